This design comes from an exercise in tuning for small area and a short achievable clock period on the open sky130 flow, not from production work. At most, simulation tests tie the RTL to the original design; equivalence was not proved. Order is by start time. A run may have started before the one above it ended, and the first run may already hold edits. Some runs may be left out. An edit can pass the tests and still lose a function that they never use. For runs 2, 4, 5, 7, 11, 12, 15 and 16, only the layout was checked, not whether the RTL still works.

`run.sh`:
```
#!/bin/bash
# synth_recipe.tcl (not shown) runs the flow's synth.tcl, then flattens the netlist and writes it again
# the make line also repeats each setting of config.mk as NAME=value (left out here)
make -C /OpenROAD-flow-scripts/flow DESIGN_CONFIG=/design/flow/config.mk WORK_HOME=/design/flow/orfs CLKGATE_MAP_FILE= SYNTH_SCRIPT=/design/flow/synth_recipe.tcl finish
```
`config.mk`:
```
export PLATFORM = sky130hd
export DESIGN_NAME = normal_reorder_buffer
export DESIGN_NICKNAME = normal_reorder_buffer
export VERILOG_FILES = /design/flow/design.v
export SDC_FILE = /design/flow/constraint.sdc
export NUM_CORES = 4
export LEC_CHECK = 0
export CAP_MARGIN = 20
export CORE_MARGIN = 2
export CORE_UTILIZATION = 45
export SLEW_MARGIN = 20
```
`constraint.sdc`:
```
create_clock -name core_clock -period 4.5 [get_ports {clk}]
set_input_delay 0.9000 -clock core_clock [delete_from_list [all_inputs] [get_ports {clk}]]
set_output_delay 0.9000 -clock core_clock [all_outputs]
set_load 0.01 [all_outputs]
```
`design.v`:
```
module normal_reorder_buffer #(
  parameter int WIDTH    = 16,
  parameter int Q_BITS   = 8,
  parameter int TAG_BITS = 5
) (
  input  logic                  clk,
  input  logic                  reset,
  input  logic                  alloc_req,
  output logic                  alloc_gnt,
  output logic [TAG_BITS-1:0]   alloc_tag,
  input  logic                  wr_valid,
  input  logic [TAG_BITS-1:0]   wr_tag,
  input  logic [3*WIDTH-1:0]    wr_data,    
  output logic                  out_valid,
  input  logic                  out_ready,
  output logic [3*WIDTH-1:0]    out_data,   
  output logic [TAG_BITS-1:0]   out_tag,
  output logic [TAG_BITS:0]     count,
  output logic                  full,
  output logic                  err
);
  localparam int DEPTH = 1 << TAG_BITS;
  localparam int CW    = TAG_BITS + 1;
  logic [TAG_BITS-1:0] head_q, tail_q;
  logic [CW-1:0]       cnt_q;
  logic [DEPTH-1:0]    alloc_q, done_q;
  logic                err_q;
  logic [3*WIDTH-1:0]  mem [DEPTH];
  logic gnt, retire, wr_ok, wr_bad, full_w, valid_w;
  assign full_w    = (cnt_q == CW'(DEPTH));
  assign gnt       = alloc_req & ~full_w & ~reset;
  assign valid_w   = alloc_q[head_q] & done_q[head_q];
  assign retire    = valid_w & out_ready;
  assign wr_ok     = wr_valid & alloc_q[wr_tag] & ~done_q[wr_tag];
  assign wr_bad    = wr_valid & ~wr_ok;
  assign alloc_gnt = gnt;
  assign alloc_tag = tail_q;
  assign out_valid = valid_w;
  assign out_data  = valid_w ? mem[head_q] : '0;
  assign out_tag   = valid_w ? head_q : '0;
  assign count     = cnt_q;
  assign full      = full_w;
  assign err       = err_q;
  always_ff @(posedge clk or posedge reset) begin
    if (reset) begin
      head_q <= '0;
      tail_q <= '0;
      cnt_q  <= '0;
      err_q  <= 1'b0;
    end else begin
      if (gnt)    tail_q <= tail_q + 1'b1;
      if (retire) head_q <= head_q + 1'b1;
      cnt_q <= cnt_q + CW'(gnt) - CW'(retire);
      err_q <= wr_bad;
    end
  end
  always_ff @(posedge clk or posedge reset) begin
    if (reset) begin
      alloc_q <= '0;
      done_q  <= '0;
    end else begin
      for (int i = 0; i < DEPTH; i++) begin
        if (gnt && tail_q == TAG_BITS'(i)) begin
          alloc_q[i] <= 1'b1;
          done_q[i]  <= 1'b0;
        end else if (retire && head_q == TAG_BITS'(i)) begin
          alloc_q[i] <= 1'b0;
          done_q[i]  <= 1'b0;
        end else if (wr_ok && wr_tag == TAG_BITS'(i)) begin
          done_q[i]  <= 1'b1;
        end
      end
    end
  end
  always_ff @(posedge clk) begin
    if (wr_ok) mem[wr_tag] <= wr_data;
  end
endmodule
```
==> results of run 1 <==
-- routing by layer --
layer | vias up | track usage (%)
li1 | 12600 | -
met1 | 17100 | 32.4
met2 | 1409 | 36.0
met3 | 248 | 4.22
met4 | 8 | 5.80
met5 | - | 0
-- cell type report --
type                       count  area (um^2)
antenna                        1         2.50
inverter                     128          507
sequential                  1617        48200
multi-input combinational    955        14500
timing repair buffer         295         3770
clock inverter               108         1100
clock buffer                 192         4210
tap                         1876         2350
fill                       10500        65200
-- cells in the mapped netlist (5+ instances only) --
cell type     n
a21oi_1      29
and2_1        7
xnor2_1       8
nor3_1       12
o211ai_1     11
nand3_1      26
edfxtp_1   1536
a31oi_1       7
mux2i_1      12
a311oi_1      6
mux4_1        7
buf_6         6
buf_4         8
nand2_1      85
dfrtp_1      81
nor2_1       60
ha_1         20
buf_1         7
o21ai_0      34
o2bb2ai_1     8
clkbuf_1     36
o221a_2       5
buf_2        87
o22ai_1      37
mux4_2      489
inv_1       126
nor2b_1       7
a211oi_1      8
o31ai_1       8
-- critical path: stages, from the launching register on --
cell and delay (ps):
dfrtp_4 510, buf_8 180, o311ai_0 390, a21oi_1 160, o311a_4 460, buf_4 170, buf_12 160, o22ai_1 290
dlygate4sd2_1 340
-- per-stage QoR --
step	TNS, ps	hold WS, ps
after floorplan	-130660	461
after global placement	-227	497
after detailed placement	0	519
after CTS	-1160	534
after global routing	-171	581
final	0	536
-- registers in the layout (all words and copies together), names as in the netlist --
name,count
mem,1536
alloc_q,32
done_q,32
cnt_q,6
head_q,5
tail_q,5
err_q,1
-- cells by family (layout without fill, tap and decap cells) --
group | Yosys count | after routing | synth area share, %
adder cells (fa/ha/maj) | 21 | 21 | 0.426
XOR/XNOR | 10 | 10 | 0.138
buffers and inverters | 276 | 723 | 1.98
flip-flops | 1617 | 1617 | 75.9
multiplexers | 509 | 509 | 17.8
AO/OA/AOI/OAI | 190 | 190 | 2.09
AND/OR/NAND/NOR | 225 | 225 | 1.67
other | 0 | 1 | 0
-- what timing repair did --
| item | in CTS | in global routing |
|---|---|---|
| pin swaps | 2 | 2 |
| setup buffers | 15 | 4 |
| resized for setup | 114 | 21 |
| gates cloned | 10 | 2 |
| endpoints found under the setup margin | 54 | 19 |
-- worst max path at each step --
stage	startpoint	endpoint	slack (ps)	cells after the start
finish	head_q[1]	out_data[28]	70	8
global route	head_q[0]	out_data[28]	-30	8
CTS	head_q[0]	out_data[45]	-170	7
detailed placement	wr_tag[0]	mem[8][6]	20	8
global placement	wr_tag[0]	mem[8][36]	-30	8
floorplan	wr_tag[0]	done_q[21]	-1400	8
==> flow_summary.ini, run 1 <==
[floorplan]
io_pins = 126
die_area_um2 = 144000
die_w_um = 380
std_cell_rows = 137
die_h_um = 380
initial_core_util_pct = 45.4
core_area_um2 = 140000

[synth]
syn_area_um2 = 63500
yosysUniqueCellTypes = 73
async_flop_share_pct = 5.01
ys_top_cells_by_area = edfxtp_1, mux4_2, dfrtp_1
synth_seq_area_share_pct = 75.9
ys_warn_count = 1
yosys.area.top_type_share_pct = 72.7
syn_avg_cell_area_um2 = 22.3
syn-num-nets = 2927
ys_ff_latch = 1617
synth_ff_type = edfxtp_1
synth_edf_count = 1536
syn-instance-count = 2848
synth_top_cell_by_area = edfxtp_1

[setup_path]
end_kind = primary output
r2r_slack_ps = 520
r2r_start = head_q[0]
required_ps = 3600
cp-start-kind = flip-flop
r2r_end = cnt_q[4]
critPathKind = reg -> out
cp_max_fo = 19
cp.arrival_ps = 3530
r2r_cells = 16

[outcome]
status = timing/DRC/antenna clean

[timing]
finalHoldViolations = 0
layout_min_cycle_time_ps = 4430
post-route-period-util_pct = 98.5
fin_ws_ps = 67.9
slew_headroom_pct = 25.3
worstMarginPinSlew_ps = 1120
finalSetupViolations = 0
maxSlewViolCount = 0
fmax_ghz = 0.226
rsz0062_at_grt = true
skew_ps = 29.5

[clock_network]
clk_latency_ps = 800
cts.sinks = 1617
numCtsBuffers = 164
htreeDepth = 4
tritoncts = built
hold_buffers = 0
cts_root_buffer = clkbuf_16
cts.clk_slew.worst_paths_ps = 60
clk_path_buf_depth = 3

[global_route]
grt_pass1_wl_um = 233000
grt_max_degree = 94
grt_pass1_vias = 31900
grt_usage_pct = 22.6
antenna_found_initial = 9
grt_overflow = 0

[worst_hold_path]
hp-start = alloc_q[18]
hold_class = reg -> reg
whs_path_depth = 2
hold_end = alloc_q[18]

[final_layout]
fin_cells = 5172
final_nets = 3240
area_delta_synth_final_pct = 17.4
stdcell_area_um2 = 74600
utilization_pct = 53.4
final_common_cell = edfxtp_1
layout_common_cells = edfxtp_1, mux4_2, clkbuf_16, inv_1, nand2_1
drive_above_1_share_pct = 30.5

[placed_design]
placed_area_um2 = 68400
gp_congestion = 0.955
place_inst = 4840
dpl.hpwl_um = 86100
pre_cts_slack_ps = 16.3
io_buffers = 125

[detailed_routing]
drt-initial-drc-count = 3398
drtPass1Iterations = 6
viasPerCell = 6.07
wl_per_cell_um = 31.4
routed_wirelength_um = 163000
highest_layer = met5
vias = 31400
ant_nets = 0
met3_length_um = 12700
route.detailed.drc = 0
met2_length_um = 79100
met1Wirelength_um = 67200

[job]
max-cap-violations = 0
Power of run 1 is not shown: the default activity estimate is doubtful for this run.
==> run 2, diff against run 1 <==
==> design.v (replaced) <==
module normal_reorder_buffer #(
  parameter int WIDTH    = 16,
  parameter int Q_BITS   = 8,
  parameter int TAG_BITS = 5
) (
  input  logic                  clk,
  input  logic                  reset,
  input  logic                  alloc_req,
  output logic                  alloc_gnt,
  output logic [TAG_BITS-1:0]   alloc_tag,
  input  logic                  wr_valid,
  input  logic [TAG_BITS-1:0]   wr_tag,
  input  logic [3*WIDTH-1:0]    wr_data,    
  output logic                  out_valid,
  input  logic                  out_ready,
  output logic [3*WIDTH-1:0]    out_data,   
  output logic [TAG_BITS-1:0]   out_tag,
  output logic [TAG_BITS:0]     count,
  output logic                  full,
  output logic                  err
);
  localparam int DEPTH = 1 << TAG_BITS;
  localparam int CW    = TAG_BITS + 1;
  localparam int DW    = 3 * WIDTH;
  logic [TAG_BITS-1:0] head_q, tail_q;
  logic [CW-1:0]       cnt_q;
  logic [DEPTH-1:0]    done_q;
  logic                err_q;
  logic [DW-1:0]       mem [DEPTH];
  logic [TAG_BITS-1:0] wr_off;
  logic                wr_alloc, wr_ok, gnt, retire, valid_w;
  logic [DEPTH-1:0]    head_dec, wr_dec, sel;
  assign wr_off   = wr_tag - head_q;
  assign wr_alloc = {1'b0, wr_off} < cnt_q;
  assign wr_ok    = wr_valid & wr_alloc & ~done_q[wr_tag];
  assign gnt      = alloc_req & ~cnt_q[CW-1] & ~reset;
  always_comb begin
    for (int i = 0; i < DEPTH; i++) begin
      head_dec[i] = (head_q == TAG_BITS'(i));
      wr_dec[i]   = (wr_tag == TAG_BITS'(i));
    end
  end
  assign sel     = head_dec & done_q;
  assign valid_w = |sel;
  assign retire  = valid_w & out_ready;
  always_comb begin
    out_data = '0;
    for (int i = 0; i < DEPTH; i++)
      out_data = out_data | ({DW{sel[i]}} & mem[i]);
  end
  assign alloc_gnt = gnt;
  assign alloc_tag = tail_q;
  assign out_valid = valid_w;
  assign out_tag   = valid_w ? head_q : '0;
  assign count     = cnt_q;
  assign full      = cnt_q[CW-1];
  assign err       = err_q;
  always_ff @(posedge clk or posedge reset) begin
    if (reset) begin
      head_q <= '0;
      tail_q <= '0;
      cnt_q  <= '0;
      err_q  <= 1'b0;
    end else begin
      if (gnt)    tail_q <= tail_q + 1'b1;
      if (retire) head_q <= head_q + 1'b1;
      cnt_q <= cnt_q + CW'(gnt) - CW'(retire);
      err_q <= wr_valid & ~wr_ok;
    end
  end
  always_ff @(posedge clk or posedge reset) begin
    if (reset) begin
      done_q <= '0;
    end else begin
      for (int i = 0; i < DEPTH; i++) begin
        if (done_q[i]) begin
          if (retire && head_dec[i]) done_q[i] <= 1'b0;
        end else begin
          if (wr_ok && wr_dec[i]) done_q[i] <= 1'b1;
        end
      end
    end
  end
  always_ff @(posedge clk) begin
    for (int i = 0; i < DEPTH; i++)
      if (wr_valid && wr_dec[i] && !done_q[i]) mem[i] <= wr_data;
  end
endmodule
==> run 2 against run 1 <==
Net effect: now fails the layout checks on setup timing; utilization rose by 1.3 points; largest cell class unchanged; clock skew shrank 7.8 ps; global-route usage is 8.9 points higher; critical endpoint is now out_data[35]; first-iteration DRC count up 80%.
==> flow_summary.ini, run 2 <==
[outcome]
status = finished with violations
violations = setup timing

[final_layout]
largest_reg_flops = 1536
top_register = mem
layout_common_cells = edfxtp_1, a22oi_1, buf_4, clkbuf_16, nand4_1
drive_above_1_share_pct = 21.6
final_nets = 3579
area_delta_synth_final_pct = 20.8
final_common_cell = edfxtp_1
fin_cells = 5289
reg.largest.list = mem (1536), done_q (32), cnt_q (6)

[floorplan]
io_pins = 126
die_area_um2 = 131000
initial_core_util_pct = 45.3
std_cell_rows = 131
core_area_um2 = 127000
die_h_um = 362
die_w_um = 362

[synth]
yosysUniqueCellTypes = 53
ys_top_cells_by_area = edfxtp_1, a22oi_1, dfrtp_1
synth_common_cells = edfxtp_1, a22oi_1, clkbuf_1, nand4_1, a222oi_1
syn_area_um2 = 57600
yosys.area.top_type_share_pct = 80.0
ys_ff_latch = 1585
syn-instance-count = 3094
async_flop_share_pct = 3.09
synth-compound-area-share_pct = 10.7
ys_warn_count = 2
syn_avg_cell_area_um2 = 18.6
synth_top_cell_by_area = edfxtp_1
yosysMostFrequentCell = edfxtp_1
synth_seq_area_share_pct = 82.2
muxShareOfSynthArea_pct = 0.462
synth_edf_count = 1536
synth_comb_area_leader = compound AO/OA/AOI/OAI gates
synth_fa_ha_area_share_pct = 0.525
syn-num-nets = 3175
synth_ff_type = edfxtp_1
synth_simple_gate_area_share_pct = 4.24
synthXorXnorAreaFrac_pct = 0.228

[setup_path]
slowest_stage = or4_4
cp-start-kind = flip-flop
critPathKind = reg -> out
r2r_start = head_q[0]
crit_buf_inv = 4
critPathMaxStageDelay_ps = 580
end_kind = primary output
crit_chain = buf_4 > inv_2 > ha_4 > and2_4 > and3_4 > buf_12 > a222oi_1 > nand3_1 > or4_4 > dlygate4sd2_1
cp.arrival_ps = 3670
cp_max_fo = 27
r2r_end = cnt_q[5]
critical-path-top-delay-family = simple AND/OR/NAND/NOR gates
required_ps = 3600
r2r_cells = 24
r2r_slack_ps = 40

[job]
max-cap-violations = 0

[timing]
setup_tns_ps = -127
fin_ws_ps = -69.1
skew_ps = 21.7
rsz0062_at_grt = true
layout_min_cycle_time_ps = 4570
fmax_ghz = 0.219
worstMarginPinSlew_ps = 1130
finalSetupViolations = 2
finalHoldViolations = 0
maxSlewViolCount = 0
slew_headroom_pct = 24.6
post-route-period-util_pct = 102

[clock_network]
clk_latency_ps = 780
htreeDepth = 4
cts_root_buffer = clkbuf_16
numCtsBuffers = 157
tritoncts = built
hold_buffers = 0
cts.sinks = 1585
cts.clk_slew.worst_paths_ps = 60
clk_path_buf_depth = 3

[detailed_routing]
routed_wirelength_um = 208000
viasPerCell = 6.91
vias = 36500
ant_nets = 0
route.detailed.drc = 0
drtPass1Iterations = 7
drt-initial-drc-count = 6131
wl_per_cell_um = 39.4

[global_route]
grt_pass1_vias = 34800
grt_overflow = 0
grt_max_degree = 50
grt_pass1_wl_um = 283000
antenna_found_initial = 7
grt_usage_pct = 31.5

[placed_design]
pre_cts_slack_ps = 145
gp_congestion = 0.878
dpl.hpwl_um = 100000
io_buffers = 125
place_inst = 4847

[worst_hold_path]
hold_class = reg -> reg
hp-start = tail_q[4]
hold_end = tail_q[4]
whs_path_depth = 1
run 2: kinds of logic after synthesis:
| logic type | after synthesis |
|---|---|
| and+or+nand+nor | 415 |
| xor gates and xnor gates | 15 |
| adders and majority gates | 23 |
| AOI/OAI and AO/OA | 808 |
| DFF | 1585 |
| buffers and inverters | 233 |
| muxes | 15 |
run 2: worst max path at each step:
stage / startpoint / end / slack, ps / depth (start not counted)
2_1_floorplan: wr_tag[0] / done_q[5] / -1060 / 6
3_3_place_gp: head_q[0] / out_data[9] / 170 / 9
3_5_place_dp: head_q[0] / out_data[32] / 140 / 9
4_1_cts: head_q[0] / out_data[35] / -50 / 9
5_1_grt: head_q[0] / out_data[35] / -130 / 10
6_report: head_q[0] / out_data[35] / -70 / 10
run 2: layout make-up:
type	instances	area, um^2
tap	1662	2080
inverter	21	78.8
clock buffer	201	4170
clock inverter	83	729
timing repair buffer	446	4860
multi-input combinational	1287	10300
antenna	4	10.0
fill	9606	57700
sequential	1585	47400
run 2: metrics by stage:
step           util (%)  hold WS (ps)  area, um^2
4_1_cts            54.5           489       69400
3_3_place_gp       49.3           464       62800
6_report           54.7           483       69600
2_1_floorplan         -           508       57800
3_5_place_dp       49.3           480       62800
5_1_grt            54.7           494       69600
run 2: repair_timing:
action	4_1_cts	5_1_grt
cloned	16	1
endpoints found under the setup margin	54	46
hold endpoints to repair	0	0
pin swaps	104	81
gates resized for setup	265	71
setup buffers	111	30
run 2: per-layer routing:
metal  wire, um  track usage [%]  share of wire (%)
met1      74000             42.8                 35
met3      28200             6.92                 14
met4      10800             14.3                5.2
met2      95500             49.0                 46
met5         31                0              0.015
Power of run 2 is not shown: the default activity estimate is doubtful for this run.
==> run 3, diff against run 2 <==
--- a/design.v
+++ b/design.v
@@ -23,49 +23,78 @@
   localparam int CW    = TAG_BITS + 1;
   localparam int DW    = 3 * WIDTH;
   logic [TAG_BITS-1:0] head_q, tail_q;
+  logic [DEPTH-1:0]    hp1_q;           
   logic [CW-1:0]       cnt_q;
   logic [DEPTH-1:0]    done_q;
   logic                err_q;
   logic [DW-1:0]       mem [DEPTH];
-  logic [TAG_BITS-1:0] wr_off;
-  logic                wr_alloc, wr_ok, gnt, retire, valid_w;
-  logic [DEPTH-1:0]    head_dec, wr_dec, sel;
+  logic                ov_q;
+  logic [DW-1:0]       od_q;
+  logic [TAG_BITS-1:0] ot_q;
+  logic [TAG_BITS-1:0] wr_off, head_p1;
+  logic                wr_alloc, wr_ok, gnt, retire;
+  logic [DEPTH-1:0]    head_oh, wr_dec, sel1;
+  logic                nxt_done, pw0, pw1, valid_n;
+  logic [DW-1:0]       rd1, data_n;
   assign wr_off   = wr_tag - head_q;
   assign wr_alloc = {1'b0, wr_off} < cnt_q;
   assign wr_ok    = wr_valid & wr_alloc & ~done_q[wr_tag];
   assign gnt      = alloc_req & ~cnt_q[CW-1] & ~reset;
+  assign retire   = ov_q & out_ready;
+  assign head_p1  = head_q + 1'b1;
   always_comb begin
     for (int i = 0; i < DEPTH; i++) begin
-      head_dec[i] = (head_q == TAG_BITS'(i));
-      wr_dec[i]   = (wr_tag == TAG_BITS'(i));
+      head_oh[i] = hp1_q[(i + 1) % DEPTH];
+      wr_dec[i]  = (wr_tag == TAG_BITS'(i));
     end
   end
-  assign sel     = head_dec & done_q;
-  assign valid_w = |sel;
-  assign retire  = valid_w & out_ready;
+  assign sel1     = hp1_q & done_q;
+  assign nxt_done = |sel1;
   always_comb begin
-    out_data = '0;
+    rd1 = '0;
     for (int i = 0; i < DEPTH; i++)
-      out_data = out_data | ({DW{sel[i]}} & mem[i]);
+      rd1 = rd1 | ({DW{sel1[i]}} & mem[i]);
+  end
+  assign pw0 = wr_valid & (wr_tag == head_q) & (cnt_q != '0) & ~ov_q;
+  assign pw1 = wr_valid & (wr_tag == head_p1) & (cnt_q > CW'(1)) & ~nxt_done;
+  always_comb begin
+    if (retire) begin
+      valid_n = nxt_done | pw1;
+      data_n  = rd1 | (pw1 ? wr_data : '0);
+    end else begin
+      valid_n = ov_q | pw0;
+      data_n  = ov_q ? od_q : (pw0 ? wr_data : '0);
+    end
   end
   assign alloc_gnt = gnt;
   assign alloc_tag = tail_q;
-  assign out_valid = valid_w;
-  assign out_tag   = valid_w ? head_q : '0;
+  assign out_valid = ov_q;
+  assign out_data  = od_q;
+  assign out_tag   = ot_q;
   assign count     = cnt_q;
   assign full      = cnt_q[CW-1];
   assign err       = err_q;
   always_ff @(posedge clk or posedge reset) begin
     if (reset) begin
       head_q <= '0;
+      hp1_q  <= DEPTH'(2);
       tail_q <= '0;
       cnt_q  <= '0;
       err_q  <= 1'b0;
+      ov_q   <= 1'b0;
+      od_q   <= '0;
+      ot_q   <= '0;
     end else begin
-      if (gnt)    tail_q <= tail_q + 1'b1;
-      if (retire) head_q <= head_q + 1'b1;
+      if (gnt) tail_q <= tail_q + 1'b1;
+      if (retire) begin
+        head_q <= head_p1;
+        hp1_q  <= {hp1_q[DEPTH-2:0], hp1_q[DEPTH-1]};
+      end
       cnt_q <= cnt_q + CW'(gnt) - CW'(retire);
       err_q <= wr_valid & ~wr_ok;
+      ov_q  <= valid_n;
+      od_q  <= data_n;
+      ot_q  <= valid_n ? (retire ? head_p1 : head_q) : '0;
     end
   end
   always_ff @(posedge clk or posedge reset) begin
@@ -74,7 +103,7 @@
     end else begin
       for (int i = 0; i < DEPTH; i++) begin
         if (done_q[i]) begin
-          if (retire && head_dec[i]) done_q[i] <= 1'b0;
+          if (retire && head_oh[i]) done_q[i] <= 1'b0;
         end else begin
           if (wr_ok && wr_dec[i]) done_q[i] <= 1'b1;
         end
==> run 3 against run 2 <==
Net effect: the run now finishes clean; flip-flop and latch count rose by 86; non-clock buffer count fell by 183; final area rose by 1.5%; utilization fell by 2.4 points; global-route usage fell by 1.9 points; worst setup slack improved by 1300 ps; critical path type is now in -> out.
==> flow_summary.ini, run 3 <==
[setup_path]
end_kind = primary output
cp-start-kind = input port
cp.arrival_ps = 2380
critPathKind = in -> out
required_ps = 3600
cp_max_fo = 7

[synth]
synth_ff_type = edfxtp_1
syn-num-nets = 3469
async_flop_share_pct = 8.08
yosysMostFrequentCell = edfxtp_1
ys_top_cells_by_area = edfxtp_1, dfrtp_1, a22o_1
yosysUniqueCellTypes = 57
syn_avg_cell_area_um2 = 18.1
syn-instance-count = 3391
synth_common_cells = edfxtp_1, a22o_1, a221oi_1, a22oi_1, nand2_1
yosys.area.top_type_share_pct = 75.4
ys_warn_count = 2
synth_top_cell_by_area = edfxtp_1
synth_seq_area_share_pct = 80.9
ys_ff_latch = 1671
synth_edf_count = 1536
syn_area_um2 = 61200

[clock_network]
cts_root_buffer = clkbuf_16
tritoncts = built
clk_path_buf_depth = 3
hold_buffers = 0
cts_resized = 0
cts.sinks = 1671
cts.clk_slew.worst_paths_ps = 60
cts_setup_buffers = 0
clk_latency_ps = 810
htreeDepth = 4
numCtsBuffers = 165

[detailed_routing]
routed_wirelength_um = 208000
viasPerCell = 6.75
drt-initial-drc-count = 5821
wl_per_cell_um = 37.7
ant_nets = 0
vias = 37200
route.detailed.drc = 0
drtPass1Iterations = 6

[final_layout]
drive_above_1_share_pct = 12.9
final_common_cell = edfxtp_1
final_nets = 3669
fin_cells = 5509
area_delta_synth_final_pct = 15.4
multi_input_area_um2 = 11100
reg.largest.list = mem (1536), od_q (48)
fillCellCount = 10700
layout_common_cells = edfxtp_1, a22o_1, a221oi_1, a22oi_1, nand2_1
regArea_um2 = 49500
largest_reg_flops = 1536
top_register = mem

[timing]
fmax_ghz = 0.305
layout_min_cycle_time_ps = 3280
worstMarginPinSlew_ps = 1140
post-route-period-util_pct = 72.9
maxSlewViolCount = 0
rsz0062_at_grt = false
slew_headroom_pct = 23.8
skew_ps = 33.4
fin_ws_ps = 1220
finalSetupViolations = 0
finalHoldViolations = 0

[floorplan]
die_w_um = 373
std_cell_rows = 135
core_area_um2 = 135000
initial_core_util_pct = 45.2
io_pins = 126
die_h_um = 373
die_area_um2 = 139000

[worst_hold_path]
hold_class = reg -> reg

[placed_design]
io_buffers = 125
place_inst = 5205
pre_cts_slack_ps = 638
gp_congestion = 0.826
dpl.hpwl_um = 105000

[global_route]
grt_pass1_wl_um = 286000
grt_pass1_vias = 35500
grt_max_degree = 54
grt_overflow = 0
grt_usage_pct = 29.6
antenna_found_initial = 11

[job]
max-cap-violations = 0

[outcome]
status = timing/DRC/antenna clean
## run 3: changes by cell type in the layout (fill, tap and decap cells not counted), moves of 46 or more
cell | previous run | this run
dfrtp_1 | 44 | 133
buf_4 | 193 | 97
nand2_1 | 43 | 185
a22o_1 | 1 | 279
o21ai_0 | 5 | 77
a22oi_1 | 617 | 201
buf_12 | 95 | 41
a222oi_1 | 90 | 23
o2bb2ai_1 | 1 | 47
a221oi_1 | 1 | 248
a21oi_1 | 61 | 5
## run 3: path summary, 6_finish.rpt
check | start | end | slack, ps | cells past startpoint
worst min-delay path | tail_q[4] | tail_q[4] | 470 | 1
worst min register to register | tail_q[4] | tail_q[4] | 470 | 1
max in group asynchronous | reset | ov_q | 2290 | 4
worst max-delay path | reset | alloc_gnt | 1220 | 4
worst max register to register | done_q[9] | od_q[45] | 1400 | 8
min in group asynchronous | reset | cnt_q[0] | 750 | 3
## run 3: kinds of logic (layout without fill, tap and decap cells)
logic type / Yosys count / after routing / share of synthesized area, %
DFF: 1671 / 1671 / 80.9
AOI/OAI and AO/OA: 922 / 922 / 12.2
and+or+nand+nor: 497 / 497 / 4.17
buffers and inverters: 250 / 586 / 1.70
adders and majority gates: 20 / 20 / 0.433
xor gates and xnor gates: 20 / 20 / 0.286
muxes: 11 / 11 / 0.366
other: 0 / 1 / 0
## run 3: area by class of cell
| type | instances | share of cell area, % |
|---|---|---|
| sequential | 1671 | 70.1 |
| clock inverter | 87 | 0.864 |
| antenna | 1 | 0.00354 |
| timing repair buffer | 263 | 3.78 |
| tap | 1781 | 3.15 |
| clock buffer | 216 | 6.32 |
| multi-input combinational | 1470 | 15.7 |
| inverter | 20 | 0.115 |
## run 3: per-layer routing
| metal | GRT usage [%] | routed length (um) | up-vias | part of all wire, % |
|---|---|---|---|---|
| li1 | - | - | 14600 | - |
| met1 | 40.7 | 78800 | 19500 | 38 |
| met2 | 47.3 | 98400 | 2582 | 47 |
| met3 | 6.35 | 23800 | 451 | 11 |
| met4 | 9.45 | 6840 | 6 | 3.3 |
| met5 | 0 | 38 | - | 0.018 |
## run 3: worst max-delay path, cell delays in order
cell	delay (ps)
clkdlybuf4s50_1	440
clkinvlp_4	90
and3_1	340
clkdlybuf4s50_1	610
## run 3: per-stage QoR
| stage | util (%) | hold slack, ps | area [um^2] | setup TNS (ps) |
|---|---|---|---|---|
| 3_5_place_dp | 48.6 | 473 | 65700 | 0 |
| 4_1_cts | 52.3 | 481 | 70800 | 0 |
| 2_1_floorplan | - | 444 | 61400 | -385340 |
| 3_3_place_gp | 48.6 | 456 | 65700 | 0 |
| 6_report | 52.2 | 469 | 70700 | 0 |
| 5_1_grt | 52.2 | 499 | 70700 | 0 |
Power of run 3 is not shown: the default activity estimate is doubtful for this run.
==> run 4, diff against run 3 <==
--- a/design.v
+++ b/design.v
@@ -26,19 +26,18 @@
   logic [DEPTH-1:0]    hp1_q;           
   logic [CW-1:0]       cnt_q;
   logic [DEPTH-1:0]    done_q;
+  logic [DEPTH-1:0]    pend_q;          
   logic                err_q;
   logic [DW-1:0]       mem [DEPTH];
   logic                ov_q;
   logic [DW-1:0]       od_q;
   logic [TAG_BITS-1:0] ot_q;
-  logic [TAG_BITS-1:0] wr_off, head_p1;
-  logic                wr_alloc, wr_ok, gnt, retire;
-  logic [DEPTH-1:0]    head_oh, wr_dec, sel1;
+  logic [TAG_BITS-1:0] head_p1;
+  logic                wr_ok, gnt, retire;
+  logic [DEPTH-1:0]    head_oh, wr_dec, tail_dec, sel1;
   logic                nxt_done, pw0, pw1, valid_n;
   logic [DW-1:0]       rd1, data_n;
-  assign wr_off   = wr_tag - head_q;
-  assign wr_alloc = {1'b0, wr_off} < cnt_q;
-  assign wr_ok    = wr_valid & wr_alloc & ~done_q[wr_tag];
+  assign wr_ok    = wr_valid & pend_q[wr_tag];
   assign gnt      = alloc_req & ~cnt_q[CW-1] & ~reset;
   assign retire   = ov_q & out_ready;
   assign head_p1  = head_q + 1'b1;
@@ -46,6 +45,7 @@
     for (int i = 0; i < DEPTH; i++) begin
       head_oh[i] = hp1_q[(i + 1) % DEPTH];
       wr_dec[i]  = (wr_tag == TAG_BITS'(i));
+      tail_dec[i] = (tail_q == TAG_BITS'(i));
     end
   end
   assign sel1     = hp1_q & done_q;
@@ -55,8 +55,8 @@
     for (int i = 0; i < DEPTH; i++)
       rd1 = rd1 | ({DW{sel1[i]}} & mem[i]);
   end
-  assign pw0 = wr_valid & (wr_tag == head_q) & (cnt_q != '0) & ~ov_q;
-  assign pw1 = wr_valid & (wr_tag == head_p1) & (cnt_q > CW'(1)) & ~nxt_done;
+  assign pw0 = wr_valid & (wr_tag == head_q) & |(head_oh & pend_q);
+  assign pw1 = wr_valid & (wr_tag == head_p1) & |(hp1_q & pend_q);
   always_comb begin
     if (retire) begin
       valid_n = nxt_done | pw1;
@@ -100,12 +100,18 @@
   always_ff @(posedge clk or posedge reset) begin
     if (reset) begin
       done_q <= '0;
+      pend_q <= '0;
     end else begin
       for (int i = 0; i < DEPTH; i++) begin
-        if (done_q[i]) begin
+        if (pend_q[i]) begin
+          if (wr_valid && wr_dec[i]) begin
+            pend_q[i] <= 1'b0;
+            done_q[i] <= 1'b1;
+          end
+        end else if (done_q[i]) begin
           if (retire && head_oh[i]) done_q[i] <= 1'b0;
         end else begin
-          if (wr_ok && wr_dec[i]) done_q[i] <= 1'b1;
+          if (gnt && tail_dec[i]) pend_q[i] <= 1'b1;
         end
       end
     end
--- a/config.mk
+++ b/config.mk
@@ -8,4 +8,7 @@
 export CAP_MARGIN = 20
 export CORE_MARGIN = 2
 export CORE_UTILIZATION = 45
+export CTS_BUF_LIST = sky130_fd_sc_hd__clkbuf_8
+export CTS_CLUSTER_SIZE = 30
+export SETUP_SLACK_MARGIN = 2.3
 export SLEW_MARGIN = 20
==> run 4 against run 3 <==
Net effect: still clean; first-iteration DRC count rose by 35%; clock skew increased by 35 ps; utilization increased by 3.9 points; worst setup slack improved by 620 ps; die area rose by 2.1%; cell count grew 13%; sequential share of layout area decreased by 4.7 points; fmax increased by 23%; synthesized area grew 2.1%; critical path type is now reg -> reg; highest routed layer unchanged.
==> flow_summary.ini, run 4 <==
[timing]
setup_tns_ps = 0
skew_ps = 68.8
layout_min_cycle_time_ps = 2660
fmax_ghz = 0.376
finalHoldViolations = 0
worstMarginPinSlew_ps = 1110
maxSlewViolCount = 0
slew_headroom_pct = 25.7
finalSetupViolations = 0
post-route-period-util_pct = 59.1
rsz0062_at_grt = true

[setup_path]
crit_chain = a22oi_1 > nand4_1 > nor4_4 > a211oi_4 > a21o_4 > buf_6 > buf_12 > a221o_1
crit_buf_inv = 2
cp.arrival_ps = 3500
required_ps = 5340
critical-path-top-delay-family = compound AO/OA/AOI/OAI gates
critPathKind = reg -> reg
cp-start-kind = flip-flop
critPathMaxStageDelay_ps = 500
slowest_stage = dfrtp_2
end_kind = flip-flop
cp_max_fo = 6

[floorplan]
die_w_um = 377
std_cell_rows = 136
initial_core_util_pct = 45.4
io_pins = 126
die_h_um = 377
core_area_um2 = 138000
die_area_um2 = 142000

[synth]
yosysMostFrequentCell = edfxtp_1
syn_area_um2 = 62500
synth_top_cell_by_area = edfxtp_1
async_flop_share_pct = 9.81
syn-instance-count = 3522
synth_edf_count = 1536
synth_common_cells = edfxtp_1, a22oi_1, a22o_1, a221oi_1, dfrtp_1
synth_ff_type = edfxtp_1
ys_warn_count = 2
syn_avg_cell_area_um2 = 17.7
ys_ff_latch = 1703
yosysUniqueCellTypes = 51
synth_seq_area_share_pct = 80.5
ys_top_cells_by_area = edfxtp_1, dfrtp_1, a22oi_1
yosys.area.top_type_share_pct = 73.8
syn-num-nets = 3594

[clock_network]
htreeDepth = 5
cts_root_buffer = clkbuf_8
cts.sinks = 1703
hold_buffers = 0
cts.clk_slew.worst_paths_ps = 60
clk_latency_ps = 1020
clk_path_buf_depth = 4
numCtsBuffers = 288
tritoncts = built

[global_route]
grt_max_degree = 108
grt_pass1_wl_um = 350000
grt_pass1_vias = 40700
grt_usage_pct = 36.7
antenna_found_initial = 23
grt_overflow = 0

[detailed_routing]
ant_nets = 0
viasPerCell = 6.97
met3_length_um = 41300
drtPass1Iterations = 8
route.detailed.drc = 0
wl_per_cell_um = 42.3
met1Wirelength_um = 89300
highest_layer = met5
vias = 43400
routed_wirelength_um = 263000
drt-initial-drc-count = 7852
met2_length_um = 114000

[placed_design]
gp_congestion = 0.927
placed_area_um2 = 67500
dpl.hpwl_um = 118000
io_buffers = 125

[final_layout]
final_nets = 4322
top_register = mem
area_delta_synth_final_pct = 23.5
final_common_cell = edfxtp_1
utilization_pct = 56.1
fillCellCount = 10600
reg.largest.list = mem (1536), od_q (48)
stdcell_area_um2 = 77200
layout_common_cells = edfxtp_1, a22oi_1, clkbuf_8, buf_4, a22o_1
largest_reg_flops = 1536
drive_above_1_share_pct = 27.9

[worst_hold_path]
hold_class = in -> reg

[job]
max-cap-violations = 0

[outcome]
status = timing/DRC/antenna clean
[run 4: changes by cell type after synthesis, sizes merged, moves of 60 or more]
cell,before,now
a22oi,201,438
o21ai,98,2
nor3,75,15
nand3,9,79
a22o,279,174
a221oi,248,172
nor2,9,85
a21oi,6,77
[run 4: layer usage]
metal | vias up | global-route usage, %
li1 | 16200 | -
met1 | 22200 | 47.1
met2 | 4003 | 53.6
met3 | 929 | 13.7
met4 | 30 | 21.1
met5 | - | 0
[run 4: area by class of cell]
class                   count  area [um^2]  share of cell area, %
well taps                1794         2240                   2.91
repair inverters            1         6.26                0.00810
diodes                      6         15.0                 0.0194
inverters                  26          109                  0.141
clock inverters           159          679                  0.880
repair buffers            602         6630                   8.59
clock buffers             309         4250                   5.51
flip-flops and latches   1703        50400                   65.3
multi-input cells        1628        12800                   16.6
[run 4: timing repair]
action                     4_1_cts  5_1_grt
setup buffers                  257       38
gates cloned                    53        3
setup endpoints to repair     1472      231
resized for setup              564      108
pin swaps                      105       68
[run 4: path summary, 6_finish.rpt]
path,to,cells after the start,slack [ps],startpoint
max in group asynchronous,od_q[15],4,3290,reset
min in group asynchronous,pend_q[19],4,430,reset
setup reg to reg,od_q[9],8,1840,pend_q[4]
setup / recovery,od_q[9],8,1840,pend_q[4]
hold / removal,mem[31][34],1,410,wr_data[34]
hold reg to reg,od_q[14],1,510,od_q[14]
[run 4: kinds of logic after synthesis]
kind of cell,count (synthesis),share of synthesized area (%)
xor+xnor,20,0.280
flops,1703,80.5
compound gates,987,12.6
buf+inv,228,1.52
simple gates,559,4.45
mux,11,0.376
fa+ha+maj,14,0.292
[run 4: through the flow]
step	setup WS, ps	cells	hold slack [ps]
finish	1840	6228	413
detailed placement	686	5403	498
global placement	712	5403	498
CTS	1780	6181	378
global route	1790	6224	409
floorplan	-907	3522	466
Power of run 4 is not shown: the default activity estimate is doubtful for this run.
==> run 5, diff against run 4 <==
--- a/config.mk
+++ b/config.mk
@@ -8,7 +8,5 @@
 export CAP_MARGIN = 20
 export CORE_MARGIN = 2
 export CORE_UTILIZATION = 45
-export CTS_BUF_LIST = sky130_fd_sc_hd__clkbuf_8
-export CTS_CLUSTER_SIZE = 30
 export SETUP_SLACK_MARGIN = 2.3
 export SLEW_MARGIN = 20
==> run 5 against run 4 <==
Net effect: fmax is 1.8% higher; wire length shrank 0.82%; worst setup slack gained 46 ps; register-to-register slack improved by 50 ps; non-clock buffer count rose by 43; synthesized area unchanged; die area unchanged; via count decreased by 1.1%; sequential share of layout area down 0.82 points; clock skew is 41 ps lower; first-iteration DRC count decreased by 1.5%; utilization rose by 0.71 points; critical path type unchanged; largest cell class unchanged.
==> flow_summary.ini, run 5 <==
[detailed_routing]
ant_nets = 0
drt-initial-drc-count = 7734
viasPerCell = 7.02
routed_wirelength_um = 261000
drtPass1Iterations = 7
vias = 42900
wl_per_cell_um = 42.7
route.detailed.drc = 0

[placed_design]
pre_cts_slack_ps = 686
gp_congestion = 0.927
place_inst = 5403
io_buffers = 125
dpl.hpwl_um = 118000
placed_area_um2 = 67500

[synth]
syn-num-nets = 3594
syn_avg_cell_area_um2 = 17.7
ys_top_cells_by_area = edfxtp_1, dfrtp_1, a22oi_1
yosys.area.top_type_share_pct = 73.8
synth_ff_type = edfxtp_1
synth_common_cells = edfxtp_1, a22oi_1, a22o_1, a221oi_1, dfrtp_1
synth_edf_count = 1536
syn_area_um2 = 62500
yosysMostFrequentCell = edfxtp_1
syn-instance-count = 3522
synth_top_cell_by_area = edfxtp_1
ys_warn_count = 2
synth_seq_area_share_pct = 80.5
async_flop_share_pct = 9.81
ys_ff_latch = 1703
yosysUniqueCellTypes = 51

[global_route]
grt_overflow = 0
antenna_found_initial = 15
grt_pass1_vias = 39700
grt_usage_pct = 36.2
grt_max_degree = 108
grt_pass1_wl_um = 346000

[timing]
skew_ps = 27.4
maxSlewViolCount = 0
fin_ws_ps = 1880
post-route-period-util_pct = 58.1
slew_headroom_pct = 23.4
finalSetupViolations = 0
finalHoldViolations = 0
worstMarginPinSlew_ps = 1150
fmax_ghz = 0.382
layout_min_cycle_time_ps = 2620
rsz0062_at_grt = true

[final_layout]
layout_common_cells = edfxtp_1, a22oi_1, buf_4, clkbuf_16, a22o_1
utilization_pct = 56.8
fillCellCount = 10300
top_register = mem
area_delta_synth_final_pct = 25.1
regArea_um2 = 50400
final_common_cell = edfxtp_1
largest_reg_flops = 1536
fin_cells = 6115
drive_above_1_share_pct = 28.0
final_nets = 4246
reg.largest.list = mem (1536), od_q (48)
stdcell_area_um2 = 78200
multi_input_area_um2 = 12900

[setup_path]
cp_max_fo = 5
cp-start-kind = flip-flop
cp.arrival_ps = 3290
end_kind = flip-flop
critPathKind = reg -> reg
required_ps = 5180

[clock_network]
cts_root_buffer = clkbuf_16
tritoncts = built
numCtsBuffers = 170
hold_buffers = 0
clk_latency_ps = 820
clk_path_buf_depth = 3
cts.clk_slew.worst_paths_ps = 60
htreeDepth = 4
cts.sinks = 1703

[outcome]
status = timing/DRC/antenna clean

[floorplan]
initial_core_util_pct = 45.4
core_area_um2 = 138000
die_w_um = 377
io_pins = 126
die_h_um = 377
std_cell_rows = 136
die_area_um2 = 142000

[job]
max-cap-violations = 0

[worst_hold_path]
hold_class = in -> reg
==> run 5: cell counts after synthesis <==
No cell type changed its count.
==> run 5: worst max-delay path, stage by stage, from the launching register on <==
cell and delay (ps):
dfrtp_4 510, buf_12 140, a22oi_2 130, nand4_1 160, nor4_4 500, a211oi_4 70
a21o_4 280, buf_12 180, clkbuf_16 180, a221o_1 320
==> run 5: cells by family after synthesis <==
family | count (synthesis) | synth area share, %
AO/OA/AOI/OAI | 987 | 12.6
XOR/XNOR | 20 | 0.280
adder cells (fa/ha/maj) | 14 | 0.292
buffers and inverters | 228 | 1.52
flip-flops | 1703 | 80.5
multiplexers | 11 | 0.376
AND/OR/NAND/NOR | 559 | 4.45
==> run 5: timing repair <==
item | CTS | global route
setup buffers | 298 | 34
cloned | 53 | 7
endpoints found under the setup margin | 1695 | 434
resized for setup | 652 | 67
pin swaps | 148 | 50
==> run 5: cell type report <==
cell class / count / area share (%)
multi-input cells: 1628 / 16.5
repair buffers: 645 / 9.00
clock inverters: 75 / 0.810
clock buffers: 235 / 6.08
well taps: 1794 / 2.87
flip-flops and latches: 1703 / 64.5
diodes: 9 / 0.0288
inverters: 26 / 0.139
==> run 5: metrics by stage <==
| step | hold slack (ps) | TNS, ps |
|---|---|---|
| after detailed placement | 498 | 0 |
| after CTS | 500 | 0 |
| after floorplan | 466 | -8190 |
| final | 493 | 0 |
| after global placement | 498 | 0 |
| after global routing | 494 | 0 |
==> run 5: path summary, 6_finish.rpt <==
kind	startpoint	slack, ps	cells after the start	to
setup / recovery	hp1_q[30]	1880	9	od_q[0]
hold / removal	wr_valid	490	2	err_q
setup reg to reg	hp1_q[30]	1880	9	od_q[0]
hold reg to reg	od_q[14]	510	1	od_q[14]
max in group asynchronous	reset	3250	4	od_q[15]
min in group asynchronous	reset	500	4	pend_q[19]
==> run 5: metal layers <==
| layer | share of wire (%) | routed length [um] | vias to the layer above | GRT usage [%] |
|---|---|---|---|---|
| met2 | 44 | 114000 | 3927 | 53.5 |
| met3 | 15 | 39500 | 815 | 11.3 |
| li1 | - | - | 16100 | - |
| met4 | 7.0 | 18300 | 12 | 20.3 |
| met1 | 34 | 89700 | 22100 | 47.5 |
| met5 | 0.032 | 84 | - | 0 |
Power of run 5 is not shown: the default activity estimate is doubtful for this run.
==> run 6, diff against run 5 <==
--- a/design.v
+++ b/design.v
@@ -26,18 +26,19 @@
   logic [DEPTH-1:0]    hp1_q;           
   logic [CW-1:0]       cnt_q;
   logic [DEPTH-1:0]    done_q;
-  logic [DEPTH-1:0]    pend_q;          
   logic                err_q;
   logic [DW-1:0]       mem [DEPTH];
   logic                ov_q;
   logic [DW-1:0]       od_q;
   logic [TAG_BITS-1:0] ot_q;
-  logic [TAG_BITS-1:0] head_p1;
-  logic                wr_ok, gnt, retire;
-  logic [DEPTH-1:0]    head_oh, wr_dec, tail_dec, sel1;
+  logic [TAG_BITS-1:0] wr_off, head_p1;
+  logic                wr_alloc, wr_ok, gnt, retire;
+  logic [DEPTH-1:0]    head_oh, wr_dec, sel1;
   logic                nxt_done, pw0, pw1, valid_n;
   logic [DW-1:0]       rd1, data_n;
-  assign wr_ok    = wr_valid & pend_q[wr_tag];
+  assign wr_off   = wr_tag - head_q;
+  assign wr_alloc = {1'b0, wr_off} < cnt_q;
+  assign wr_ok    = wr_valid & wr_alloc & ~done_q[wr_tag];
   assign gnt      = alloc_req & ~cnt_q[CW-1] & ~reset;
   assign retire   = ov_q & out_ready;
   assign head_p1  = head_q + 1'b1;
@@ -45,7 +46,6 @@
     for (int i = 0; i < DEPTH; i++) begin
       head_oh[i] = hp1_q[(i + 1) % DEPTH];
       wr_dec[i]  = (wr_tag == TAG_BITS'(i));
-      tail_dec[i] = (tail_q == TAG_BITS'(i));
     end
   end
   assign sel1     = hp1_q & done_q;
@@ -55,8 +55,8 @@
     for (int i = 0; i < DEPTH; i++)
       rd1 = rd1 | ({DW{sel1[i]}} & mem[i]);
   end
-  assign pw0 = wr_valid & (wr_tag == head_q) & |(head_oh & pend_q);
-  assign pw1 = wr_valid & (wr_tag == head_p1) & |(hp1_q & pend_q);
+  assign pw0 = wr_valid & (wr_tag == head_q) & (cnt_q != '0) & ~ov_q;
+  assign pw1 = wr_valid & (wr_tag == head_p1) & (cnt_q > CW'(1)) & ~nxt_done;
   always_comb begin
     if (retire) begin
       valid_n = nxt_done | pw1;
@@ -100,18 +100,12 @@
   always_ff @(posedge clk or posedge reset) begin
     if (reset) begin
       done_q <= '0;
-      pend_q <= '0;
     end else begin
       for (int i = 0; i < DEPTH; i++) begin
-        if (pend_q[i]) begin
-          if (wr_valid && wr_dec[i]) begin
-            pend_q[i] <= 1'b0;
-            done_q[i] <= 1'b1;
-          end
-        end else if (done_q[i]) begin
+        if (done_q[i]) begin
           if (retire && head_oh[i]) done_q[i] <= 1'b0;
         end else begin
-          if (gnt && tail_dec[i]) pend_q[i] <= 1'b1;
+          if (wr_ok && wr_dec[i]) done_q[i] <= 1'b1;
         end
       end
     end
--- a/config.mk
+++ b/config.mk
@@ -5,8 +5,9 @@
 export SDC_FILE = /design/flow/constraint.sdc
 export NUM_CORES = 4
 export LEC_CHECK = 0
+export ABC_CLOCK_PERIOD_IN_PS = 2000
 export CAP_MARGIN = 20
 export CORE_MARGIN = 2
 export CORE_UTILIZATION = 45
-export SETUP_SLACK_MARGIN = 2.3
+export SETUP_SLACK_MARGIN = 2.2
 export SLEW_MARGIN = 20
==> run 6 against run 5 <==
Net effect: still clean; critical path depth rose by 6; final area fell by 5.0%; utilization decreased by 1.9 points; wire length is 12% lower; non-clock buffer count fell by 207; cell count decreased by 6.8%; synthesized cell count decreased by 3.7%; worst hold slack got worse by 19 ps; first-iteration DRC count shrank 11%; via count down 8.5%; worst setup slack worse by 110 ps; largest cell class unchanged; highest routed layer unchanged.
==> flow_summary.ini, run 6 <==
[global_route]
grt_pass1_vias = 36100
grt_usage_pct = 32.0
grt_max_degree = 112
grt_pass1_wl_um = 306000
met3_usage_pct = 7.69
top_usage_layer = met2
grtUsageMet2_pct = 49.1
grtUsageMet1_pct = 44.2
grt_overflow = 0
antenna_found_initial = 11

[floorplan]
io_pins = 126
core_area_um2 = 135000
initial_core_util_pct = 45.2
die_w_um = 373
std_cell_rows = 135
die_h_um = 373
die_area_um2 = 139000

[timing]
slew_headroom_pct = 25.9
fmax_ghz = 0.366
finalHoldViolations = 0
maxSlewViolCount = 0
fin_ws_ps = 1770
layout_min_cycle_time_ps = 2730
worstMarginPinSlew_ps = 1110
post-route-period-util_pct = 60.7
rsz0062_at_grt = true
skew_ps = 48.8
finalSetupViolations = 0
fin_hold_ws_ps = 474

[setup_path]
cp-endpoint = done_q[9]
cp.arrival_ps = 3480
cp-start-kind = input port
critPathKind = in -> reg
required_ps = 5250
crit_path_start = wr_tag[0]
r2r_end = done_q[9]
r2r_slack_ps = 1790
cp_max_fo = 8
end_kind = flip-flop
r2r_start = head_q[0]
r2r_cells = 13

[synth]
synth_common_cells = edfxtp_1, a22o_1, a221oi_1, a22oi_1, nand2_1
yosys.area.top_type_share_pct = 75.4
ys_warn_count = 2
synth_ff_type = edfxtp_1
synth_edf_count = 1536
syn-num-nets = 3469
syn_area_um2 = 61200
async_flop_share_pct = 8.08
synth_seq_area_share_pct = 80.9
syn-instance-count = 3391
ys_top_cells_by_area = edfxtp_1, dfrtp_1, a22o_1
yosysMostFrequentCell = edfxtp_1
yosysUniqueCellTypes = 57
ys_ff_latch = 1671
synth_top_cell_by_area = edfxtp_1
syn_avg_cell_area_um2 = 18.1

[job]
max-cap-violations = 0

[clock_network]
clk_latency_ps = 830
tritoncts = built
cts.sinks = 1671
numCtsBuffers = 166
clk_path_buf_depth = 3
cts_root_buffer = clkbuf_16
htreeDepth = 4
cts.clk_slew.worst_paths_ps = 60

[detailed_routing]
viasPerCell = 6.88
ant_nets = 0
drtPass1Iterations = 5
drt-initial-drc-count = 6886
routed_wirelength_um = 231000
wl_per_cell_um = 40.4
vias = 39300
route.detailed.drc = 0

[placed_design]
io_buffers = 125
pre_cts_slack_ps = 544
dpl.hpwl_um = 103000
placed_area_um2 = 65900
gp_congestion = 0.806

[final_layout]
stdcell_area_um2 = 74300
final_nets = 3855
fillCellCount = 10400
largest_reg_flops = 1536
drive_above_1_share_pct = 23.7
top_register = mem
final_common_cell = edfxtp_1
regArea_um2 = 49600
layout_common_cells = edfxtp_1, a22o_1, a221oi_1, a22oi_1, nand2_1
multi_input_area_um2 = 12200
reg.largest.list = mem (1536), od_q (48)
area_delta_synth_final_pct = 21.4

[outcome]
status = timing/DRC/antenna clean

[worst_hold_path]
hold_class = reg -> reg
==> run 6: cell types whose count changed after synthesis, sizes merged, moves of 71 or more <==
| cell | delta |
|---|---|
| nor2 | -76 |
| a21oi | -71 |
| a22oi | -237 |
| a22o | +105 |
| a221oi | +76 |
| o21ai | +96 |
==> run 6: repair_timing <==
item	CTS	global route
setup buffers	111	47
gates cloned	25	13
resized for setup	468	186
hold buffers	0	0
endpoints found under the setup margin	1609	656
pin swaps	41	67
==> run 6: worst max-delay path: stages <==
cell             delay [ps]
clkdlybuf4s15_2         230
inv_6                    90
ha_2                    170
inv_2                    40
fa_1                    440
ha_1                    270
a21boi_1                130
o21a_1                  170
o21a_1                  160
o21a_1                  190
o21ai_4                 170
buf_6                   120
buf_12                  120
buf_16                  130
a22o_1                  130
==> run 6: how the worst min path moves through the flow <==
stage                  start  endpoint  cells after the start  slack (ps)
floorplan           hp1_q[1]  hp1_q[1]                      2         440
global placement    hp1_q[1]  hp1_q[1]                      2         460
detailed placement  hp1_q[1]  hp1_q[1]                      2         480
CTS                 hp1_q[1]  hp1_q[1]                      2         490
global route        hp1_q[1]  hp1_q[1]                      2         490
finish              hp1_q[1]  hp1_q[1]                      2         470
==> run 6: metal layers <==
metal / up-vias / routed length [um] / part of all wire [%]
met1: 20400 / 84400 / 37
met3: 581 / 30500 / 13
met2: 3187 / 104000 / 45
met5: - / 68 / 0.029
met4: 12 / 11700 / 5.1
li1: 15100 / - / -
==> run 6: stage by stage <==
stage / instances / TNS (ps) / utilization (%)
detailed placement: 5193 / 0 / 48.7
floorplan: 3391 / -377 / -
global route: 5700 / 0 / 54.9
global placement: 5193 / 0 / 48.7
CTS: 5638 / 0 / 54.0
finish: 5702 / 0 / 54.9
==> run 6: layout make-up <==
class / count / share of cell area [%]
multi-input cells: 1480 / 16.4
inverters: 20 / 0.116
clock buffers: 238 / 6.17
diodes: 3 / 0.0101
clock inverters: 71 / 0.842
well taps: 1781 / 3.00
flip-flops and latches: 1671 / 66.7
repair buffers: 438 / 6.78
==> run 6: kinds of logic (layout without fill, tap and decap cells) <==
family                   after synthesis  count (layout)  synth area share, %
multiplexers                          11              11                0.366
other                                  0               3                    0
AO/OA/AOI/OAI                        922             922                 12.2
adder cells (fa/ha/maj)               20              20                0.433
AND/OR/NAND/NOR                      497             507                 4.17
XOR/XNOR                              20              20                0.286
flip-flops                          1671            1671                 80.9
buffers and inverters                250             767                 1.70
Power of run 6 is not shown: the default activity estimate is doubtful for this run.
==> run 7, diff against run 6 <==
--- a/design.v
+++ b/design.v
@@ -26,19 +26,18 @@
   logic [DEPTH-1:0]    hp1_q;           
   logic [CW-1:0]       cnt_q;
   logic [DEPTH-1:0]    done_q;
+  logic [DEPTH-1:0]    pend_q;          
   logic                err_q;
   logic [DW-1:0]       mem [DEPTH];
   logic                ov_q;
   logic [DW-1:0]       od_q;
   logic [TAG_BITS-1:0] ot_q;
-  logic [TAG_BITS-1:0] wr_off, head_p1;
-  logic                wr_alloc, wr_ok, gnt, retire;
-  logic [DEPTH-1:0]    head_oh, wr_dec, sel1;
-  logic                nxt_done, pw0, pw1, valid_n;
+  logic [TAG_BITS-1:0] head_p1;
+  logic                wr_ok, gnt, retire;
+  logic [DEPTH-1:0]    head_oh, wr_dec, tail_dec, sel1;
+  logic                nxt_done, pw0, pw1, pw, hold, valid_n;
   logic [DW-1:0]       rd1, data_n;
-  assign wr_off   = wr_tag - head_q;
-  assign wr_alloc = {1'b0, wr_off} < cnt_q;
-  assign wr_ok    = wr_valid & wr_alloc & ~done_q[wr_tag];
+  assign wr_ok    = wr_valid & pend_q[wr_tag];
   assign gnt      = alloc_req & ~cnt_q[CW-1] & ~reset;
   assign retire   = ov_q & out_ready;
   assign head_p1  = head_q + 1'b1;
@@ -46,6 +45,7 @@
     for (int i = 0; i < DEPTH; i++) begin
       head_oh[i] = hp1_q[(i + 1) % DEPTH];
       wr_dec[i]  = (wr_tag == TAG_BITS'(i));
+      tail_dec[i] = (tail_q == TAG_BITS'(i));
     end
   end
   assign sel1     = hp1_q & done_q;
@@ -55,17 +55,12 @@
     for (int i = 0; i < DEPTH; i++)
       rd1 = rd1 | ({DW{sel1[i]}} & mem[i]);
   end
-  assign pw0 = wr_valid & (wr_tag == head_q) & (cnt_q != '0) & ~ov_q;
-  assign pw1 = wr_valid & (wr_tag == head_p1) & (cnt_q > CW'(1)) & ~nxt_done;
-  always_comb begin
-    if (retire) begin
-      valid_n = nxt_done | pw1;
-      data_n  = rd1 | (pw1 ? wr_data : '0);
-    end else begin
-      valid_n = ov_q | pw0;
-      data_n  = ov_q ? od_q : (pw0 ? wr_data : '0);
-    end
-  end
+  assign pw0 = wr_ok & (wr_tag == head_q);
+  assign pw1 = wr_ok & (wr_tag == head_p1);
+  assign hold    = ov_q & ~out_ready;
+  assign pw      = retire ? pw1 : pw0;
+  assign valid_n = retire ? (nxt_done | pw1) : (ov_q | pw0);
+  assign data_n  = ({DW{retire}} & rd1) | ({DW{hold}} & od_q) | ({DW{pw}} & wr_data);
   assign alloc_gnt = gnt;
   assign alloc_tag = tail_q;
   assign out_valid = ov_q;
@@ -100,12 +95,18 @@
   always_ff @(posedge clk or posedge reset) begin
     if (reset) begin
       done_q <= '0;
+      pend_q <= '0;
     end else begin
       for (int i = 0; i < DEPTH; i++) begin
-        if (done_q[i]) begin
+        if (pend_q[i]) begin
+          if (wr_valid && wr_dec[i]) begin
+            pend_q[i] <= 1'b0;
+            done_q[i] <= 1'b1;
+          end
+        end else if (done_q[i]) begin
           if (retire && head_oh[i]) done_q[i] <= 1'b0;
         end else begin
-          if (wr_ok && wr_dec[i]) done_q[i] <= 1'b1;
+          if (gnt && tail_dec[i]) pend_q[i] <= 1'b1;
         end
       end
     end
--- a/config.mk
+++ b/config.mk
@@ -5,9 +5,8 @@
 export SDC_FILE = /design/flow/constraint.sdc
 export NUM_CORES = 4
 export LEC_CHECK = 0
-export ABC_CLOCK_PERIOD_IN_PS = 2000
 export CAP_MARGIN = 20
 export CORE_MARGIN = 2
-export CORE_UTILIZATION = 45
-export SETUP_SLACK_MARGIN = 2.2
+export CORE_UTILIZATION = 55
+export SETUP_SLACK_MARGIN = 2.3
 export SLEW_MARGIN = 20
==> run 7 against run 6 <==
Net effect: fmax fell by 2.8%; final area rose by 0.61%; die area decreased by 17%; via count rose by 6.5%; utilization is 12 points higher; synthesized cell count rose by 1.9%; count of clock-buffer cells in the layout shrank 3; sequential share of layout area increased by 0.72 points.
==> flow_summary.ini, run 7 <==
[outcome]
status = timing/DRC/antenna clean

[synth]
syn_area_um2 = 62000
syn_avg_cell_area_um2 = 17.9
async_flop_share_pct = 9.81
synth_top_cell_by_area = edfxtp_1
ys_top_cells_by_area = edfxtp_1, dfrtp_1, a22oi_1
yosysUniqueCellTypes = 54
synth_seq_area_share_pct = 81.2
synth_common_cells = edfxtp_1, a22oi_1, nand2_1, dfrtp_1, nand4_1
syn-instance-count = 3454
synth_edf_count = 1536
ys_warn_count = 2
synth_ff_type = edfxtp_1
ys_ff_latch = 1703
yosysMostFrequentCell = edfxtp_1
yosys.area.top_type_share_pct = 74.4
syn-num-nets = 3526

[detailed_routing]
vias = 41800
viasPerCell = 7.48
drt-initial-drc-count = 8314
ant_nets = 0
wl_per_cell_um = 45.2
route.detailed.drc = 0
drtPass1Iterations = 7
routed_wirelength_um = 252000

[setup_path]
cp_max_fo = 44
cp-start-kind = flip-flop
cp.arrival_ps = 3460
critPathKind = reg -> reg
end_kind = flip-flop
required_ps = 5160
r2r_cells = 6

[floorplan]
core_area_um2 = 112000
die_area_um2 = 115000
std_cell_rows = 123
initial_core_util_pct = 55.2
die_w_um = 340
io_pins = 126
die_h_um = 340

[timing]
fmax_ghz = 0.356
finalSetupViolations = 0
slew_headroom_pct = 19.6
skew_ps = 26.7
layout_min_cycle_time_ps = 2810
finalHoldViolations = 0
post-route-period-util_pct = 62.4
rsz0062_at_grt = true
maxSlewViolCount = 0
worstMarginPinSlew_ps = 1210

[clock_network]
clk_path_buf_depth = 3
tritoncts = built
cts.sinks = 1703
cts_root_buffer = clkbuf_16
clk_latency_ps = 790
htreeDepth = 4
numCtsBuffers = 169
cts.clk_slew.worst_paths_ps = 60

[final_layout]
stdcell_area_um2 = 74700
area_delta_synth_final_pct = 20.6
reg.largest.list = mem (1536), od_q (48)
layout_common_cells = edfxtp_1, a22oi_1, buf_4, nand2_1, clkbuf_16
fillCellCount = 7497
fin_cells = 5590
utilization_pct = 66.6
final_nets = 4008
top_register = mem
drive_above_1_share_pct = 23.6
final_common_cell = edfxtp_1
largest_reg_flops = 1536

[global_route]
grt_pass1_wl_um = 332000
grt_overflow = 0
antenna_found_initial = 26
grt_pass1_vias = 38800
grt_usage_pct = 42.9
grt_max_degree = 146

[placed_design]
place_inst = 4990
dpl.hpwl_um = 103000
gp_congestion = 0.869
io_buffers = 125
placed_area_um2 = 66100

[worst_hold_path]
hold_class = in -> async

[job]
max-cap-violations = 0
==> run 7: cell count changes in the layout (fill, tap and decap cells not counted), moves of 34 or more <==
cell,delta
a22oi_1,+286
a22o_1,-137
a221oi_1,-113
buf_4,+74
a221o_1,+48
nor2_4,+37
nor3_4,-36
nand3_1,+35
o31a_1,+35
o21ai_2,-34
==> run 7: area by class of cell <==
cell class	count	area, um^2	share of cell area, %
Sequential cell	1703	50400	67.4
Multi-Input combinational cell	1564	11900	16.0
Timing Repair Buffer	479	5000	6.68
Clock buffer	235	4700	6.29
Tap cell	1500	1880	2.51
Clock inverter	77	716	0.958
Inverter	19	92.6	0.124
Antenna cell	13	32.5	0.0435
==> run 7: metrics by stage <==
step | hold WS, ps | setup TNS, ps | setup slack [ps]
2_1_floorplan | 444 | -5130 | -816
3_3_place_gp | 471 | 0 | 338
3_5_place_dp | 468 | 0 | 338
4_1_cts | 415 | 0 | 1950
5_1_grt | 461 | 0 | 1870
6_report | 419 | 0 | 1690
==> run 7: kinds of logic (layout without fill, tap and decap cells) <==
kind of cell	after synthesis	after routing	share of synthesized area, %
other cells	0	13	0
simple gates	548	583	4.43
flops	1703	1703	81.2
mux	11	11	0.301
compound gates	936	936	12.1
fa+ha+maj	14	14	0.295
xor+xnor	20	20	0.283
buf+inv	222	810	1.40
==> run 7: path summary, 6_finish.rpt <==
kind	from	endpoint	slack (ps)
min in group core_clock	od_q[39]	od_q[39]	510
max in group asynchronous	reset	done_q[8]	2610
min reg2reg	od_q[39]	od_q[39]	510
max	done_q[3]	od_q[32]	1690
max reg2reg	done_q[3]	od_q[32]	1690
min	reset	cnt_q[1]	420
==> run 7: what timing repair did <==
item,4_1_cts,5_1_grt
cloned,40,8
endpoints found under the hold margin,0,0
endpoints found under the setup margin,1674,947
hold buffers,0,0
setup buffers,174,53
pin swaps,109,35
resized for setup,496,69
==> run 7: critical path, cell delays in order (launching register included) <==
cell and delay, ps:
dfrtp_1 450, and2_4 260, buf_12 180, a221oi_4 420, nand4_1 440, o31a_1 430, a221o_1 260
==> run 7: routing by layer <==
metal,track usage [%],up-vias,part of all wire (%)
met5,1.02,-,0.12
met4,25.6,22,7.5
met3,16.1,906,17
met2,60.1,4316,42
met1,57.5,21100,33
li1,-,15500,-
Power of run 7 is not shown: the default activity estimate is doubtful for this run.
==> run 8, diff against run 7 <==
--- a/design.v
+++ b/design.v
@@ -23,7 +23,7 @@
   localparam int CW    = TAG_BITS + 1;
   localparam int DW    = 3 * WIDTH;
   logic [TAG_BITS-1:0] head_q, tail_q;
-  logic [DEPTH-1:0]    hp1_q;           
+  logic [DEPTH-1:0]    sel1_q;          
   logic [CW-1:0]       cnt_q;
   logic [DEPTH-1:0]    done_q;
   logic [DEPTH-1:0]    pend_q;          
@@ -34,7 +34,7 @@
   logic [TAG_BITS-1:0] ot_q;
   logic [TAG_BITS-1:0] head_p1;
   logic                wr_ok, gnt, retire;
-  logic [DEPTH-1:0]    head_oh, wr_dec, tail_dec, sel1;
+  logic [DEPTH-1:0]    head_oh, hp1, wr_dec, tail_dec, done_n, sel1_n;
   logic                nxt_done, pw0, pw1, pw, hold, valid_n;
   logic [DW-1:0]       rd1, data_n;
   assign wr_ok    = wr_valid & pend_q[wr_tag];
@@ -43,17 +43,17 @@
   assign head_p1  = head_q + 1'b1;
   always_comb begin
     for (int i = 0; i < DEPTH; i++) begin
-      head_oh[i] = hp1_q[(i + 1) % DEPTH];
+      hp1[i]     = (head_p1 == TAG_BITS'(i));
+      head_oh[i] = (head_q == TAG_BITS'(i));
       wr_dec[i]  = (wr_tag == TAG_BITS'(i));
       tail_dec[i] = (tail_q == TAG_BITS'(i));
     end
   end
-  assign sel1     = hp1_q & done_q;
-  assign nxt_done = |sel1;
+  assign nxt_done = |sel1_q;
   always_comb begin
     rd1 = '0;
     for (int i = 0; i < DEPTH; i++)
-      rd1 = rd1 | ({DW{sel1[i]}} & mem[i]);
+      rd1 = rd1 | ({DW{sel1_q[i]}} & mem[i]);
   end
   assign pw0 = wr_ok & (wr_tag == head_q);
   assign pw1 = wr_ok & (wr_tag == head_p1);
@@ -72,7 +72,6 @@
   always_ff @(posedge clk or posedge reset) begin
     if (reset) begin
       head_q <= '0;
-      hp1_q  <= DEPTH'(2);
       tail_q <= '0;
       cnt_q  <= '0;
       err_q  <= 1'b0;
@@ -81,10 +80,7 @@
       ot_q   <= '0;
     end else begin
       if (gnt) tail_q <= tail_q + 1'b1;
-      if (retire) begin
-        head_q <= head_p1;
-        hp1_q  <= {hp1_q[DEPTH-2:0], hp1_q[DEPTH-1]};
-      end
+      if (retire) head_q <= head_p1;
       cnt_q <= cnt_q + CW'(gnt) - CW'(retire);
       err_q <= wr_valid & ~wr_ok;
       ov_q  <= valid_n;
@@ -92,20 +88,24 @@
       ot_q  <= valid_n ? (retire ? head_p1 : head_q) : '0;
     end
   end
+  always_comb begin
+    for (int i = 0; i < DEPTH; i++) begin
+      done_n[i] = pend_q[i] ? (wr_valid & wr_dec[i]) : (done_q[i] & ~(retire & head_oh[i]));
+      sel1_n[i] = done_n[i] & (retire ? hp1[(i + DEPTH - 1) % DEPTH] : hp1[i]);
+    end
+  end
   always_ff @(posedge clk or posedge reset) begin
     if (reset) begin
       done_q <= '0;
       pend_q <= '0;
+      sel1_q <= '0;
     end else begin
+      done_q <= done_n;
+      sel1_q <= sel1_n;
       for (int i = 0; i < DEPTH; i++) begin
         if (pend_q[i]) begin
-          if (wr_valid && wr_dec[i]) begin
-            pend_q[i] <= 1'b0;
-            done_q[i] <= 1'b1;
-          end
-        end else if (done_q[i]) begin
-          if (retire && head_oh[i]) done_q[i] <= 1'b0;
-        end else begin
+          if (wr_valid && wr_dec[i]) pend_q[i] <= 1'b0;
+        end else if (!done_q[i]) begin
           if (gnt && tail_dec[i]) pend_q[i] <= 1'b1;
         end
       end
--- a/config.mk
+++ b/config.mk
@@ -8,5 +8,8 @@
 export CAP_MARGIN = 20
 export CORE_MARGIN = 2
 export CORE_UTILIZATION = 55
-export SETUP_SLACK_MARGIN = 2.3
+export CTS_BUF_LIST = sky130_fd_sc_hd__clkbuf_16
+export CTS_CLUSTER_DIAMETER = 60
+export CTS_CLUSTER_SIZE = 30
+export SETUP_SLACK_MARGIN = 2.4
 export SLEW_MARGIN = 20
==> run 8 against run 7 <==
Net effect: utilization is 0.28 points lower; cell count is 0.30% lower; via count is 1.2% lower; die area is 0.22% higher; worst setup slack better by 190 ps; fmax is 7.4% higher; synthesized area is 0.22% higher; sequential share of layout area is 0.36 points higher; first-iteration DRC count is 11% lower.
==> flow_summary.ini, run 8 <==
[clock_network]
tritoncts = built
clk_latency_ps = 790
numCtsBuffers = 131
clk_path_buf_depth = 3
cts.sinks = 1703
htreeDepth = 4
cts.clk_slew.worst_paths_ps = 80
cts_root_buffer = clkbuf_16
hold_buffers = 0

[timing]
post-route-period-util_pct = 58.1
finalSetupViolations = 0
maxSlewViolCount = 0
worstMarginPinSlew_ps = 1170
skew_ps = 28.3
fin_ws_ps = 1890
slew_headroom_pct = 21.7
rsz0062_at_grt = true
fin_hold_ws_ps = 515
fmax_ghz = 0.383
finalHoldViolations = 0
layout_min_cycle_time_ps = 2610

[synth]
yosysUniqueCellTypes = 50
ys_ff_latch = 1703
synth_edf_count = 1536
synth_seq_area_share_pct = 81.0
ys_warn_count = 2
synth-compound-area-share_pct = 11.6
syn-num-nets = 3617
synth_ff_type = edfxtp_1
synth_fa_ha_area_share_pct = 0.415
synthXorXnorAreaFrac_pct = 0.324
synth_comb_area_leader = compound AO/OA/AOI/OAI gates
ys_top_cells_by_area = edfxtp_1, a22oi_1, dfrtp_1
synth_simple_gate_area_share_pct = 4.81
syn_area_um2 = 62100
syn_avg_cell_area_um2 = 17.5
async_flop_share_pct = 9.81
synth_common_cells = edfxtp_1, a22oi_1, nand4_1, dfrtp_1, clkbuf_1
muxShareOfSynthArea_pct = 0.415
syn-instance-count = 3539
yosys.area.top_type_share_pct = 74.3
yosysMostFrequentCell = edfxtp_1
synth_top_cell_by_area = edfxtp_1

[placed_design]
dpl.hpwl_um = 112000
gp_congestion = 0.899
io_buffers = 125
pre_cts_slack_ps = 309

[setup_path]
critPathKind = in -> out
cp_max_fo = 2
end_kind = primary output
required_ps = 3600
cp-start-kind = input port
cp.arrival_ps = 1710

[final_layout]
reg.largest.list = mem (1536), od_q (48)
largest_reg_flops = 1536
drive_above_1_share_pct = 21.7
top_register = mem
layout_common_cells = edfxtp_1, a22oi_1, buf_4, nand4_1, clkbuf_16
final_common_cell = edfxtp_1
area_delta_synth_final_pct = 19.8
final_nets = 4038

[global_route]
antenna_found_initial = 9
grt_pass1_wl_um = 325000
grt_usage_pct = 41.8
grt_pass1_vias = 38600
grt_overflow = 0
grt_max_degree = 138

[floorplan]
die_area_um2 = 116000
die_h_um = 340
initial_core_util_pct = 55.4
core_area_um2 = 112000
die_w_um = 340
std_cell_rows = 123
io_pins = 126

[worst_hold_path]
hold_class = in -> reg

[detailed_routing]
routed_wirelength_um = 244000
met3_length_um = 36800
met1Wirelength_um = 85000
vias = 41300
ant_nets = 0
route.detailed.drc = 0
highest_layer = met5
met2_length_um = 107000
viasPerCell = 7.41
wl_per_cell_um = 43.9
drtPass1Iterations = 6
drt-initial-drc-count = 7433

[job]
max-cap-violations = 0

[outcome]
status = timing/DRC/antenna clean
run 8: cell types whose count changed after synthesis, moves of 35 or more:
cell,before,now
o31a_1,35,0
a21oi_1,4,53
nand4_1,158,196
a221o_1,48,0
nor2_1,58,103
a221oi_1,140,0
a22o_1,142,49
nand2_1,208,94
nor4_1,21,57
a22oi_1,489,769
run 8: routing by layer:
metal / global-route usage (%) / up-vias
li1: - / 15500
met1: 57.8 / 21200
met2: 61.9 / 3824
met3: 12.0 / 740
met4: 19.7 / 11
met5: 0 / -
run 8: final timing paths:
kind | startpoint | slack, ps | cells past startpoint | end
min in group asynchronous | reset | 550 | 3 | sel1_q[17]
worst max register to register | head_q[1] | 1940 | 11 | od_q[35]
worst max-delay path | reset | 1890 | 5 | alloc_gnt
worst min register to register | pend_q[20] | 530 | 1 | pend_q[20]
worst min-delay path | wr_valid | 510 | 2 | err_q
max in group asynchronous | reset | 2540 | 4 | ov_q
run 8: area by class of cell:
cell class	instances	area, um^2
multi-input cells	1605	11800
diodes	9	22.5
fillers	7593	37800
flip-flops and latches	1703	50400
repair buffers	494	5680
clock buffers	135	3380
inverters	25	104
clock inverters	102	1130
well taps	1500	1880
run 8: cell families after synthesis:
| kind of cell | count (synthesis) |
|---|---|
| flip-flops | 1703 |
| AO/OA/AOI/OAI | 978 |
| AND/OR/NAND/NOR | 562 |
| buffers and inverters | 235 |
| XOR/XNOR | 23 |
| adder cells (fa/ha/maj) | 20 |
| multiplexers | 18 |
run 8: critical path, cell delays in order:
cell        delay [ps]
buf_6               80
clkinvlp_4         220
nand3b_1           260
clkinvlp_4         130
buf_6              130
run 8: what timing repair did:
action | CTS | global route
endpoints found under the setup margin | 1862 | 837
gates resized for setup | 457 | 58
pin swaps | 50 | 15
hold endpoints to repair | 0 | 0
setup buffers | 175 | 39
cloned | 14 | 7
run 8: through the flow:
step	area (um^2)	utilization [%]	std cells	TNS [ps]
3_3_place_gp	66600	59.4	5091	0
6_report	74400	66.3	5573	0
4_1_cts	73900	65.9	5518	0
5_1_grt	74400	66.3	5564	0
3_5_place_dp	66600	59.4	5092	0
2_1_floorplan	62600	-	3539	-3500
Power of run 8 is not shown: the default activity estimate is doubtful for this run.
==> run 9, diff against run 8 <==
--- a/config.mk
+++ b/config.mk
@@ -8,8 +8,7 @@
 export CAP_MARGIN = 20
 export CORE_MARGIN = 2
 export CORE_UTILIZATION = 55
-export CTS_BUF_LIST = sky130_fd_sc_hd__clkbuf_16
-export CTS_CLUSTER_DIAMETER = 60
-export CTS_CLUSTER_SIZE = 30
+export CTS_CLUSTER_DIAMETER = 70
+export CTS_CLUSTER_SIZE = 24
 export SETUP_SLACK_MARGIN = 2.4
 export SLEW_MARGIN = 20
==> run 9 against run 8 <==
Net effect: flip-flop and latch count unchanged; die area unchanged; cell count decreased by 0.95%; register-to-register slack about the same; critical path depth unchanged; critical path type unchanged.
==> flow_summary.ini, run 9 <==
[outcome]
status = timing/DRC/antenna clean

[floorplan]
die_h_um = 340
initial_core_util_pct = 55.4
core_area_um2 = 112000
std_cell_rows = 123
die_w_um = 340
io_pins = 126
die_area_um2 = 116000

[synth]
syn-instance-count = 3539
syn_area_um2 = 62100
synthXorXnorAreaFrac_pct = 0.324
ys_warn_count = 2
ys_top_cells_by_area = edfxtp_1, a22oi_1, dfrtp_1
synth_common_cells = edfxtp_1, a22oi_1, nand4_1, dfrtp_1, clkbuf_1
synth_simple_gate_area_share_pct = 4.81
synth-compound-area-share_pct = 11.6
yosysUniqueCellTypes = 50
synth_edf_count = 1536
synth_ff_type = edfxtp_1
synth_fa_ha_area_share_pct = 0.415
synth_seq_area_share_pct = 81.0
syn-num-nets = 3617
synth_top_cell_by_area = edfxtp_1
muxShareOfSynthArea_pct = 0.415
async_flop_share_pct = 9.81
ys_ff_latch = 1703
yosysMostFrequentCell = edfxtp_1
synth_comb_area_leader = compound AO/OA/AOI/OAI gates
syn_avg_cell_area_um2 = 17.5
yosys.area.top_type_share_pct = 74.3

[final_layout]
layout_common_cells = edfxtp_1, a22oi_1, buf_4, nand4_1, dfrtp_1
stdcell_area_um2 = 73300
final_nets = 4010
reg.largest.list = mem (1536), od_q (48)
largest_reg_flops = 1536
area_delta_synth_final_pct = 18.0
top_register = mem
final_common_cell = edfxtp_1
drive_above_1_share_pct = 20.4

[global_route]
grt_pass1_wl_um = 324000
grt_pass1_vias = 38400
grt_overflow = 0
antenna_found_initial = 5
grt_usage_pct = 41.6
grt_max_degree = 138

[clock_network]
cts.clk_slew.worst_paths_ps = 100
htreeDepth = 3
numCtsBuffers = 98
clk_path_buf_depth = 3
cts_root_buffer = clkbuf_16
cts.sinks = 1703
tritoncts = built
clk_latency_ps = 740

[placed_design]
gp_congestion = 0.899
placed_area_um2 = 66600
dpl.hpwl_um = 112000
io_buffers = 125
pre_cts_slack_ps = 309

[timing]
post-route-period-util_pct = 58.1
layout_min_cycle_time_ps = 2610
rsz0062_at_grt = true
finalSetupViolations = 0
worstMarginPinSlew_ps = 1140
fmax_ghz = 0.383
finalHoldViolations = 0
fin_ws_ps = 1890
fin_hold_ws_ps = 538
slew_headroom_pct = 24.0
maxSlewViolCount = 0
skew_ps = 36.6

[job]
max-cap-violations = 0

[setup_path]
cp_max_fo = 2
cp-start-kind = input port
critPathKind = in -> out
required_ps = 3600
cp.arrival_ps = 1710
end_kind = primary output

[detailed_routing]
drt-initial-drc-count = 7157
drtPass1Iterations = 7
routed_wirelength_um = 244000
ant_nets = 0
wl_per_cell_um = 44.3
vias = 41000
viasPerCell = 7.42
route.detailed.drc = 0

[worst_hold_path]
hold_class = reg -> reg
==> run 9: repair_timing <==
action,in CTS,in global routing
gates cloned,12,7
hold buffers,0,0
setup buffers,182,39
setup endpoints to repair,1870,723
resized for setup,458,64
pin swaps,47,18
==> run 9: final cells by class <==
class | count | area (um^2)
multi-input combinational | 1604 | 11800
timing repair buffer | 500 | 5770
fill | 7716 | 38900
clock buffer | 126 | 2610
tap | 1500 | 1880
clock inverter | 56 | 692
inverter | 25 | 104
antenna | 6 | 15.0
sequential | 1703 | 50400
==> run 9: kinds of logic after synthesis <==
kind of cell,after synthesis
xor+xnor,23
fa+ha+maj,20
flops,1703
compound gates,978
simple gates,562
buf+inv,235
mux,18
==> run 9: path summary, 6_finish.rpt <==
| check | start | to | slack, ps | cells after the start |
|---|---|---|---|---|
| worst min-delay path | done_q[3] | pend_q[3] | 540 | 1 |
| worst max register to register | sel1_q[22] | od_q[33] | 1940 | 6 |
| worst min register to register | done_q[3] | pend_q[3] | 540 | 1 |
| min in group asynchronous | reset | od_q[7] | 580 | 3 |
| max in group asynchronous | reset | ov_q | 2580 | 4 |
| worst max-delay path | reset | alloc_gnt | 1890 | 5 |
==> run 9: metrics by stage <==
stage                     std cells  setup TNS (ps)  utilization, %
final                          5520               0            65.3
after global routing           5515               0            65.3
after CTS                      5468               0            64.8
after detailed placement       5092               0            59.4
after global placement         5091               0            59.4
after floorplan                3539           -3500               -
==> run 9: worst max-delay path: stages <==
cell and delay [ps]:
buf_6 80, clkinvlp_4 220, nand3b_1 250, clkinvlp_4 130
buf_6 130
==> run 9: routing by layer <==
metal / track usage (%) / vias up / wire length (um)
met5: 0 / - / 73
met4: 19.5 / 8 / 14700
met3: 11.5 / 698 / 36900
met2: 61.8 / 3717 / 108000
met1: 57.6 / 21100 / 84900
li1: - / 15400 / -
Power of run 9 is not shown: the default activity estimate is doubtful for this run.
==> run 10, diff against run 9 <==
--- a/config.mk
+++ b/config.mk
@@ -7,7 +7,7 @@
 export LEC_CHECK = 0
 export CAP_MARGIN = 20
 export CORE_MARGIN = 2
-export CORE_UTILIZATION = 55
+export CORE_UTILIZATION = 65
 export CTS_CLUSTER_DIAMETER = 70
 export CTS_CLUSTER_SIZE = 24
 export SETUP_SLACK_MARGIN = 2.4
==> run 10 against run 9 <==
Net effect: critical path depth increased by 6; fmax increased by 0.86%; non-clock buffer count decreased by 34; critical endpoint is now od_q[24].
==> flow_summary.ini, run 10 <==
[clock_network]
htreeDepth = 3
clk_latency_ps = 710
clk_path_buf_depth = 3
tritoncts = built
numCtsBuffers = 85
hold_buffers = 0
cts_root_buffer = clkbuf_16
cts.clk_slew.worst_paths_ps = 90
cts.sinks = 1703

[final_layout]
largest_reg_flops = 1536
final_common_cell = edfxtp_1
reg.largest.list = mem (1536), od_q (48)
final_nets = 3963
top_register = mem
layout_common_cells = edfxtp_1, a22oi_1, nand4_1, buf_4, dfrtp_1
area_delta_synth_final_pct = 16.0
drive_above_1_share_pct = 18.5

[detailed_routing]
routed_wirelength_um = 232000
drtPass1Iterations = 7
wl_per_cell_um = 44.4
viasPerCell = 7.88
route.detailed.drc = 0
drt-initial-drc-count = 8768
vias = 41200
ant_nets = 0

[outcome]
status = timing/DRC/antenna clean

[global_route]
grt_max_degree = 138
top_usage_layer = met2
grtUsageMet2_pct = 68.3
met3_usage_pct = 15.0
grt_overflow = 0
antenna_found_initial = 5
grt_pass1_wl_um = 311000
grt_pass1_vias = 39000
grt_usage_pct = 47.0
grtUsageMet1_pct = 63.7

[setup_path]
critPathKind = reg -> reg
required_ps = 5090
slowest_stage = dfrtp_2
end_kind = flip-flop
cp_max_fo = 5
cpMostUsedCell = buf_12
cp.arrival_ps = 3180
crit_chain = ha_4 > buf_4 > xnor2_2 > xnor2_1 > nor3_2 > mux2_4 > buf_12 > and3_4 > buf_6 > buf_12 > a22o_1
critPathMaxStageDelay_ps = 430
cp-start-kind = flip-flop

[timing]
maxSlewViolCount = 0
setup_tns_ps = 0
fmax_ghz = 0.386
slew_headroom_pct = 21.1
post-route-period-util_pct = 57.6
skew_ps = 40.6
finalHoldViolations = 0
rsz0062_at_grt = true
layout_min_cycle_time_ps = 2590
worstMarginPinSlew_ps = 1180
finalSetupViolations = 0

[floorplan]
io_pins = 126
die_area_um2 = 98000
core_area_um2 = 94900
std_cell_rows = 113
initial_core_util_pct = 65.5
die_w_um = 313
die_h_um = 313

[synth]
synth_ff_type = edfxtp_1
async_flop_share_pct = 9.81
synth_common_cells = edfxtp_1, a22oi_1, nand4_1, dfrtp_1, clkbuf_1
syn-num-nets = 3617
ys_ff_latch = 1703
yosysMostFrequentCell = edfxtp_1
synth_seq_area_share_pct = 81.0
ys_warn_count = 2
syn-instance-count = 3539
yosys.area.top_type_share_pct = 74.3
synth_edf_count = 1536
ys_top_cells_by_area = edfxtp_1, a22oi_1, dfrtp_1
yosysUniqueCellTypes = 50
syn_avg_cell_area_um2 = 17.5
syn_area_um2 = 62100
synth_top_cell_by_area = edfxtp_1

[placed_design]
gp_congestion = 0.886
dpl.hpwl_um = 105000
io_buffers = 125

[job]
max-cap-violations = 0

[worst_hold_path]
hold_class = in -> async
[run 10: worst paths after layout]
path / startpoint / end / slack (ps) / cells past startpoint
setup / recovery: head_q[0] / od_q[24] / 1910 / 11
hold / removal: reset / sel1_q[25] / 380 / 3
setup reg to reg: head_q[0] / od_q[24] / 1910 / 11
hold reg to reg: done_q[8] / pend_q[8] / 550 / 1
max in group asynchronous: reset / od_q[45] / 2700 / 4
min in group core_clock: done_q[8] / pend_q[8] / 550 / 1
[run 10: kinds of logic (layout without fill, tap and decap cells)]
family / count (synthesis) / in the layout / synth area share [%]
other: 0 / 4 / 0
XOR/XNOR: 23 / 23 / 0.324
buffers and inverters: 235 / 648 / 1.48
flip-flops: 1703 / 1703 / 81.0
AO/OA/AOI/OAI: 978 / 978 / 11.6
AND/OR/NAND/NOR: 562 / 565 / 4.81
multiplexers: 18 / 18 / 0.415
adder cells (fa/ha/maj): 20 / 20 / 0.415
[run 10: metrics by stage]
stage | util (%) | worst slack [ps] | hold slack (ps) | cells | instance area (um^2)
5_1_grt | 75.9 | 1830 | 420 | 5220 | 72000
3_3_place_gp | 69.6 | 438 | 498 | 4833 | 66000
4_1_cts | 75.3 | 1930 | 394 | 5169 | 71500
6_report | 75.9 | 1910 | 384 | 5224 | 72000
3_5_place_dp | 69.6 | 389 | 529 | 4833 | 66000
2_1_floorplan | - | -692 | 448 | 3539 | 62600
[run 10: routing by layer]
metal	part of all wire [%]	wire, um
met5	0.042	98
met3	18	41900
met4	7.9	18400
met2	43	99900
met1	31	71900
[run 10: final cells by class]
| type | count | area, um^2 |
|---|---|---|
| fillers | 5349 | 22800 |
| inverters | 25 | 104 |
| clock inverters | 21 | 229 |
| clock buffers | 136 | 2370 |
| flip-flops and latches | 1703 | 50400 |
| repair buffers | 466 | 5550 |
| well taps | 1265 | 1580 |
| diodes | 4 | 10.0 |
| multi-input cells | 1604 | 11700 |
[run 10: what timing repair did]
action                                 4_1_cts  5_1_grt
pin swaps                                   40       14
setup buffers                              162       42
endpoints found under the hold margin        0        0
cloned                                      17        9
resized for setup                          468       63
setup endpoints to repair                 1743      817
[run 10: worst max-delay path, delay by kind of cell, from the launching register on]
family                     cells  cell delay (ps)
buffers and inverters          4              580
xor gates and xnor gates       2              480
DFF                            1              430
and+or+nand+nor                2              290
muxes                          1              290
AOI/OAI and AO/OA              1              230
adders and majority gates      1              170
Power of run 10 is not shown: the default activity estimate is doubtful for this run.
==> run 11, diff against run 10 <==
--- a/design.v
+++ b/design.v
@@ -24,6 +24,7 @@
   localparam int DW    = 3 * WIDTH;
   logic [TAG_BITS-1:0] head_q, tail_q;
   logic [DEPTH-1:0]    sel1_q;          
+  logic                nd_q;            
   logic [CW-1:0]       cnt_q;
   logic [DEPTH-1:0]    done_q;
   logic [DEPTH-1:0]    pend_q;          
@@ -49,7 +50,7 @@
       tail_dec[i] = (tail_q == TAG_BITS'(i));
     end
   end
-  assign nxt_done = |sel1_q;
+  assign nxt_done = nd_q;
   always_comb begin
     rd1 = '0;
     for (int i = 0; i < DEPTH; i++)
@@ -99,9 +100,11 @@
       done_q <= '0;
       pend_q <= '0;
       sel1_q <= '0;
+      nd_q   <= 1'b0;
     end else begin
       done_q <= done_n;
       sel1_q <= sel1_n;
+      nd_q   <= |sel1_n;
       for (int i = 0; i < DEPTH; i++) begin
         if (pend_q[i]) begin
           if (wr_valid && wr_dec[i]) pend_q[i] <= 1'b0;
--- a/config.mk
+++ b/config.mk
@@ -7,7 +7,7 @@
 export LEC_CHECK = 0
 export CAP_MARGIN = 20
 export CORE_MARGIN = 2
-export CORE_UTILIZATION = 65
+export CORE_UTILIZATION = 55
 export CTS_CLUSTER_DIAMETER = 70
 export CTS_CLUSTER_SIZE = 24
 export SETUP_SLACK_MARGIN = 2.4
==> run 11 against run 10 <==
Net effect: still clean on timing, DRC and antenna; critical path depth decreased by 4; clock skew barely moved; utilization shrank 11 points; final area increased by 2.4%; flip-flop and latch count grew 1; worst hold slack better by 84 ps; global-route usage shrank 6.0 points; fmax is 4.9% lower; cell count rose by 5.7%; critical path type unchanged; largest cell class unchanged.
==> flow_summary.ini, run 11 <==
[outcome]
status = timing/DRC/antenna clean

[synth]
synth_common_cells = edfxtp_1, a22oi_1, a22o_1, a221oi_1, clkbuf_1
ys_warn_count = 2
synth_seq_area_share_pct = 80.0
synth_ff_type = edfxtp_1
yosys.area.top_type_share_pct = 73.3
async_flop_share_pct = 9.86
synth_edf_count = 1536
yosysMostFrequentCell = edfxtp_1
syn-num-nets = 3659
syn-instance-count = 3581
synth_top_cell_by_area = edfxtp_1
syn_avg_cell_area_um2 = 17.6
ys_ff_latch = 1704
yosysUniqueCellTypes = 74
syn_area_um2 = 62900
ys_top_cells_by_area = edfxtp_1, dfrtp_1, a22oi_1

[global_route]
grt_overflow = 0
grt_pass1_vias = 38700
grt_pass1_wl_um = 324000
grt_usage_pct = 41.1
antenna_found_initial = 21
grt_max_degree = 126

[final_layout]
drive_above_1_share_pct = 20.3
final_common_cell = edfxtp_1
reg.largest.list = mem (1536), od_q (48)
top_register = mem
stdcell_area_um2 = 73700
largest_reg_flops = 1536
layout_common_cells = edfxtp_1, a22oi_1, a22o_1, a221oi_1, buf_4
fin_cells = 5520
final_nets = 3999
area_delta_synth_final_pct = 17.2
utilization_pct = 64.7

[clock_network]
tritoncts = built
cts_root_buffer = clkbuf_16
clk_latency_ps = 750
clk_path_buf_depth = 3
cts.clk_slew.worst_paths_ps = 90
htreeDepth = 3
numCtsBuffers = 96
hold_buffers = 0
cts.sinks = 1704

[floorplan]
die_area_um2 = 117000
initial_core_util_pct = 55.3
die_w_um = 342
std_cell_rows = 124
io_pins = 126
core_area_um2 = 114000
die_h_um = 342

[timing]
finalHoldViolations = 0
fmax_ghz = 0.367
worstMarginPinSlew_ps = 1120
slew_headroom_pct = 24.9
maxSlewViolCount = 0
layout_min_cycle_time_ps = 2720
skew_ps = 40.4
finalSetupViolations = 0
rsz0062_at_grt = true
post-route-period-util_pct = 60.5

[detailed_routing]
wl_per_cell_um = 44.6
routed_wirelength_um = 246000
viasPerCell = 7.48
drtPass1Iterations = 6
ant_nets = 0
vias = 41300
drt-initial-drc-count = 7452
route.detailed.drc = 0

[worst_hold_path]
hold_class = in -> async

[setup_path]
r2r_start = sel1_q[12]
cp.arrival_ps = 3340
crit_path_start = sel1_q[12]
cp_max_fo = 19
critPathKind = reg -> reg
cp-start-kind = flip-flop
end_kind = flip-flop
required_ps = 5120

[job]
max-cap-violations = 0

[placed_design]
place_inst = 5135
io_buffers = 125
placed_area_um2 = 67400
dpl.hpwl_um = 119000
gp_congestion = 0.919
## run 11: cell types whose count changed after synthesis, moves of 15 or more
cell	previous run	this run
nor4_1	57	5
a22o_1	49	240
inv_1	25	50
nor3_1	6	55
o21ai_0	61	23
nor2b_1	7	22
a221oi_1	0	195
a22oi_1	769	384
clkbuf_1	145	172
nand4_1	196	150
## run 11: area by class of cell
type / instances / area (um^2)
timing repair buffer: 466 / 5440
inverter: 50 / 199
antenna: 14 / 35.0
clock inverter: 50 / 622
sequential: 1704 / 50500
multi-input combinational: 1603 / 12500
clock buffer: 121 / 2600
tap: 1512 / 1890
fill: 7924 / 40200
## run 11: repair_timing
action                                  in CTS  in global routing
pin swaps                                   50                 18
endpoints found under the setup margin    1877                914
setup buffers                              133                 40
cloned                                      12                 14
gates resized for setup                    518                 85
## run 11: path summary, 6_finish.rpt
kind	depth (start not counted)	slack, ps	end
max	7	1780	od_q[31]
max in group asynchronous	4	2680	sel1_q[31]
min	3	470	cnt_q[3]
max reg2reg	7	1780	od_q[31]
min reg2reg	1	530	pend_q[16]
min in group core_clock	1	530	pend_q[16]
## run 11: metal layers
metal	share of wire [%]	GRT usage (%)	wire length, um
met1	34	56.7	84900
met2	45	63.1	112000
met3	15	9.54	36000
met4	5.5	17.8	13600
met5	0.023	0	57
## run 11: metrics by stage
stage	setup WS [ps]	hold slack [ps]	TNS (ps)
final	1780	468	0
after detailed placement	512	506	0
after CTS	1840	497	0
after global routing	1770	541	0
after floorplan	-708	448	-3630
after global placement	514	498	0
## run 11: logic make-up (layout without fill, tap and decap cells)
| logic type | Yosys count | count (layout) | synth area share (%) |
|---|---|---|---|
| AOI/OAI and AO/OA | 1011 | 1011 | 12.8 |
| xor gates and xnor gates | 23 | 23 | 0.342 |
| adders and majority gates | 20 | 20 | 0.410 |
| buffers and inverters | 274 | 687 | 1.70 |
| DFF | 1704 | 1704 | 80.0 |
| muxes | 14 | 14 | 0.344 |
| other | 0 | 14 | 0 |
| and+or+nand+nor | 535 | 535 | 4.45 |
## run 11: critical path, stage by stage (launching register included)
cell      delay (ps)
dfrtp_4          710
buf_4            370
a22o_1           270
a221oi_1         350
nand4_1          170
nor3_1           360
a21oi_1          120
a22o_1           210
Power of run 11 is not shown: the default activity estimate is doubtful for this run.
==> run 12, diff against run 11 <==
--- a/config.mk
+++ b/config.mk
@@ -7,7 +7,7 @@
 export LEC_CHECK = 0
 export CAP_MARGIN = 20
 export CORE_MARGIN = 2
-export CORE_UTILIZATION = 55
+export CORE_UTILIZATION = 72
 export CTS_CLUSTER_DIAMETER = 70
 export CTS_CLUSTER_SIZE = 24
 export SETUP_SLACK_MARGIN = 2.4
==> run 12 against run 11 <==
Net effect: still clean; critical path depth unchanged; sequential share of layout area is 1.1 points higher; register-to-register slack worse by 380 ps; count of clock-buffer cells in the layout is 18 higher; worst setup slack lost 380 ps; wire length increased by 5.9%; fmax shrank 12%; critical path type unchanged; largest cell class unchanged.
==> flow_summary.ini, run 12 <==
[final_layout]
final_common_cell = edfxtp_1
layout_common_cells = edfxtp_1, a22oi_1, a22o_1, buf_4, a221oi_1
area_delta_synth_final_pct = 15.3
stdcell_area_um2 = 72500
largest_reg_flops = 1536
utilization_pct = 83.6
top_register = mem
final_nets = 3984
drive_above_1_share_pct = 19.5
reg.largest.list = mem (1536), od_q (48)

[placed_design]
io_buffers = 125
dpl.hpwl_um = 115000
placed_area_um2 = 66600
pre_cts_slack_ps = 644
gp_congestion = 0.964

[synth]
syn-instance-count = 3581
async_flop_share_pct = 9.86
synth_seq_area_share_pct = 80.0
synth_common_cells = edfxtp_1, a22oi_1, a22o_1, a221oi_1, clkbuf_1
synth_top_cell_by_area = edfxtp_1
ys_ff_latch = 1704
ys_warn_count = 2
syn_area_um2 = 62900
synth_ff_type = edfxtp_1
ys_top_cells_by_area = edfxtp_1, dfrtp_1, a22oi_1
yosysMostFrequentCell = edfxtp_1
yosysUniqueCellTypes = 74
synth_edf_count = 1536
yosys.area.top_type_share_pct = 73.3
syn_avg_cell_area_um2 = 17.6
syn-num-nets = 3659

[clock_network]
numCtsBuffers = 85
hold_buffers = 0
htreeDepth = 3
tritoncts = built
clk_latency_ps = 750
cts.clk_slew.worst_paths_ps = 100
clk_path_buf_depth = 3
cts_root_buffer = clkbuf_16
cts.sinks = 1704

[setup_path]
critPathKind = reg -> reg
cp-start-kind = flip-flop
end_kind = flip-flop
cp.arrival_ps = 3730
required_ps = 5130
r2r_slack_ps = 1400
cp_max_fo = 38

[global_route]
antenna_found_initial = 19
grt_usage_pct = 54.1
grt_overflow = 0
grt_max_degree = 144
grt_pass1_wl_um = 329000
grt_pass1_vias = 43300

[detailed_routing]
ant_nets = 0
route.detailed.drc = 0
wl_per_cell_um = 50.5
viasPerCell = 8.89
drt-initial-drc-count = 12000
drtPass1Iterations = 13
vias = 45900
routed_wirelength_um = 261000

[timing]
fin_ws_ps = 1400
worstMarginPinSlew_ps = 1210
rsz0062_at_grt = true
slew_headroom_pct = 18.8
finalHoldViolations = 0
layout_min_cycle_time_ps = 3100
post-route-period-util_pct = 69.0
fmax_ghz = 0.322
finalSetupViolations = 0
setup_tns_ps = 0
skew_ps = 76.3
maxSlewViolCount = 0

[floorplan]
die_w_um = 300
core_area_um2 = 86800
die_h_um = 300
std_cell_rows = 108
initial_core_util_pct = 72.5
io_pins = 126
die_area_um2 = 89800

[outcome]
status = timing/DRC/antenna clean

[job]
max-cap-violations = 0

[worst_hold_path]
hold_class = reg -> reg
[run 12: changes by cell type in the layout (fill, tap and decap cells not counted), sizes merged]
cell,change
inv,-18
clkbuf,+17
diode,+15
clkinv,-11
buf,-3
bufbuf,+2
bufinv,-2
clkdlybuf4s50,-2
clkinvlp,-1
[run 12: logic make-up after synthesis]
logic type,synth area share (%)
and+or+nand+nor,4.45
muxes,0.344
DFF,80.0
adders and majority gates,0.410
AOI/OAI and AO/OA,12.8
buffers and inverters,1.70
xor gates and xnor gates,0.342
[run 12: path summary, 6_finish.rpt]
check / startpoint / cells after the start / end
max in group asynchronous: reset / 6 / pend_q[15]
setup / recovery: sel1_q[29] / 7 / od_q[10]
hold / removal: done_q[16] / 1 / pend_q[16]
setup reg to reg: sel1_q[29] / 7 / od_q[10]
min in group asynchronous: reset / 5 / od_q[27]
hold reg to reg: done_q[16] / 1 / pend_q[16]
[run 12: metrics by stage]
step | hold slack, ps | std cells
global route | 564 | 5137
global placement | 503 | 4771
detailed placement | 511 | 4772
CTS | 540 | 5061
finish | 542 | 5160
floorplan | 448 | 3581
[run 12: worst max-delay path: stages (launching register included)]
cell and delay (ps):
dfrtp_2 560, buf_4 410, a22o_1 320, a221oi_1 510, nand4_1 290, nor3_4 440, a21oi_1 210, a22o_1 240
[run 12: cell type report]
cell class / count / area [um^2]
Antenna cell: 29 / 72.6
Clock buffer: 139 / 2350
Clock inverter: 18 / 293
Fill cell: 3477 / 14200
Inverter: 50 / 199
Multi-Input combinational cell: 1603 / 12500
Sequential cell: 1704 / 50400
Tap cell: 1155 / 1450
Timing Repair Buffer: 462 / 5220
[run 12: layer usage]
metal  up-vias  wire (um)  track usage [%]
met5         -        681            0.952
met2      6821     104000             76.5
met1     21100      69300             65.0
li1      15500          -                -
met3      2425      56500             25.9
met4        24      30700             40.2
[run 12: repair_timing]
action                     4_1_cts  5_1_grt
gates cloned                    19       13
setup endpoints to repair     1900      704
setup buffers                  113       57
gates resized for setup        547      116
pin swaps                       30       19
Power of run 12 is not shown: the default activity estimate is doubtful for this run.
==> run 13, diff against run 12 <==
--- a/design.v
+++ b/design.v
@@ -24,7 +24,6 @@
   localparam int DW    = 3 * WIDTH;
   logic [TAG_BITS-1:0] head_q, tail_q;
   logic [DEPTH-1:0]    sel1_q;          
-  logic                nd_q;            
   logic [CW-1:0]       cnt_q;
   logic [DEPTH-1:0]    done_q;
   logic [DEPTH-1:0]    pend_q;          
@@ -50,7 +49,7 @@
       tail_dec[i] = (tail_q == TAG_BITS'(i));
     end
   end
-  assign nxt_done = nd_q;
+  assign nxt_done = |sel1_q;
   always_comb begin
     rd1 = '0;
     for (int i = 0; i < DEPTH; i++)
@@ -100,11 +99,9 @@
       done_q <= '0;
       pend_q <= '0;
       sel1_q <= '0;
-      nd_q   <= 1'b0;
     end else begin
       done_q <= done_n;
       sel1_q <= sel1_n;
-      nd_q   <= |sel1_n;
       for (int i = 0; i < DEPTH; i++) begin
         if (pend_q[i]) begin
           if (wr_valid && wr_dec[i]) pend_q[i] <= 1'b0;
--- a/config.mk
+++ b/config.mk
@@ -5,9 +5,10 @@
 export SDC_FILE = /design/flow/constraint.sdc
 export NUM_CORES = 4
 export LEC_CHECK = 0
+export ABC_AREA = 1
 export CAP_MARGIN = 20
 export CORE_MARGIN = 2
-export CORE_UTILIZATION = 72
+export CORE_UTILIZATION = 65
 export CTS_CLUSTER_DIAMETER = 70
 export CTS_CLUSTER_SIZE = 24
 export SETUP_SLACK_MARGIN = 2.4
==> run 13 against run 12 <==
Net effect: synthesized cell count is 30% higher; critical path depth is 1 higher; worst setup slack better by 630 ps; final area is 3.0% higher; cell count is 23% higher; wire length is 8.8% lower; utilization is 7.8 points lower; via count is 2.5% lower; flip-flop and latch count is 1 lower; global-route usage is 10 points lower; critical endpoint is now od_q[40]; highest routed layer unchanged.
==> flow_summary.ini, run 13 <==
[outcome]
status = timing/DRC/antenna clean

[detailed_routing]
drt-initial-drc-count = 8010
vias = 44700
ant_nets = 0
viasPerCell = 7.03
route.detailed.drc = 0
drtPass1Iterations = 7
wl_per_cell_um = 37.4
routed_wirelength_um = 238000

[final_layout]
reg.largest.list = mem (1536), od_q (48)
final_common_cell = edfxtp_1
final_nets = 5058
fin_cells = 6361
area_delta_synth_final_pct = 15.3
top_register = mem
drive_above_1_share_pct = 15.0
layout_common_cells = edfxtp_1, nand2_1, inv_1, a221oi_1, nand4_1
fillCellCount = 5994
largest_reg_flops = 1536

[setup_path]
cp_max_fo = 49
required_ps = 5100
slowest_stage = dfrtp_4
end_kind = flip-flop
critPathMaxStageDelay_ps = 820
critical-path-top-delay-family = simple AND/OR/NAND/NOR gates
critPathKind = reg -> reg
crit_chain = nand2_1 > nand2_1 > a221oi_1 > nand4_1 > nor2_1 > nand2_1 > a21boi_0 > nand2_1
cpMostUsedCell = nand2_1
crit_buf_inv = 0
cp-start-kind = flip-flop
cp.arrival_ps = 3070

[synth]
yosysUniqueCellTypes = 42
muxShareOfSynthArea_pct = 0
synth-compound-area-share_pct = 6.74
synth_fa_ha_area_share_pct = 0.398
syn_avg_cell_area_um2 = 13.9
async_flop_share_pct = 9.81
yosys.area.top_type_share_pct = 71.1
synth_comb_area_leader = simple AND/OR/NAND/NOR gates
synth_top_cell_by_area = edfxtp_1
synthXorXnorAreaFrac_pct = 0.203
syn-num-nets = 4741
syn-instance-count = 4663
yosysMostFrequentCell = edfxtp_1
ys_warn_count = 2
synth_edf_count = 1536
ys_top_cells_by_area = edfxtp_1, nand2_1, dfrtp_1
syn_area_um2 = 64800
synth_common_cells = edfxtp_1, nand2_1, inv_1, nor2_1, a221oi_1
synth_seq_area_share_pct = 77.6
synth_simple_gate_area_share_pct = 12.3
synth_ff_type = edfxtp_1
ys_ff_latch = 1703

[clock_network]
hold_buffers = 0
cts_root_buffer = clkbuf_16
clk_latency_ps = 720
cts.clk_slew.worst_paths_ps = 90
tritoncts = built
cts.sinks = 1703
htreeDepth = 3
numCtsBuffers = 89
clk_path_buf_depth = 3

[floorplan]
die_h_um = 320
core_area_um2 = 98600
std_cell_rows = 115
die_area_um2 = 102000
die_w_um = 320
io_pins = 126
initial_core_util_pct = 65.8

[placed_design]
io_buffers = 125
gp_congestion = 0.934
place_inst = 5967
pre_cts_slack_ps = 610
dpl.hpwl_um = 104000

[global_route]
grt_pass1_wl_um = 307000
grt_pass1_vias = 40200
grt_overflow = 0
antenna_found_initial = 7
grt_max_degree = 117
grt_usage_pct = 44.0

[timing]
post-route-period-util_pct = 54.9
setup_tns_ps = 0
finalSetupViolations = 0
slew_headroom_pct = 22.7
skew_ps = 41.0
maxSlewViolCount = 0
worstMarginPinSlew_ps = 1160
rsz0062_at_grt = true
fin_ws_ps = 2030
fmax_ghz = 0.404
finalHoldViolations = 0
layout_min_cycle_time_ps = 2470

[job]
max-cap-violations = 0

[worst_hold_path]
hold_class = in -> async
[run 13: cell types whose count changed after synthesis, sizes merged, moves of 18 or more]
cell,before,now
nor2b,22,0
and3,19,0
nand3,39,105
inv,50,247
nor2,99,219
a21boi,7,46
a22oi,384,0
nand4,150,171
a22o,240,154
nand2,99,1413
a221oi,195,213
nor3,55,9
[run 13: worst paths after layout]
check	from	endpoint	slack (ps)	depth (start not counted)
max in group asynchronous	reset	od_q[23]	3330	3
min	reset	tail_q[0]	340	3
max reg2reg	sel1_q[10]	od_q[40]	2030	8
min reg2reg	pend_q[9]	pend_q[9]	510	1
max	sel1_q[10]	od_q[40]	2030	8
min in group core_clock	pend_q[9]	pend_q[9]	510	1
[run 13: logic make-up (layout without fill, tap and decap cells)]
logic type               Yosys count  count (layout)
AO/OA/AOI/OAI                    537             537
XOR/XNOR                          15              15
adder cells (fa/ha/maj)           20              20
buffers and inverters            457             848
flip-flops                      1703            1703
other                              0              20
AND/OR/NAND/NOR                 1931            1931
[run 13: final cells by class]
cell class / instances / area, um^2 / share of cell area [%]
clock inverter: 28 / 347 / 0.464
tap: 1287 / 1610 / 2.15
multi-input combinational: 2503 / 13700 / 18.3
timing repair buffer: 433 / 5110 / 6.83
clock buffer: 137 / 2490 / 3.33
antenna: 20 / 50.0 / 0.0670
timing repair inverter: 1 / 8.76 / 0.0117
sequential: 1703 / 50400 / 67.5
inverter: 249 / 1020 / 1.37
[run 13: worst register-to-register path: stages, from the launching register on]
cell	delay, ps
dfrtp_4	820
nand2_1	360
nand2_1	90
a221oi_1	260
nand4_1	190
nor2_1	240
nand2_1	140
a21boi_0	200
nand2_1	70
[run 13: layer usage]
metal	vias to the layer above	global-route usage, %	wire length, um
li1	17600	-	-
met1	21900	60.7	77100
met2	4231	65.5	103000
met3	994	12.5	40300
met4	8	21.3	16800
met5	-	0	195
[run 13: timing repair]
item / CTS / global route
resized for setup: 427 / 106
pin swaps: 39 / 43
setup buffers: 106 / 76
gates cloned: 11 / 16
endpoints found under the setup margin: 1736 / 800
[run 13: metrics by stage]
step / hold WS (ps) / util (%) / area, um^2
after floorplan: 468 / - / 65400
after global placement: 491 / 69.8 / 68800
after detailed placement: 500 / 69.8 / 68800
after CTS: 512 / 74.4 / 73400
after global routing: 470 / 75.8 / 74700
final: 340 / 75.8 / 74700
Power of run 13 is not shown: the default activity estimate is doubtful for this run.
==> run 14, diff against run 13 <==
--- a/design.v
+++ b/design.v
@@ -31,7 +31,6 @@
   logic [DW-1:0]       mem [DEPTH];
   logic                ov_q;
   logic [DW-1:0]       od_q;
-  logic [TAG_BITS-1:0] ot_q;
   logic [TAG_BITS-1:0] head_p1;
   logic                wr_ok, gnt, retire;
   logic [DEPTH-1:0]    head_oh, hp1, wr_dec, tail_dec, done_n, sel1_n;
@@ -65,7 +64,7 @@
   assign alloc_tag = tail_q;
   assign out_valid = ov_q;
   assign out_data  = od_q;
-  assign out_tag   = ot_q;
+  assign out_tag   = ov_q ? head_q : '0;
   assign count     = cnt_q;
   assign full      = cnt_q[CW-1];
   assign err       = err_q;
@@ -77,7 +76,6 @@
       err_q  <= 1'b0;
       ov_q   <= 1'b0;
       od_q   <= '0;
-      ot_q   <= '0;
     end else begin
       if (gnt) tail_q <= tail_q + 1'b1;
       if (retire) head_q <= head_p1;
@@ -85,7 +83,6 @@
       err_q <= wr_valid & ~wr_ok;
       ov_q  <= valid_n;
       od_q  <= data_n;
-      ot_q  <= valid_n ? (retire ? head_p1 : head_q) : '0;
     end
   end
   always_comb begin
--- a/config.mk
+++ b/config.mk
@@ -5,10 +5,9 @@
 export SDC_FILE = /design/flow/constraint.sdc
 export NUM_CORES = 4
 export LEC_CHECK = 0
-export ABC_AREA = 1
 export CAP_MARGIN = 20
 export CORE_MARGIN = 2
-export CORE_UTILIZATION = 65
+export CORE_UTILIZATION = 60
 export CTS_CLUSTER_DIAMETER = 70
 export CTS_CLUSTER_SIZE = 24
 export SETUP_SLACK_MARGIN = 2.4
==> run 14 against run 13 <==
Net effect: critical path type is now reg -> out; via count decreased by 8.5%; sequential share of layout area rose by 1.7 points; worst hold slack improved by 200 ps; non-clock buffer count up 69; utilization fell by 4.7 points; register-to-register slack got worse by 170 ps; worst setup slack lost 180 ps; highest routed layer unchanged; clock skew fell by 4.4 ps; flip-flop and latch count shrank 5.
==> flow_summary.ini, run 14 <==
[outcome]
status = timing/DRC/antenna clean

[setup_path]
r2r_start = sel1_q[10]
required_ps = 3600
cp.arrival_ps = 1750
cp_max_fo = 7
end_kind = primary output
critPathKind = reg -> out
cp-start-kind = flip-flop
crit_path_start = ov_q

[clock_network]
cts_root_buffer = clkbuf_16
htreeDepth = 3
tritoncts = built
numCtsBuffers = 88
cts.sinks = 1698
cts.clk_slew.worst_paths_ps = 90
clk_path_buf_depth = 3
clk_latency_ps = 730

[synth]
yosysMostFrequentCell = edfxtp_1
syn-num-nets = 3607
yosysUniqueCellTypes = 47
synth_common_cells = edfxtp_1, a22oi_1, nand4_1, dfrtp_1, clkbuf_1
ys_top_cells_by_area = edfxtp_1, a22oi_1, dfrtp_1
syn-instance-count = 3529
synth_top_cell_by_area = edfxtp_1
synth_seq_area_share_pct = 80.9
ys_ff_latch = 1698
ys_warn_count = 2
syn_area_um2 = 62000
synth_edf_count = 1536
yosys.area.top_type_share_pct = 74.4
async_flop_share_pct = 9.54
synth_ff_type = edfxtp_1
syn_avg_cell_area_um2 = 17.6

[timing]
skew_ps = 36.6
layout_min_cycle_time_ps = 2650
finalSetupViolations = 0
finalHoldViolations = 0
post-route-period-util_pct = 58.8
maxSlewViolCount = 0
slew_headroom_pct = 13.3
rsz0062_at_grt = true
fmax_ghz = 0.378
setup_tns_ps = 0
worstMarginPinSlew_ps = 1300

[placed_design]
dpl.hpwl_um = 108000
gp_congestion = 0.922
place_inst = 4949
io_buffers = 125

[floorplan]
die_area_um2 = 106000
core_area_um2 = 102000
std_cell_rows = 117
die_h_um = 325
io_pins = 126
initial_core_util_pct = 60.7
die_w_um = 325

[final_layout]
final_nets = 3991
layout_common_cells = edfxtp_1, a22oi_1, buf_4, nand4_1, dfrtp_1
area_delta_synth_final_pct = 17.2
largest_reg_flops = 1536
top_register = mem
fillCellCount = 6549
drive_above_1_share_pct = 19.8
fin_cells = 5365
reg.largest.list = mem (1536), od_q (48)
final_common_cell = edfxtp_1

[detailed_routing]
drtPass1Iterations = 8
ant_nets = 0
vias = 40900
routed_wirelength_um = 237000
wl_per_cell_um = 44.2
drt-initial-drc-count = 7693
route.detailed.drc = 0
viasPerCell = 7.63

[global_route]
grt_pass1_vias = 38400
grt_pass1_wl_um = 314000
grt_usage_pct = 43.8
grt_overflow = 0
antenna_found_initial = 8
grt_max_degree = 107

[job]
max-cap-violations = 0

[worst_hold_path]
hold_class = in -> async
-- run 14: cell types whose count changed in the layout (fill, tap and decap cells not counted), moves of 94 or more --
cell      before  now
nand2_1     1380   64
a22oi_1        0  769
a221oi_1     212    0
inv_1        228   16
a22o_1       154   51
nor2_1       154   60
-- run 14: path summary, 6_finish.rpt --
| path | endpoint | cells past startpoint | slack [ps] |
|---|---|---|---|
| worst min-delay path | sel1_q[19] | 4 | 540 |
| max in group asynchronous | sel1_q[24] | 5 | 2820 |
| worst max-delay path | out_tag[2] | 4 | 1850 |
| worst max register to register | od_q[46] | 6 | 1860 |
| min in group core_clock | pend_q[23] | 1 | 540 |
| worst min register to register | pend_q[23] | 1 | 540 |
-- run 14: area by class of cell --
class | instances | area [um^2] | share of cell area (%)
Tap cell | 1368 | 1710 | 2.36
Multi-Input combinational cell | 1600 | 11800 | 16.3
Timing Repair Buffer | 502 | 5890 | 8.10
Inverter | 23 | 93.8 | 0.129
Clock buffer | 135 | 2470 | 3.40
Sequential cell | 1698 | 50300 | 69.2
Antenna cell | 10 | 25.0 | 0.0344
Clock inverter | 29 | 337 | 0.463
-- run 14: cell families (layout without fill, tap and decap cells) --
kind of cell             count (synthesis)  count (layout)  share of synthesized area (%)
adder cells (fa/ha/maj)                 20              20                          0.416
other                                    0              10                              0
flip-flops                            1698            1698                           80.9
XOR/XNOR                                24              24                          0.339
multiplexers                            18              18                          0.432
AO/OA/AOI/OAI                          974             974                           11.5
buffers and inverters                  231             689                           1.48
AND/OR/NAND/NOR                        564             564                           4.88
-- run 14: metal layers --
| layer | vias to the layer above | part of all wire [%] | global-route usage [%] |
|---|---|---|---|
| li1 | 15400 | - | - |
| met1 | 20800 | 33 | 58.3 |
| met2 | 3968 | 44 | 65.2 |
| met3 | 811 | 16 | 14.3 |
| met5 | - | 0.039 | 0 |
| met4 | 12 | 6.9 | 22.4 |
-- run 14: repair_timing --
item,4_1_cts,5_1_grt
endpoints found under the setup margin,1784,824
pin swaps,37,23
hold endpoints to repair,0,0
gates cloned,25,8
hold buffers,0,0
resized for setup,474,72
setup buffers,157,52
-- run 14: stage by stage --
step	setup WS [ps]	utilization, %	hold WS [ps]	cell area (um^2)
2_1_floorplan	-712	-	447	62400
6_report	1850	71.1	539	72700
3_3_place_gp	816	64.7	496	66100
3_5_place_dp	765	64.7	502	66100
4_1_cts	1840	70.3	524	71800
5_1_grt	1810	71.1	549	72600
-- run 14: worst max-delay path, stage by stage (launching register included) --
cell     delay, ps
dfrtp_4        510
buf_16         150
buf_6          110
and2_4         150
buf_6          110
Power of run 14 is not shown: the default activity estimate is doubtful for this run.
==> run 15, diff against run 14 <==
--- a/design.v
+++ b/design.v
@@ -23,12 +23,12 @@
   localparam int CW    = TAG_BITS + 1;
   localparam int DW    = 3 * WIDTH;
   logic [TAG_BITS-1:0] head_q, tail_q;
-  logic [DEPTH-1:0]    sel1_q;          
+  logic [DEPTH-1:0]    nsel1_q;         
   logic [CW-1:0]       cnt_q;
   logic [DEPTH-1:0]    done_q;
   logic [DEPTH-1:0]    pend_q;          
   logic                err_q;
-  logic [DW-1:0]       mem [DEPTH];
+  logic [DW-1:0]       nmem [DEPTH];    
   logic                ov_q;
   logic [DW-1:0]       od_q;
   logic [TAG_BITS-1:0] head_p1;
@@ -48,11 +48,11 @@
       tail_dec[i] = (tail_q == TAG_BITS'(i));
     end
   end
-  assign nxt_done = |sel1_q;
+  assign nxt_done = ~&nsel1_q;
   always_comb begin
     rd1 = '0;
     for (int i = 0; i < DEPTH; i++)
-      rd1 = rd1 | ({DW{sel1_q[i]}} & mem[i]);
+      rd1 = rd1 | ~({DW{nsel1_q[i]}} | nmem[i]);
   end
   assign pw0 = wr_ok & (wr_tag == head_q);
   assign pw1 = wr_ok & (wr_tag == head_p1);
@@ -95,10 +95,10 @@
     if (reset) begin
       done_q <= '0;
       pend_q <= '0;
-      sel1_q <= '0;
+      nsel1_q <= '1;
     end else begin
       done_q <= done_n;
-      sel1_q <= sel1_n;
+      nsel1_q <= ~sel1_n;
       for (int i = 0; i < DEPTH; i++) begin
         if (pend_q[i]) begin
           if (wr_valid && wr_dec[i]) pend_q[i] <= 1'b0;
@@ -110,6 +110,6 @@
   end
   always_ff @(posedge clk) begin
     for (int i = 0; i < DEPTH; i++)
-      if (wr_valid && wr_dec[i] && !done_q[i]) mem[i] <= wr_data;
+      if (wr_valid && wr_dec[i] && !done_q[i]) nmem[i] <= ~wr_data;
   end
 endmodule
--- a/config.mk
+++ b/config.mk
@@ -7,7 +7,7 @@
 export LEC_CHECK = 0
 export CAP_MARGIN = 20
 export CORE_MARGIN = 2
-export CORE_UTILIZATION = 60
+export CORE_UTILIZATION = 65
 export CTS_CLUSTER_DIAMETER = 70
 export CTS_CLUSTER_SIZE = 24
 export SETUP_SLACK_MARGIN = 2.4
==> run 15 against run 14 <==
Net effect: synthesized cell count rose by 1.8%; clock skew rose by 10 ps; fmax rose by 3.3%; non-clock buffer count rose by 73; count of clock-buffer cells in the layout rose by 2; synthesized area fell by 1.1%; utilization rose by 7.8 points; still clean; wire length rose by 4.4%; cell count rose by 0.76%.
==> flow_summary.ini, run 15 <==
[outcome]
status = timing/DRC/antenna clean

[setup_path]
slowest_stage = dfstp_4
cp-start-kind = flip-flop
crit_buf_inv = 1
critPathMaxStageDelay_ps = 800
cp.arrival_ps = 3190
critPathKind = reg -> reg
end_kind = flip-flop
required_ps = 5130
crit_chain = buf_4 > o22ai_1 > nor4_1 > and4_1 > a21oi_1 > a22o_1
crit_path_start = nsel1_q[29]
critical-path-top-delay-family = simple AND/OR/NAND/NOR gates
r2r_start = nsel1_q[29]
cp_max_fo = 12

[final_layout]
area_delta_synth_final_pct = 20.1
final_nets = 4129
drive_above_1_share_pct = 20.4
fillCellCount = 4965
final_common_cell = edfxtp_1
top_register = nmem
reg.largest.list = nmem (1536), od_q (48)
layout_common_cells = edfxtp_1, o22ai_1, buf_4, nor4_1, buf_12
largest_reg_flops = 1536

[timing]
finalHoldViolations = 0
finalSetupViolations = 0
post-route-period-util_pct = 57.0
rsz0062_at_grt = true
layout_min_cycle_time_ps = 2560
skew_ps = 46.9
maxSlewViolCount = 0
fmax_ghz = 0.390
setup_tns_ps = 0
slew_headroom_pct = 26.2
worstMarginPinSlew_ps = 1110

[detailed_routing]
drtPass1Iterations = 8
route.detailed.drc = 0
wl_per_cell_um = 45.8
ant_nets = 0
vias = 43200
routed_wirelength_um = 248000
viasPerCell = 7.98
drt-initial-drc-count = 9344

[clock_network]
numCtsBuffers = 88
clk_latency_ps = 740
cts.clk_slew.worst_paths_ps = 90
clk_path_buf_depth = 3
cts.sinks = 1698
htreeDepth = 3
tritoncts = built
cts_root_buffer = clkbuf_16

[global_route]
grt_pass1_vias = 39800
antenna_found_initial = 16
grt_max_degree = 61
grt_usage_pct = 50.7
grt_pass1_wl_um = 329000
grt_overflow = 0

[synth]
synth_ff_type = edfxtp_1
yosys.area.top_type_share_pct = 75.2
async_flop_share_pct = 9.54
syn-instance-count = 3594
syn-num-nets = 3672
synth_edf_count = 1536
synth_top_cell_by_area = edfxtp_1
ys_warn_count = 2
syn_avg_cell_area_um2 = 17.1
yosysMostFrequentCell = edfxtp_1
syn_area_um2 = 61300
ys_ff_latch = 1698
synth_seq_area_share_pct = 81.9
ys_top_cells_by_area = edfxtp_1, o22ai_1, dfrtp_1
yosysUniqueCellTypes = 47
synth_common_cells = edfxtp_1, o22ai_1, nor4_1, dfrtp_1, clkbuf_1

[worst_hold_path]
hold_class = in -> async

[floorplan]
std_cell_rows = 112
die_w_um = 311
initial_core_util_pct = 65.7
io_pins = 126
die_h_um = 311
core_area_um2 = 93300
die_area_um2 = 96800

[placed_design]
io_buffers = 125
gp_congestion = 0.917
dpl.hpwl_um = 104000

[job]
max-cap-violations = 0
==> run 15: changes by cell type in the layout (fill, tap and decap cells not counted), sizes merged, moves of 15 or more <==
cell	previous run	this run
o22ai	0	768
a22oi	769	3
nand4	198	10
nor4	57	195
buf	459	516
inv	29	80
and4	0	48
dfrtp	162	130
dfstp	0	32
nand3	43	74
and3	26	3
clkdlybuf4s50	27	48
diode	10	25
==> run 15: cell families after synthesis <==
kind of cell | share of synthesized area (%)
xor gates and xnor gates | 0.341
adders and majority gates | 0.420
muxes | 0.345
buffers and inverters | 1.78
DFF | 81.9
and+or+nand+nor | 5.08
AOI/OAI and AO/OA | 10.1
==> run 15: stage by stage <==
stage | area [um^2] | utilization, % | hold WS [ps] | std cells | setup slack, ps
2_1_floorplan | 61700 | - | 449 | 3594 | -573
4_1_cts | 72800 | 78.0 | 461 | 5338 | 1920
6_report | 73600 | 78.9 | 466 | 5406 | 1940
5_1_grt | 73600 | 78.8 | 518 | 5384 | 1920
3_3_place_gp | 65200 | 69.8 | 515 | 4874 | 817
3_5_place_dp | 65200 | 69.8 | 526 | 4874 | 805
==> run 15: cell type report <==
cell class | count | area [um^2] | share of cell area [%]
flip-flops and latches | 1698 | 50400 | 68.4
multi-input cells | 1619 | 10900 | 14.9
repair buffers | 575 | 7600 | 10.3
clock buffers | 137 | 2410 | 3.28
well taps | 1254 | 1570 | 2.13
clock inverters | 29 | 404 | 0.549
inverters | 69 | 275 | 0.374
diodes | 25 | 62.6 | 0.0850
==> run 15: what timing repair did <==
| item | in CTS | in global routing |
|---|---|---|
| cloned | 24 | 7 |
| hold buffers | 0 | 0 |
| setup buffers | 274 | 34 |
| gates resized for setup | 483 | 86 |
| pin swaps | 63 | 40 |
| endpoints found under the setup margin | 1790 | 882 |
==> run 15: path summary, 6_finish.rpt <==
kind | end | slack [ps] | cells past startpoint
max | od_q[9] | 1940 | 6
min | head_q[0] | 470 | 3
max reg2reg | od_q[9] | 1940 | 6
min reg2reg | pend_q[9] | 540 | 1
max in group asynchronous | head_q[2] | 2740 | 4
min in group core_clock | pend_q[9] | 540 | 1
==> run 15: tightest hold or removal path, stage by stage <==
cell,delay [ps]
buf_2,110
clkinvlp_4,90
buf_4,610
==> run 15: per-layer routing <==
metal	global-route usage [%]	part of all wire [%]	up-vias
met1	64.5	29	20800
met3	23.4	20	1297
met4	33.7	9.5	30
met2	70.4	41	5311
met5	0	0.15	-
li1	-	-	15700
Power of run 15 is not shown: the default activity estimate is doubtful for this run.
==> run 16, diff against run 15 <==
--- a/config.mk
+++ b/config.mk
@@ -10,5 +10,5 @@
 export CORE_UTILIZATION = 65
 export CTS_CLUSTER_DIAMETER = 70
 export CTS_CLUSTER_SIZE = 24
-export SETUP_SLACK_MARGIN = 2.4
+export SETUP_SLACK_MARGIN = 2.1
 export SLEW_MARGIN = 20
==> run 16 against run 15 <==
Net effect: largest cell class unchanged; worst setup slack worse by 77 ps; first-iteration DRC count is 2.0% higher; die area unchanged; wire length shrank 3.3%; synthesized area did not move; sequential share of layout area rose by 1.2 points; critical path depth fell by 2; still clean; clock skew shrank 4.3 ps; critical endpoint is now out_tag[4]; register-to-register slack lost 50 ps; final area down 1.7%; non-clock buffer count down 77.
==> flow_summary.ini, run 16 <==
[synth]
synth_ff_type = edfxtp_1
syn_area_um2 = 61300
yosysUniqueCellTypes = 47
synth_common_cells = edfxtp_1, o22ai_1, nor4_1, dfrtp_1, clkbuf_1
synth_top_cell_by_area = edfxtp_1
yosys.area.top_type_share_pct = 75.2
ys_top_cells_by_area = edfxtp_1, o22ai_1, dfrtp_1
async_flop_share_pct = 9.54
syn_avg_cell_area_um2 = 17.1
syn-instance-count = 3594
synth_edf_count = 1536
ys_warn_count = 2
syn-num-nets = 3672
ys_ff_latch = 1698
yosysMostFrequentCell = edfxtp_1
synth_seq_area_share_pct = 81.9

[final_layout]
regArea_um2 = 50400
layout_common_cells = edfxtp_1, o22ai_1, buf_4, nor4_1, buf_12
top_register = nmem
largest_reg_flops = 1536
reg.largest.list = nmem (1536), od_q (48)
multi_input_area_um2 = 10800
area_delta_synth_final_pct = 18.0
final_nets = 4052
stdcell_area_um2 = 72300
fillCellCount = 5143
final_common_cell = edfxtp_1
drive_above_1_share_pct = 16.9

[timing]
layout_min_cycle_time_ps = 2640
skew_ps = 42.6
fmax_ghz = 0.379
fin_hold_ws_ps = 457
rsz0062_at_grt = true
maxSlewViolCount = 0
finalSetupViolations = 0
finalHoldViolations = 0
slew_headroom_pct = 24.6
post-route-period-util_pct = 58.7
worstMarginPinSlew_ps = 1130

[clock_network]
clk_latency_ps = 730
cts.sinks = 1698
numCtsBuffers = 88
tritoncts = built
clk_path_buf_depth = 3
cts.clk_slew.worst_paths_ps = 80
cts_root_buffer = clkbuf_16
htreeDepth = 3

[setup_path]
cp-start-kind = flip-flop
cp.arrival_ps = 1740
cpMostUsedCell = buf_6
crit_chain = buf_12 > buf_6 > and2_4 > buf_6
required_ps = 3600
end_kind = primary output
slowest_stage = dfrtp_4
r2r_slack_ps = 1890
critPathMaxStageDelay_ps = 520
cp_max_fo = 4
critPathKind = reg -> out

[floorplan]
die_area_um2 = 96800
core_area_um2 = 93300
die_w_um = 311
std_cell_rows = 112
die_h_um = 311
initial_core_util_pct = 65.7
io_pins = 126

[global_route]
grt_pass1_vias = 39300
antenna_found_initial = 21
grt_pass1_wl_um = 321000
grt_usage_pct = 49.3
grt_overflow = 0
grt_max_degree = 61

[detailed_routing]
route.detailed.drc = 0
viasPerCell = 7.94
drtPass1Iterations = 8
routed_wirelength_um = 239000
drt-initial-drc-count = 9530
ant_nets = 0
vias = 42200
wl_per_cell_um = 45.0

[outcome]
status = timing/DRC/antenna clean

[placed_design]
gp_congestion = 0.917
placed_area_um2 = 65200
io_buffers = 125
dpl.hpwl_um = 104000

[worst_hold_path]
hold_class = in -> async

[job]
max-cap-violations = 0
run 16: changes by cell type in the layout (fill, tap and decap cells not counted), moves of 11 or more:
cell,change
buf_6,-22
buf_12,-11
o21ai_1,-13
buf_4,-31
o21ai_0,+14
buf_2,-51
diode_2,-14
buf_16,-21
dlygate4sd2_1,+60
run 16: logic make-up after synthesis:
family	Yosys count	share of synthesized area, %
muxes	21	0.345
and+or+nand+nor	574	5.08
adders and majority gates	20	0.420
buffers and inverters	277	1.78
DFF	1698	81.9
xor gates and xnor gates	23	0.341
AOI/OAI and AO/OA	981	10.1
run 16: repair_timing:
action	in CTS	in global routing
endpoints found under the setup margin	1642	500
resized for setup	198	63
gates cloned	9	3
pin swaps	40	34
endpoints found under the hold margin	0	0
hold buffers	0	0
setup buffers	227	22
run 16: per-stage QoR:
step                      utilization [%]  cells  setup WS, ps  setup TNS, ps
final                                77.5   5315          1860              0
after global routing                 77.5   5308          1830              0
after CTS                            76.9   5276          1770              0
after detailed placement             69.8   4874           805              0
after global placement               69.8   4874           817              0
after floorplan                         -   3594          -573          -2720
run 16: final timing paths:
kind,to,startpoint,cells past startpoint
min in group core_clock,pend_q[9],done_q[9],1
max in group asynchronous,od_q[20],reset,4
setup / recovery,out_tag[4],ov_q,4
setup reg to reg,od_q[30],nsel1_q[8],6
hold reg to reg,pend_q[9],done_q[9],1
hold / removal,head_q[0],reset,3
run 16: area by class of cell:
cell class / instances / share of cell area [%]
flip-flops and latches: 1698 / 69.6
multi-input cells: 1619 / 15.0
repair buffers: 498 / 8.95
clock buffers: 137 / 3.33
well taps: 1254 / 2.17
clock inverters: 29 / 0.559
inverters: 69 / 0.363
diodes: 11 / 0.0381
run 16: per-layer routing:
| metal | track usage (%) | vias up | wire [um] |
|---|---|---|---|
| met1 | 64.4 | 20600 | 72600 |
| li1 | - | 15500 | - |
| met3 | 20.5 | 1151 | 46500 |
| met2 | 68.3 | 4977 | 98800 |
| met4 | 32.8 | 18 | 21300 |
| met5 | 0 | - | 124 |
run 16: worst max-delay path, delay by kind of cell, from the launching register on:
family                 cells  cell delay (ps)
DFF                        1              520
buffers and inverters      3              360
and+or+nand+nor            1              150
Power of run 16 is not shown: the default activity estimate is doubtful for this run.
==> run 17, diff against run 16 <==
--- a/design.v
+++ b/design.v
@@ -23,12 +23,12 @@
   localparam int CW    = TAG_BITS + 1;
   localparam int DW    = 3 * WIDTH;
   logic [TAG_BITS-1:0] head_q, tail_q;
-  logic [DEPTH-1:0]    nsel1_q;         
+  logic [DEPTH-1:0]    sel1_q;          
   logic [CW-1:0]       cnt_q;
   logic [DEPTH-1:0]    done_q;
   logic [DEPTH-1:0]    pend_q;          
   logic                err_q;
-  logic [DW-1:0]       nmem [DEPTH];    
+  logic [DW-1:0]       mem [DEPTH];
   logic                ov_q;
   logic [DW-1:0]       od_q;
   logic [TAG_BITS-1:0] head_p1;
@@ -48,11 +48,11 @@
       tail_dec[i] = (tail_q == TAG_BITS'(i));
     end
   end
-  assign nxt_done = ~&nsel1_q;
+  assign nxt_done = |sel1_q;
   always_comb begin
     rd1 = '0;
     for (int i = 0; i < DEPTH; i++)
-      rd1 = rd1 | ~({DW{nsel1_q[i]}} | nmem[i]);
+      rd1 = rd1 | ({DW{sel1_q[i]}} & mem[i]);
   end
   assign pw0 = wr_ok & (wr_tag == head_q);
   assign pw1 = wr_ok & (wr_tag == head_p1);
@@ -95,10 +95,10 @@
     if (reset) begin
       done_q <= '0;
       pend_q <= '0;
-      nsel1_q <= '1;
+      sel1_q <= '0;
     end else begin
       done_q <= done_n;
-      nsel1_q <= ~sel1_n;
+      sel1_q <= sel1_n;
       for (int i = 0; i < DEPTH; i++) begin
         if (pend_q[i]) begin
           if (wr_valid && wr_dec[i]) pend_q[i] <= 1'b0;
@@ -110,6 +110,6 @@
   end
   always_ff @(posedge clk) begin
     for (int i = 0; i < DEPTH; i++)
-      if (wr_valid && wr_dec[i] && !done_q[i]) nmem[i] <= ~wr_data;
+      if (wr_valid && wr_dec[i] && !done_q[i]) mem[i] <= wr_data;
   end
 endmodule
--- a/config.mk
+++ b/config.mk
@@ -10,5 +10,5 @@
 export CORE_UTILIZATION = 65
 export CTS_CLUSTER_DIAMETER = 70
 export CTS_CLUSTER_SIZE = 24
-export SETUP_SLACK_MARGIN = 2.1
+export SETUP_SLACK_MARGIN = 2.4
 export SLEW_MARGIN = 20
==> run 17 against run 16 <==
Net effect: critical path depth is 7 higher; fmax is 5.1% higher; synthesized area is 1.1% higher; flip-flop and latch count stayed put; worst hold slack hardly changed; via count is 2.2% lower; global-route usage is 2.1 points lower; worst setup slack better by 130 ps; utilization is 0.53 points lower; count of clock-buffer cells in the layout is 3 higher; register-to-register slack better by 98 ps; critical endpoint is now od_q[2]; largest cell class unchanged.
==> flow_summary.ini, run 17 <==
[outcome]
status = timing/DRC/antenna clean

[final_layout]
stdcell_area_um2 = 72900
layout_common_cells = edfxtp_1, a22oi_1, buf_4, nand4_1, dfrtp_1
area_delta_synth_final_pct = 17.6
reg.largest.list = mem (1536), od_q (48)
largest_reg_flops = 1536
drive_above_1_share_pct = 21.0
top_register = mem
final_nets = 3998
final_common_cell = edfxtp_1
utilization_pct = 77.0

[setup_path]
cp_max_fo = 9
critPathKind = reg -> reg
cp.arrival_ps = 3110
crit_chain = ha_4 > and3_4 > ha_4 > xor2_1 > nand3_1 > nor3_2 > mux2_4 > buf_12 > and3_4 > buf_12 > a22o_1
r2r_start = head_q[0]
crit_path_start = head_q[0]
slowest_stage = dfrtp_2
required_ps = 5100
end_kind = flip-flop
cp-start-kind = flip-flop
critPathMaxStageDelay_ps = 460

[synth]
ys_top_cells_by_area = edfxtp_1, a22oi_1, dfrtp_1
synth_ff_type = edfxtp_1
syn-instance-count = 3529
ys_warn_count = 2
syn_area_um2 = 62000
async_flop_share_pct = 9.54
syn_avg_cell_area_um2 = 17.6
synth_common_cells = edfxtp_1, a22oi_1, nand4_1, dfrtp_1, clkbuf_1
yosysMostFrequentCell = edfxtp_1
ys_ff_latch = 1698
synth_edf_count = 1536
syn-num-nets = 3607
synth_seq_area_share_pct = 80.9
yosys.area.top_type_share_pct = 74.4
yosysUniqueCellTypes = 47
synth_top_cell_by_area = edfxtp_1

[placed_design]
io_buffers = 125
pre_cts_slack_ps = 492
placed_area_um2 = 65800
gp_congestion = 0.946
dpl.hpwl_um = 106000

[floorplan]
initial_core_util_pct = 65.4
die_w_um = 313
std_cell_rows = 113
io_pins = 126
die_area_um2 = 97900
core_area_um2 = 94700
die_h_um = 313

[detailed_routing]
ant_nets = 0
drtPass1Iterations = 8
drt-initial-drc-count = 8398
vias = 41300
viasPerCell = 7.84
route.detailed.drc = 0
routed_wirelength_um = 233000
wl_per_cell_um = 44.2

[clock_network]
tritoncts = built
cts_root_buffer = clkbuf_16
cts.sinks = 1698
hold_buffers = 0
htreeDepth = 3
numCtsBuffers = 88
clk_latency_ps = 720
cts.clk_slew.worst_paths_ps = 90
clk_path_buf_depth = 3

[timing]
fmax_ghz = 0.398
finalSetupViolations = 0
rsz0062_at_grt = true
maxSlewViolCount = 0
skew_ps = 54.9
post-route-period-util_pct = 55.8
fin_hold_ws_ps = 458
layout_min_cycle_time_ps = 2510
worstMarginPinSlew_ps = 1220
finalHoldViolations = 0
fin_ws_ps = 1990
slew_headroom_pct = 18.4

[global_route]
grt_pass1_vias = 38800
grt_overflow = 0
grt_max_degree = 64
antenna_found_initial = 7
grt_pass1_wl_um = 312000
grt_usage_pct = 47.2

[worst_hold_path]
hold_class = in -> async

[job]
max-cap-violations = 0
-- run 17: timing repair --
action | CTS | global route
cloned | 13 | 2
gates resized for setup | 492 | 137
endpoints found under the setup margin | 1877 | 856
pin swaps | 56 | 35
setup buffers | 183 | 68
-- run 17: layer usage --
metal | GRT usage [%] | routed length, um
met1 | 62.7 | 72800
met3 | 15.6 | 40600
met2 | 68.8 | 101000
met4 | 28.6 | 18400
met5 | 0 | 53
-- run 17: worst max-delay path, delay by kind of cell (launching register included) --
family | cells | cell delay, ps
muxes | 1 | 300
xor gates and xnor gates | 1 | 150
DFF | 1 | 460
buffers and inverters | 2 | 320
AOI/OAI and AO/OA | 1 | 240
adders and majority gates | 2 | 420
and+or+nand+nor | 4 | 520
-- run 17: logic make-up after synthesis --
logic type | count (synthesis) | synth area share, %
flops | 1698 | 80.9
simple gates | 564 | 4.88
compound gates | 974 | 11.5
fa+ha+maj | 20 | 0.416
buf+inv | 231 | 1.48
mux | 18 | 0.432
xor+xnor | 24 | 0.339
-- run 17: per-stage QoR --
stage | instances | setup TNS, ps
6_report | 5270 | 0
3_5_place_dp | 4828 | 0
3_3_place_gp | 4828 | 0
2_1_floorplan | 3529 | -3740
4_1_cts | 5186 | 0
5_1_grt | 5258 | 0
-- run 17: area by class of cell --
type,instances,area [um^2]
repair buffers,506,5850
clock inverters,22,273
diodes,13,32.5
multi-input cells,1603,12200
fillers,5285,21800
inverters,23,96.3
clock buffers,140,2520
flip-flops and latches,1698,50300
well taps,1265,1580
-- run 17: path summary, 6_finish.rpt --
check | slack [ps] | cells past startpoint | endpoint
setup / recovery | 1990 | 11 | od_q[2]
hold / removal | 460 | 3 | tail_q[3]
setup reg to reg | 1990 | 11 | od_q[2]
hold reg to reg | 540 | 1 | pend_q[20]
max in group asynchronous | 2870 | 4 | sel1_q[30]
min in group core_clock | 540 | 1 | pend_q[20]
Power of run 17 is not shown: the default activity estimate is doubtful for this run.
==> run 18, diff against run 17 <==
--- a/config.mk
+++ b/config.mk
@@ -8,7 +8,7 @@
 export CAP_MARGIN = 20
 export CORE_MARGIN = 2
 export CORE_UTILIZATION = 65
-export CTS_CLUSTER_DIAMETER = 70
-export CTS_CLUSTER_SIZE = 24
+export CTS_CLUSTER_DIAMETER = 80
+export CTS_CLUSTER_SIZE = 28
 export SETUP_SLACK_MARGIN = 2.4
 export SLEW_MARGIN = 20
==> run 18 against run 17 <==
Net effect: count of clock-buffer cells in the layout fell by 21; global-route usage rose by 0.14 points; synthesized cell count did not move; non-clock buffer count rose by 28; clock skew fell by 7.5 ps; register-to-register slack barely moved; worst setup slack got worse by 7.2 ps; flip-flop and latch count did not move; cell count fell by 0.23%; die area did not move; largest cell class unchanged.
==> flow_summary.ini, run 18 <==
[outcome]
status = timing/DRC/antenna clean

[detailed_routing]
drt-initial-drc-count = 8921
wl_per_cell_um = 45.9
viasPerCell = 7.91
ant_nets = 0
vias = 41600
routed_wirelength_um = 241000
drtPass1Iterations = 9
route.detailed.drc = 0

[synth]
syn_avg_cell_area_um2 = 17.6
synth_edf_count = 1536
syn_area_um2 = 62000
synth_common_cells = edfxtp_1, a22oi_1, nand4_1, dfrtp_1, clkbuf_1
ys_warn_count = 2
ys_ff_latch = 1698
ys_top_cells_by_area = edfxtp_1, a22oi_1, dfrtp_1
synth_top_cell_by_area = edfxtp_1
yosysMostFrequentCell = edfxtp_1
synth_seq_area_share_pct = 80.9
yosys.area.top_type_share_pct = 74.4
synth_ff_type = edfxtp_1
syn-instance-count = 3529
yosysUniqueCellTypes = 47
syn-num-nets = 3607
async_flop_share_pct = 9.54

[final_layout]
reg.largest.list = mem (1536), od_q (48)
final_common_cell = edfxtp_1
fin_cells = 5258
final_nets = 4010
top_register = mem
drive_above_1_share_pct = 20.2
largest_reg_flops = 1536
layout_common_cells = edfxtp_1, a22oi_1, buf_4, nand4_1, dfrtp_1
utilization_pct = 76.7
area_delta_synth_final_pct = 17.2

[global_route]
grt_pass1_vias = 38800
grt_overflow = 0
grt_pass1_wl_um = 313000
grt_usage_pct = 47.4
antenna_found_initial = 15
grt_max_degree = 64

[placed_design]
gp_congestion = 0.946
dpl.hpwl_um = 106000
place_inst = 4828
io_buffers = 125

[timing]
fin_hold_ws_ps = 532
slew_headroom_pct = 21.4
finalHoldViolations = 0
post-route-period-util_pct = 56.0
layout_min_cycle_time_ps = 2520
worstMarginPinSlew_ps = 1180
maxSlewViolCount = 0
finalSetupViolations = 0
skew_ps = 47.4
setup_tns_ps = 0
rsz0062_at_grt = true
fmax_ghz = 0.397

[clock_network]
hold_buffers = 0
clk_latency_ps = 700
cts_root_buffer = clkbuf_16
numCtsBuffers = 72
clk_path_buf_depth = 3
tritoncts = built
htreeDepth = 3
cts.sinks = 1698
cts.clk_slew.worst_paths_ps = 110

[floorplan]
std_cell_rows = 113
die_h_um = 313
die_w_um = 313
core_area_um2 = 94700
die_area_um2 = 97900
io_pins = 126
initial_core_util_pct = 65.4

[setup_path]
crit_path_start = sel1_q[16]
end_kind = flip-flop
r2r_start = sel1_q[16]
critPathKind = reg -> reg
cp-start-kind = flip-flop
cp.arrival_ps = 3120
required_ps = 5100
cp_max_fo = 22

[worst_hold_path]
hp-start = done_q[20]
hold_class = reg -> reg

[job]
max-cap-violations = 0
## run 18: cell count changes in the layout (fill, tap and decap cells not counted), moves of 6 or more
cell       previous run  this run
nor3b_2               8         1
buf_16               22        28
o21ai_0              45        56
nor3b_1               0         7
buf_12              100       108
clkbuf_16            95        85
buf_6                64        70
nand2_1              62        69
## run 18: final timing paths
path,depth (start not counted),end,slack (ps)
setup reg to reg,6,od_q[11],1980
hold reg to reg,1,pend_q[20],530
max in group asynchronous,4,sel1_q[26],2760
min in group asynchronous,3,sel1_q[3],560
hold / removal,1,pend_q[20],530
setup / recovery,6,od_q[11],1980
## run 18: metal layers
layer,wire length (um),part of all wire [%],track usage (%)
met5,152,0.063,0
met4,20200,8.4,30.4
met3,45300,19,15.8
met1,73200,30,63.0
met2,102000,42,68.0
## run 18: cell type report
class                           count  area, um^2
Tap cell                         1265        1580
Antenna cell                        8        20.0
Clock buffer                      119        2000
Multi-Input combinational cell   1603       12000
Inverter                           23        96.3
Sequential cell                  1698       50300
Clock inverter                      8         111
Timing Repair Buffer              534        6460
Fill cell                        5326       22100
## run 18: repair_timing
action,CTS,global route
pin swaps,52,30
setup buffers,164,100
cloned,17,14
gates resized for setup,476,141
setup endpoints to repair,1877,704
## run 18: per-stage QoR
| stage | setup slack, ps | cell area [um^2] |
|---|---|---|
| floorplan | -712 | 62400 |
| global placement | 560 | 65900 |
| detailed placement | 492 | 65800 |
| CTS | 1940 | 70900 |
| global route | 1950 | 72600 |
| finish | 1980 | 72600 |
## run 18: kinds of logic after synthesis
| kind of cell | synth area share (%) |
|---|---|
| buffers and inverters | 1.48 |
| AND/OR/NAND/NOR | 4.88 |
| multiplexers | 0.432 |
| AO/OA/AOI/OAI | 11.5 |
| adder cells (fa/ha/maj) | 0.416 |
| flip-flops | 80.9 |
| XOR/XNOR | 0.339 |
## run 18: critical path, stage by stage (launching register included)
cell	delay, ps
dfrtp_4	710
buf_6	330
a22oi_1	240
nand4_1	350
nor4_2	440
a21oi_1	130
a22o_1	200
Power of run 18 is not shown: the default activity estimate is doubtful for this run.

afterwards: timing with drivers on the ports:
In the flow no input, the clock included, has a driving cell. The finished layouts below were timed again as built, in two steps. Step 1 assumes that a clkbuf_16 drives the clock port and a buf_2 every other input. Step 2 also shifts input and output timing later by t, the mid clock arrival at the registers, as if the neighbouring blocks saw the same clock. Slacks: ideal ports / drivers / drivers and shift; pairs: ideal ports / drivers.
run | shift t [ns] | setup WS [ns] | worst hold slack (ns) | worst register clock-pin slew, ns | worst data-port slew with drivers (ns)
run 1 | 0.869 | 0.068 / -0.014 / -0.060 | 0.536 / 0.536 / 0.536 | 0.07 / 0.07 | 0.19
run 2 | 0.835 | -0.069 / -0.143 / 0.037 | 0.483 / 0.483 / 0.483 | 0.07 / 0.07 | 0.15
run 3 | 0.859 | 1.219 / 1.178 / 0.641 | 0.469 / 0.469 / 0.469 | 0.06 / 0.06 | 0.12
run 4 | 1.068 | 1.839 / 1.796 / 1.193 | 0.413 / 0.351 / 0.509 | 0.07 / 0.07 | 0.05
run 5 | 0.885 | 1.885 / 1.885 / 1.473 | 0.493 / 0.452 / 0.507 | 0.07 / 0.07 | 0.05
run 6 | 0.876 | 1.770 / 1.795 / 0.949 | 0.474 / 0.474 / 0.474 | 0.07 / 0.07 | 0.13
run 7 | 0.845 | 1.692 / 1.692 / 1.220 | 0.419 / 0.413 / 0.511 | 0.07 / 0.07 | 0.17
run 8 | 0.855 | 1.886 / 1.843 / 1.298 | 0.515 / 0.469 / 0.529 | 0.10 / 0.10 | 0.10
run 9 | 0.801 | 1.887 / 1.843 / 1.263 | 0.538 / 0.501 / 0.538 | 0.11 / 0.11 | 0.09
run 10 | 0.768 | 1.909 / 1.909 / 1.291 | 0.384 / 0.334 / 0.548 | 0.10 / 0.10 | 0.08
run 11 | 0.811 | 1.776 / 1.776 / 1.041 | 0.468 / 0.407 / 0.528 | 0.10 / 0.10 | 0.16
run 12 | 0.776 | 1.396 / 1.396 / 1.061 | 0.542 / 0.542 / 0.542 | 0.11 / 0.11 | 0.18
run 13 | 0.781 | 2.027 / 2.006 / 1.439 | 0.340 / 0.285 / 0.508 | 0.11 / 0.11 | 0.14
run 14 | 0.794 | 1.852 / 1.772 / 1.283 | 0.539 / 0.487 / 0.539 | 0.10 / 0.10 | 0.11
run 15 | 0.792 | 1.936 / 1.871 / 1.302 | 0.466 / 0.415 / 0.540 | 0.10 / 0.10 | 0.06
run 16 | 0.788 | 1.860 / 1.783 / 1.308 | 0.457 / 0.406 / 0.537 | 0.10 / 0.10 | 0.06
run 17 | 0.770 | 1.988 / 1.923 / 1.287 | 0.458 / 0.407 / 0.539 | 0.10 / 0.10 | 0.17
run 18 | 0.753 | 1.981 / 1.924 / 1.299 | 0.532 / 0.515 / 0.532 | 0.11 / 0.11 | 0.12
Met with ideal ports but missed after step 2: setup timing in run 1. The setup slack of run 6, which loses most, moves by +0.025 ns with the drivers and by -0.821 ns with both steps.
